This design comes from an exercise in tuning for small area, a short achievable clock period and few clock cycles per item on the open sky130 flow, not from production work.
RTL that was checked went through simulation tests only; none was proved equivalent to the original.
Runs are listed by start time; runs that overlapped did not see each other's results, and the first one shown may already differ from the original design.
Some runs may be left out. An edit can pass the tests and still lose a function that they never use.
Function not checked in runs 3 to 5 and 11: the RTL went through the layout flow alone.
Power figures rest on the tool's default switching activity, not on a simulated workload. No driver is modelled on the clock port, so clocking that relies on it looks cheaper here than on a real chip.

**flow/design.v**
```verilog
module sta_chan_est #(
   parameter int unsigned N_SC        = 52,
   parameter int unsigned DW          = 32,
   parameter int unsigned ALPHA_SHIFT = 1
) (
   input  logic            ap_clk,
   input  logic            ap_rst,
   input  logic [2*DW-1:0] in_stream_TDATA,
   input  logic            in_stream_TVALID,
   output logic            in_stream_TREADY,
   input  logic            in_stream_TLAST,
   input  logic [1:0]      mode,
   input  logic            init,
   output logic [2*DW-1:0] estStream_TDATA,
   output logic            estStream_TVALID,
   input  logic            estStream_TREADY,
   output logic            estStream_TLAST,
   output logic [31:0]     sym_count,
   output logic            len_err
);
   localparam int unsigned MW = (N_SC > 1) ? $clog2(N_SC) : 1;
   typedef enum logic [1:0] {S_FIRST = 2'd0, S_MID = 2'd1, S_FLUSH = 2'd2} t_state;
   t_state          r_state;
   logic [2*DW-1:0] r_p, r_c;
   logic [31:0]     r_idx;
   logic [1:0]      r_mode;
   logic            r_hist_valid;
   logic [2*DW-1:0] r_mem [N_SC];
   logic [2*DW-1:0] r_tdata;
   logic            r_tvalid, r_tlast, r_len_err;
   logic [31:0]     r_sym_count;
   logic            w_load, w_acc, w_emit, w_in_range;
   logic [31:0]     w_k;
   logic [MW-1:0]   w_mi;
   logic [1:0]      w_mode_in;
   logic [2*DW-1:0] w_a, w_b, w_n, w_h, w_out;
   function automatic logic [DW-1:0] f_freq(input logic [DW-1:0] a, input logic [DW-1:0] b,
                                            input logic [DW-1:0] n);
      logic signed [DW+1:0] s;
      s = $signed({{2{a[DW-1]}}, a}) + $signed({b[DW-1], b, 1'b0}) + $signed({{2{n[DW-1]}}, n});
      s = s >>> 2;
      f_freq = s[DW-1:0];
   endfunction
   function automatic logic [DW-1:0] f_temp(input logic [DW-1:0] f, input logic [DW-1:0] h);
      logic signed [DW:0] d;
      d = $signed({f[DW-1], f}) - $signed({h[DW-1], h});
      d = d >>> ALPHA_SHIFT;
      f_temp = h + d[DW-1:0];
   endfunction
   assign w_load           = !r_tvalid || estStream_TREADY;
   assign in_stream_TREADY = !ap_rst && (r_state != S_FLUSH) && w_load;
   assign w_acc            = in_stream_TVALID && in_stream_TREADY;
   assign w_emit           = (w_acc && r_state == S_MID) || (r_state == S_FLUSH && w_load);
   assign w_mode_in        = (mode == 2'd3) ? 2'd0 : mode;
   assign w_k        = r_idx - 32'd1;
   assign w_in_range = (w_k < N_SC);
   assign w_mi       = w_in_range ? w_k[MW-1:0] : '0;
   assign w_h        = r_mem[w_mi];
   assign w_a = r_p;
   assign w_b = r_c;
   assign w_n = (r_state == S_FLUSH) ? r_c : in_stream_TDATA;
   always_comb begin
      logic [DW-1:0] fv;
      w_out = '0;
      for (int c = 0; c < 2; c++) begin
         fv = f_freq(w_a[c*DW +: DW], w_b[c*DW +: DW], w_n[c*DW +: DW]);
         case (r_mode)
            2'd2:    w_out[c*DW +: DW] = w_b[c*DW +: DW];
            2'd1:    w_out[c*DW +: DW] = fv;
            default: w_out[c*DW +: DW] = (r_hist_valid && w_in_range) ?
                                         f_temp(fv, w_h[c*DW +: DW]) : fv;
         endcase
      end
   end
   always_ff @(posedge ap_clk) begin
      if (ap_rst) begin
         r_state      <= S_FIRST;
         r_p          <= '0;
         r_c          <= '0;
         r_idx        <= '0;
         r_mode       <= '0;
         r_hist_valid <= 1'b0;
         r_tdata      <= '0;
         r_tvalid     <= 1'b0;
         r_tlast      <= 1'b0;
         r_len_err    <= 1'b0;
         r_sym_count  <= '0;
      end else begin
         if (w_load) begin
            r_tvalid <= w_emit;
            if (w_emit) begin
               r_tdata <= w_out;
               r_tlast <= (r_state == S_FLUSH);
            end
         end
         if (w_emit && w_in_range) r_mem[w_mi] <= w_out;
         case (r_state)
            S_FIRST: if (w_acc) begin
               r_p    <= in_stream_TDATA;
               r_c    <= in_stream_TDATA;
               r_idx  <= 32'd1;
               r_mode <= w_mode_in;
               if (in_stream_TLAST) begin
                  if (N_SC != 1) r_len_err <= 1'b1;
                  r_state <= S_FLUSH;
               end else begin
                  r_state <= S_MID;
               end
            end
            S_MID: if (w_acc) begin
               r_p   <= r_c;
               r_c   <= in_stream_TDATA;
               r_idx <= r_idx + 32'd1;
               if (in_stream_TLAST) begin
                  if (r_idx + 32'd1 != N_SC) r_len_err <= 1'b1;
                  r_state <= S_FLUSH;
               end
            end
            S_FLUSH: if (w_load) begin
               r_state      <= S_FIRST;
               r_sym_count  <= r_sym_count + 32'd1;
               r_hist_valid <= 1'b1;
            end
            default: r_state <= S_FIRST;
         endcase
         if (init) r_hist_valid <= 1'b0;
      end
   end
   assign estStream_TDATA  = r_tdata;
   assign estStream_TVALID = r_tvalid;
   assign estStream_TLAST  = r_tlast;
   assign sym_count        = r_sym_count;
   assign len_err          = r_len_err;
endmodule
```
**flow/constraint.sdc**
```tcl
create_clock -name core_clock -period 11.0 [get_ports {ap_clk}]
set_input_delay 2.2000 -clock core_clock [delete_from_list [all_inputs] [get_ports {ap_clk}]]
set_output_delay 2.2000 -clock core_clock [all_outputs]
set_load 0.01 [all_outputs]
```
**flow/run.sh**
```bash
#!/bin/bash
# synth_recipe.tcl (not shown) runs the flow's synth.tcl, then flattens the netlist and writes it again
# the make line also repeats each setting of config.mk as NAME=value (left out here)
make -C /OpenROAD-flow-scripts/flow DESIGN_CONFIG=/design/flow/config.mk WORK_HOME=/design/flow/orfs CLKGATE_MAP_FILE= SYNTH_SCRIPT=/design/flow/synth_recipe.tcl finish
```
**flow/config.mk**
```make
export PLATFORM = sky130hd
export DESIGN_NAME = sta_chan_est
export DESIGN_NICKNAME = sta_chan_est
export VERILOG_FILES = /design/flow/design.v
export SDC_FILE = /design/flow/constraint.sdc
export NUM_CORES = 4
export LEC_CHECK = 0
export CAP_MARGIN = 20
export CORE_MARGIN = 2
export CORE_UTILIZATION = 30
export PLACE_DENSITY = 0.5
export SLEW_MARGIN = 20
```
==> flow_summary.yaml, run 1 <==
floorplan:
  placement_rows: 259
  num_ports: 172
  core_region_area_um2: 498000
  floorplan.initialDensity: 0.301
  design.die.area_um2: 506000
  die_width_um: 711
  fp.dieH_um: 711
worst_setup_path:
  critPathMaxStageDelay_ns: 0.59
  cell_repeated_most_along_the_worst_path: "sky130_fd_sc_hd__buf_4"
  total_buffers_and_inverters_traversed_by_the_critical_path: 9
  start_kind: "flip-flop"
  cp.arrival_ns: 11.28
  timing.critical_path.fanout_max: 27
  end_kind: "flip-flop"
  worst_path_dominant_cell_family: "compound AO/OA/AOI/OAI gates"
  critical_path.slowest_cell: "sky130_fd_sc_hd__a2111oi_0"
  cp_data_required_time_ns: 11.72
  crit_type: "flip-flop to flip-flop"
timing:
  tightestPinTransition_ns: 1.25
  slew_violations: 0
  fmax_ghz: 0.0947
  period_share: 0.960
  hold_ws_ns: 0.453
  hold_violations: 0
  skew_ns: 0.0691
  finalSetupViolCount: 0
  rsz_0062_raised_after_global_routing: "no"
  finalWorstPathRequiredPeriod_ns: 10.56
  timing.slew.headroom: 0.166
  smallest_setup_slack_after_layout_ns: 0.443
route:
  detail_route.first_pass.iterations: 9
  antenna_left: 0
  drt_wirelength_um: 617000
  dr.first_iter.drc_count: 15000
  routed-via-count: 106000
  routed_via_density: 5.69
  route.detailed.drc: 0
  wl_per_cell_um: 33.3
grt:
  grt_start_max_net_pins: 97
  grt_overflow_total: 0
  grt_antenna_before_repair: 39
  grt_first_pass_wirelength_um: 832000
  globalRouteTotalUtil: 0.234
  number_of_global_route_vias_before_repair: 97300
clocking:
  worstSkewPairLatency_ns: 1.01
  clock-root-buffer: "sky130_fd_sc_hd__clkbuf_16"
  clock-sinks: 3592
  cts_tree: "built"
  cts-root-to-sink-buffers: 4
  cts_buffer_count: 393
  maximum_level_of_the_cts_h_tree: 5
  cts.hold.buffers_added: 0
  worst_setup_hold_path_clk_slew_ns: 0.06
cells_and_area:
  area_occupied_by_registers_um2: 105000
  final_core_util: 0.357
  layout_commonest_cell: "sky130_fd_sc_hd__edfxtp_1"
  multi_input_area_um2: 43500
  area_growth_syn_to_layout_pct: 18.3
  final_cell_mix: "sky130_fd_sc_hd__edfxtp_1 (3,328), sky130_fd_sc_hd__nand2_1 (1,788), sky130_fd_sc_hd__a21oi_1 (836), sky130_fd_sc_hd__buf_4 (543), sky130_fd_sc_hd__mux2i_1 (453)"
  drive_above_1_share: 0.127
  fill_cells: 48000
  fin_nets: 11900
logic_synthesis:
  netlist_instances: 11000
  synth_warnings: 1
  register_bit_count_reported_by_yosys: 3592
  syn-mean-instance-area_um2: 13.6
  register_area_share_after_synthesis: 0.701
  synth_edf_count: 3328
  synth_area_um2: 150000
  ys_async_sr_fraction: 0
  ys_types: 91
  yosys_most_used_dff: "sky130_fd_sc_hd__edfxtp_1"
power:
  p_per_area_nw_per_um2: 199
  design_power_total_mw: 35.3
  power_leakage_nw: 59.4
  power.ir.vdd_worst_uv: 143
run_status:
  outcome: "no timing/DRC/antenna violations"
place:
  io_buffers: 171
  finalWeightedCongestion: 0.896
  pre_cts_ws_ns: -0.108
  detailed_place_hpwl_um: 364000
job:
  cap_viol_max_count: 0
min_path:
  worst_hold_path_type: "flip-flop to flip-flop"
-- worst paths after layout --
path                                  from                        to  slack [ns]  cells past startpoint
hold / removal    r_tdata[55]$_SDFFE_PP0P_  r_tdata[55]$_SDFFE_PP0P_        0.45                      2
setup / recovery     r_idx[0]$_SDFFE_PP0P_    r_mem[3][60]$_DFFE_PP_        0.44                     40
setup reg to reg     r_idx[0]$_SDFFE_PP0P_    r_mem[3][60]$_DFFE_PP_        0.44                     40
hold reg to reg   r_tdata[55]$_SDFFE_PP0P_  r_tdata[55]$_SDFFE_PP0P_        0.45                      2
-- worst register-to-register path: cells and delay by family (launching register included) --
kind	cells	cell delay (ns)
and+or+nand+nor	13	2.96
xor gates and xnor gates	2	0.28
AOI/OAI and AO/OA	14	3.80
buffers and inverters	9	2.21
adders and majority gates	2	0.68
DFF	1	0.35
-- synth_stat cells (125+ instances only) --
cell type,count,share of area
sky130_fd_sc_hd__a211oi_1,178,0.0089
sky130_fd_sc_hd__a21oi_1,877,0.029
sky130_fd_sc_hd__a221oi_1,168,0.0098
sky130_fd_sc_hd__a22oi_1,125,0.0062
sky130_fd_sc_hd__a31oi_1,272,0.011
sky130_fd_sc_hd__buf_1,152,0.0038
sky130_fd_sc_hd__clkbuf_1,516,0.013
sky130_fd_sc_hd__dfxtp_1,264,0.035
sky130_fd_sc_hd__edfxtp_1,3328,0.67
sky130_fd_sc_hd__ha_1,194,0.016
sky130_fd_sc_hd__inv_1,131,0.0033
sky130_fd_sc_hd__mux2i_1,453,0.030
sky130_fd_sc_hd__nand2_1,1802,0.045
sky130_fd_sc_hd__nor2_1,441,0.011
sky130_fd_sc_hd__o21ai_0,272,0.0091
sky130_fd_sc_hd__o221ai_1,144,0.0084
sky130_fd_sc_hd__o22ai_1,233,0.0097
sky130_fd_sc_hd__xnor2_1,128,0.0075
-- flip-flops by register name, summed over array words and instances (netlist names) --
signal	cells
r_mode	2
r_p	64
r_sym_count	32
r_tdata	64
r_len_err	1
r_state	2
r_idx	32
r_hist_valid	1
r_c	64
r_mem	3328
r_tlast	1
r_tvalid	1
-- repair_timing --
action / 4_1_cts / 5_1_grt
hold endpoints to repair: 0 / 0
setup buffers: 0 / 7
gates resized for setup: 0 / 10
setup endpoints to repair: 0 / 633
-- where the power goes --
group / total, mW / switching (mW) / internal (mW)
Combinational: 5.90 / 3.96 / 1.95
Sequential: 16.4 / 0.0543 / 16.3
Clock: 13.1 / 5.67 / 7.41
Total: 35.3 / 9.68 / 25.7
-- final cells by class --
type	count	share of cell area
well taps	6655	0.0469
repair buffers	806	0.0430
flip-flops and latches	3592	0.592
inverters	133	0.00282
multi-input cells	6611	0.245
diodes	18	0.000253
clock inverters	216	0.0113
clock buffers	507	0.0591
-- per-layer routing --
| metal | track usage | wire (µm) | part of all wire | vias to the layer above |
|---|---|---|---|---|
| met5 | 0 | 156 | 0.00025 | - |
| met4 | 0.0957 | 29300 | 0.047 | 22 |
| met3 | 0.0436 | 61100 | 0.099 | 1105 |
| met2 | 0.359 | 273000 | 0.44 | 5912 |
| met1 | 0.325 | 254000 | 0.41 | 54900 |
| li1 | - | - | - | 43600 |
-- per-stage QoR --
| step | instance area, µm² | TNS (ns) | std cells |
|---|---|---|---|
| global route | 178000 | 0 | 18500 |
| CTS | 177000 | 0 | 18500 |
| global placement | 165000 | -11.03 | 17800 |
| detailed placement | 165000 | -7.21 | 17800 |
| floorplan | 150000 | -2.41 | 11000 |
| finish | 178000 | 0 | 18500 |
-- cell families after synthesis --
| group | share of synthesized area |
|---|---|
| flops | 0.701 |
| xor+xnor | 0.0121 |
| compound gates | 0.127 |
| mux | 0.0374 |
| buf+inv | 0.0208 |
| fa+ha+maj | 0.0255 |
| simple gates | 0.0766 |
Testbench counts, summed over its fixed seeds: cycles 16,968, items 16,640.
==> run 2, diff against run 1 <==
==> flow/design.v (replaced) <==
module sta_chan_est #(
   parameter int unsigned N_SC        = 52,
   parameter int unsigned DW          = 32,
   parameter int unsigned ALPHA_SHIFT = 1
) (
   input  logic            ap_clk,
   input  logic            ap_rst,
   input  logic [2*DW-1:0] in_stream_TDATA,
   input  logic            in_stream_TVALID,
   output logic            in_stream_TREADY,
   input  logic            in_stream_TLAST,
   input  logic [1:0]      mode,
   input  logic            init,
   output logic [2*DW-1:0] estStream_TDATA,
   output logic            estStream_TVALID,
   input  logic            estStream_TREADY,
   output logic            estStream_TLAST,
   output logic [31:0]     sym_count,
   output logic            len_err
);
   localparam int unsigned KW = $clog2(N_SC + 1);    
   localparam int unsigned W  = 2 * DW;
   logic [N_SC*W-1:0] r_ring;           
   logic [KW-1:0]     r_rot;            
   logic              r_fresh;          
   logic              r_in_rdy;
   logic              r_x_v, r_x_last;
   logic [1:0]        r_x_mode;
   logic [W-1:0]      r_x;
   logic              r_c_v, r_c_last;
   logic [KW-1:0]     r_k;
   logic [1:0]        r_mode;
   logic [W-1:0]      r_p, r_c;
   logic              r_hv;
   logic              r_o_v, r_o_last;
   logic [W-1:0]      r_o;
   logic              r_s_v, r_s_last, r_s_err;
   logic [W-1:0]      r_s;
   logic              r_len_err;
   logic [31:0]       r_sym;
   logic          w_k_lt, w_aligned, w_emit, w_consume, w_first, w_wr, w_acc, w_otake;
   logic [KW-1:0] w_k_inc, w_rot_inc;
   function automatic logic [KW-1:0] f_inc(input logic [KW-1:0] v);
      f_inc = (v == KW'(N_SC - 1)) ? '0 : v + 1'b1;
   endfunction
   assign w_k_lt    = (r_k != KW'(N_SC));
   assign w_aligned = !w_k_lt || r_fresh || (r_rot == r_k);
   assign w_emit    = r_c_v && w_aligned && !r_s_v && (r_c_last || r_x_v);
   assign w_consume = r_x_v && (!r_c_v || w_emit);
   assign w_first   = !r_c_v || r_c_last;
   assign w_wr      = w_emit && w_k_lt;
   assign w_acc     = in_stream_TVALID && r_in_rdy;
   assign w_otake   = !r_o_v || estStream_TREADY;
   assign w_k_inc   = (r_k == KW'(N_SC)) ? r_k : r_k + 1'b1;
   assign w_rot_inc = (r_fresh && w_wr) ? f_inc(r_k) : f_inc(r_rot);
   logic [W-1:0] w_y, w_n, w_h;
   logic         w_sel;
   assign w_n   = r_c_last ? r_c : r_x;
   assign w_h   = r_ring[W-1:0];
   assign w_sel = r_hv && w_k_lt && (r_mode == 2'd0);
   always_comb begin
      logic signed [DW+2:0] t;
      for (int c = 0; c < 2; c++) begin
         t = $signed({{3{r_p[c*DW+DW-1]}}, r_p[c*DW +: DW]})
           + $signed({{2{r_c[c*DW+DW-1]}}, r_c[c*DW +: DW], 1'b0})
           + $signed({{3{w_n[c*DW+DW-1]}}, w_n[c*DW +: DW]})
           + (w_sel ? $signed({w_h[c*DW+DW-1], w_h[c*DW +: DW], 2'b00}) : $signed((DW+3)'(0)));
         if (r_mode == 2'd2)  w_y[c*DW +: DW] = r_c[c*DW +: DW];
         else if (w_sel)      w_y[c*DW +: DW] = t[DW+2:3];
         else                 w_y[c*DW +: DW] = t[DW+1:2];
      end
   end
   logic          n_x_v, n_c_v, n_c_last, n_s_v, n_fresh, n_k_lt, n_aligned;
   logic [KW-1:0] n_k, n_rot;
   always_comb begin
      n_x_v    = w_acc || (r_x_v && !w_consume);
      n_c_v    = w_consume ? 1'b1 : (w_emit ? 1'b0 : r_c_v);
      n_c_last = w_consume ? r_x_last : r_c_last;
      n_k      = w_consume ? (w_first ? '0 : w_k_inc) : r_k;
      n_rot    = w_rot_inc;
      n_fresh  = r_fresh && !w_wr;
      n_s_v    = w_otake ? 1'b0 : (r_s_v || w_emit);
      n_k_lt   = (n_k != KW'(N_SC));
      n_aligned = !n_k_lt || n_fresh || (n_rot == n_k);
   end
   always_ff @(posedge ap_clk) begin
      r_ring <= {(w_wr ? w_y : w_h), r_ring[N_SC*W-1:W]};
      if (w_acc) begin
         r_x      <= in_stream_TDATA;
         r_x_last <= in_stream_TLAST;
         r_x_mode <= (mode == 2'd3) ? 2'd0 : mode;
      end
      if (w_consume) begin
         r_p <= w_first ? r_x : r_c;
         r_c <= r_x;
      end
      if (w_otake) begin
         if (r_s_v)       r_o <= r_s;
         else             r_o <= w_y;
      end
      if (w_emit && !w_otake) r_s <= w_y;
      if (ap_rst) begin
         r_rot     <= '0;
         r_fresh   <= 1'b1;
         r_in_rdy  <= 1'b1;
         r_x_v     <= 1'b0;
         r_c_v     <= 1'b0;
         r_c_last  <= 1'b0;
         r_k       <= '0;
         r_mode    <= '0;
         r_hv      <= 1'b0;
         r_o_v     <= 1'b0;
         r_o_last  <= 1'b0;
         r_s_v     <= 1'b0;
         r_s_last  <= 1'b0;
         r_s_err   <= 1'b0;
         r_len_err <= 1'b0;
         r_sym     <= '0;
      end else begin
         r_rot    <= n_rot;
         r_fresh  <= n_fresh;
         r_x_v    <= n_x_v;
         r_in_rdy <= !n_x_v || !n_c_v || (n_aligned && !n_s_v);
         r_c_v    <= n_c_v;
         r_c_last <= n_c_last;
         r_k      <= n_k;
         if (w_consume && w_first) r_mode <= r_x_mode;
         if (w_emit && r_c_last) r_hv <= 1'b1;
         if (init) r_hv <= 1'b0;
         r_s_v <= n_s_v;
         if (w_emit && !w_otake) begin
            r_s_last <= r_c_last;
            r_s_err  <= r_c_last && (r_k != KW'(N_SC - 1));
         end
         if (w_otake) begin
            if (r_s_v) begin
               r_o_v    <= 1'b1;
               r_o_last <= r_s_last;
               if (r_s_last) begin
                  r_sym <= r_sym + 32'd1;
                  if (r_s_err) r_len_err <= 1'b1;
               end
            end else begin
               r_o_v    <= w_emit;
               r_o_last <= r_c_last;
               if (w_emit && r_c_last) begin
                  r_sym <= r_sym + 32'd1;
                  if (r_k != KW'(N_SC - 1)) r_len_err <= 1'b1;
               end
            end
         end
      end
   end
   assign in_stream_TREADY = r_in_rdy;
   assign estStream_TDATA  = r_o;
   assign estStream_TVALID = r_o_v;
   assign estStream_TLAST  = r_o_last;
   assign sym_count        = r_sym;
   assign len_err          = r_len_err;
endmodule
==> flow_summary.yaml, run 2 <==
run_status:
  outcome: "no timing/DRC/antenna violations"
route:
  route.detailed.drc: 0
  antenna_left: 0
  routed_via_density: 3.84
  drt_wirelength_um: 159000
  detail_route.first_pass.iterations: 5
  routed-via-count: 39800
  wl_per_cell_um: 15.4
  dr.first_iter.drc_count: 2238
logic_synthesis:
  syn-mean-instance-area_um2: 16.0
  synth_edf_count: 323
  ys_top_cells_by_area: "sky130_fd_sc_hd__dfxtp_1 (74%), sky130_fd_sc_hd__edfxtp_1 (11%), sky130_fd_sc_hd__fa_1 (2.9%), sky130_fd_sc_hd__nand2_1 (1.5%), sky130_fd_sc_hd__mux2_2 (1.1%)"
  yosys.cell_count.top_type: "sky130_fd_sc_hd__dfxtp_1"
  synth_warnings: 1
  ys_async_sr_fraction: 0
  synth_top_cells_by_count: "sky130_fd_sc_hd__dfxtp_1 (3,386), sky130_fd_sc_hd__nand2_1 (354), sky130_fd_sc_hd__edfxtp_1 (323)"
  synthDominantCellAreaShare: 0.745
  yosys_most_used_dff: "sky130_fd_sc_hd__dfxtp_1"
  netlist_instances: 5689
  synth_area_um2: 91000
  register_bit_count_reported_by_yosys: 3709
  register_area_share_after_synthesis: 0.851
  synth_largest_area_cell: "sky130_fd_sc_hd__dfxtp_1"
  ys_types: 80
worst_setup_path:
  cp_data_required_time_ns: 11.62
  start_kind: "flip-flop"
  crit_type: "flip-flop to flip-flop"
  cp.arrival_ns: 7.02
  timing.critical_path.fanout_max: 124
  critPathMaxStageDelay_ns: 0.68
  crit_chain: "inv_1, ha_1, and2_1, a21boi_4, buf_12, and2_1, fa_1, ha_1, fa_1, a211oi_1, o211ai_1, a21oi_1, o21ai_1, o31ai_1, xnor2_1, a211oi_1, o31ai_1"
  worst_r2r_startpoint: "r_k[0]$_SDFF_PP0_"
  critical_path_startpoint: "r_k[0]$_SDFF_PP0_"
  end_kind: "flip-flop"
  critical_path.slowest_cell: "sky130_fd_sc_hd__o31ai_1"
clocking:
  cts_tree: "built"
  worst_setup_hold_path_clk_slew_ns: 0.06
  cts_setup_buffers: 0
  cts.hold.buffers_added: 0
  cts-root-to-sink-buffers: 4
  clock-root-buffer: "sky130_fd_sc_hd__clkbuf_16"
  clock-sinks: 3709
  cts_buffer_count: 343
  postCtsResizedCells: 0
  worstSkewPairLatency_ns: 0.91
  maximum_level_of_the_cts_h_tree: 5
grt:
  grt_first_pass_wirelength_um: 246000
  number_of_global_route_vias_before_repair: 41000
  grt_start_max_net_pins: 125
  grt_antenna_before_repair: 12
  grt_overflow_total: 0
  globalRouteTotalUtil: 0.103
floorplan:
  design.die.area_um2: 308000
  floorplan.initialDensity: 0.301
  fp.dieH_um: 555
  die_width_um: 555
  num_ports: 172
  placement_rows: 202
  core_region_area_um2: 302000
cells_and_area:
  layout_commonest_cell: "sky130_fd_sc_hd__dfxtp_1"
  fill_cells: 28400
  top_register: "r_ring"
  fin_nets: 6381
  drive_above_1_share: 0.111
  area_growth_syn_to_layout_pct: 20.2
  largest_reg_flops: 3328
  final_cell_mix: "sky130_fd_sc_hd__dfxtp_1 (3,384), sky130_fd_sc_hd__clkbuf_16 (357), sky130_fd_sc_hd__nand2_1 (354), sky130_fd_sc_hd__edfxtp_1 (323), sky130_fd_sc_hd__inv_1 (186)"
timing:
  finalSetupViolCount: 0
  timing.slew.headroom: 0.217
  finalWorstPathRequiredPeriod_ns: 6.40
  period_share: 0.582
  smallest_setup_slack_after_layout_ns: 4.60
  timing.setup.tns_ns: 0
  rsz_0062_raised_after_global_routing: "no"
  skew_ns: 0.0670
  slew_violations: 0
  tightestPinTransition_ns: 1.16
  hold_violations: 0
  fmax_ghz: 0.156
place:
  pre_cts_ws_ns: 4.76
  detailed_place_hpwl_um: 98600
  finalWeightedCongestion: 0.810
  io_buffers: 171
job:
  cap_viol_max_count: 0
min_path:
  hold_path.startpoint: "r_ring[1845]$_DFF_P_"
  worst_hold_path_type: "flip-flop to flip-flop"
power:
  power_leakage_nw: 43.0
  power.ir.vdd_worst_uv: 143
  p_per_area_nw_per_um2: 268
## run 2: cell count changes in the layout (fill, tap and decap cells not counted), moves of 149 or more
cell / before / now
sky130_fd_sc_hd__dfxtp_1: 263 / 3384
sky130_fd_sc_hd__edfxtp_1: 3328 / 323
sky130_fd_sc_hd__nand2_1: 1788 / 354
sky130_fd_sc_hd__a21oi_1: 836 / 112
sky130_fd_sc_hd__buf_4: 543 / 18
sky130_fd_sc_hd__mux2i_1: 453 / 54
sky130_fd_sc_hd__o22ai_1: 233 / 4
sky130_fd_sc_hd__a31oi_1: 260 / 37
sky130_fd_sc_hd__nor2_1: 367 / 144
sky130_fd_sc_hd__a221oi_1: 166 / 4
sky130_fd_sc_hd__a211oi_1: 174 / 25
## run 2: cell families after synthesis
logic type	after synthesis	synth area share
flops	3709	0.851
simple gates	754	0.0385
compound gates	494	0.0344
buf+inv	304	0.0129
fa+ha+maj	198	0.0379
mux	141	0.0167
xor+xnor	89	0.00856
## run 2: worst max-delay path, delay by kind of cell (launching register included)
family | cells | cell delay [ns]
compound gates | 8 | 3.02
xor+xnor | 1 | 0.18
fa+ha+maj | 4 | 1.31
buf+inv | 2 | 0.55
flops | 1 | 0.48
simple gates | 2 | 0.45
## run 2: where the power goes
group	internal, mW	switching [mW]
sequential	14.7	0.396
combinational	0.921	1.33
clock	6.99	5.02
total	22.6	6.75
## run 2: final timing paths
check	endpoint	slack, ns	cells past startpoint
setup / recovery	r_o[59]$_DFFE_PP_	4.60	17
hold / removal	r_ring[1781]$_DFF_P_	0.29	0
setup reg to reg	r_o[59]$_DFFE_PP_	4.60	17
hold reg to reg	r_ring[1781]$_DFF_P_	0.29	0
## run 2: area by class of cell
class / instances / area [µm²] / share of cell area
clock buffer: 498 / 10200 / 0.0930
sequential: 3709 / 77500 / 0.708
antenna: 8 / 20.0 / 0.000183
clock inverter: 128 / 1740 / 0.0159
inverter: 191 / 729 / 0.00666
timing repair buffer: 190 / 1860 / 0.0170
tap: 3978 / 4980 / 0.0455
multi-input combinational: 1676 / 12500 / 0.114
## run 2: through the flow
stage | area (µm²) | hold slack, ns | power [mW] | instances | util
CTS | 109000 | 0.275 | 29.9 | 10400 | 0.362
finish | 109000 | 0.285 | 29.4 | 10400 | 0.362
floorplan | 91000 | 0.310 | 16.6 | 5689 | -
detailed placement | 97500 | 0.312 | 17.7 | 9744 | 0.323
global placement | 97500 | 0.310 | 17.7 | 9744 | 0.323
global route | 109000 | 0.289 | 30.7 | 10400 | 0.362
## run 2: per-layer routing
| layer | track usage | part of all wire |
|---|---|---|
| met1 | 0.138 | 0.48 |
| met2 | 0.161 | 0.44 |
| met3 | 0.0240 | 0.046 |
| met5 | 0 | 0.00014 |
| met4 | 0.0400 | 0.035 |
Testbench counts for the RTL of run 2, summed over its fixed seeds: cycles 16,664, items 16,640.
==> run 3, diff against run 2 <==
==> flow/design.v (replaced) <==
module sta_chan_est #(
   parameter int unsigned N_SC        = 52,
   parameter int unsigned DW          = 32,
   parameter int unsigned ALPHA_SHIFT = 1
) (
   input  logic            ap_clk,
   input  logic            ap_rst,
   input  logic [2*DW-1:0] in_stream_TDATA,
   input  logic            in_stream_TVALID,
   output logic            in_stream_TREADY,
   input  logic            in_stream_TLAST,
   input  logic [1:0]      mode,
   input  logic            init,
   output logic [2*DW-1:0] estStream_TDATA,
   output logic            estStream_TVALID,
   input  logic            estStream_TREADY,
   output logic            estStream_TLAST,
   output logic [31:0]     sym_count,
   output logic            len_err
);
   localparam int unsigned KW = $clog2(N_SC + 1);    
   localparam int unsigned W  = 2 * DW;
   localparam int unsigned TW = DW + 3;              
   logic [N_SC*W-1:0] r_ring;           
   logic [KW-1:0]     r_rot;            
   logic              r_fresh;          
   logic              r_in_rdy;
   logic              r_x_v, r_x_last;
   logic [1:0]        r_x_mode;
   logic [W-1:0]      r_x;
   logic              r_c_v, r_c_last;
   logic [KW-1:0]     r_k;
   logic [1:0]        r_mode;
   logic [W-1:0]      r_p, r_c;
   logic              r_hv;
   logic              r_emit, r_consume, r_wr, r_sel, r_byp;
   logic              r_o_v, r_o_last;
   logic [W-1:0]      r_o;
   logic              r_s_v, r_s_last, r_s_err;
   logic [W-1:0]      r_s;
   logic              r_len_err;
   logic [31:0]       r_sym;
   logic          w_first, w_acc, w_otake, w_err;
   function automatic logic [KW-1:0] f_inc(input logic [KW-1:0] v);
      f_inc = (v == KW'(N_SC - 1)) ? '0 : v + 1'b1;
   endfunction
   assign w_first = !r_c_v || r_c_last;
   assign w_acc   = in_stream_TVALID && r_in_rdy;
   assign w_otake = !r_o_v || estStream_TREADY;
   assign w_err   = (r_k != KW'(N_SC - 1));
   logic [W-1:0] w_y, w_n, w_h;
   assign w_n = r_c_last ? r_c : r_x;
   assign w_h = r_ring[W-1:0];
   always_comb begin
      logic [TW-1:0] a, b, n, h, s1, c1, s2, c2, t;
      for (int c = 0; c < 2; c++) begin
         a = TW'($signed(r_p[c*DW +: DW]));
         b = TW'($signed(r_c[c*DW +: DW])) << 1;
         h = r_sel ? (TW'($signed(w_h[c*DW +: DW])) << 2) : '0;
         n = TW'($signed(w_n[c*DW +: DW]));
         s1 = a ^ b ^ h;
         c1 = ((a & b) | (a & h) | (b & h)) << 1;
         s2 = s1 ^ c1 ^ n;
         c2 = ((s1 & c1) | (s1 & n) | (c1 & n)) << 1;
         t  = s2 + c2;
         if (r_byp)      w_y[c*DW +: DW] = r_c[c*DW +: DW];
         else if (r_sel) w_y[c*DW +: DW] = t[DW+2:3];
         else            w_y[c*DW +: DW] = t[DW+1:2];
      end
   end
   logic          n_x_v, n_c_v, n_c_last, n_s_v, n_fresh, n_k_lt, n_aligned, n_hv, n_emit;
   logic [KW-1:0] n_k, n_rot;
   logic [1:0]    n_mode;
   always_comb begin
      n_x_v     = w_acc || (r_x_v && !r_consume);
      n_c_v     = r_consume ? 1'b1 : (r_emit ? 1'b0 : r_c_v);
      n_c_last  = r_consume ? r_x_last : r_c_last;
      n_k       = r_consume ? (w_first ? '0 : ((r_k == KW'(N_SC)) ? r_k : r_k + 1'b1)) : r_k;
      n_mode    = (r_consume && w_first) ? r_x_mode : r_mode;
      n_rot     = (r_fresh && r_wr) ? f_inc(r_k) : f_inc(r_rot);
      n_fresh   = r_fresh && !r_wr;
      n_s_v     = w_otake ? 1'b0 : (r_s_v || r_emit);
      n_hv      = !init && (r_hv || (r_emit && r_c_last));
      n_k_lt    = (n_k != KW'(N_SC));
      n_aligned = !n_k_lt || n_fresh || (n_rot == n_k);
      n_emit    = n_c_v && n_aligned && !n_s_v && (n_c_last || n_x_v);
   end
   always_ff @(posedge ap_clk) begin
      r_ring <= {(r_wr ? w_y : w_h), r_ring[N_SC*W-1:W]};
      if (w_acc) begin
         r_x      <= in_stream_TDATA;
         r_x_last <= in_stream_TLAST;
         r_x_mode <= (mode == 2'd3) ? 2'd0 : mode;
      end
      if (r_consume) begin
         r_p <= w_first ? r_x : r_c;
         r_c <= r_x;
      end
      if (w_otake) begin
         if (r_s_v) r_o <= r_s;
         else       r_o <= w_y;
      end
      if (r_emit && !w_otake) r_s <= w_y;
      if (ap_rst) begin
         r_rot     <= '0;
         r_fresh   <= 1'b1;
         r_in_rdy  <= 1'b1;
         r_x_v     <= 1'b0;
         r_c_v     <= 1'b0;
         r_c_last  <= 1'b0;
         r_k       <= '0;
         r_mode    <= '0;
         r_hv      <= 1'b0;
         r_emit    <= 1'b0;
         r_consume <= 1'b0;
         r_wr      <= 1'b0;
         r_sel     <= 1'b0;
         r_byp     <= 1'b0;
         r_o_v     <= 1'b0;
         r_o_last  <= 1'b0;
         r_s_v     <= 1'b0;
         r_s_last  <= 1'b0;
         r_s_err   <= 1'b0;
         r_len_err <= 1'b0;
         r_sym     <= '0;
      end else begin
         r_rot     <= n_rot;
         r_fresh   <= n_fresh;
         r_x_v     <= n_x_v;
         r_in_rdy  <= !n_x_v || !n_c_v || (n_aligned && !n_s_v);
         r_c_v     <= n_c_v;
         r_c_last  <= n_c_last;
         r_k       <= n_k;
         r_mode    <= n_mode;
         r_hv      <= n_hv;
         r_emit    <= n_emit;
         r_consume <= n_x_v && (!n_c_v || n_emit);
         r_wr      <= n_emit && n_k_lt;
         r_sel     <= n_hv && n_k_lt && (n_mode == 2'd0);
         r_byp     <= (n_mode == 2'd2);
         r_s_v <= n_s_v;
         if (r_emit && !w_otake) begin
            r_s_last <= r_c_last;
            r_s_err  <= r_c_last && w_err;
         end
         if (w_otake) begin
            if (r_s_v) begin
               r_o_v    <= 1'b1;
               r_o_last <= r_s_last;
               if (r_s_last) begin
                  r_sym <= r_sym + 32'd1;
                  if (r_s_err) r_len_err <= 1'b1;
               end
            end else begin
               r_o_v    <= r_emit;
               r_o_last <= r_c_last;
               if (r_emit && r_c_last) begin
                  r_sym <= r_sym + 32'd1;
                  if (w_err) r_len_err <= 1'b1;
               end
            end
         end
      end
   end
   assign in_stream_TREADY = r_in_rdy;
   assign estStream_TDATA  = r_o;
   assign estStream_TVALID = r_o_v;
   assign estStream_TLAST  = r_o_last;
   assign sym_count        = r_sym;
   assign len_err          = r_len_err;
endmodule
--- a/flow/config.mk
+++ b/flow/config.mk
@@ -5,8 +5,10 @@
 export SDC_FILE = /design/flow/constraint.sdc
 export NUM_CORES = 4
 export LEC_CHECK = 0
+export ABC_CLOCK_PERIOD_IN_PS = 2500
 export CAP_MARGIN = 20
 export CORE_MARGIN = 2
 export CORE_UTILIZATION = 30
 export PLACE_DENSITY = 0.5
+export SETUP_SLACK_MARGIN = 5
 export SLEW_MARGIN = 20
==> flow_summary.yaml, run 3 <==
run_status:
  outcome: "no timing/DRC/antenna violations"
logic_synthesis:
  netlist_instances: 5561
  yosys_most_used_dff: "sky130_fd_sc_hd__dfxtp_1"
  ys_types: 80
  synthDominantCellAreaShare: 0.747
  register_area_share_after_synthesis: 0.853
  yosys.cell_count.top_type: "sky130_fd_sc_hd__dfxtp_1"
  register_bit_count_reported_by_yosys: 3714
  synth_edf_count: 323
  synth_top_cells_by_count: "sky130_fd_sc_hd__dfxtp_1 (3,391), sky130_fd_sc_hd__nand2_1 (331), sky130_fd_sc_hd__edfxtp_1 (323)"
  synth_warnings: 1
  ys_top_cells_by_area: "sky130_fd_sc_hd__dfxtp_1 (75%), sky130_fd_sc_hd__edfxtp_1 (11%), sky130_fd_sc_hd__fa_1 (2.9%), sky130_fd_sc_hd__mux2_2 (1.8%), sky130_fd_sc_hd__nand2_1 (1.4%)"
  ys_async_sr_fraction: 0
  synth_area_um2: 90900
  syn-mean-instance-area_um2: 16.4
  synth_largest_area_cell: "sky130_fd_sc_hd__dfxtp_1"
clocking:
  worstSkewPairLatency_ns: 0.86
  cts.hold.buffers_added: 0
  maximum_level_of_the_cts_h_tree: 5
  cts_buffer_count: 330
  clock-root-buffer: "sky130_fd_sc_hd__clkbuf_16"
  cts-root-to-sink-buffers: 4
  worst_setup_hold_path_clk_slew_ns: 0.07
  cts_tree: "built"
  clock-sinks: 3714
  cts_setup_buffers: 0
min_path:
  whs_path_depth: 0
  worst_hold_path_type: "flip-flop to flip-flop"
power:
  p_per_area_nw_per_um2: 286
  power.ir.vdd_worst_uv: 178
  power_leakage_nw: 42.8
route:
  routed-via-count: 39100
  detail_route.first_pass.iterations: 5
  dr.first_iter.drc_count: 1851
  route.detailed.drc: 0
  wl_per_cell_um: 15.1
  routed_via_density: 3.83
  drt_wirelength_um: 154000
  antenna_left: 0
cells_and_area:
  drive_above_1_share: 0.116
  largest_reg_flops: 3328
  post_layout_nonfiller_instances: 10200
  final_area_um2: 109000
  layout_commonest_cell: "sky130_fd_sc_hd__dfxtp_1"
  fin_nets: 6249
  final_cell_mix: "sky130_fd_sc_hd__dfxtp_1 (3,385), sky130_fd_sc_hd__clkbuf_16 (345), sky130_fd_sc_hd__nand2_1 (331), sky130_fd_sc_hd__edfxtp_1 (323), sky130_fd_sc_hd__clkdlybuf4s50_1 (170)"
  area_growth_syn_to_layout_pct: 19.4
  top_register: "r_ring"
  fill_cells: 28600
place:
  pre_cts_ws_ns: 5.34
  detailed_place.area_um2: 97400
  detailed_place_hpwl_um: 93100
  placed_cells: 9621
  finalWeightedCongestion: 0.826
  io_buffers: 171
timing:
  finalSetupViolCount: 0
  period_share: 0.503
  hold_violations: 0
  timing.setup.tns_ns: 0
  smallest_setup_slack_after_layout_ns: 5.47
  tightestPinTransition_ns: 1.07
  skew_ns: 0.0506
  finalWorstPathRequiredPeriod_ns: 5.53
  rsz_0062_raised_after_global_routing: "no"
  timing.slew.headroom: 0.286
  fmax_ghz: 0.181
  slew_violations: 0
worst_setup_path:
  cell_repeated_most_along_the_worst_path: "sky130_fd_sc_hd__fa_1"
  r2r_cells: 16
  timing.critical_path.fanout_max: 110
  end_kind: "flip-flop"
  critPathMaxStageDelay_ns: 0.96
  crit_type: "flip-flop to flip-flop"
  cp.arrival_ns: 6.14
  critical_path.slowest_cell: "sky130_fd_sc_hd__a2111oi_1"
  start_kind: "flip-flop"
  cp_depth: 16
  crit_chain: "buf_12, nand2_1, fa_1, inv_1, fa_1, inv_1, fa_1, nand2b_1, a21oi_1, o31ai_1, a2111oi_1, o211a_1, a311oi_1, a31oi_1, a21oi_1, mux2_2"
  worst-r2r-setup-slack_ns: 5.47
  cp_data_required_time_ns: 11.61
  worst_path_dominant_cell_family: "compound AO/OA/AOI/OAI gates"
  total_buffers_and_inverters_traversed_by_the_critical_path: 3
floorplan:
  fp.dieH_um: 555
  design.die.area_um2: 308000
  num_ports: 172
  placement_rows: 202
  core_region_area_um2: 302000
  die_width_um: 555
  floorplan.initialDensity: 0.301
grt:
  grt_start_max_net_pins: 110
  grt_first_pass_wirelength_um: 240000
  number_of_global_route_vias_before_repair: 40300
  grt_antenna_before_repair: 11
  globalRouteTotalUtil: 0.0997
  grt_overflow_total: 0
job:
  cap_viol_max_count: 0
## run 3: changes by cell type after synthesis, sizes merged, moves of 17 or more
cell,previous run,this run
o21ai,148,108
xor2,29,46
mux2,87,150
nor3,34,13
nand2,354,331
inv,190,125
## run 3: area by class of cell
class                   instances  area [µm²]  area share
diodes                          4        10.0   0.0000922
clock buffers                 474        9820      0.0904
clock inverters               114        1360      0.0126
inverters                     127         484     0.00446
multi-input cells            1613       12500       0.115
flip-flops and latches       3714       77600       0.715
well taps                    3978        4980      0.0458
repair buffers                189        1860      0.0171
## run 3: per-layer routing
layer	vias to the layer above	wire length [µm]	share of wire	global-route usage
met1	19000	76000	0.49	0.140
met4	8	4160	0.027	0.0327
li1	19100	-	-	-
met2	696	67100	0.44	0.151
met3	315	6710	0.044	0.0225
met5	-	51	0.00033	0
## run 3: stage by stage
stage               utilization  hold slack (ns)  total power, mW
detailed placement        0.322            0.312             19.8
finish                    0.359            0.297             31.0
global placement          0.322            0.309             19.9
CTS                       0.359            0.296             31.5
floorplan                     -            0.310             18.4
global route              0.359            0.296             32.5
## run 3: final timing paths
path                         from                    to
max              r_sel$_SDFF_PP0_     r_o[63]$_DFFE_PN_
min          r_ring[1813]$_DFF_P_  r_ring[1749]$_DFF_P_
max reg2reg      r_sel$_SDFF_PP0_     r_o[63]$_DFFE_PN_
min reg2reg  r_ring[1813]$_DFF_P_  r_ring[1749]$_DFF_P_
## run 3: cells by family (layout without fill, tap and decap cells)
group / Yosys count / in the layout / synth area share
DFF: 3714 / 3714 / 0.853
muxes: 199 / 199 / 0.0241
other: 0 / 4 / 0
and+or+nand+nor: 704 / 704 / 0.0355
xor gates and xnor gates: 99 / 99 / 0.00954
adders and majority gates: 202 / 202 / 0.0385
AOI/OAI and AO/OA: 409 / 409 / 0.0294
buffers and inverters: 234 / 904 / 0.00977
## run 3: repair_timing
| item | 4_1_cts | 5_1_grt |
|---|---|---|
| hold endpoints to repair | 0 | 0 |
| gates resized for setup | 0 | 1 |
| setup endpoints to repair | 0 | 2 |
## run 3: power breakdown
group / internal, mW / switching [mW] / total, mW
registers: 15.9 / 0.657 / 16.6
logic: 1.19 / 1.71 / 2.90
clock network: 6.74 / 4.79 / 11.5
==> run 4, diff against run 3 <==
--- a/flow/design.v
+++ b/flow/design.v
@@ -21,6 +21,41 @@
    localparam int unsigned KW = $clog2(N_SC + 1);    
    localparam int unsigned W  = 2 * DW;
    localparam int unsigned TW = DW + 3;              
+   function automatic logic [TW-1:0] f_add(input logic [TW-1:0] a, input logic [TW-1:0] b);
+      logic [TW-1:0] g, p, gg, pp;
+      int            j;
+      g  = a & b;
+      p  = a ^ b;
+      gg = g;
+      pp = p;
+      for (int l = 0; (1 << l) < TW; l++) begin
+         for (int i = 0; i < TW; i++) begin
+            if (((i >> l) & 1) == 1) begin
+               j     = ((i >> l) << l) - 1;
+               gg[i] = gg[i] | (pp[i] & gg[j]);
+               pp[i] = pp[i] & pp[j];
+            end
+         end
+      end
+      f_add = p ^ {gg[TW-2:0], 1'b0};
+   endfunction
+   function automatic logic [31:0] f_inc32(input logic [31:0] v);
+      logic [31:0] pp;
+      int          j;
+      pp = v;
+      for (int l = 0; l < 5; l++) begin
+         for (int i = 0; i < 32; i++) begin
+            if (((i >> l) & 1) == 1) begin
+               j     = ((i >> l) << l) - 1;
+               pp[i] = pp[i] & pp[j];
+            end
+         end
+      end
+      f_inc32 = v ^ {pp[30:0], 1'b1};
+   endfunction
+   function automatic logic [KW-1:0] f_inc(input logic [KW-1:0] v);
+      f_inc = (v == KW'(N_SC - 1)) ? '0 : v + 1'b1;
+   endfunction
    logic [N_SC*W-1:0] r_ring;           
    logic [KW-1:0]     r_rot;            
    logic              r_fresh;          
@@ -32,6 +67,7 @@
    logic [KW-1:0]     r_k;
    logic [1:0]        r_mode;
    logic [W-1:0]      r_p, r_c;
+   logic [2*TW-1:0]   r_u;
    logic              r_hv;
    logic              r_emit, r_consume, r_wr, r_sel, r_byp;
    logic              r_o_v, r_o_last;
@@ -41,61 +77,60 @@
    logic              r_len_err;
    logic [31:0]       r_sym;
    logic          w_first, w_acc, w_otake, w_err;
-   function automatic logic [KW-1:0] f_inc(input logic [KW-1:0] v);
-      f_inc = (v == KW'(N_SC - 1)) ? '0 : v + 1'b1;
-   endfunction
    assign w_first = !r_c_v || r_c_last;
    assign w_acc   = in_stream_TVALID && r_in_rdy;
    assign w_otake = !r_o_v || estStream_TREADY;
    assign w_err   = (r_k != KW'(N_SC - 1));
-   logic [W-1:0] w_y, w_n, w_h;
-   assign w_n = r_c_last ? r_c : r_x;
-   assign w_h = r_ring[W-1:0];
-   always_comb begin
-      logic [TW-1:0] a, b, n, h, s1, c1, s2, c2, t;
-      for (int c = 0; c < 2; c++) begin
-         a = TW'($signed(r_p[c*DW +: DW]));
-         b = TW'($signed(r_c[c*DW +: DW])) << 1;
-         h = r_sel ? (TW'($signed(w_h[c*DW +: DW])) << 2) : '0;
-         n = TW'($signed(w_n[c*DW +: DW]));
-         s1 = a ^ b ^ h;
-         c1 = ((a & b) | (a & h) | (b & h)) << 1;
-         s2 = s1 ^ c1 ^ n;
-         c2 = ((s1 & c1) | (s1 & n) | (c1 & n)) << 1;
-         t  = s2 + c2;
-         if (r_byp)      w_y[c*DW +: DW] = r_c[c*DW +: DW];
-         else if (r_sel) w_y[c*DW +: DW] = t[DW+2:3];
-         else            w_y[c*DW +: DW] = t[DW+1:2];
-      end
-   end
-   logic          n_x_v, n_c_v, n_c_last, n_s_v, n_fresh, n_k_lt, n_aligned, n_hv, n_emit;
+   logic          n_x_v, n_c_v, n_c_last, n_s_v, n_fresh, n_k_lt, n_aligned, n_hv, n_emit, n_sel;
    logic [KW-1:0] n_k, n_rot;
    logic [1:0]    n_mode;
+   logic [W-1:0]  n_p, n_c;
    always_comb begin
       n_x_v     = w_acc || (r_x_v && !r_consume);
       n_c_v     = r_consume ? 1'b1 : (r_emit ? 1'b0 : r_c_v);
       n_c_last  = r_consume ? r_x_last : r_c_last;
       n_k       = r_consume ? (w_first ? '0 : ((r_k == KW'(N_SC)) ? r_k : r_k + 1'b1)) : r_k;
       n_mode    = (r_consume && w_first) ? r_x_mode : r_mode;
+      n_p       = r_consume ? (w_first ? r_x : r_c) : r_p;
+      n_c       = r_consume ? r_x : r_c;
       n_rot     = (r_fresh && r_wr) ? f_inc(r_k) : f_inc(r_rot);
       n_fresh   = r_fresh && !r_wr;
       n_s_v     = w_otake ? 1'b0 : (r_s_v || r_emit);
-      n_hv      = !init && (r_hv || (r_emit && r_c_last));
+      n_hv      = r_hv || (r_emit && r_c_last);
       n_k_lt    = (n_k != KW'(N_SC));
       n_aligned = !n_k_lt || n_fresh || (n_rot == n_k);
       n_emit    = n_c_v && n_aligned && !n_s_v && (n_c_last || n_x_v);
+      n_sel     = n_hv && n_k_lt && (n_mode == 2'd0);
+   end
+   logic [W-1:0]    w_y, w_n, w_h1;
+   logic [2*TW-1:0] n_u;
+   assign w_n  = r_c_last ? r_c : r_x;
+   assign w_h1 = r_ring[2*W-1:W];       
+   always_comb begin
+      logic [TW-1:0] a, b, h, s1, c1, t;
+      for (int c = 0; c < 2; c++) begin
+         a  = TW'($signed(n_p[c*DW +: DW]));
+         b  = TW'($signed(n_c[c*DW +: DW])) << 1;
+         h  = n_sel ? (TW'($signed(w_h1[c*DW +: DW])) << 2) : '0;
+         s1 = a ^ b ^ h;
+         c1 = ((a & b) | (a & h) | (b & h)) << 1;
+         n_u[c*TW +: TW] = f_add(s1, c1);
+         t = f_add(r_u[c*TW +: TW], TW'($signed(w_n[c*DW +: DW])));
+         if (r_byp)      w_y[c*DW +: DW] = r_c[c*DW +: DW];
+         else if (r_sel) w_y[c*DW +: DW] = t[DW+2:3];
+         else            w_y[c*DW +: DW] = t[DW+1:2];
+      end
    end
    always_ff @(posedge ap_clk) begin
-      r_ring <= {(r_wr ? w_y : w_h), r_ring[N_SC*W-1:W]};
+      r_ring <= {(r_wr ? w_y : r_ring[W-1:0]), r_ring[N_SC*W-1:W]};
       if (w_acc) begin
          r_x      <= in_stream_TDATA;
          r_x_last <= in_stream_TLAST;
          r_x_mode <= (mode == 2'd3) ? 2'd0 : mode;
       end
-      if (r_consume) begin
-         r_p <= w_first ? r_x : r_c;
-         r_c <= r_x;
-      end
+      r_p <= n_p;
+      r_c <= n_c;
+      r_u <= n_u;
       if (w_otake) begin
          if (r_s_v) r_o <= r_s;
          else       r_o <= w_y;
@@ -132,11 +167,11 @@
          r_c_last  <= n_c_last;
          r_k       <= n_k;
          r_mode    <= n_mode;
-         r_hv      <= n_hv;
+         r_hv      <= n_hv && !init;
          r_emit    <= n_emit;
          r_consume <= n_x_v && (!n_c_v || n_emit);
          r_wr      <= n_emit && n_k_lt;
-         r_sel     <= n_hv && n_k_lt && (n_mode == 2'd0);
+         r_sel     <= n_sel;
          r_byp     <= (n_mode == 2'd2);
          r_s_v <= n_s_v;
          if (r_emit && !w_otake) begin
@@ -148,14 +183,14 @@
                r_o_v    <= 1'b1;
                r_o_last <= r_s_last;
                if (r_s_last) begin
-                  r_sym <= r_sym + 32'd1;
+                  r_sym <= f_inc32(r_sym);
                   if (r_s_err) r_len_err <= 1'b1;
                end
             end else begin
                r_o_v    <= r_emit;
                r_o_last <= r_c_last;
                if (r_emit && r_c_last) begin
-                  r_sym <= r_sym + 32'd1;
+                  r_sym <= f_inc32(r_sym);
                   if (w_err) r_len_err <= 1'b1;
                end
             end
--- a/flow/config.mk
+++ b/flow/config.mk
@@ -9,6 +9,8 @@
 export CAP_MARGIN = 20
 export CORE_MARGIN = 2
 export CORE_UTILIZATION = 30
+export CTS_CLUSTER_DIAMETER = 80
+export CTS_CLUSTER_SIZE = 30
 export PLACE_DENSITY = 0.5
 export SETUP_SLACK_MARGIN = 5
 export SLEW_MARGIN = 20
==> flow_summary.yaml, run 4 <==
place:
  detailed_place_hpwl_um: 97600
  detailed_place.area_um2: 99500
  pre_cts_ws_ns: 3.07
  placed_cells: 10100
  io_buffers: 171
  finalWeightedCongestion: 0.768
power:
  power.ir.vdd_worst_uv: 137
  design_power_total_mw: 29.7
  power_leakage_nw: 41.7
  p_per_area_nw_per_um2: 283
cells_and_area:
  post_layout_nonfiller_instances: 10400
  area_growth_syn_to_layout_pct: 13.1
  drive_above_1_share: 0.0874
  final_area_um2: 105000
  largest_reg_flops: 3328
  final_core_util: 0.341
  fin_nets: 6489
  layout_commonest_cell: "sky130_fd_sc_hd__dfxtp_1"
  top_register: "r_ring"
  biggest_registers_after_layout: "r_ring: 3328 flops, r_u: 70 flops"
  final_cell_mix: "sky130_fd_sc_hd__dfxtp_1 (3,576), sky130_fd_sc_hd__inv_1 (255), sky130_fd_sc_hd__mux2_2 (231), sky130_fd_sc_hd__nor2_1 (213), sky130_fd_sc_hd__nand2_1 (209)"
grt:
  globalRouteTotalUtil: 0.0988
  grt_overflow_total: 0
  grt_antenna_before_repair: 17
  number_of_global_route_vias_before_repair: 39900
  grt_first_pass_wirelength_um: 242000
  grt_start_max_net_pins: 73
logic_synthesis:
  yosys_most_used_dff: "sky130_fd_sc_hd__dfxtp_1"
  synth_edf_count: 197
  synthDominantCellAreaShare: 0.773
  synth_warnings: 1
  syn-mean-instance-area_um2: 15.7
  synth_top_cells_by_count: "sky130_fd_sc_hd__dfxtp_1 (3,585), sky130_fd_sc_hd__inv_1 (260), sky130_fd_sc_hd__mux2_2 (231)"
  netlist_instances: 5916
  ys_top_cells_by_area: "sky130_fd_sc_hd__dfxtp_1 (77%), sky130_fd_sc_hd__edfxtp_1 (6.4%), sky130_fd_sc_hd__mux2_2 (2.8%), sky130_fd_sc_hd__ha_1 (1.9%), sky130_fd_sc_hd__fa_1 (1.8%)"
  yosys.cell_count.top_type: "sky130_fd_sc_hd__dfxtp_1"
  register_bit_count_reported_by_yosys: 3782
  register_area_share_after_synthesis: 0.837
  synth_largest_area_cell: "sky130_fd_sc_hd__dfxtp_1"
  ys_async_sr_fraction: 0
  synth_area_um2: 92900
  ys_types: 79
floorplan:
  fp.dieH_um: 560
  design.die.area_um2: 314000
  num_ports: 172
  die_width_um: 560
  placement_rows: 204
  core_region_area_um2: 308000
  floorplan.initialDensity: 0.301
clocking:
  cts_tree: "built"
  cts-root-to-sink-buffers: 4
  worst_setup_hold_path_clk_slew_ns: 0.11
  cts_buffer_count: 165
  clock-root-buffer: "sky130_fd_sc_hd__clkbuf_16"
  clock-sinks: 3782
  maximum_level_of_the_cts_h_tree: 4
  worstSkewPairLatency_ns: 0.88
timing:
  hold_ws_ns: 0.300
  finalSetupViolCount: 0
  skew_ns: 0.0431
  timing.slew.headroom: 0.276
  timing.setup.tns_ns: 0
  finalWorstPathRequiredPeriod_ns: 5.80
  rsz_0062_raised_after_global_routing: "no"
  fmax_ghz: 0.173
  smallest_setup_slack_after_layout_ns: 5.20
  slew_violations: 0
  period_share: 0.527
  tightestPinTransition_ns: 1.09
  hold_violations: 0
worst_setup_path:
  timing.critical_path.fanout_max: 10
  start_kind: "flip-flop"
  end_kind: "flip-flop"
  worst-r2r-setup-slack_ns: 5.20
  crit_type: "flip-flop to flip-flop"
  critPathMaxStageDelay_ns: 0.48
  total_buffers_and_inverters_traversed_by_the_critical_path: 3
  cell_repeated_most_along_the_worst_path: "sky130_fd_sc_hd__nand2_1"
  worst_path_dominant_cell_family: "compound AO/OA/AOI/OAI gates"
  critical_path.slowest_cell: "sky130_fd_sc_hd__fa_1"
  cp.arrival_ns: 6.55
  cp_data_required_time_ns: 11.76
run_status:
  outcome: "no timing/DRC/antenna violations"
route:
  routed_via_density: 3.81
  routed-via-count: 39600
  wl_per_cell_um: 15.2
  antenna_left: 0
  detail_route.first_pass.iterations: 5
  dr.first_iter.drc_count: 1862
  drt_wirelength_um: 158000
  route.detailed.drc: 0
min_path:
  worst_hold_path_type: "flip-flop to flip-flop"
job:
  cap_viol_max_count: 0
## run 4: cell count changes after synthesis, moves of 18 or more
cell                       change
sky130_fd_sc_hd__edfxtp_1    -126
sky130_fd_sc_hd__mux2_2       +83
sky130_fd_sc_hd__nor2_1       +80
sky130_fd_sc_hd__a21oi_1      +74
sky130_fd_sc_hd__and2_1       -42
sky130_fd_sc_hd__dfxtp_1     +194
sky130_fd_sc_hd__nor3_1       +18
sky130_fd_sc_hd__nand2_1     -122
sky130_fd_sc_hd__inv_1       +136
sky130_fd_sc_hd__mux2i_1      +42
sky130_fd_sc_hd__fa_1         -46
sky130_fd_sc_hd__ha_1         +66
## run 4: path summary, 6_finish.rpt
check / startpoint / endpoint / depth (start not counted)
max reg2reg: r_k[0]$_SDFF_PP0_ / r_u[68]$_DFF_P_ / 25
min: r_ring[1429]$_DFF_P_ / r_ring[1365]$_DFF_P_ / 0
min reg2reg: r_ring[1429]$_DFF_P_ / r_ring[1365]$_DFF_P_ / 0
max: r_k[0]$_SDFF_PP0_ / r_u[68]$_DFF_P_ / 25
## run 4: logic make-up (layout without fill, tap and decap cells)
kind of cell | after synthesis | count (layout) | share of synthesized area
xor+xnor | 119 | 119 | 0.0112
other cells | 0 | 8 | 0
buf+inv | 369 | 719 | 0.0151
compound gates | 471 | 471 | 0.0317
flops | 3782 | 3782 | 0.837
fa+ha+maj | 222 | 222 | 0.0367
mux | 322 | 322 | 0.0378
simple gates | 631 | 633 | 0.0310
## run 4: repair_timing
item                                    CTS  global route
gates resized for setup                  22            29
hold buffers                              0             0
setup buffers                            14             9
pin swaps                                 4             7
endpoints found under the setup margin   65            18
gates cloned                              4             1
## run 4: area by class of cell
| type | count | area (µm²) |
|---|---|---|
| fill | 29700 | 203000 |
| sequential | 3782 | 77700 |
| multi-input combinational | 1767 | 14000 |
| tap | 4120 | 5150 |
| clock buffer | 201 | 4310 |
| timing repair buffer | 219 | 2230 |
| inverter | 260 | 983 |
| clock inverter | 39 | 643 |
| antenna | 8 | 20.0 |
## run 4: routing by layer
metal  share of wire  global-route usage
met5         0.00025                   0
met4           0.025              0.0265
met3           0.045              0.0213
met2            0.43               0.151
met1            0.50               0.141
## run 4: report_power, final
part | internal [mW] | switching [mW]
Combinational | 2.04 | 2.71
Clock | 2.95 | 4.14
Sequential | 16.9 | 0.905
## run 4: worst reg2reg max path, delay by kind of cell, from the launching register on
family	cells	cell delay, ns
simple gates	7	1.13
xor+xnor	2	0.28
fa+ha+maj	5	1.61
flops	1	0.36
buf+inv	3	0.33
compound gates	8	1.97
==> run 5, diff against run 4 <==
--- a/flow/config.mk
+++ b/flow/config.mk
@@ -9,8 +9,8 @@
 export CAP_MARGIN = 20
 export CORE_MARGIN = 2
 export CORE_UTILIZATION = 30
-export CTS_CLUSTER_DIAMETER = 80
-export CTS_CLUSTER_SIZE = 30
+export CTS_CLUSTER_DIAMETER = 60
+export CTS_CLUSTER_SIZE = 35
 export PLACE_DENSITY = 0.5
 export SETUP_SLACK_MARGIN = 5
 export SLEW_MARGIN = 20
==> flow_summary.yaml, run 5 <==
logic_synthesis:
  synth_area_um2: 92900
  fraction_of_the_mapped_netlist_area_in_compound_gates: 0.0317
  synth_edf_count: 197
  synth_fa_ha_area_frac: 0.0367
  synthDominantCellAreaShare: 0.773
  yosys_most_used_dff: "sky130_fd_sc_hd__dfxtp_1"
  synth_comb_area_leader: "multiplexers"
  synthXorXnorAreaFrac: 0.0112
  synth_largest_area_cell: "sky130_fd_sc_hd__dfxtp_1"
  ys_types: 79
  synthSimpleGateAreaFrac: 0.0310
  register_bit_count_reported_by_yosys: 3782
  syn-mean-instance-area_um2: 15.7
  synth_warnings: 1
  synth_top_cells_by_count: "sky130_fd_sc_hd__dfxtp_1 (3,585), sky130_fd_sc_hd__inv_1 (260), sky130_fd_sc_hd__mux2_2 (231)"
  yosys.cell_count.top_type: "sky130_fd_sc_hd__dfxtp_1"
  ys_async_sr_fraction: 0
  ys_top_cells_by_area: "sky130_fd_sc_hd__dfxtp_1 (77%), sky130_fd_sc_hd__edfxtp_1 (6.4%), sky130_fd_sc_hd__mux2_2 (2.8%), sky130_fd_sc_hd__ha_1 (1.9%), sky130_fd_sc_hd__fa_1 (1.8%)"
  post_synth_mux_area_share: 0.0378
  netlist_instances: 5916
  register_area_share_after_synthesis: 0.837
route:
  detail_route.first_pass.iterations: 5
  drt_wirelength_um: 158000
  routed-via-count: 39700
  routed_via_density: 3.80
  wl_per_cell_um: 15.1
  route.detailed.drc: 0
  dr.first_iter.drc_count: 1958
  antenna_left: 0
power:
  power_leakage_nw: 42.5
  power.ir.vdd_worst_uv: 141
  pwr-share-clk: 0.269
  cell_internal_pwr_mw: 22.6
  switching_share: 0.270
  p_per_area_nw_per_um2: 290
  design_power_total_mw: 30.9
  switchingPower_mw: 8.35
  power.share.combinational: 0.153
  seq_power_share: 0.577
timing:
  fmax_ghz: 0.173
  slew_violations: 0
  timing.setup.tns_ns: 0
  skew_ns: 0.0486
  tightestPinTransition_ns: 1.11
  finalWorstPathRequiredPeriod_ns: 5.77
  rsz_0062_raised_after_global_routing: "no"
  timing.slew.headroom: 0.260
  finalSetupViolCount: 0
  period_share: 0.525
  hold_violations: 0
worst_setup_path:
  timing.critical_path.fanout_max: 10
  end_kind: "flip-flop"
  crit_type: "flip-flop to flip-flop"
  critPathMaxStageDelay_ns: 0.48
  critical_path_startpoint: "r_k[0]$_SDFF_PP0_"
  cell_repeated_most_along_the_worst_path: "sky130_fd_sc_hd__nand2_1"
  cp_data_required_time_ns: 11.78
  total_buffers_and_inverters_traversed_by_the_critical_path: 3
  worst_path_dominant_cell_family: "compound AO/OA/AOI/OAI gates"
  start_kind: "flip-flop"
  rr_endpoint: "r_u[68]$_DFF_P_"
  worst-r2r-setup-slack_ns: 5.23
  worst_r2r_startpoint: "r_k[0]$_SDFF_PP0_"
  critical_path.slowest_cell: "sky130_fd_sc_hd__fa_1"
  r2r_cells: 25
  cp.arrival_ns: 6.55
cells_and_area:
  biggest_registers_after_layout: "r_ring: 3328 flops, r_u: 70 flops"
  largest_reg_flops: 3328
  top_register: "r_ring"
  final_core_util: 0.346
  fill_cells: 29500
  layout_commonest_cell: "sky130_fd_sc_hd__dfxtp_1"
  area_growth_syn_to_layout_pct: 15.0
  drive_above_1_share: 0.100
  fin_nets: 6502
  final_cell_mix: "sky130_fd_sc_hd__dfxtp_1 (3,576), sky130_fd_sc_hd__inv_1 (255), sky130_fd_sc_hd__mux2_2 (231), sky130_fd_sc_hd__nor2_1 (213), sky130_fd_sc_hd__nand2_1 (209)"
clocking:
  clock-root-buffer: "sky130_fd_sc_hd__clkbuf_16"
  cts.hold.buffers_added: 0
  worst_setup_hold_path_clk_slew_ns: 0.11
  worstSkewPairLatency_ns: 0.88
  clock-sinks: 3782
  cts_buffer_count: 179
  maximum_level_of_the_cts_h_tree: 4
  cts-root-to-sink-buffers: 4
  cts_tree: "built"
grt:
  grt_start_max_net_pins: 73
  grt_first_pass_wirelength_um: 242000
  grt_antenna_before_repair: 16
  globalRouteTotalUtil: 0.0991
  grt_overflow_total: 0
  number_of_global_route_vias_before_repair: 39900
floorplan:
  num_ports: 172
  die_width_um: 560
  placement_rows: 204
  fp.dieH_um: 560
  core_region_area_um2: 308000
  floorplan.initialDensity: 0.301
  design.die.area_um2: 314000
min_path:
  worst_hold_path_type: "flip-flop to flip-flop"
  hold_path.startpoint: "r_ring[2810]$_DFF_P_"
  whs_path_depth: 0
  holdPathEnd: "r_ring[2746]$_DFF_P_"
place:
  detailed_place_hpwl_um: 97600
  finalWeightedCongestion: 0.768
  io_buffers: 171
run_status:
  outcome: "no timing/DRC/antenna violations"
job:
  cap_viol_max_count: 0
run 5: power by group through the flow:
stage | Sequential [mW] | Combinational, mW | Clock [mW]
after detailed placement | 18.2 | 4.70 | 0
after global routing | 18.2 | 5.33 | 9.17
after CTS | 18.0 | 4.80 | 8.67
after floorplan | 17.8 | 3.17 | 0
final | 17.8 | 4.75 | 8.33
after global placement | 18.2 | 4.63 | 0
run 5: metrics by stage:
step,instances,instance area [µm²],setup slack [ns],hold WS (ns)
3_3_place_gp,10100,99500,3.23,0.310
3_5_place_dp,10100,99500,3.07,0.312
5_1_grt,10500,107000,4.94,0.289
4_1_cts,10500,107000,5.01,0.282
2_1_floorplan,5916,92900,5.00,0.310
6_report,10500,107000,5.23,0.292
run 5: cell families (layout without fill, tap and decap cells):
| kind of cell | after synthesis | after routing |
|---|---|---|
| XOR/XNOR | 119 | 119 |
| buffers and inverters | 369 | 790 |
| flip-flops | 3782 | 3782 |
| other | 0 | 8 |
| AO/OA/AOI/OAI | 471 | 471 |
| multiplexers | 322 | 322 |
| AND/OR/NAND/NOR | 631 | 633 |
| adder cells (fa/ha/maj) | 222 | 222 |
run 5: timing repair:
| action | in CTS | in global routing |
|---|---|---|
| endpoints found under the setup margin | 65 | 20 |
| cloned | 4 | 1 |
| pin swaps | 4 | 7 |
| gates resized for setup | 22 | 30 |
| setup buffers | 14 | 8 |
run 5: cell type report:
type / instances / area [µm²] / area share
antenna: 8 / 20.0 / 0.000188
clock buffer: 203 / 4690 / 0.0440
clock inverter: 109 / 2020 / 0.0189
inverter: 260 / 983 / 0.00921
multi-input combinational: 1767 / 14000 / 0.131
sequential: 3782 / 77700 / 0.728
tap: 4120 / 5150 / 0.0483
timing repair buffer: 218 / 2220 / 0.0208
run 5: layer usage:
| layer | global-route usage | wire (µm) | part of all wire | up-vias |
|---|---|---|---|---|
| met5 | 0 | 77 | 0.00049 | - |
| met4 | 0.0293 | 4060 | 0.026 | 12 |
| met3 | 0.0214 | 7650 | 0.048 | 257 |
| met2 | 0.150 | 67100 | 0.43 | 600 |
| met1 | 0.141 | 78900 | 0.50 | 19100 |
| li1 | - | - | - | 19800 |
run 5: how the worst max path moves through the flow:
| stage | endpoint | slack [ns] | depth (start not counted) |
|---|---|---|---|
| final | r_u[68]$_DFF_P_ | 5.23 | 25 |
| after global routing | r_u[68]$_DFF_P_ | 4.94 | 25 |
| after CTS | r_u[68]$_DFF_P_ | 5.01 | 23 |
| after detailed placement | r_u[33]$_DFF_P_ | 3.07 | 20 |
| after global placement | r_u[33]$_DFF_P_ | 3.23 | 21 |
| after floorplan | r_u[33]$_DFF_P_ | 5.00 | 22 |
==> run 6, diff against run 5 <==
--- a/flow/design.v
+++ b/flow/design.v
@@ -69,6 +69,8 @@
    logic [W-1:0]      r_p, r_c;
    logic [2*TW-1:0]   r_u;
    logic              r_hv;
+   logic              r_klt, r_klt1;      
+   logic              r_mode0, r_x_mode0;
    logic              r_emit, r_consume, r_wr, r_sel, r_byp;
    logic              r_o_v, r_o_last;
    logic [W-1:0]      r_o;
@@ -97,10 +99,10 @@
       n_fresh   = r_fresh && !r_wr;
       n_s_v     = w_otake ? 1'b0 : (r_s_v || r_emit);
       n_hv      = r_hv || (r_emit && r_c_last);
-      n_k_lt    = (n_k != KW'(N_SC));
+      n_k_lt    = r_consume ? (w_first || r_klt1) : r_klt;
       n_aligned = !n_k_lt || n_fresh || (n_rot == n_k);
       n_emit    = n_c_v && n_aligned && !n_s_v && (n_c_last || n_x_v);
-      n_sel     = n_hv && n_k_lt && (n_mode == 2'd0);
+      n_sel     = n_hv && n_k_lt && ((r_consume && w_first) ? r_x_mode0 : r_mode0);
    end
    logic [W-1:0]    w_y, w_n, w_h1;
    logic [2*TW-1:0] n_u;
@@ -127,6 +129,7 @@
          r_x      <= in_stream_TDATA;
          r_x_last <= in_stream_TLAST;
          r_x_mode <= (mode == 2'd3) ? 2'd0 : mode;
+         r_x_mode0 <= (mode == 2'd0) || (mode == 2'd3);
       end
       r_p <= n_p;
       r_c <= n_c;
@@ -145,6 +148,9 @@
          r_c_last  <= 1'b0;
          r_k       <= '0;
          r_mode    <= '0;
+         r_mode0   <= 1'b1;
+         r_klt     <= 1'b1;
+         r_klt1    <= 1'b1;
          r_hv      <= 1'b0;
          r_emit    <= 1'b0;
          r_consume <= 1'b0;
@@ -167,6 +173,9 @@
          r_c_last  <= n_c_last;
          r_k       <= n_k;
          r_mode    <= n_mode;
+         r_mode0   <= (n_mode == 2'd0);
+         r_klt     <= n_k_lt;
+         r_klt1    <= (n_k < KW'(N_SC - 1));
          r_hv      <= n_hv && !init;
          r_emit    <= n_emit;
          r_consume <= n_x_v && (!n_c_v || n_emit);
==> flow/flow/run.sh (new file) <==
#!/bin/bash
set -euo pipefail
export SETUP_SLACK_MARGIN=7.8
bash standard.sh > standard_flow.log 2>&1
==> flow/standard.sh (new file) <==
#!/bin/bash
# synth_recipe.tcl (not shown) runs the flow's synth.tcl, then flattens the netlist and writes it again
# the make line also repeats each setting of config.mk as NAME=value (left out here)
make -C /OpenROAD-flow-scripts/flow DESIGN_CONFIG=/design/flow/config.mk WORK_HOME=/design/flow/orfs CLKGATE_MAP_FILE= SYNTH_SCRIPT=/design/flow/synth_recipe.tcl "${@:-finish}"
==> flow/config.mk (replaced) <==
export PLATFORM = sky130hd
export DESIGN_NAME = sta_chan_est
export DESIGN_NICKNAME = sta_chan_est
export VERILOG_FILES = /design/flow/design.v
export SDC_FILE = /design/flow/constraint.sdc
export NUM_CORES = 4
export LEC_CHECK = 0
export CAP_MARGIN = 20
export CORE_MARGIN = 2
export CORE_UTILIZATION = 30
export CTS_CLUSTER_DIAMETER = 80
export CTS_CLUSTER_SIZE = 30
export PLACE_DENSITY = 0.5
export SLEW_MARGIN = 20
removed: flow/run.sh
==> flow_summary.yaml, run 6 <==
logic_synthesis:
  ys_async_sr_fraction: 0
  register_bit_count_reported_by_yosys: 3786
  synth_comb_area_leader: "adder cells"
  synthXorXnorAreaFrac: 0.0113
  ys_top_cells_by_area: "sky130_fd_sc_hd__dfxtp_1 (77%), sky130_fd_sc_hd__edfxtp_1 (6.4%), sky130_fd_sc_hd__mux2_2 (2.6%), sky130_fd_sc_hd__ha_1 (1.9%), sky130_fd_sc_hd__fa_1 (1.8%)"
  netlist_instances: 6004
  synth_area_um2: 93400
  synth_fa_ha_area_frac: 0.0366
  register_area_share_after_synthesis: 0.833
  post_synth_mux_area_share: 0.0348
  yosys_most_used_dff: "sky130_fd_sc_hd__dfxtp_1"
  yosys.cell_count.top_type: "sky130_fd_sc_hd__dfxtp_1"
  synth_largest_area_cell: "sky130_fd_sc_hd__dfxtp_1"
  synth_warnings: 1
  synthDominantCellAreaShare: 0.769
  synth_edf_count: 198
  fraction_of_the_mapped_netlist_area_in_compound_gates: 0.0365
  synthSimpleGateAreaFrac: 0.0324
  synth_top_cells_by_count: "sky130_fd_sc_hd__dfxtp_1 (3,588), sky130_fd_sc_hd__inv_1 (269), sky130_fd_sc_hd__nor2_1 (245)"
  ys_types: 82
  syn-mean-instance-area_um2: 15.6
cells_and_area:
  final_area_um2: 112000
  post_layout_nonfiller_instances: 10800
  area_occupied_by_registers_um2: 77900
  top_register: "r_ring"
  final_cell_mix: "sky130_fd_sc_hd__dfxtp_1 (3,545), sky130_fd_sc_hd__inv_1 (262), sky130_fd_sc_hd__nor2_1 (217), sky130_fd_sc_hd__nand2_1 (201), sky130_fd_sc_hd__edfxtp_1 (198)"
  largest_reg_flops: 3328
  drive_above_1_share: 0.196
  fin_nets: 6832
  fill_cells: 29200
  biggest_registers_after_layout: "r_ring: 3328 flops, r_u: 70 flops"
  area_growth_syn_to_layout_pct: 19.5
  multi_input_area_um2: 17500
  final_core_util: 0.361
  layout_commonest_cell: "sky130_fd_sc_hd__dfxtp_1"
floorplan:
  placement_rows: 204
  die_width_um: 562
  num_ports: 172
  design.die.area_um2: 316000
  floorplan.initialDensity: 0.302
  core_region_area_um2: 309000
  fp.dieH_um: 562
job:
  cap_viol_max_count: 0
grt:
  grt_first_pass_wirelength_um: 260000
  grt_start_max_net_pins: 66
  number_of_global_route_vias_before_repair: 41800
  globalRouteTotalUtil: 0.108
  grt_overflow_total: 0
  grt_antenna_before_repair: 26
worst_setup_path:
  worstSetupEndpoint: "r_u[68]$_DFF_P_"
  worst_r2r_startpoint: "r_consume$_SDFF_PP0_"
  timing.critical_path.fanout_max: 10
  critical_path_startpoint: "r_consume$_SDFF_PP0_"
  r2r_cells: 22
  cp_data_required_time_ns: 11.74
  crit_type: "flip-flop to flip-flop"
  worst-r2r-setup-slack_ns: 6.38
  end_kind: "flip-flop"
  start_kind: "flip-flop"
  cp.arrival_ns: 5.36
  rr_endpoint: "r_u[68]$_DFF_P_"
clocking:
  worst_setup_hold_path_clk_slew_ns: 0.10
  cts_buffer_count: 169
  worstSkewPairLatency_ns: 0.89
  cts_tree: "built"
  maximum_level_of_the_cts_h_tree: 4
  clock-root-buffer: "sky130_fd_sc_hd__clkbuf_16"
  cts-root-to-sink-buffers: 4
  clock-sinks: 3786
run_status:
  outcome: "no timing/DRC/antenna violations"
route:
  routed-via-count: 41600
  drt_wirelength_um: 174000
  detail_route.first_pass.iterations: 5
  routed-wl-met3_um: 7000
  routed_via_density: 3.87
  m1WireLength_um: 88000
  dr.first_iter.drc_count: 2005
  dr.max_layer_used: "met5"
  wl_per_cell_um: 16.1
  route.detailed.drc: 0
  antenna_left: 0
  route.met2.wl_um: 71300
timing:
  fmax_ghz: 0.216
  rsz_0062_raised_after_global_routing: "yes"
  hold_ws_ns: 0.293
  smallest_setup_slack_after_layout_ns: 6.38
  hold_violations: 0
  finalSetupViolCount: 0
  timing.setup.tns_ns: 0
  skew_ns: 0.0646
  timing.slew.headroom: 0.215
  period_share: 0.420
  slew_violations: 0
  tightestPinTransition_ns: 1.18
  finalWorstPathRequiredPeriod_ns: 4.62
place:
  pre_cts_ws_ns: 4.50
  io_buffers: 171
  finalWeightedCongestion: 0.795
  placed_cells: 10200
  detailed_place.area_um2: 101000
  detailed_place_hpwl_um: 104000
power:
  p_per_area_nw_per_um2: 285
  design_power_total_mw: 31.8
  power_leakage_nw: 44.3
  power.ir.vdd_worst_uv: 121
min_path:
  worst_hold_path_type: "flip-flop to flip-flop"
  whs_path_depth: 0
[run 6: metal layers]
layer / up-vias / global-route usage
met2: 589 / 0.157
met4: 6 / 0.0480
met1: 20100 / 0.156
li1: 20600 / -
met5: - / 0
met3: 284 / 0.0186
[run 6: how the worst min path moves through the flow]
| stage | startpoint | end |
|---|---|---|
| after floorplan | r_ring[1064]$_DFF_P_ | r_ring[1000]$_DFF_P_ |
| after global placement | r_ring[707]$_DFF_P_ | r_ring[643]$_DFF_P_ |
| after detailed placement | r_ring[1132]$_DFF_P_ | r_ring[1068]$_DFF_P_ |
| after CTS | r_ring[1684]$_DFF_P_ | r_ring[1620]$_DFF_P_ |
| after global routing | r_ring[1492]$_DFF_P_ | r_ring[1428]$_DFF_P_ |
| final | r_ring[1684]$_DFF_P_ | r_ring[1620]$_DFF_P_ |
[run 6: kinds of logic (layout without fill, tap and decap cells)]
kind of cell    count (synthesis)  in the layout
compound gates                520            520
fa+ha+maj                     223            223
buf+inv                       383           1005
flops                        3786           3786
mux                           297            297
xor+xnor                      120            120
other cells                     0              9
simple gates                  675            677
[run 6: cell type report]
class	instances	share of cell area
Antenna cell	9	0.000202
Timing Repair inverter	2	0.000135
Inverter	270	0.00922
Clock buffer	207	0.0398
Timing Repair Buffer	471	0.0414
Sequential cell	3786	0.698
Clock inverter	55	0.00858
Tap cell	4120	0.0462
Multi-Input combinational cell	1837	0.157
[run 6: report_power, final]
group          switching (mW)  internal (mW)
sequential              0.950           16.7
combinational            3.45           3.21
clock                    4.36           3.07
total                    8.76           23.0
[run 6: worst max-delay path, stage by stage, from the launching register on]
cell                        delay (ns)
sky130_fd_sc_hd__dfxtp_4          0.41
sky130_fd_sc_hd__buf_6            0.13
sky130_fd_sc_hd__buf_8            0.13
sky130_fd_sc_hd__nand2_4          0.06
sky130_fd_sc_hd__mux2i_2          0.17
sky130_fd_sc_hd__nor3_4           0.22
sky130_fd_sc_hd__buf_6            0.14
sky130_fd_sc_hd__buf_12           0.13
sky130_fd_sc_hd__nand2_1          0.07
sky130_fd_sc_hd__fa_1             0.48
sky130_fd_sc_hd__inv_1            0.04
sky130_fd_sc_hd__ha_1             0.21
sky130_fd_sc_hd__fa_2             0.37
sky130_fd_sc_hd__a211oi_4         0.26
sky130_fd_sc_hd__o21ai_2          0.12
sky130_fd_sc_hd__a32oi_2          0.19
sky130_fd_sc_hd__buf_4            0.17
sky130_fd_sc_hd__o22ai_4          0.10
sky130_fd_sc_hd__o2111ai_4        0.23
sky130_fd_sc_hd__o211ai_1         0.12
sky130_fd_sc_hd__and2_1           0.18
sky130_fd_sc_hd__fa_1             0.37
sky130_fd_sc_hd__xor2_1           0.17
[run 6: timing repair]
item                                    4_1_cts  5_1_grt
hold buffers                                  0        0
endpoints found under the setup margin      535      389
pin swaps                                   129      158
cloned                                       15        2
setup buffers                               172       92
gates resized for setup                     910      278
Testbench counts for the RTL of run 6, summed over its fixed seeds: cycles 16,664, items 16,640.
==> run 7, diff against run 6 <==
==> flow/run.sh (new file) <==
#!/bin/bash
# synth_recipe.tcl (not shown) runs the flow's synth.tcl, then flattens the netlist and writes it again
# the make line also repeats each setting of config.mk as NAME=value (left out here)
make -C /OpenROAD-flow-scripts/flow DESIGN_CONFIG=/design/flow/config.mk WORK_HOME=/design/flow/orfs CLKGATE_MAP_FILE= SYNTH_SCRIPT=/design/flow/synth_recipe.tcl finish
--- a/flow/config.mk
+++ b/flow/config.mk
@@ -11,4 +11,5 @@
 export CTS_CLUSTER_DIAMETER = 80
 export CTS_CLUSTER_SIZE = 30
 export PLACE_DENSITY = 0.5
+export SETUP_SLACK_MARGIN = 5
 export SLEW_MARGIN = 20
removed: flow/flow/run.sh
removed: flow/standard.sh
==> flow_summary.yaml, run 7 <==
worst_setup_path:
  cp.arrival_ns: 6.30
  cp_data_required_time_ns: 11.74
  cell_repeated_most_along_the_worst_path: "sky130_fd_sc_hd__fa_1"
  critical_path.slowest_cell: "sky130_fd_sc_hd__dfxtp_4"
  critPathMaxStageDelay_ns: 0.54
  timing.critical_path.fanout_max: 37
  critical_path_startpoint: "r_consume$_SDFF_PP0_"
  r2r_cells: 22
  worst_r2r_startpoint: "r_consume$_SDFF_PP0_"
  crit_type: "flip-flop to flip-flop"
  start_kind: "flip-flop"
  end_kind: "flip-flop"
  crit_chain: "buf_12, clkinvlp_4, or3_1, o21ai_1, nor3_2, buf_4, buf_12, nand2_1, fa_1, inv_1, ha_1, fa_1, a211oi_2, o21a_1, o32ai_1, buf_4, a311o_1, a31oi_2, o211ai_1, and2_1, fa_1, xor2_1"
logic_synthesis:
  synth_area_um2: 93400
  netlist_instances: 6004
  syn-mean-instance-area_um2: 15.6
  register_bit_count_reported_by_yosys: 3786
  synth_largest_area_cell: "sky130_fd_sc_hd__dfxtp_1"
  yosys_most_used_dff: "sky130_fd_sc_hd__dfxtp_1"
  synth_top_cells_by_count: "sky130_fd_sc_hd__dfxtp_1 (3,588), sky130_fd_sc_hd__inv_1 (269), sky130_fd_sc_hd__nor2_1 (245)"
  ys_async_sr_fraction: 0
  synth_edf_count: 198
  synth_warnings: 1
  ys_types: 82
  ys_top_cells_by_area: "sky130_fd_sc_hd__dfxtp_1 (77%), sky130_fd_sc_hd__edfxtp_1 (6.4%), sky130_fd_sc_hd__mux2_2 (2.6%), sky130_fd_sc_hd__ha_1 (1.9%), sky130_fd_sc_hd__fa_1 (1.8%)"
  register_area_share_after_synthesis: 0.833
  yosys.cell_count.top_type: "sky130_fd_sc_hd__dfxtp_1"
  synthDominantCellAreaShare: 0.769
route:
  routed-via-count: 40000
  route.detailed.drc: 0
  drt_wirelength_um: 161000
  routed_via_density: 3.83
  antenna_left: 0
  wl_per_cell_um: 15.4
  detail_route.first_pass.iterations: 5
  dr.first_iter.drc_count: 2088
grt:
  grt_overflow_total: 0
  grt_first_pass_wirelength_um: 248000
  grt_antenna_before_repair: 13
  met1_capacity_usage_during_global_routing: 0.143
  met2_usage: 0.158
  grt_use_met3: 0.0181
  number_of_global_route_vias_before_repair: 40600
  globalRouteTotalUtil: 0.102
  grt_start_max_net_pins: 74
  grt_busiest_layer: "met2"
timing:
  timing.setup.tns_ns: 0
  tightestPinTransition_ns: 1.23
  slew_violations: 0
  fmax_ghz: 0.180
  finalWorstPathRequiredPeriod_ns: 5.55
  rsz_0062_raised_after_global_routing: "no"
  period_share: 0.505
  smallest_setup_slack_after_layout_ns: 5.45
  hold_violations: 0
  timing.slew.headroom: 0.173
  finalSetupViolCount: 0
  skew_ns: 0.0694
  hold_ws_ns: 0.284
cells_and_area:
  biggest_registers_after_layout: "r_ring: 3328 flops, r_u: 70 flops"
  final_core_util: 0.340
  final_cell_mix: "sky130_fd_sc_hd__dfxtp_1 (3,582), sky130_fd_sc_hd__inv_1 (264), sky130_fd_sc_hd__nor2_1 (244), sky130_fd_sc_hd__nand2_1 (221), sky130_fd_sc_hd__mux2_2 (213)"
  largest_reg_flops: 3328
  drive_above_1_share: 0.0787
  fill_cells: 29800
  area_growth_syn_to_layout_pct: 12.7
  top_register: "r_ring"
  layout_commonest_cell: "sky130_fd_sc_hd__dfxtp_1"
  fin_nets: 6562
clocking:
  cts_buffer_count: 166
  cts-root-to-sink-buffers: 4
  clock-sinks: 3786
  clock-root-buffer: "sky130_fd_sc_hd__clkbuf_16"
  cts.hold.buffers_added: 0
  cts_tree: "built"
  worst_setup_hold_path_clk_slew_ns: 0.11
  worstSkewPairLatency_ns: 0.88
  maximum_level_of_the_cts_h_tree: 4
floorplan:
  floorplan.initialDensity: 0.302
  fp.dieH_um: 562
  design.die.area_um2: 316000
  num_ports: 172
  placement_rows: 204
  core_region_area_um2: 309000
  die_width_um: 562
place:
  io_buffers: 171
  detailed_place_hpwl_um: 103000
  pre_cts_ws_ns: 4.37
  finalWeightedCongestion: 0.795
min_path:
  whs_path_depth: 0
  worst_hold_path_type: "flip-flop to flip-flop"
  hold_path.startpoint: "r_ring[1447]$_DFF_P_"
power:
  power.ir.vdd_worst_uv: 123
  p_per_area_nw_per_um2: 278
  power_leakage_nw: 41.7
job:
  cap_viol_max_count: 0
run_status:
  outcome: "no timing/DRC/antenna violations"
## run 7: cell types whose count changed in the layout (fill, tap and decap cells not counted), sizes merged
cell / change
clkinvlp: -6
inv: -7
clkbuf: -1
clkdlybuf4s50: +101
nand2b: -1
clkinv: -11
bufbuf: -4
diode: -5
buf: -358
## run 7: report_power, final
part | switching [mW] | internal, mW | leakage [nW]
clock network | 4.17 | 2.94 | 2.39
registers | 0.869 | 16.7 | 31.2
logic | 2.59 | 1.95 | 8.04
## run 7: worst max-delay path: cells and delay by family (launching register included)
| family | cells | cell delay (ns) |
|---|---|---|
| flops | 1 | 0.54 |
| compound gates | 7 | 1.72 |
| xor+xnor | 1 | 0.15 |
| fa+ha+maj | 4 | 1.18 |
| buf+inv | 6 | 1.02 |
| simple gates | 4 | 0.78 |
## run 7: through the flow
stage	power, mW	area, µm²	cells
floorplan	20.6	93400	6004
global placement	22.5	100000	10200
detailed placement	22.5	100000	10200
CTS	29.7	105000	10500
global route	30.9	105000	10500
finish	29.3	105000	10500
## run 7: area by class of cell
class	count	area, µm²	area share
flip-flops and latches	3786	77800	0.739
multi-input cells	1836	14200	0.135
clock inverters	33	629	0.00598
well taps	4120	5150	0.0490
diodes	4	10.0	0.0000951
inverters	270	1020	0.00974
clock buffers	209	4360	0.0414
repair buffers	207	2060	0.0195
## run 7: cells by family (layout without fill, tap and decap cells)
family	count (synthesis)	in the layout	share of synthesized area
other cells	0	4	0
flops	3786	3786	0.833
buf+inv	383	719	0.0155
compound gates	520	520	0.0365
simple gates	675	676	0.0324
fa+ha+maj	223	223	0.0366
xor+xnor	120	120	0.0113
mux	297	297	0.0348
## run 7: worst paths after layout
path	to	slack, ns
worst max-delay path	r_u[33]$_DFF_P_	5.45
worst min-delay path	r_ring[1383]$_DFF_P_	0.28
worst max register to register	r_u[33]$_DFF_P_	5.45
worst min register to register	r_ring[1383]$_DFF_P_	0.28
## run 7: repair_timing
action                                  in CTS  in global routing
pin swaps                                    0                  1
gates cloned                                 1                  0
gates resized for setup                      8                 10
setup buffers                                6                  1
endpoints found under the setup margin      23                  9
endpoints found under the hold margin        0                  0
## run 7: per-layer routing
layer / part of all wire / up-vias
li1: - / 20000
met1: 0.50 / 19300
met2: 0.44 / 528
met3: 0.035 / 258
met4: 0.030 / 0
met5: 0 / -
==> run 8, diff against run 7 <==
==> flow/design.v (replaced) <==
module sta_chan_est #(
   parameter int unsigned N_SC        = 52,
   parameter int unsigned DW          = 32,
   parameter int unsigned ALPHA_SHIFT = 1
) (
   input  logic            ap_clk,
   input  logic            ap_rst,
   input  logic [2*DW-1:0] in_stream_TDATA,
   input  logic            in_stream_TVALID,
   output logic            in_stream_TREADY,
   input  logic            in_stream_TLAST,
   input  logic [1:0]      mode,
   input  logic            init,
   output logic [2*DW-1:0] estStream_TDATA,
   output logic            estStream_TVALID,
   input  logic            estStream_TREADY,
   output logic            estStream_TLAST,
   output logic [31:0]     sym_count,
   output logic            len_err
);
   localparam int unsigned KW = $clog2(N_SC + 1);    
   localparam int unsigned W  = 2 * DW;
   localparam int unsigned TW = DW + 3;              
   function automatic logic [31:0] f_inc32(input logic [31:0] v);
      logic [31:0] pp;
      int          j;
      pp = v;
      for (int l = 0; l < 5; l++) begin
         for (int i = 0; i < 32; i++) begin
            if (((i >> l) & 1) == 1) begin
               j     = ((i >> l) << l) - 1;
               pp[i] = pp[i] & pp[j];
            end
         end
      end
      f_inc32 = v ^ {pp[30:0], 1'b1};
   endfunction
   function automatic logic [KW-1:0] f_inc(input logic [KW-1:0] v);
      f_inc = (v == KW'(N_SC - 1)) ? '0 : v + 1'b1;
   endfunction
   logic [N_SC*W-1:0] r_ring;           
   logic [KW-1:0]     r_rot;            
   logic              r_fresh;          
   logic              r_in_rdy;
   logic              r_x_v, r_x_last, r_x_mode0, r_x_byp;
   logic [W-1:0]      r_x;
   logic              r_c_v, r_c_last;
   logic [KW-1:0]     r_k;
   logic              r_klt1;           
   logic              r_mode0, r_byp;   
   logic [W-1:0]      r_p, r_c;
   logic              r_hv;
   logic              r_emit, r_consume, r_cfirst, r_wr, r_sel;
   logic              r_e1, r_e1_last, r_e1_err, r_e1_sel, r_e1_wr;
   logic [2*TW-1:0]   r_cs_s, r_cs_c;
   logic              r_o_v, r_o_last;
   logic [W-1:0]      r_o;
   logic              r_q1_v, r_q1_last, r_q1_err, r_q2_v, r_q2_last, r_q2_err;
   logic [W-1:0]      r_q1, r_q2;
   logic              r_len_err;
   logic [31:0]       r_sym;
   logic          w_first, w_acc, w_otake, w_pop, w_direct, w_push;
   assign w_first  = !r_c_v || r_c_last;
   assign w_acc    = in_stream_TVALID && r_in_rdy;
   assign w_otake  = !r_o_v || estStream_TREADY;
   assign w_pop    = w_otake && r_q1_v;
   assign w_direct = w_otake && !r_q1_v && r_e1;
   assign w_push   = r_e1 && !w_direct;
   logic          n_x_v, n_c_v, n_c_last, n_fresh, n_k_lt, n_aligned, n_hv, n_emit, n_consume;
   logic          n_mode0, n_q1_v, n_q2_v, n_space;
   logic [KW-1:0] n_k, n_rot;
   always_comb begin
      n_x_v     = w_acc || (r_x_v && !r_consume);
      n_c_v     = r_consume ? 1'b1 : (r_emit ? 1'b0 : r_c_v);
      n_c_last  = r_consume ? r_x_last : r_c_last;
      n_k       = r_consume ? (w_first ? '0 : ((r_k == KW'(N_SC)) ? r_k : r_k + 1'b1)) : r_k;
      n_k_lt    = (n_k != KW'(N_SC));
      n_mode0   = r_cfirst ? r_x_mode0 : r_mode0;
      n_rot     = (r_fresh && r_wr) ? f_inc(r_k) : f_inc(r_rot);
      n_fresh   = r_fresh && !r_wr;
      n_hv      = !init && (r_hv || (r_emit && r_c_last));
      n_aligned = !n_k_lt || n_fresh || (n_rot == n_k);
      n_q2_v    = (r_q2_v && !w_pop) || (r_q1_v && !w_pop && w_push) || (r_q2_v && w_push);
      n_q1_v    = n_q2_v || (r_q1_v && !w_pop) || w_push || (r_q2_v && w_pop);
      n_space   = !n_q2_v && !(n_q1_v && r_emit);
      n_emit    = n_c_v && n_aligned && n_space && (n_c_last || n_x_v);
      n_consume = n_x_v && (!n_c_v || n_emit);
   end
   logic [W-1:0]    w_y, w_n, w_h;
   logic [2*TW-1:0] n_cs_s, n_cs_c;
   assign w_n = r_c_last ? r_c : r_x;
   assign w_h = r_ring[W-1:0];
   always_comb begin
      logic [TW-1:0] a, b, n, h, s1, c1, s2, c2, t;
      for (int c = 0; c < 2; c++) begin
         a  = r_byp ? '0 : TW'($signed(r_p[c*DW +: DW]));
         b  = TW'($signed(r_c[c*DW +: DW])) << (r_byp ? 2 : 1);
         n  = r_byp ? '0 : TW'($signed(w_n[c*DW +: DW]));
         h  = r_sel ? (TW'($signed(w_h[c*DW +: DW])) << 2) : '0;
         s1 = a ^ b ^ h;
         c1 = ((a & b) | (a & h) | (b & h)) << 1;
         s2 = s1 ^ c1 ^ n;
         c2 = ((s1 & c1) | (s1 & n) | (c1 & n)) << 1;
         n_cs_s[c*TW +: TW] = s2;
         n_cs_c[c*TW +: TW] = c2;
         t = r_cs_s[c*TW +: TW] + r_cs_c[c*TW +: TW];
         w_y[c*DW +: DW] = r_e1_sel ? t[DW+2:3] : t[DW+1:2];
      end
   end
   always_ff @(posedge ap_clk) begin
      r_ring <= {r_ring[W-1:0], (r_e1_wr ? w_y : r_ring[N_SC*W-1 -: W]),
                 r_ring[(N_SC-1)*W-1:W]};
      r_cs_s <= n_cs_s;
      r_cs_c <= n_cs_c;
      if (w_acc) begin
         r_x       <= in_stream_TDATA;
         r_x_last  <= in_stream_TLAST;
         r_x_mode0 <= (mode == 2'd0) || (mode == 2'd3);
         r_x_byp   <= (mode == 2'd2);
      end
      if (r_consume) begin
         r_p <= r_cfirst ? r_x : r_c;
         r_c <= r_x;
      end
      if (w_pop) begin
         if (r_q2_v) begin
            r_q1      <= r_q2;
            r_q1_last <= r_q2_last;
            r_q1_err  <= r_q2_err;
         end else if (w_push) begin
            r_q1      <= w_y;
            r_q1_last <= r_e1_last;
            r_q1_err  <= r_e1_err;
         end
      end else if (w_push && !r_q1_v) begin
         r_q1      <= w_y;
         r_q1_last <= r_e1_last;
         r_q1_err  <= r_e1_err;
      end
      if (w_push && (w_pop ? r_q2_v : r_q1_v)) begin
         r_q2      <= w_y;
         r_q2_last <= r_e1_last;
         r_q2_err  <= r_e1_err;
      end
      if (ap_rst) begin
         r_rot     <= '0;
         r_fresh   <= 1'b1;
         r_in_rdy  <= 1'b1;
         r_x_v     <= 1'b0;
         r_c_v     <= 1'b0;
         r_c_last  <= 1'b0;
         r_k       <= '0;
         r_klt1    <= 1'b1;
         r_mode0   <= 1'b1;
         r_byp     <= 1'b0;
         r_hv      <= 1'b0;
         r_emit    <= 1'b0;
         r_consume <= 1'b0;
         r_cfirst  <= 1'b0;
         r_wr      <= 1'b0;
         r_sel     <= 1'b0;
         r_e1      <= 1'b0;
         r_e1_last <= 1'b0;
         r_e1_err  <= 1'b0;
         r_e1_sel  <= 1'b0;
         r_e1_wr   <= 1'b0;
         r_q1_v    <= 1'b0;
         r_q2_v    <= 1'b0;
         r_o       <= '0;
         r_o_v     <= 1'b0;
         r_o_last  <= 1'b0;
         r_len_err <= 1'b0;
         r_sym     <= '0;
      end else begin
         r_rot     <= n_rot;
         r_fresh   <= n_fresh;
         r_x_v     <= n_x_v;
         r_in_rdy  <= !n_x_v || !n_c_v || (n_aligned && n_space);
         r_c_v     <= n_c_v;
         r_c_last  <= n_c_last;
         r_k       <= n_k;
         r_klt1    <= (n_k < KW'(N_SC - 1));
         r_mode0   <= n_mode0;
         r_byp     <= r_cfirst ? r_x_byp : r_byp;
         r_hv      <= n_hv;
         r_emit    <= n_emit;
         r_consume <= n_consume;
         r_cfirst  <= n_consume && (!n_c_v || n_c_last);
         r_wr      <= n_emit && n_k_lt;
         r_sel     <= n_hv && n_k_lt && n_mode0;
         r_e1      <= r_emit;
         r_e1_last <= r_c_last;
         r_e1_err  <= r_c_last && (r_k != KW'(N_SC - 1));
         r_e1_sel  <= r_sel;
         r_e1_wr   <= r_wr;
         r_q1_v <= n_q1_v;
         r_q2_v <= n_q2_v;
         if (w_otake) begin
            if (r_q1_v) begin
               r_o      <= r_q1;
               r_o_v    <= 1'b1;
               r_o_last <= r_q1_last;
               if (r_q1_last) begin
                  r_sym <= f_inc32(r_sym);
                  if (r_q1_err) r_len_err <= 1'b1;
               end
            end else begin
               r_o      <= w_y;
               r_o_v    <= r_e1;
               r_o_last <= r_e1_last;
               if (r_e1 && r_e1_last) begin
                  r_sym <= f_inc32(r_sym);
                  if (r_e1_err) r_len_err <= 1'b1;
               end
            end
         end
      end
   end
   assign in_stream_TREADY = r_in_rdy;
   assign estStream_TDATA  = r_o;
   assign estStream_TVALID = r_o_v;
   assign estStream_TLAST  = r_o_last;
   assign sym_count        = r_sym;
   assign len_err          = r_len_err;
endmodule
==> flow_summary.yaml, run 8 <==
floorplan:
  fp.dieH_um: 573
  floorplan.initialDensity: 0.302
  design.die.area_um2: 328000
  die_width_um: 573
  placement_rows: 208
  core_region_area_um2: 321000
  num_ports: 172
worst_setup_path:
  r2r_cells: 11
  timing.critical_path.fanout_max: 15
  cell_repeated_most_along_the_worst_path: "sky130_fd_sc_hd__nand4_1"
  rr_endpoint: "r_q1[60]$_DFFE_PP_"
  worst_r2r_startpoint: "r_cs_s[37]$_DFF_P_"
  critPathMaxStageDelay_ns: 0.53
  critical_path.slowest_cell: "sky130_fd_sc_hd__a21oi_4"
  crit_chain: "clkdlybuf4s50_1, nor2b_4, a21oi_4, nand4_1, nor4_1, nand4_1, nor2_1, nand4_1, xor2_1, nor2_1"
  cp_data_required_time_ns: 11.70
  worst-r2r-setup-slack_ns: 6.93
  crit_type: "input pin to flip-flop"
  cp.arrival_ns: 5.06
  end_kind: "flip-flop"
  start_kind: "input pin"
cells_and_area:
  biggest_registers_after_layout: "r_ring: 3328 flops, r_cs_c: 68 flops, r_cs_s: 68 flops"
  drive_above_1_share: 0.0676
  layout_commonest_cell: "sky130_fd_sc_hd__dfxtp_1"
  final_cell_mix: "sky130_fd_sc_hd__dfxtp_1 (3,587), sky130_fd_sc_hd__edfxtp_1 (327), sky130_fd_sc_hd__nor2_1 (287), sky130_fd_sc_hd__a21oi_1 (218), sky130_fd_sc_hd__clkdlybuf4s50_1 (170)"
  post_layout_nonfiller_instances: 10600
  multi_input_area_um2: 14400
  area_occupied_by_registers_um2: 81800
  fill_cells: 30800
  final_core_util: 0.338
  largest_reg_flops: 3328
  top_register: "r_ring"
  fin_nets: 6506
  area_growth_syn_to_layout_pct: 12.0
timing:
  timing.slew.headroom: 0.275
  timing.setup.tns_ns: 0
  hold_ws_ns: 0.295
  tightestPinTransition_ns: 1.08
  finalSetupViolCount: 0
  slew_violations: 0
  rsz_0062_raised_after_global_routing: "no"
  period_share: 0.397
  hold_violations: 0
  finalWorstPathRequiredPeriod_ns: 4.36
  fmax_ghz: 0.229
  skew_ns: 0.0500
logic_synthesis:
  ys_types: 75
  synth_area_um2: 97000
  syn-mean-instance-area_um2: 16.1
  netlist_instances: 6011
  synthDominantCellAreaShare: 0.742
  synth_warnings: 1
  ys_async_sr_fraction: 0
  register_bit_count_reported_by_yosys: 3922
  synth_top_cells_by_count: "sky130_fd_sc_hd__dfxtp_1 (3,595), sky130_fd_sc_hd__edfxtp_1 (327), sky130_fd_sc_hd__nor2_1 (289)"
  synth_edf_count: 327
  yosys_most_used_dff: "sky130_fd_sc_hd__dfxtp_1"
  ys_top_cells_by_area: "sky130_fd_sc_hd__dfxtp_1 (74%), sky130_fd_sc_hd__edfxtp_1 (10%), sky130_fd_sc_hd__fa_1 (2.7%), sky130_fd_sc_hd__mux2_2 (1.9%), sky130_fd_sc_hd__mux2i_1 (1.3%)"
  synth_largest_area_cell: "sky130_fd_sc_hd__dfxtp_1"
  register_area_share_after_synthesis: 0.843
  yosys.cell_count.top_type: "sky130_fd_sc_hd__dfxtp_1"
grt:
  number_of_global_route_vias_before_repair: 40900
  globalRouteTotalUtil: 0.0985
  grt_first_pass_wirelength_um: 250000
  grt_start_max_net_pins: 96
  grt_overflow_total: 0
  grt_antenna_before_repair: 28
route:
  drt_wirelength_um: 162000
  routed-via-count: 40700
  detail_route.first_pass.iterations: 5
  route.detailed.drc: 0
  antenna_left: 0
  wl_per_cell_um: 15.3
  routed_via_density: 3.84
  dr.first_iter.drc_count: 2140
power:
  p_per_area_nw_per_um2: 256
  power.ir.vdd_worst_uv: 127
  power_leakage_nw: 41.7
job:
  cap_viol_max_count: 0
clocking:
  worstSkewPairLatency_ns: 0.85
  worst_setup_hold_path_clk_slew_ns: 0.10
  cts_tree: "built"
  postCtsResizedCells: 0
  clock-sinks: 3922
  cts-root-to-sink-buffers: 4
  cts_buffer_count: 166
  cts_setup_buffers: 0
  cts.hold.buffers_added: 0
  maximum_level_of_the_cts_h_tree: 4
  clock-root-buffer: "sky130_fd_sc_hd__clkbuf_16"
run_status:
  outcome: "no timing/DRC/antenna violations"
min_path:
  holdPathEnd: "r_ring[1496]$_DFF_P_"
  whs_path_depth: 0
  hold_path.startpoint: "r_ring[1560]$_DFF_P_"
  worst_hold_path_type: "flip-flop to flip-flop"
place:
  detailed_place_hpwl_um: 105000
  io_buffers: 171
  placed_cells: 10400
  finalWeightedCongestion: 0.782
-- run 8: cell types whose count changed in the layout (fill, tap and decap cells not counted), moves of 19 or more --
cell	delta
sky130_fd_sc_hd__mux2i_1	+40
sky130_fd_sc_hd__a31oi_1	-26
sky130_fd_sc_hd__ha_1	-62
sky130_fd_sc_hd__and2_1	+54
sky130_fd_sc_hd__inv_1	-188
sky130_fd_sc_hd__a21o_1	-19
sky130_fd_sc_hd__nor2_1	+43
sky130_fd_sc_hd__nand2_1	-81
sky130_fd_sc_hd__a21oi_1	+60
sky130_fd_sc_hd__edfxtp_1	+129
sky130_fd_sc_hd__mux2_2	-53
sky130_fd_sc_hd__fa_1	+48
sky130_fd_sc_hd__nor2b_1	+62
-- run 8: kinds of logic after synthesis --
| logic type | after synthesis | synth area share |
|---|---|---|
| XOR/XNOR | 106 | 0.00957 |
| AND/OR/NAND/NOR | 774 | 0.0384 |
| adder cells (fa/ha/maj) | 209 | 0.0372 |
| AO/OA/AOI/OAI | 492 | 0.0315 |
| buffers and inverters | 224 | 0.00870 |
| flip-flops | 3922 | 0.843 |
| other | 1 | 0.0000387 |
| multiplexers | 283 | 0.0313 |
-- run 8: worst max-delay path by stage --
stage / from / endpoint / slack (ns) / depth (start not counted)
floorplan: estStream_TREADY / r_q1[0]$_DFFE_PP_ / 5.66 / 5
detailed placement: estStream_TREADY / r_sym[31]$_SDFFE_PP0P_ / 5.44 / 10
finish: estStream_TREADY / r_sym[31]$_SDFFE_PP0P_ / 6.64 / 10
CTS: estStream_TREADY / r_sym[31]$_SDFFE_PP0P_ / 6.40 / 10
global route: estStream_TREADY / r_sym[31]$_SDFFE_PP0P_ / 6.50 / 10
global placement: estStream_TREADY / r_sym[31]$_SDFFE_PP0P_ / 5.51 / 10
-- run 8: metal layers --
layer,track usage,vias up,wire (µm)
li1,-,20000,-
met1,0.136,19800,78300
met2,0.159,630,73400
met3,0.0159,251,6170
met4,0.0288,0,4500
met5,0,-,0
-- run 8: worst max-delay path: cells and delay by family --
family	cells	cell delay, ns
simple gates	7	1.59
compound gates	1	0.53
buf+inv	1	0.52
xor+xnor	1	0.20
-- run 8: area by class of cell --
type	instances	share of cell area
Sequential cell	3922	0.753
Multi-Input combinational cell	1866	0.133
Timing Repair Buffer	191	0.0174
Clock buffer	194	0.0399
Clock inverter	33	0.00471
Antenna cell	2	0.0000461
Tap cell	4305	0.0496
Inverter	78	0.00273
-- run 8: power breakdown --
group	total (mW)	switching (mW)	leakage, nW	internal [mW]
sequential	16.4	0.461	32.3	16.0
clock	7.13	4.18	2.35	2.95
combinational	4.23	2.72	7.02	1.51
total	27.8	7.35	41.7	20.4
-- run 8: metrics by stage --
stage / setup slack (ns) / power [mW] / cell area [µm²]
after floorplan: 5.66 / 19.2 / 97000
after global placement: 5.51 / 21.0 / 104000
after detailed placement: 5.44 / 21.1 / 104000
after CTS: 6.40 / 28.3 / 109000
after global routing: 6.50 / 29.2 / 109000
final: 6.64 / 27.8 / 109000
Testbench counts for the RTL of run 8, summed over its fixed seeds: cycles 16,672, items 16,640.
==> run 9, diff against run 8 <==
==> flow/flow/run.sh (new file) <==
#!/bin/bash
set -euo pipefail
export SETUP_SLACK_MARGIN=7.8
bash standard.sh > standard_flow.log 2>&1
==> flow/standard.sh (new file) <==
#!/bin/bash
# synth_recipe.tcl (not shown) runs the flow's synth.tcl, then flattens the netlist and writes it again
# the make line also repeats each setting of config.mk as NAME=value (left out here)
make -C /OpenROAD-flow-scripts/flow DESIGN_CONFIG=/design/flow/config.mk WORK_HOME=/design/flow/orfs CLKGATE_MAP_FILE= SYNTH_SCRIPT=/design/flow/synth_recipe.tcl "${@:-finish}"
--- a/flow/config.mk
+++ b/flow/config.mk
@@ -11,5 +11,4 @@
 export CTS_CLUSTER_DIAMETER = 80
 export CTS_CLUSTER_SIZE = 30
 export PLACE_DENSITY = 0.5
-export SETUP_SLACK_MARGIN = 5
 export SLEW_MARGIN = 20
removed: flow/run.sh
==> flow_summary.yaml, run 9 <==
run_status:
  outcome: "no timing/DRC/antenna violations"
floorplan:
  num_ports: 172
  placement_rows: 208
  core_region_area_um2: 321000
  fp.dieH_um: 573
  die_width_um: 573
  design.die.area_um2: 328000
  floorplan.initialDensity: 0.302
timing:
  rsz_0062_raised_after_global_routing: "yes"
  hold_ws_ns: 0.234
  skew_ns: 0.0966
  timing.slew.headroom: 0.344
  slew_violations: 0
  finalSetupViolCount: 0
  tightestPinTransition_ns: 0.984
  fmax_ghz: 0.272
  hold_violations: 0
  timing.setup.tns_ns: 0
  period_share: 0.335
  finalWorstPathRequiredPeriod_ns: 3.68
route:
  wl_per_cell_um: 15.6
  dr.first_iter.drc_count: 2137
  route.detailed.drc: 0
  drt_wirelength_um: 168000
  detail_route.first_pass.iterations: 8
  antenna_left: 0
  routed_via_density: 3.85
  routed-via-count: 41300
clocking:
  worstSkewPairLatency_ns: 0.91
  cts_buffer_count: 172
  worst_setup_hold_path_clk_slew_ns: 0.11
  clock-sinks: 3922
  maximum_level_of_the_cts_h_tree: 4
  cts-root-to-sink-buffers: 4
  cts_tree: "built"
  clock-root-buffer: "sky130_fd_sc_hd__clkbuf_16"
logic_synthesis:
  netlist_instances: 6011
  synth_edf_count: 327
  register_area_share_after_synthesis: 0.843
  yosys.cell_count.top_type: "sky130_fd_sc_hd__dfxtp_1"
  synth_top_cells_by_count: "sky130_fd_sc_hd__dfxtp_1 (3,595), sky130_fd_sc_hd__edfxtp_1 (327), sky130_fd_sc_hd__nor2_1 (289)"
  register_bit_count_reported_by_yosys: 3922
  ys_async_sr_fraction: 0
  ys_top_cells_by_area: "sky130_fd_sc_hd__dfxtp_1 (74%), sky130_fd_sc_hd__edfxtp_1 (10%), sky130_fd_sc_hd__fa_1 (2.7%), sky130_fd_sc_hd__mux2_2 (1.9%), sky130_fd_sc_hd__mux2i_1 (1.3%)"
  ys_types: 75
  synthDominantCellAreaShare: 0.742
  synth_area_um2: 97000
  synth_warnings: 1
  synth_largest_area_cell: "sky130_fd_sc_hd__dfxtp_1"
  yosys_most_used_dff: "sky130_fd_sc_hd__dfxtp_1"
  syn-mean-instance-area_um2: 16.1
worst_setup_path:
  critical_path.slowest_cell: "sky130_fd_sc_hd__dfxtp_4"
  cp.arrival_ns: 1.48
  crit_chain: "buf_6"
  timing.critical_path.fanout_max: 2
  worst_r2r_startpoint: "r_cs_c[1]$_DFF_P_"
  end_kind: "primary output"
  worst_path_dominant_cell_family: "flip-flops"
  critical_path_startpoint: "r_o[34]$_SDFFE_PP0P_"
  rr_endpoint: "r_o[27]$_SDFFE_PP0P_"
  start_kind: "flip-flop"
  r2r_cells: 13
  cp_data_required_time_ns: 8.80
  critPathMaxStageDelay_ns: 0.46
  crit_type: "flip-flop to primary output"
  total_buffers_and_inverters_traversed_by_the_critical_path: 1
  worst-r2r-setup-slack_ns: 7.72
cells_and_area:
  layout_commonest_cell: "sky130_fd_sc_hd__dfxtp_1"
  top_register: "r_ring"
  final_core_util: 0.347
  drive_above_1_share: 0.137
  final_cell_mix: "sky130_fd_sc_hd__dfxtp_1 (3,484), sky130_fd_sc_hd__edfxtp_1 (327), sky130_fd_sc_hd__nor2_1 (284), sky130_fd_sc_hd__clkbuf_16 (178), sky130_fd_sc_hd__a21oi_1 (173)"
  biggest_registers_after_layout: "r_ring: 3328 flops, r_cs_c: 68 flops, r_cs_s: 68 flops"
  largest_reg_flops: 3328
  post_layout_nonfiller_instances: 10700
  fin_nets: 6620
  area_growth_syn_to_layout_pct: 15.1
power:
  power_leakage_nw: 43.0
  p_per_area_nw_per_um2: 260
  power.ir.vdd_worst_uv: 125
grt:
  grt_antenna_before_repair: 15
  grt_first_pass_wirelength_um: 257000
  grt_overflow_total: 0
  number_of_global_route_vias_before_repair: 42200
  grt_start_max_net_pins: 82
  globalRouteTotalUtil: 0.102
job:
  cap_viol_max_count: 0
min_path:
  holdPathEnd: "r_ring[1582]$_DFF_P_"
  whs_path_depth: 0
  worst_hold_path_type: "flip-flop to flip-flop"
  hold_path.startpoint: "r_ring[1646]$_DFF_P_"
place:
  placed_cells: 10400
  finalWeightedCongestion: 0.778
  io_buffers: 171
  detailed_place_hpwl_um: 105000
==> run 9: area by class of cell <==
| class | instances | area, µm² |
|---|---|---|
| clock buffers | 218 | 4620 |
| repair buffers | 293 | 3110 |
| multi-input cells | 1872 | 15500 |
| flip-flops and latches | 3922 | 82000 |
| diodes | 12 | 30.0 |
| clock inverters | 39 | 667 |
| fillers | 30600 | 210000 |
| well taps | 4305 | 5390 |
| inverters | 78 | 299 |
==> run 9: stage by stage <==
stage	setup slack (ns)	area (µm²)	power [mW]
2_1_floorplan	6.73	97400	19.3
3_3_place_gp	5.62	104000	21.0
3_5_place_dp	5.59	104000	21.1
4_1_cts	7.21	111000	29.1
5_1_grt	7.25	112000	30.5
6_report	7.32	112000	29.0
==> run 9: power breakdown <==
part	switching, mW	leakage [nW]	internal (mW)
logic	2.92	8.13	2.07
clock network	4.33	2.55	3.14
registers	0.527	32.3	16.0
==> run 9: logic make-up (layout without fill, tap and decap cells) <==
| kind of cell | after synthesis | in the layout | synth area share |
|---|---|---|---|
| AOI/OAI and AO/OA | 492 | 493 | 0.0315 |
| xor gates and xnor gates | 106 | 106 | 0.00957 |
| adders and majority gates | 209 | 209 | 0.0372 |
| buffers and inverters | 224 | 628 | 0.00870 |
| DFF | 3922 | 3922 | 0.843 |
| muxes | 283 | 283 | 0.0313 |
| other | 1 | 14 | 0.0000387 |
| and+or+nand+nor | 774 | 779 | 0.0384 |
==> run 9: repair_timing <==
| item | 4_1_cts | 5_1_grt |
|---|---|---|
| setup endpoints to repair | 437 | 324 |
| pin swaps | 33 | 36 |
| resized for setup | 868 | 89 |
| setup buffers | 72 | 28 |
| hold buffers | 0 | 0 |
| gates cloned | 8 | 1 |
==> run 9: layer usage <==
| metal | vias up | wire (µm) | GRT usage |
|---|---|---|---|
| met3 | 264 | 7020 | 0.0189 |
| met1 | 20100 | 80400 | 0.139 |
| met5 | - | 0 | 0 |
| met4 | 0 | 5880 | 0.0340 |
| li1 | 20300 | - | - |
| met2 | 593 | 74500 | 0.162 |
==> run 9: worst max-delay path by stage <==
stage | endpoint | depth (start not counted) | slack [ns]
global placement | r_q1[55]$_DFFE_PP_ | 5 | 5.62
detailed placement | r_q1[55]$_DFFE_PP_ | 5 | 5.59
floorplan | r_q1[0]$_DFFE_PP_ | 5 | 6.73
global route | sym_count[27] | 1 | 7.25
finish | estStream_TDATA[34] | 1 | 7.32
CTS | estStream_TDATA[33] | 1 | 7.21
==> run 10, diff against run 9 <==
--- a/flow/design.v
+++ b/flow/design.v
@@ -42,15 +42,13 @@
    logic [KW-1:0]     r_rot;            
    logic              r_fresh;          
    logic              r_in_rdy;
-   logic              r_x_v, r_x_last, r_x_mode0, r_x_byp;
-   logic [W-1:0]      r_x;
    logic              r_c_v, r_c_last;
    logic [KW-1:0]     r_k;
-   logic              r_klt1;           
+   logic              r_klt;            
    logic              r_mode0, r_byp;   
    logic [W-1:0]      r_p, r_c;
    logic              r_hv;
-   logic              r_emit, r_consume, r_cfirst, r_wr, r_sel;
+   logic              r_flush, r_sel;
    logic              r_e1, r_e1_last, r_e1_err, r_e1_sel, r_e1_wr;
    logic [2*TW-1:0]   r_cs_s, r_cs_c;
    logic              r_o_v, r_o_last;
@@ -59,44 +57,55 @@
    logic [W-1:0]      r_q1, r_q2;
    logic              r_len_err;
    logic [31:0]       r_sym;
-   logic          w_first, w_acc, w_otake, w_pop, w_direct, w_push;
+   logic          w_first, w_acc, w_emit, w_wr, w_otake, w_pop, w_direct, w_push;
    assign w_first  = !r_c_v || r_c_last;
    assign w_acc    = in_stream_TVALID && r_in_rdy;
+   assign w_emit   = r_flush || (w_acc && r_c_v && !r_c_last);
+   assign w_wr     = w_emit && r_klt;
    assign w_otake  = !r_o_v || estStream_TREADY;
    assign w_pop    = w_otake && r_q1_v;
    assign w_direct = w_otake && !r_q1_v && r_e1;
    assign w_push   = r_e1 && !w_direct;
-   logic          n_x_v, n_c_v, n_c_last, n_fresh, n_k_lt, n_aligned, n_hv, n_emit, n_consume;
-   logic          n_mode0, n_q1_v, n_q2_v, n_space;
-   logic [KW-1:0] n_k, n_rot;
+   logic          n_c_v, n_c_last, n_fresh, n_k_lt, n_aligned, n_hv, n_mode0, n_byp;
+   logic          n_q1_v, n_q2_v, n_space;
+   logic [KW-1:0] n_k;
+   logic          a0_fresh, a1_fresh, a0_aligned, a1_aligned, a0_klt, a1_klt;
+   logic [KW-1:0] a0_k, a1_k, a0_rot, a1_rot;
    always_comb begin
-      n_x_v     = w_acc || (r_x_v && !r_consume);
-      n_c_v     = r_consume ? 1'b1 : (r_emit ? 1'b0 : r_c_v);
-      n_c_last  = r_consume ? r_x_last : r_c_last;
-      n_k       = r_consume ? (w_first ? '0 : ((r_k == KW'(N_SC)) ? r_k : r_k + 1'b1)) : r_k;
-      n_k_lt    = (n_k != KW'(N_SC));
-      n_mode0   = r_cfirst ? r_x_mode0 : r_mode0;
-      n_rot     = (r_fresh && r_wr) ? f_inc(r_k) : f_inc(r_rot);
-      n_fresh   = r_fresh && !r_wr;
-      n_hv      = !init && (r_hv || (r_emit && r_c_last));
-      n_aligned = !n_k_lt || n_fresh || (n_rot == n_k);
+      a0_k       = r_k;
+      a0_klt     = r_klt;
+      a0_rot     = (r_fresh && r_flush && r_klt) ? f_inc(r_k) : f_inc(r_rot);
+      a0_fresh   = r_fresh && !(r_flush && r_klt);
+      a0_aligned = !a0_klt || a0_fresh || (a0_rot == a0_k);
+      a1_k       = w_first ? '0 : ((r_k == KW'(N_SC)) ? r_k : r_k + 1'b1);
+      a1_klt     = (a1_k != KW'(N_SC));
+      a1_rot     = (r_fresh && r_c_v && r_klt) ? f_inc(r_k) : f_inc(r_rot);
+      a1_fresh   = r_fresh && !(r_c_v && r_klt);
+      a1_aligned = !a1_klt || a1_fresh || (a1_rot == a1_k);
+      n_c_v     = w_acc ? 1'b1 : (r_flush ? 1'b0 : r_c_v);
+      n_c_last  = w_acc ? in_stream_TLAST : r_c_last;
+      n_k       = w_acc ? a1_k : a0_k;
+      n_k_lt    = w_acc ? a1_klt : a0_klt;
+      n_fresh   = w_acc ? a1_fresh : a0_fresh;
+      n_aligned = w_acc ? a1_aligned : a0_aligned;
+      n_mode0   = (w_acc && w_first) ? ((mode == 2'd0) || (mode == 2'd3)) : r_mode0;
+      n_byp     = (w_acc && w_first) ? (mode == 2'd2) : r_byp;
+      n_hv      = !init && (r_hv || r_flush);
       n_q2_v    = (r_q2_v && !w_pop) || (r_q1_v && !w_pop && w_push) || (r_q2_v && w_push);
       n_q1_v    = n_q2_v || (r_q1_v && !w_pop) || w_push || (r_q2_v && w_pop);
-      n_space   = !n_q2_v && !(n_q1_v && r_emit);
-      n_emit    = n_c_v && n_aligned && n_space && (n_c_last || n_x_v);
-      n_consume = n_x_v && (!n_c_v || n_emit);
+      n_space   = !n_q2_v && !(n_q1_v && w_emit);
    end
    logic [W-1:0]    w_y, w_n, w_h;
    logic [2*TW-1:0] n_cs_s, n_cs_c;
-   assign w_n = r_c_last ? r_c : r_x;
+   assign w_n = r_c_last ? r_c : in_stream_TDATA;
    assign w_h = r_ring[W-1:0];
    always_comb begin
       logic [TW-1:0] a, b, n, h, s1, c1, s2, c2, t;
       for (int c = 0; c < 2; c++) begin
          a  = r_byp ? '0 : TW'($signed(r_p[c*DW +: DW]));
          b  = TW'($signed(r_c[c*DW +: DW])) << (r_byp ? 2 : 1);
+         h  = r_sel ? (TW'($signed(w_h[c*DW +: DW])) << 2) : '0;
          n  = r_byp ? '0 : TW'($signed(w_n[c*DW +: DW]));
-         h  = r_sel ? (TW'($signed(w_h[c*DW +: DW])) << 2) : '0;
          s1 = a ^ b ^ h;
          c1 = ((a & b) | (a & h) | (b & h)) << 1;
          s2 = s1 ^ c1 ^ n;
@@ -113,14 +122,8 @@
       r_cs_s <= n_cs_s;
       r_cs_c <= n_cs_c;
       if (w_acc) begin
-         r_x       <= in_stream_TDATA;
-         r_x_last  <= in_stream_TLAST;
-         r_x_mode0 <= (mode == 2'd0) || (mode == 2'd3);
-         r_x_byp   <= (mode == 2'd2);
-      end
-      if (r_consume) begin
-         r_p <= r_cfirst ? r_x : r_c;
-         r_c <= r_x;
+         r_p <= w_first ? in_stream_TDATA : r_c;
+         r_c <= in_stream_TDATA;
       end
       if (w_pop) begin
          if (r_q2_v) begin
@@ -146,18 +149,14 @@
          r_rot     <= '0;
          r_fresh   <= 1'b1;
          r_in_rdy  <= 1'b1;
-         r_x_v     <= 1'b0;
          r_c_v     <= 1'b0;
          r_c_last  <= 1'b0;
          r_k       <= '0;
-         r_klt1    <= 1'b1;
+         r_klt     <= 1'b1;
          r_mode0   <= 1'b1;
          r_byp     <= 1'b0;
          r_hv      <= 1'b0;
-         r_emit    <= 1'b0;
-         r_consume <= 1'b0;
-         r_cfirst  <= 1'b0;
-         r_wr      <= 1'b0;
+         r_flush   <= 1'b0;
          r_sel     <= 1'b0;
          r_e1      <= 1'b0;
          r_e1_last <= 1'b0;
@@ -172,27 +171,23 @@
          r_len_err <= 1'b0;
          r_sym     <= '0;
       end else begin
-         r_rot     <= n_rot;
+         r_rot     <= w_acc ? a1_rot : a0_rot;
          r_fresh   <= n_fresh;
-         r_x_v     <= n_x_v;
-         r_in_rdy  <= !n_x_v || !n_c_v || (n_aligned && n_space);
+         r_in_rdy  <= !n_c_v || (n_aligned && n_space);
          r_c_v     <= n_c_v;
          r_c_last  <= n_c_last;
          r_k       <= n_k;
-         r_klt1    <= (n_k < KW'(N_SC - 1));
+         r_klt     <= n_k_lt;
          r_mode0   <= n_mode0;
-         r_byp     <= r_cfirst ? r_x_byp : r_byp;
+         r_byp     <= n_byp;
          r_hv      <= n_hv;
-         r_emit    <= n_emit;
-         r_consume <= n_consume;
-         r_cfirst  <= n_consume && (!n_c_v || n_c_last);
-         r_wr      <= n_emit && n_k_lt;
+         r_flush   <= n_c_v && n_c_last && n_aligned && n_space;
          r_sel     <= n_hv && n_k_lt && n_mode0;
-         r_e1      <= r_emit;
+         r_e1      <= w_emit;
          r_e1_last <= r_c_last;
          r_e1_err  <= r_c_last && (r_k != KW'(N_SC - 1));
          r_e1_sel  <= r_sel;
-         r_e1_wr   <= r_wr;
+         r_e1_wr   <= w_wr;
          r_q1_v <= n_q1_v;
          r_q2_v <= n_q2_v;
          if (w_otake) begin
==> flow_summary.yaml, run 10 <==
run_status:
  outcome: "no timing/DRC/antenna violations"
place:
  detailed_place_hpwl_um: 106000
  io_buffers: 171
  detailed_place.area_um2: 102000
  finalWeightedCongestion: 0.774
logic_synthesis:
  synth_area_um2: 95300
  ys_top_cells_by_area: "sky130_fd_sc_hd__dfxtp_1 (75%), sky130_fd_sc_hd__edfxtp_1 (8.2%), sky130_fd_sc_hd__fa_1 (2.8%), sky130_fd_sc_hd__nand2_1 (1.4%), sky130_fd_sc_hd__a21oi_1 (1.3%)"
  ys_types: 80
  synth_largest_area_cell: "sky130_fd_sc_hd__dfxtp_1"
  yosys_most_used_dff: "sky130_fd_sc_hd__dfxtp_1"
  synth_top_cells_by_count: "sky130_fd_sc_hd__dfxtp_1 (3,592), sky130_fd_sc_hd__nand2_1 (362), sky130_fd_sc_hd__nor2_1 (294)"
  synth_warnings: 1
  netlist_instances: 6138
  ys_async_sr_fraction: 0
  synth_edf_count: 260
  syn-mean-instance-area_um2: 15.5
  synthDominantCellAreaShare: 0.755
  register_area_share_after_synthesis: 0.837
  register_bit_count_reported_by_yosys: 3852
  yosys.cell_count.top_type: "sky130_fd_sc_hd__dfxtp_1"
worst_setup_path:
  worst-r2r-setup-slack_ns: 7.74
  r2r_cells: 13
  rr_endpoint: "r_q1[29]$_DFFE_PP_"
  critPathMaxStageDelay_ns: 0.46
  crit_chain: "buf_6"
  worst_path_dominant_cell_family: "flip-flops"
  cp.arrival_ns: 1.46
  cp_data_required_time_ns: 8.80
  end_kind: "primary output"
  critical_path.slowest_cell: "sky130_fd_sc_hd__dfxtp_4"
  crit_type: "flip-flop to primary output"
  timing.critical_path.fanout_max: 2
  worst_r2r_startpoint: "r_cs_c[1]$_DFF_P_"
  total_buffers_and_inverters_traversed_by_the_critical_path: 1
  start_kind: "flip-flop"
timing:
  slew_violations: 0
  fmax_ghz: 0.273
  finalWorstPathRequiredPeriod_ns: 3.66
  rsz_0062_raised_after_global_routing: "yes"
  timing.slew.headroom: 0.166
  tightestPinTransition_ns: 1.25
  hold_violations: 0
  period_share: 0.332
  timing.setup.tns_ns: 0
  finalSetupViolCount: 0
  skew_ns: 0.0579
floorplan:
  design.die.area_um2: 322000
  fp.dieH_um: 568
  placement_rows: 206
  die_width_um: 568
  core_region_area_um2: 315000
  floorplan.initialDensity: 0.302
  num_ports: 172
cells_and_area:
  drive_above_1_share: 0.124
  final_core_util: 0.346
  multi_input_area_um2: 15900
  biggest_registers_after_layout: "r_ring: 3328 flops, r_cs_c: 68 flops, r_cs_s: 68 flops"
  fill_cells: 30300
  area_growth_syn_to_layout_pct: 14.5
  largest_reg_flops: 3328
  top_register: "r_ring"
  fin_nets: 6725
  layout_commonest_cell: "sky130_fd_sc_hd__dfxtp_1"
  final_area_um2: 109000
  final_cell_mix: "sky130_fd_sc_hd__dfxtp_1 (3,483), sky130_fd_sc_hd__nand2_1 (357), sky130_fd_sc_hd__nor2_1 (288), sky130_fd_sc_hd__edfxtp_1 (260), sky130_fd_sc_hd__a21oi_1 (215)"
  area_occupied_by_registers_um2: 79900
clocking:
  worstSkewPairLatency_ns: 0.87
  cts_buffer_count: 164
  cts_tree: "built"
  maximum_level_of_the_cts_h_tree: 4
  cts-root-to-sink-buffers: 4
  worst_setup_hold_path_clk_slew_ns: 0.10
  clock-root-buffer: "sky130_fd_sc_hd__clkbuf_16"
  clock-sinks: 3852
power:
  power.ir.vdd_worst_uv: 148
  design_power_total_mw: 27.4
  power_leakage_nw: 42.8
  p_per_area_nw_per_um2: 251
route:
  route.detailed.drc: 0
  antenna_left: 0
  dr.first_iter.drc_count: 2486
  routed-via-count: 41900
  routed_via_density: 3.93
  detail_route.first_pass.iterations: 5
  wl_per_cell_um: 15.8
  drt_wirelength_um: 168000
grt:
  grt_start_max_net_pins: 84
  grt_antenna_before_repair: 52
  number_of_global_route_vias_before_repair: 42300
  grt_first_pass_wirelength_um: 259000
  met2_usage: 0.165
  globalRouteTotalUtil: 0.103
  grt_overflow_total: 0
  grt_busiest_layer: "met2"
  grt_use_met3: 0.0229
  met1_capacity_usage_during_global_routing: 0.138
min_path:
  holdPathEnd: "r_ring[1605]$_DFF_P_"
  whs_path_depth: 0
  worst_hold_path_type: "flip-flop to flip-flop"
  hold_path.startpoint: "r_ring[1669]$_DFF_P_"
job:
  cap_viol_max_count: 0
## run 10: worst max-delay path by stage
| stage | from | cells past startpoint | to |
|---|---|---|---|
| 2_1_floorplan | estStream_TREADY | 4 | r_q1[0]$_DFFE_PP_ |
| 3_3_place_gp | estStream_TREADY | 11 | r_sym[31]$_SDFFE_PP0P_ |
| 3_5_place_dp | estStream_TREADY | 11 | r_sym[31]$_SDFFE_PP0P_ |
| 4_1_cts | r_o[26]$_SDFFE_PP0P_ | 1 | estStream_TDATA[26] |
| 5_1_grt | r_o[59]$_SDFFE_PP0P_ | 1 | estStream_TDATA[59] |
| 6_report | r_o[59]$_SDFFE_PP0P_ | 1 | estStream_TDATA[59] |
## run 10: layer usage
metal	wire, µm	share of wire
met3	8440	0.050
met4	5360	0.032
met1	78500	0.47
met5	206	0.0012
met2	75800	0.45
## run 10: cell type report
cell class                      count  area share
Tap cell                         4160      0.0477
Sequential cell                  3852       0.733
Antenna cell                        8    0.000184
Clock buffer                      187      0.0394
Clock inverter                     32     0.00416
Multi-Input combinational cell   2054       0.146
Timing Repair inverter              1    0.000149
Inverter                           84     0.00314
Timing Repair Buffer              287      0.0265
## run 10: where the power goes
group,internal (mW),switching (mW),leakage (nW)
sequential,15.6,0.452,31.8
combinational,1.74,2.62,8.76
clock,2.89,4.11,2.31
total,20.2,7.18,42.8
## run 10: repair_timing
item	in CTS	in global routing
setup buffers	70	23
pin swaps	26	36
endpoints found under the setup margin	509	237
cloned	8	0
hold buffers	0	0
resized for setup	850	111
## run 10: cell families (layout without fill, tap and decap cells)
family | count (synthesis) | count (layout) | synth area share
and+or+nand+nor | 984 | 987 | 0.0473
AOI/OAI and AO/OA | 536 | 538 | 0.0350
DFF | 3852 | 3852 | 0.837
muxes | 218 | 218 | 0.0243
other | 1 | 10 | 0.0000394
adders and majority gates | 209 | 209 | 0.0379
xor gates and xnor gates | 100 | 100 | 0.00919
buffers and inverters | 238 | 591 | 0.00951
## run 10: metrics by stage
stage,worst slack (ns),hold slack [ns],cells
finish,7.34,0.298,10700
global route,7.28,0.286,10700
CTS,7.24,0.293,10600
floorplan,6.91,0.310,6139
global placement,5.72,0.310,10300
detailed placement,5.75,0.312,10300
Testbench counts for the RTL of run 10, summed over its fixed seeds: cycles 16,664, items 16,640.
==> run 11, diff against run 10 <==
--- a/flow/design.v
+++ b/flow/design.v
@@ -49,7 +49,7 @@
    logic [W-1:0]      r_p, r_c;
    logic              r_hv;
    logic              r_flush, r_sel;
-   logic              r_e1, r_e1_last, r_e1_err, r_e1_sel, r_e1_wr;
+   logic              r_e1, r_e1_last, r_e1_err, r_e1_wr;
    logic [2*TW-1:0]   r_cs_s, r_cs_c;
    logic              r_o_v, r_o_last;
    logic [W-1:0]      r_o;
@@ -102,10 +102,10 @@
    always_comb begin
       logic [TW-1:0] a, b, n, h, s1, c1, s2, c2, t;
       for (int c = 0; c < 2; c++) begin
-         a  = r_byp ? '0 : TW'($signed(r_p[c*DW +: DW]));
-         b  = TW'($signed(r_c[c*DW +: DW])) << (r_byp ? 2 : 1);
+         a  = r_byp ? '0 : (TW'($signed(r_p[c*DW +: DW])) << (r_sel ? 0 : 1));
+         b  = TW'($signed(r_c[c*DW +: DW])) << (r_byp ? 3 : (r_sel ? 1 : 2));
          h  = r_sel ? (TW'($signed(w_h[c*DW +: DW])) << 2) : '0;
-         n  = r_byp ? '0 : TW'($signed(w_n[c*DW +: DW]));
+         n  = r_byp ? '0 : (TW'($signed(w_n[c*DW +: DW])) << (r_sel ? 0 : 1));
          s1 = a ^ b ^ h;
          c1 = ((a & b) | (a & h) | (b & h)) << 1;
          s2 = s1 ^ c1 ^ n;
@@ -113,7 +113,7 @@
          n_cs_s[c*TW +: TW] = s2;
          n_cs_c[c*TW +: TW] = c2;
          t = r_cs_s[c*TW +: TW] + r_cs_c[c*TW +: TW];
-         w_y[c*DW +: DW] = r_e1_sel ? t[DW+2:3] : t[DW+1:2];
+         w_y[c*DW +: DW] = t[DW+2:3];
       end
    end
    always_ff @(posedge ap_clk) begin
@@ -161,7 +161,6 @@
          r_e1      <= 1'b0;
          r_e1_last <= 1'b0;
          r_e1_err  <= 1'b0;
-         r_e1_sel  <= 1'b0;
          r_e1_wr   <= 1'b0;
          r_q1_v    <= 1'b0;
          r_q2_v    <= 1'b0;
@@ -186,7 +185,6 @@
          r_e1      <= w_emit;
          r_e1_last <= r_c_last;
          r_e1_err  <= r_c_last && (r_k != KW'(N_SC - 1));
-         r_e1_sel  <= r_sel;
          r_e1_wr   <= w_wr;
          r_q1_v <= n_q1_v;
          r_q2_v <= n_q2_v;
==> flow_summary.yaml, run 11 <==
timing:
  skew_ns: 0.0439
  fmax_ghz: 0.271
  timing.setup.tns_ns: 0
  period_share: 0.335
  slew_violations: 0
  timing.slew.headroom: 0.343
  hold_ws_ns: 0.295
  finalSetupViolCount: 0
  rsz_0062_raised_after_global_routing: "yes"
  finalWorstPathRequiredPeriod_ns: 3.68
  hold_violations: 0
  tightestPinTransition_ns: 0.986
worst_setup_path:
  total_buffers_and_inverters_traversed_by_the_critical_path: 1
  timing.critical_path.fanout_max: 2
  start_kind: "flip-flop"
  worst_path_dominant_cell_family: "flip-flops"
  critical_path.slowest_cell: "sky130_fd_sc_hd__dfxtp_4"
  crit_type: "flip-flop to primary output"
  crit_chain: "buf_6"
  end_kind: "primary output"
  cp_data_required_time_ns: 8.80
  critPathMaxStageDelay_ns: 0.46
  cp.arrival_ns: 1.48
clocking:
  worst_setup_hold_path_clk_slew_ns: 0.11
  cts_buffer_count: 176
  maximum_level_of_the_cts_h_tree: 4
  cts-root-to-sink-buffers: 4
  clock-root-buffer: "sky130_fd_sc_hd__clkbuf_16"
  cts_tree: "built"
  clock-sinks: 3851
  worstSkewPairLatency_ns: 0.89
cells_and_area:
  drive_above_1_share: 0.126
  fin_nets: 6799
  final_core_util: 0.345
  biggest_registers_after_layout: "r_ring: 3328 flops, r_cs_c: 68 flops, r_cs_s: 68 flops"
  area_growth_syn_to_layout_pct: 14.6
  largest_reg_flops: 3328
  top_register: "r_ring"
  final_cell_mix: "sky130_fd_sc_hd__dfxtp_1 (3,485), sky130_fd_sc_hd__nand2_1 (476), sky130_fd_sc_hd__edfxtp_1 (260), sky130_fd_sc_hd__mux2i_1 (247), sky130_fd_sc_hd__nor2_1 (210)"
  layout_commonest_cell: "sky130_fd_sc_hd__dfxtp_1"
  post_layout_nonfiller_instances: 10900
logic_synthesis:
  syn-mean-instance-area_um2: 15.5
  yosys_most_used_dff: "sky130_fd_sc_hd__dfxtp_1"
  netlist_instances: 6235
  ys_async_sr_fraction: 0
  synth_area_um2: 96400
  ys_top_cells_by_area: "sky130_fd_sc_hd__dfxtp_1 (75%), sky130_fd_sc_hd__edfxtp_1 (8.1%), sky130_fd_sc_hd__fa_1 (2.7%), sky130_fd_sc_hd__mux2i_1 (2.6%), sky130_fd_sc_hd__nand2_1 (1.9%)"
  synthDominantCellAreaShare: 0.746
  synth_top_cells_by_count: "sky130_fd_sc_hd__dfxtp_1 (3,591), sky130_fd_sc_hd__nand2_1 (481), sky130_fd_sc_hd__edfxtp_1 (260)"
  ys_types: 84
  register_area_share_after_synthesis: 0.827
  synth_largest_area_cell: "sky130_fd_sc_hd__dfxtp_1"
  yosys.cell_count.top_type: "sky130_fd_sc_hd__dfxtp_1"
  synth_edf_count: 260
  synth_warnings: 1
  register_bit_count_reported_by_yosys: 3851
job:
  cap_viol_max_count: 0
run_status:
  outcome: "no timing/DRC/antenna violations"
place:
  finalWeightedCongestion: 0.795
  detailed_place_hpwl_um: 102000
  placed_cells: 10600
  io_buffers: 171
grt:
  grt_overflow_total: 0
  grt_first_pass_wirelength_um: 257000
  number_of_global_route_vias_before_repair: 42400
  grt_antenna_before_repair: 46
  grt_start_max_net_pins: 136
  globalRouteTotalUtil: 0.101
route:
  dr.first_iter.drc_count: 2244
  route.detailed.drc: 0
  drt_wirelength_um: 166000
  routed_via_density: 3.84
  antenna_left: 0
  wl_per_cell_um: 15.2
  routed-via-count: 41900
  detail_route.first_pass.iterations: 7
power:
  power_leakage_nw: 43.1
  p_per_area_nw_per_um2: 255
  power.ir.vdd_worst_uv: 155
floorplan:
  num_ports: 172
  fp.dieH_um: 571
  core_region_area_um2: 320000
  floorplan.initialDensity: 0.301
  placement_rows: 208
  design.die.area_um2: 326000
  die_width_um: 571
min_path:
  worst_hold_path_type: "flip-flop to flip-flop"
## run 11: cell types whose count changed in the layout (fill, tap and decap cells not counted), sizes merged, moves of 16 or more
| cell | change |
|---|---|
| mux2i | +126 |
| mux2 | +23 |
| nor2 | -82 |
| clkbuf | +16 |
| a211oi | +81 |
| and2 | -63 |
| buf | -21 |
| or2 | +59 |
| inv | +104 |
| a21oi | -105 |
| nand2 | +119 |
| a22o | -18 |
| nor2b | -68 |
| a21o | -16 |
## run 11: final cells by class
class                      instances  area (µm²)
timing repair buffer             266        2750
tap                             4305        5390
clock inverter                    66        1220
inverter                         167         648
multi-input combinational       2058       15900
fill                           30500      210000
sequential                      3851       79900
clock buffer                     203        4580
antenna                           10        25.0
## run 11: metrics by stage
step	power, mW	cell area, µm²	setup slack, ns
after global routing	29.6	110000	7.24
after CTS	28.5	110000	7.21
after detailed placement	20.5	103000	5.33
after floorplan	18.9	96600	6.67
final	28.2	110000	7.32
after global placement	20.5	103000	5.41
## run 11: repair_timing
item,4_1_cts,5_1_grt
setup buffers,52,24
endpoints found under the setup margin,504,153
gates cloned,8,0
resized for setup,773,49
pin swaps,2,14
hold buffers,0,0
## run 11: power by group
part | switching [mW] | internal, mW | leakage [nW]
logic | 2.28 | 1.40 | 8.65
clock network | 4.53 | 3.24 | 2.78
registers | 0.590 | 16.1 | 31.7
## run 11: per-layer routing
| metal | track usage | vias up | wire, µm |
|---|---|---|---|
| met3 | 0.0240 | 301 | 8620 |
| met2 | 0.152 | 651 | 70400 |
| met4 | 0.0338 | 24 | 5290 |
| met1 | 0.142 | 20200 | 81500 |
| met5 | 0 | - | 159 |
| li1 | - | 20700 | - |
## run 11: final timing paths
check        slack [ns]  depth (start not counted)              endpoint                 start
max reg2reg        7.91                         10    r_q1[63]$_DFFE_PP_    r_cs_s[37]$_DFF_P_
min                0.29                          0  r_ring[1650]$_DFF_P_  r_ring[1714]$_DFF_P_
min reg2reg        0.29                          0  r_ring[1650]$_DFF_P_  r_ring[1714]$_DFF_P_
max                7.32                          1   estStream_TDATA[43]  r_o[43]$_SDFFE_PP0P_
## run 11: logic make-up (layout without fill, tap and decap cells)
kind of cell,count (synthesis),after routing,synth area share
AOI/OAI and AO/OA,448,449,0.0311
xor gates and xnor gates,110,110,0.0102
adders and majority gates,208,208,0.0371
buffers and inverters,333,702,0.0132
DFF,3851,3851,0.827
muxes,369,369,0.0402
other,1,12,0.0000389
and+or+nand+nor,915,920,0.0410
==> run 12, diff against run 11 <==
--- a/flow/design.v
+++ b/flow/design.v
@@ -49,7 +49,7 @@
    logic [W-1:0]      r_p, r_c;
    logic              r_hv;
    logic              r_flush, r_sel;
-   logic              r_e1, r_e1_last, r_e1_err, r_e1_wr;
+   logic              r_e1, r_e1_last, r_e1_err, r_e1_sel, r_e1_wr;
    logic [2*TW-1:0]   r_cs_s, r_cs_c;
    logic              r_o_v, r_o_last;
    logic [W-1:0]      r_o;
@@ -102,10 +102,10 @@
    always_comb begin
       logic [TW-1:0] a, b, n, h, s1, c1, s2, c2, t;
       for (int c = 0; c < 2; c++) begin
-         a  = r_byp ? '0 : (TW'($signed(r_p[c*DW +: DW])) << (r_sel ? 0 : 1));
-         b  = TW'($signed(r_c[c*DW +: DW])) << (r_byp ? 3 : (r_sel ? 1 : 2));
+         a  = r_byp ? '0 : TW'($signed(r_p[c*DW +: DW]));
+         b  = TW'($signed(r_c[c*DW +: DW])) << (r_byp ? 2 : 1);
          h  = r_sel ? (TW'($signed(w_h[c*DW +: DW])) << 2) : '0;
-         n  = r_byp ? '0 : (TW'($signed(w_n[c*DW +: DW])) << (r_sel ? 0 : 1));
+         n  = r_byp ? '0 : TW'($signed(w_n[c*DW +: DW]));
          s1 = a ^ b ^ h;
          c1 = ((a & b) | (a & h) | (b & h)) << 1;
          s2 = s1 ^ c1 ^ n;
@@ -113,7 +113,7 @@
          n_cs_s[c*TW +: TW] = s2;
          n_cs_c[c*TW +: TW] = c2;
          t = r_cs_s[c*TW +: TW] + r_cs_c[c*TW +: TW];
-         w_y[c*DW +: DW] = t[DW+2:3];
+         w_y[c*DW +: DW] = r_e1_sel ? t[DW+2:3] : t[DW+1:2];
       end
    end
    always_ff @(posedge ap_clk) begin
@@ -161,6 +161,7 @@
          r_e1      <= 1'b0;
          r_e1_last <= 1'b0;
          r_e1_err  <= 1'b0;
+         r_e1_sel  <= 1'b0;
          r_e1_wr   <= 1'b0;
          r_q1_v    <= 1'b0;
          r_q2_v    <= 1'b0;
@@ -185,6 +186,7 @@
          r_e1      <= w_emit;
          r_e1_last <= r_c_last;
          r_e1_err  <= r_c_last && (r_k != KW'(N_SC - 1));
+         r_e1_sel  <= r_sel;
          r_e1_wr   <= w_wr;
          r_q1_v <= n_q1_v;
          r_q2_v <= n_q2_v;
==> flow/flow/run.sh (replaced) <==
#!/bin/bash
set -euo pipefail
export SETUP_SLACK_MARGIN=7.4
bash standard.sh > standard_flow.log 2>&1
==> flow_summary.yaml, run 12 <==
worst_setup_path:
  worst_r2r_startpoint: "r_cs_s[5]$_DFF_P_"
  end_kind: "primary output"
  timing.critical_path.fanout_max: 2
  critical_path.slowest_cell: "sky130_fd_sc_hd__dfxtp_4"
  critPathMaxStageDelay_ns: 0.46
  crit_type: "flip-flop to primary output"
  worst-r2r-setup-slack_ns: 7.47
  start_kind: "flip-flop"
  cp.arrival_ns: 1.47
  worst_path_dominant_cell_family: "flip-flops"
  cp_depth: 1
  r2r_cells: 10
  rr_endpoint: "r_ring[3228]$_DFF_P_"
  cp_data_required_time_ns: 8.80
  crit_chain: "buf_6"
  total_buffers_and_inverters_traversed_by_the_critical_path: 1
cells_and_area:
  multi_input_area_um2: 14900
  post_layout_nonfiller_instances: 10600
  biggest_registers_after_layout: "r_ring: 3328 flops, r_cs_c: 68 flops, r_cs_s: 68 flops"
  final_core_util: 0.342
  area_occupied_by_registers_um2: 79900
  drive_above_1_share: 0.102
  largest_reg_flops: 3328
  final_area_um2: 108000
  layout_commonest_cell: "sky130_fd_sc_hd__dfxtp_1"
  top_register: "r_ring"
  fill_cells: 30200
  fin_nets: 6679
  final_cell_mix: "sky130_fd_sc_hd__dfxtp_1 (3,486), sky130_fd_sc_hd__nand2_1 (358), sky130_fd_sc_hd__nor2_1 (292), sky130_fd_sc_hd__edfxtp_1 (260), sky130_fd_sc_hd__a21oi_1 (237)"
  area_growth_syn_to_layout_pct: 13.4
logic_synthesis:
  netlist_instances: 6138
  ys_types: 80
  ys_async_sr_fraction: 0
  synth_warnings: 1
  synth_top_cells_by_count: "sky130_fd_sc_hd__dfxtp_1 (3,592), sky130_fd_sc_hd__nand2_1 (362), sky130_fd_sc_hd__nor2_1 (294)"
  yosys.cell_count.top_type: "sky130_fd_sc_hd__dfxtp_1"
  synth_largest_area_cell: "sky130_fd_sc_hd__dfxtp_1"
  register_area_share_after_synthesis: 0.837
  synth_area_um2: 95300
  syn-mean-instance-area_um2: 15.5
  synthDominantCellAreaShare: 0.755
  register_bit_count_reported_by_yosys: 3852
  ys_top_cells_by_area: "sky130_fd_sc_hd__dfxtp_1 (75%), sky130_fd_sc_hd__edfxtp_1 (8.2%), sky130_fd_sc_hd__fa_1 (2.8%), sky130_fd_sc_hd__nand2_1 (1.4%), sky130_fd_sc_hd__a21oi_1 (1.3%)"
  synth_edf_count: 260
  yosys_most_used_dff: "sky130_fd_sc_hd__dfxtp_1"
floorplan:
  num_ports: 172
  placement_rows: 206
  design.die.area_um2: 322000
  fp.dieH_um: 568
  die_width_um: 568
  core_region_area_um2: 315000
  floorplan.initialDensity: 0.302
power:
  power.ir.vdd_worst_uv: 123
  power_leakage_nw: 42.6
  design_power_total_mw: 27.0
  p_per_area_nw_per_um2: 250
timing:
  hold_violations: 0
  slew_violations: 0
  fmax_ghz: 0.272
  finalSetupViolCount: 0
  hold_ws_ns: 0.292
  timing.slew.headroom: 0.273
  finalWorstPathRequiredPeriod_ns: 3.67
  timing.setup.tns_ns: 0
  rsz_0062_raised_after_global_routing: "yes"
  period_share: 0.334
  tightestPinTransition_ns: 1.06
  smallest_setup_slack_after_layout_ns: 7.33
  skew_ns: 0.0507
place:
  finalWeightedCongestion: 0.799
  io_buffers: 171
  placed_cells: 10300
  detailed_place.area_um2: 102000
  pre_cts_ws_ns: 5.90
  detailed_place_hpwl_um: 102000
route:
  wl_per_cell_um: 15.4
  detail_route.first_pass.iterations: 7
  routed-via-count: 41500
  drt_wirelength_um: 163000
  routed_via_density: 3.90
  antenna_left: 0
  route.detailed.drc: 0
  dr.first_iter.drc_count: 2555
grt:
  grt_first_pass_wirelength_um: 252000
  number_of_global_route_vias_before_repair: 41900
  globalRouteTotalUtil: 0.101
  grt_start_max_net_pins: 83
  grt_antenna_before_repair: 55
  grt_overflow_total: 0
min_path:
  hold_path.startpoint: "r_ring[1505]$_DFF_P_"
  holdPathEnd: "r_ring[1441]$_DFF_P_"
  whs_path_depth: 0
  worst_hold_path_type: "flip-flop to flip-flop"
clocking:
  cts-root-to-sink-buffers: 4
  clock-sinks: 3852
  cts.hold.buffers_added: 0
  clock-root-buffer: "sky130_fd_sc_hd__clkbuf_16"
  cts_buffer_count: 171
  cts_tree: "built"
  worstSkewPairLatency_ns: 0.88
  maximum_level_of_the_cts_h_tree: 4
  worst_setup_hold_path_clk_slew_ns: 0.11
run_status:
  outcome: "no timing/DRC/antenna violations"
job:
  cap_viol_max_count: 0
## run 12: cell count changes in the layout (fill, tap and decap cells not counted), sizes merged, moves of 18 or more
cell,previous run,this run
mux2i,247,121
nand2,481,362
a21oi,136,241
inv,202,112
a211oi,96,15
nor2,213,294
nor2b,16,84
and2,13,76
or2,65,6
buf,195,165
mux2,120,97
a22o,1,19
## run 12: layout make-up
| type | count | area share |
|---|---|---|
| Antenna cell | 12 | 0.000278 |
| Clock buffer | 195 | 0.0412 |
| Clock inverter | 51 | 0.00700 |
| Inverter | 84 | 0.00317 |
| Multi-Input combinational cell | 2052 | 0.138 |
| Sequential cell | 3852 | 0.740 |
| Tap cell | 4160 | 0.0482 |
| Timing Repair Buffer | 236 | 0.0221 |
| Timing Repair inverter | 1 | 0.000151 |
## run 12: worst max-delay path by stage
stage,start,end,slack [ns]
2_1_floorplan,estStream_TREADY,r_q1[0]$_DFFE_PP_,6.91
3_5_place_dp,estStream_TREADY,r_q1[55]$_DFFE_PP_,5.90
4_1_cts,r_o[0]$_SDFFE_PP0P_,estStream_TDATA[0],7.23
5_1_grt,r_o[0]$_SDFFE_PP0P_,estStream_TDATA[0],7.27
6_report,r_o[0]$_SDFFE_PP0P_,estStream_TDATA[0],7.33
3_3_place_gp,estStream_TREADY,r_q1[55]$_DFFE_PP_,5.89
## run 12: logic make-up after synthesis
kind of cell,share of synthesized area
xor gates and xnor gates,0.00919
and+or+nand+nor,0.0473
adders and majority gates,0.0379
muxes,0.0243
other,0.0000394
buffers and inverters,0.00951
AOI/OAI and AO/OA,0.0350
DFF,0.837
## run 12: routing by layer
| metal | vias up | track usage | part of all wire |
|---|---|---|---|
| met3 | 343 | 0.0245 | 0.050 |
| li1 | 20400 | - | - |
| met5 | - | 0 | 0.0013 |
| met4 | 38 | 0.0368 | 0.036 |
| met2 | 672 | 0.158 | 0.44 |
| met1 | 20100 | 0.134 | 0.47 |
## run 12: report_power, final
group | total [mW] | switching [mW] | leakage, nW | internal, mW
sequential | 16.0 | 0.436 | 31.8 | 15.6
clock | 7.35 | 4.28 | 2.53 | 3.07
combinational | 3.63 | 2.25 | 8.28 | 1.38
## run 12: what timing repair did
action / in CTS / in global routing
setup buffers: 43 / 4
setup endpoints to repair: 317 / 109
gates cloned: 5 / 0
pin swaps: 4 / 4
gates resized for setup: 758 / 25
Testbench counts for the RTL of run 12, summed over its fixed seeds: cycles 16,664, items 16,640.
==> run 13, diff against run 12 <==
==> flow/flow/run.sh (replaced) <==
#!/bin/bash
set -euo pipefail
export SETUP_SLACK_MARGIN=7.4
export CTS_ARGS="-sink_clustering_enable -repair_clock_nets -sink_clustering_size 30 -sink_clustering_max_diameter 80 -dont_use_dummy_load"
bash standard.sh > standard_flow.log 2>&1
==> flow_summary.yaml, run 13 <==
run_status:
  outcome: "no timing/DRC/antenna violations"
timing:
  period_share: 0.330
  skew_ns: 0.0876
  tightestPinTransition_ns: 1.08
  fmax_ghz: 0.276
  slew_violations: 0
  rsz_0062_raised_after_global_routing: "yes"
  finalSetupViolCount: 0
  timing.slew.headroom: 0.279
  hold_ws_ns: 0.259
  hold_violations: 0
  finalWorstPathRequiredPeriod_ns: 3.63
  timing.setup.tns_ns: 0
grt:
  grt_antenna_before_repair: 57
  globalRouteTotalUtil: 0.101
  grt_overflow_total: 0
  number_of_global_route_vias_before_repair: 41800
  grt_first_pass_wirelength_um: 252000
  grt_start_max_net_pins: 83
place:
  detailed_place.area_um2: 102000
  detailed_place_hpwl_um: 102000
  io_buffers: 171
  finalWeightedCongestion: 0.799
logic_synthesis:
  ys_top_cells_by_area: "sky130_fd_sc_hd__dfxtp_1 (75%), sky130_fd_sc_hd__edfxtp_1 (8.2%), sky130_fd_sc_hd__fa_1 (2.8%), sky130_fd_sc_hd__nand2_1 (1.4%), sky130_fd_sc_hd__a21oi_1 (1.3%)"
  synthXorXnorAreaFrac: 0.00919
  synthSimpleGateAreaFrac: 0.0473
  yosys.cell_count.top_type: "sky130_fd_sc_hd__dfxtp_1"
  synth_area_um2: 95300
  synth_fa_ha_area_frac: 0.0379
  yosys_most_used_dff: "sky130_fd_sc_hd__dfxtp_1"
  register_bit_count_reported_by_yosys: 3852
  synth_largest_area_cell: "sky130_fd_sc_hd__dfxtp_1"
  netlist_instances: 6138
  fraction_of_the_mapped_netlist_area_in_compound_gates: 0.0350
  synth_top_cells_by_count: "sky130_fd_sc_hd__dfxtp_1 (3,592), sky130_fd_sc_hd__nand2_1 (362), sky130_fd_sc_hd__nor2_1 (294)"
  ys_async_sr_fraction: 0
  synthDominantCellAreaShare: 0.755
  synth_edf_count: 260
  register_area_share_after_synthesis: 0.837
  syn-mean-instance-area_um2: 15.5
  synth_warnings: 1
  post_synth_mux_area_share: 0.0243
  synth_comb_area_leader: "simple AND/OR/NAND/NOR gates"
  ys_types: 80
worst_setup_path:
  critical_path.slowest_cell: "sky130_fd_sc_hd__dfxtp_4"
  r2r_cells: 10
  cp_depth: 1
  cp.arrival_ns: 1.43
  crit_type: "flip-flop to primary output"
  worst_r2r_startpoint: "r_cs_s[5]$_DFF_P_"
  rr_endpoint: "r_ring[3227]$_DFF_P_"
  start_kind: "flip-flop"
  timing.critical_path.fanout_max: 2
  crit_chain: "buf_6"
  total_buffers_and_inverters_traversed_by_the_critical_path: 1
  end_kind: "primary output"
  worst-r2r-setup-slack_ns: 7.51
  critPathMaxStageDelay_ns: 0.45
  worst_path_dominant_cell_family: "flip-flops"
  cp_data_required_time_ns: 8.80
route:
  routed-via-count: 41300
  dr.first_iter.drc_count: 2501
  detail_route.first_pass.iterations: 6
  routed_via_density: 3.91
  antenna_left: 0
  route.detailed.drc: 0
  wl_per_cell_um: 15.4
  drt_wirelength_um: 163000
cells_and_area:
  fill_cells: 30300
  fin_nets: 6679
  biggest_registers_after_layout: "r_ring: 3328 flops, r_cs_c: 68 flops, r_cs_s: 68 flops"
  final_core_util: 0.339
  final_area_um2: 107000
  top_register: "r_ring"
  largest_reg_flops: 3328
  layout_commonest_cell: "sky130_fd_sc_hd__dfxtp_1"
  multi_input_area_um2: 14900
  final_cell_mix: "sky130_fd_sc_hd__dfxtp_1 (3,490), sky130_fd_sc_hd__nand2_1 (358), sky130_fd_sc_hd__nor2_1 (292), sky130_fd_sc_hd__edfxtp_1 (260), sky130_fd_sc_hd__a21oi_1 (237)"
  drive_above_1_share: 0.0938
  area_occupied_by_registers_um2: 79900
  area_growth_syn_to_layout_pct: 12.3
job:
  cap_viol_max_count: 0
power:
  power.ir.vdd_worst_uv: 123
  p_per_area_nw_per_um2: 246
  power_leakage_nw: 42.1
clocking:
  clock-root-buffer: "sky130_fd_sc_hd__clkbuf_16"
  maximum_level_of_the_cts_h_tree: 4
  cts_tree: "built"
  clock-sinks: 3852
  worst_setup_hold_path_clk_slew_ns: 0.11
  worstSkewPairLatency_ns: 0.88
  cts_buffer_count: 171
  cts-root-to-sink-buffers: 4
min_path:
  hold_path.startpoint: "r_ring[1222]$_DFF_P_"
  worst_hold_path_type: "flip-flop to flip-flop"
  holdPathEnd: "r_ring[1158]$_DFF_P_"
  whs_path_depth: 0
floorplan:
  fp.dieH_um: 568
  num_ports: 172
  die_width_um: 568
  floorplan.initialDensity: 0.302
  design.die.area_um2: 322000
  placement_rows: 206
  core_region_area_um2: 315000
## run 13: metal layers
layer | track usage | wire length (µm)
met3 | 0.0248 | 8470
met2 | 0.158 | 71400
met1 | 0.134 | 77000
met5 | 0 | 221
met4 | 0.0370 | 6130
## run 13: per-stage QoR
stage                     instances  power (mW)  setup slack (ns)
after floorplan                6139        18.3              6.91
after global placement        10300        19.8              5.89
after detailed placement      10300        19.8              5.90
after CTS                     10600        26.7              7.26
after global routing          10600        27.7              7.30
final                         10600        26.3              7.37
## run 13: area by class of cell
cell class	count	area share
timing repair inverter	1	0.000152
multi-input combinational	2052	0.139
tap	4160	0.0486
inverter	84	0.00320
antenna	12	0.000281
timing repair buffer	236	0.0217
sequential	3852	0.747
clock buffer	171	0.0400
## run 13: kinds of logic after synthesis
group                      count (synthesis)
DFF                                     3852
and+or+nand+nor                          984
AOI/OAI and AO/OA                        536
buffers and inverters                    238
muxes                                    218
adders and majority gates                209
xor gates and xnor gates                 100
other                                      1
## run 13: where the power goes
group / total, mW / internal [mW] / switching, mW
combinational: 3.63 / 1.38 / 2.25
sequential: 16.0 / 15.6 / 0.435
clock: 6.72 / 2.79 / 3.92
total: 26.3 / 19.7 / 6.61
## run 13: how the worst max path moves through the flow
| stage | from | end | slack, ns |
|---|---|---|---|
| 6_report | r_o[42]$_SDFFE_PP0P_ | estStream_TDATA[42] | 7.37 |
| 5_1_grt | r_o[0]$_SDFFE_PP0P_ | estStream_TDATA[0] | 7.30 |
| 4_1_cts | r_o[0]$_SDFFE_PP0P_ | estStream_TDATA[0] | 7.26 |
| 3_5_place_dp | estStream_TREADY | r_q1[55]$_DFFE_PP_ | 5.90 |
| 3_3_place_gp | estStream_TREADY | r_q1[55]$_DFFE_PP_ | 5.89 |
| 2_1_floorplan | estStream_TREADY | r_q1[0]$_DFFE_PP_ | 6.91 |
## run 13: repair_timing
action / 4_1_cts / 5_1_grt
setup endpoints to repair: 322 / 72
hold buffers: 0 / 0
gates cloned: 5 / 0
pin swaps: 4 / 4
setup buffers: 43 / 4
resized for setup: 742 / 22
==> run 14, diff against run 13 <==
--- a/flow/config.mk
+++ b/flow/config.mk
@@ -7,8 +7,8 @@
 export LEC_CHECK = 0
 export CAP_MARGIN = 20
 export CORE_MARGIN = 2
-export CORE_UTILIZATION = 30
+export CORE_UTILIZATION = 60
 export CTS_CLUSTER_DIAMETER = 80
 export CTS_CLUSTER_SIZE = 30
-export PLACE_DENSITY = 0.5
+export PLACE_DENSITY = 0.8
 export SLEW_MARGIN = 20
==> flow_summary.yaml, run 14 <==
run_status:
  outcome: "no timing/DRC/antenna violations"
power:
  switching_share: 0.250
  design_power_total_mw: 25.8
  cell_internal_pwr_mw: 19.3
  p_per_area_nw_per_um2: 249
  power_leakage_nw: 41.7
  power.share.combinational: 0.132
  switchingPower_mw: 6.46
  power.ir.vdd_worst_uv: 201
  pwr-share-clk: 0.245
  seq_power_share: 0.623
timing:
  timing.setup.tns_ns: 0
  finalSetupViolCount: 0
  skew_ns: 0.101
  finalWorstPathRequiredPeriod_ns: 3.59
  hold_ws_ns: 0.263
  tightestPinTransition_ns: 1.13
  hold_violations: 0
  fmax_ghz: 0.279
  slew_violations: 0
  period_share: 0.326
  timing.slew.headroom: 0.249
  smallest_setup_slack_after_layout_ns: 7.41
  rsz_0062_raised_after_global_routing: "yes"
worst_setup_path:
  start_kind: "flip-flop"
  critical_path.slowest_cell: "sky130_fd_sc_hd__dfxtp_4"
  total_buffers_and_inverters_traversed_by_the_critical_path: 1
  worst-r2r-setup-slack_ns: 7.50
  crit_type: "flip-flop to primary output"
  end_kind: "primary output"
  critPathMaxStageDelay_ns: 0.45
  crit_chain: "buf_6"
  timing.critical_path.fanout_max: 2
  cp.arrival_ns: 1.39
  worst_path_dominant_cell_family: "flip-flops"
  cp_data_required_time_ns: 8.80
clocking:
  worstSkewPairLatency_ns: 0.82
  cts-root-to-sink-buffers: 3
  cts_tree: "built"
  cts_buffer_count: 152
  worst_setup_hold_path_clk_slew_ns: 0.11
  clock-root-buffer: "sky130_fd_sc_hd__clkbuf_16"
  maximum_level_of_the_cts_h_tree: 4
  clock-sinks: 3852
job:
  cap_viol_max_count: 0
place:
  placed_cells: 8240
  finalWeightedCongestion: 0.871
  detailed_place_hpwl_um: 97000
  pre_cts_ws_ns: 5.61
  io_buffers: 171
  detailed_place.area_um2: 99200
floorplan:
  num_ports: 172
  design.die.area_um2: 162000
  die_width_um: 402
  placement_rows: 146
  floorplan.initialDensity: 0.603
  core_region_area_um2: 158000
  fp.dieH_um: 402
grt:
  grt_antenna_before_repair: 25
  grt_first_pass_wirelength_um: 245000
  number_of_global_route_vias_before_repair: 42200
  globalRouteTotalUtil: 0.196
  grt_overflow_total: 0
  grt_start_max_net_pins: 89
cells_and_area:
  largest_reg_flops: 3328
  final_core_util: 0.655
  fill_cells: 10500
  final_cell_mix: "sky130_fd_sc_hd__dfxtp_1 (3,517), sky130_fd_sc_hd__nand2_1 (358), sky130_fd_sc_hd__nor2_1 (291), sky130_fd_sc_hd__edfxtp_1 (260), sky130_fd_sc_hd__a21oi_1 (238)"
  drive_above_1_share: 0.0855
  layout_commonest_cell: "sky130_fd_sc_hd__dfxtp_1"
  area_growth_syn_to_layout_pct: 8.61
  final_area_um2: 103000
  post_layout_nonfiller_instances: 8446
  fin_nets: 6654
  top_register: "r_ring"
  biggest_registers_after_layout: "r_ring: 3328 flops, r_cs_c: 68 flops, r_cs_s: 68 flops"
logic_synthesis:
  yosys_most_used_dff: "sky130_fd_sc_hd__dfxtp_1"
  fraction_of_the_mapped_netlist_area_in_compound_gates: 0.0350
  synthXorXnorAreaFrac: 0.00919
  syn-mean-instance-area_um2: 15.5
  register_bit_count_reported_by_yosys: 3852
  synth_comb_area_leader: "simple AND/OR/NAND/NOR gates"
  post_synth_mux_area_share: 0.0243
  netlist_instances: 6138
  yosys.cell_count.top_type: "sky130_fd_sc_hd__dfxtp_1"
  register_area_share_after_synthesis: 0.837
  synth_warnings: 1
  ys_top_cells_by_area: "sky130_fd_sc_hd__dfxtp_1 (75%), sky130_fd_sc_hd__edfxtp_1 (8.2%), sky130_fd_sc_hd__fa_1 (2.8%), sky130_fd_sc_hd__nand2_1 (1.4%), sky130_fd_sc_hd__a21oi_1 (1.3%)"
  ys_async_sr_fraction: 0
  ys_types: 80
  synthDominantCellAreaShare: 0.755
  synth_fa_ha_area_frac: 0.0379
  synth_top_cells_by_count: "sky130_fd_sc_hd__dfxtp_1 (3,592), sky130_fd_sc_hd__nand2_1 (362), sky130_fd_sc_hd__nor2_1 (294)"
  synth_largest_area_cell: "sky130_fd_sc_hd__dfxtp_1"
  synth_edf_count: 260
  synth_area_um2: 95300
  synthSimpleGateAreaFrac: 0.0473
route:
  drt_wirelength_um: 159000
  detail_route.first_pass.iterations: 6
  routed-via-count: 41700
  route.detailed.drc: 0
  antenna_left: 0
  dr.first_iter.drc_count: 3072
  routed_via_density: 4.93
  wl_per_cell_um: 18.8
min_path:
  worst_hold_path_type: "flip-flop to flip-flop"
## run 14: final cells by class
| type | count | area, µm² | share of cell area |
|---|---|---|---|
| Timing Repair Buffer | 227 | 1870 | 0.0181 |
| Clock buffer | 152 | 3800 | 0.0368 |
| Antenna cell | 3 | 7.51 | 0.0000726 |
| Inverter | 84 | 343 | 0.00331 |
| Tap cell | 2072 | 2590 | 0.0251 |
| Timing Repair inverter | 1 | 16.3 | 0.000157 |
| Sequential cell | 3852 | 79900 | 0.772 |
| Multi-Input combinational cell | 2055 | 14900 | 0.144 |
## run 14: path summary, 6_finish.rpt
path / to / cells after the start / start
worst max register to register: r_q1[63]$_DFFE_PP_ / 11 / r_cs_s[37]$_DFF_P_
worst max-delay path: estStream_TDATA[0] / 1 / r_o[0]$_SDFFE_PP0P_
worst min-delay path: r_ring[1034]$_DFF_P_ / 0 / r_ring[1098]$_DFF_P_
worst min register to register: r_ring[1034]$_DFF_P_ / 0 / r_ring[1098]$_DFF_P_
## run 14: per-layer routing
metal	wire, µm	part of all wire	GRT usage
met4	4180	0.026	0.0572
met3	10100	0.064	0.0435
met2	70800	0.44	0.303
met5	78	0.00049	0
met1	74000	0.46	0.280
## run 14: power by group through the flow
stage               logic [mW]  clock network (mW)  registers [mW]
global route              3.74                6.92            16.2
floorplan                 2.15                   0            16.1
CTS                       3.33                6.45            16.1
detailed placement        3.33                   0            16.3
finish                    3.42                6.31            16.1
global placement          3.25                   0            16.3
## run 14: timing repair
action / CTS / global route
setup buffers: 33 / 11
hold buffers: 0 / 0
setup endpoints to repair: 376 / 79
pin swaps: 5 / 8
resized for setup: 571 / 42
cloned: 5 / 2
## run 14: cell families after synthesis
| family | Yosys count |
|---|---|
| adder cells (fa/ha/maj) | 209 |
| buffers and inverters | 238 |
| multiplexers | 218 |
| other | 1 |
| AO/OA/AOI/OAI | 536 |
| XOR/XNOR | 100 |
| flip-flops | 3852 |
| AND/OR/NAND/NOR | 984 |
==> run 15, diff against run 14 <==
--- a/flow/config.mk
+++ b/flow/config.mk
@@ -7,8 +7,8 @@
 export LEC_CHECK = 0
 export CAP_MARGIN = 20
 export CORE_MARGIN = 2
-export CORE_UTILIZATION = 60
+export CORE_UTILIZATION = 45
 export CTS_CLUSTER_DIAMETER = 80
 export CTS_CLUSTER_SIZE = 30
-export PLACE_DENSITY = 0.8
+export PLACE_DENSITY = 0.65
 export SLEW_MARGIN = 20
==> flow_summary.yaml, run 15 <==
run_status:
  outcome: "no timing/DRC/antenna violations"
grt:
  grt_first_pass_wirelength_um: 233000
  grt_antenna_before_repair: 38
  number_of_global_route_vias_before_repair: 40500
  globalRouteTotalUtil: 0.138
  grt_overflow_total: 0
  grt_start_max_net_pins: 137
logic_synthesis:
  ys_top_cells_by_area: "sky130_fd_sc_hd__dfxtp_1 (75%), sky130_fd_sc_hd__edfxtp_1 (8.2%), sky130_fd_sc_hd__fa_1 (2.8%), sky130_fd_sc_hd__nand2_1 (1.4%), sky130_fd_sc_hd__a21oi_1 (1.3%)"
  synth_area_um2: 95300
  synth_top_cells_by_count: "sky130_fd_sc_hd__dfxtp_1 (3,592), sky130_fd_sc_hd__nand2_1 (362), sky130_fd_sc_hd__nor2_1 (294)"
  register_area_share_after_synthesis: 0.837
  yosys_most_used_dff: "sky130_fd_sc_hd__dfxtp_1"
  ys_async_sr_fraction: 0
  ys_types: 80
  syn-mean-instance-area_um2: 15.5
  synth_largest_area_cell: "sky130_fd_sc_hd__dfxtp_1"
  synth_warnings: 1
  synthDominantCellAreaShare: 0.755
  synth_edf_count: 260
  register_bit_count_reported_by_yosys: 3852
  netlist_instances: 6138
  yosys.cell_count.top_type: "sky130_fd_sc_hd__dfxtp_1"
cells_and_area:
  layout_commonest_cell: "sky130_fd_sc_hd__dfxtp_1"
  area_growth_syn_to_layout_pct: 9.77
  final_cell_mix: "sky130_fd_sc_hd__dfxtp_1 (3,517), sky130_fd_sc_hd__nand2_1 (358), sky130_fd_sc_hd__nor2_1 (291), sky130_fd_sc_hd__edfxtp_1 (260), sky130_fd_sc_hd__a21oi_1 (237)"
  area_occupied_by_registers_um2: 79900
  top_register: "r_ring"
  largest_reg_flops: 3328
  fill_cells: 17400
  multi_input_area_um2: 14900
  biggest_registers_after_layout: "r_ring: 3328 flops, r_cs_c: 68 flops, r_cs_s: 68 flops"
  fin_nets: 6653
  drive_above_1_share: 0.0857
clocking:
  cts_buffer_count: 156
  worst_setup_hold_path_clk_slew_ns: 0.10
  cts-root-to-sink-buffers: 3
  cts_tree: "built"
  clock-root-buffer: "sky130_fd_sc_hd__clkbuf_16"
  maximum_level_of_the_cts_h_tree: 4
  worstSkewPairLatency_ns: 0.82
  clock-sinks: 3852
route:
  wl_per_cell_um: 16.3
  detail_route.first_pass.iterations: 5
  antenna_left: 0
  routed-via-count: 40700
  dr.first_iter.drc_count: 2252
  drt_wirelength_um: 150000
  routed_via_density: 4.44
  route.detailed.drc: 0
job:
  cap_viol_max_count: 0
min_path:
  worst_hold_path_type: "flip-flop to flip-flop"
timing:
  timing.setup.tns_ns: 0
  finalSetupViolCount: 0
  period_share: 0.324
  finalWorstPathRequiredPeriod_ns: 3.57
  timing.slew.headroom: 0.299
  hold_violations: 0
  smallest_setup_slack_after_layout_ns: 7.43
  tightestPinTransition_ns: 1.05
  slew_violations: 0
  skew_ns: 0.0881
  rsz_0062_raised_after_global_routing: "yes"
  fmax_ghz: 0.280
power:
  power_leakage_nw: 41.8
  design_power_total_mw: 25.9
  p_per_area_nw_per_um2: 247
  power.ir.vdd_worst_uv: 210
worst_setup_path:
  end_kind: "primary output"
  critical_path_startpoint: "r_o[32]$_SDFFE_PP0P_"
  rr_endpoint: "r_q1[60]$_DFFE_PP_"
  worst_path_dominant_cell_family: "flip-flops"
  critical_path.slowest_cell: "sky130_fd_sc_hd__dfxtp_4"
  critPathMaxStageDelay_ns: 0.44
  cp.arrival_ns: 1.37
  r2r_cells: 11
  worst_r2r_startpoint: "r_cs_s[37]$_DFF_P_"
  cp_depth: 1
  total_buffers_and_inverters_traversed_by_the_critical_path: 1
  timing.critical_path.fanout_max: 2
  crit_chain: "buf_6"
  start_kind: "flip-flop"
  worst-r2r-setup-slack_ns: 7.51
  cp_data_required_time_ns: 8.80
  worstSetupEndpoint: "estStream_TDATA[32]"
  crit_type: "flip-flop to primary output"
place:
  finalWeightedCongestion: 0.829
  pre_cts_ws_ns: 5.97
  detailed_place_hpwl_um: 94900
  io_buffers: 171
floorplan:
  floorplan.initialDensity: 0.454
  placement_rows: 168
  fp.dieH_um: 464
  die_width_um: 464
  core_region_area_um2: 210000
  design.die.area_um2: 215000
  num_ports: 172
-- run 15: cell counts after synthesis --
Identical to the previous run, type by type.
-- run 15: how the worst min path moves through the flow --
stage                      endpoint  cells past startpoint            startpoint  slack (ns)
6_report       r_ring[1798]$_DFF_P_                      0  r_ring[1862]$_DFF_P_        0.25
5_1_grt        r_ring[1798]$_DFF_P_                      0  r_ring[1862]$_DFF_P_        0.25
4_1_cts        r_ring[1798]$_DFF_P_                      0  r_ring[1862]$_DFF_P_        0.25
3_5_place_dp    r_ring[108]$_DFF_P_                      0   r_ring[172]$_DFF_P_        0.31
3_3_place_gp   r_ring[2540]$_DFF_P_                      0  r_ring[2604]$_DFF_P_        0.31
2_1_floorplan     r_ring[0]$_DFF_P_                      0    r_ring[64]$_DFF_P_        0.31
-- run 15: layout make-up --
class / count / area share
sequential: 3852 / 0.764
multi-input combinational: 2049 / 0.142
clock buffer: 156 / 0.0373
tap: 2805 / 0.0336
timing repair buffer: 228 / 0.0193
inverter: 84 / 0.00329
timing repair inverter: 1 / 0.000108
antenna: 3 / 0.0000718
-- run 15: kinds of logic (layout without fill, tap and decap cells) --
| kind of cell | after synthesis | in the layout | synth area share |
|---|---|---|---|
| AND/OR/NAND/NOR | 984 | 984 | 0.0473 |
| multiplexers | 218 | 218 | 0.0243 |
| flip-flops | 3852 | 3852 | 0.837 |
| adder cells (fa/ha/maj) | 209 | 209 | 0.0379 |
| buffers and inverters | 238 | 469 | 0.00951 |
| other | 1 | 5 | 0.0000394 |
| XOR/XNOR | 100 | 100 | 0.00919 |
| AO/OA/AOI/OAI | 536 | 536 | 0.0350 |
-- run 15: report_power, final --
part / switching, mW / internal (mW) / total (mW)
clock network: 3.80 / 2.55 / 6.35
registers: 0.458 / 15.6 / 16.0
logic: 2.15 / 1.33 / 3.48
-- run 15: timing repair --
action | 4_1_cts | 5_1_grt
hold buffers | 0 | 0
setup buffers | 36 | 4
hold endpoints to repair | 0 | 0
cloned | 0 | 1
resized for setup | 659 | 16
pin swaps | 4 | 6
endpoints found under the setup margin | 331 | 83
-- run 15: layer usage --
metal,track usage,vias to the layer above,part of all wire
met2,0.213,645,0.44
met5,0,-,0.0013
met1,0.191,19500,0.48
met3,0.0303,290,0.046
li1,-,20200,-
met4,0.0498,32,0.035
-- run 15: per-stage QoR --
stage | util | hold WS, ns | cells | instance area [µm²]
floorplan | - | 0.310 | 6139 | 95400
global placement | 0.477 | 0.310 | 8976 | 100000
detailed placement | 0.477 | 0.312 | 8976 | 100000
CTS | 0.497 | 0.254 | 9168 | 104000
global route | 0.498 | 0.247 | 9176 | 105000
finish | 0.498 | 0.254 | 9178 | 105000
==> run 16, diff against run 15 <==
==> flow/flow/run.sh (replaced) <==
#!/bin/bash
set -euo pipefail
export SETUP_SLACK_MARGIN=7.25
export CTS_ARGS="-sink_clustering_enable -repair_clock_nets -sink_clustering_size 30 -sink_clustering_max_diameter 80 -dont_use_dummy_load"
bash standard.sh > standard_flow.log 2>&1
==> flow_summary.yaml, run 16 <==
clocking:
  cts_tree: "built"
  clock-sinks: 3852
  worst_setup_hold_path_clk_slew_ns: 0.10
  cts_buffer_count: 155
  clock-root-buffer: "sky130_fd_sc_hd__clkbuf_16"
  maximum_level_of_the_cts_h_tree: 4
  cts.hold.buffers_added: 0
  cts-root-to-sink-buffers: 3
  worstSkewPairLatency_ns: 0.84
cells_and_area:
  top_register: "r_ring"
  largest_reg_flops: 3328
  fin_nets: 6615
  drive_above_1_share: 0.0708
  area_growth_syn_to_layout_pct: 9.32
  final_core_util: 0.496
  layout_commonest_cell: "sky130_fd_sc_hd__dfxtp_1"
  final_cell_mix: "sky130_fd_sc_hd__dfxtp_1 (3,535), sky130_fd_sc_hd__nand2_1 (359), sky130_fd_sc_hd__nor2_1 (291), sky130_fd_sc_hd__edfxtp_1 (260), sky130_fd_sc_hd__a21oi_1 (238)"
  biggest_registers_after_layout: "r_ring: 3328 flops, r_cs_c: 68 flops, r_cs_s: 68 flops"
power:
  power_leakage_nw: 41.6
  p_per_area_nw_per_um2: 247
  power.ir.vdd_worst_uv: 182
logic_synthesis:
  synth_edf_count: 260
  synthDominantCellAreaShare: 0.755
  register_area_share_after_synthesis: 0.837
  register_bit_count_reported_by_yosys: 3852
  ys_types: 80
  synth_warnings: 1
  ys_async_sr_fraction: 0
  synth_top_cells_by_count: "sky130_fd_sc_hd__dfxtp_1 (3,592), sky130_fd_sc_hd__nand2_1 (362), sky130_fd_sc_hd__nor2_1 (294)"
  synth_largest_area_cell: "sky130_fd_sc_hd__dfxtp_1"
  yosys_most_used_dff: "sky130_fd_sc_hd__dfxtp_1"
  ys_top_cells_by_area: "sky130_fd_sc_hd__dfxtp_1 (75%), sky130_fd_sc_hd__edfxtp_1 (8.2%), sky130_fd_sc_hd__fa_1 (2.8%), sky130_fd_sc_hd__nand2_1 (1.4%), sky130_fd_sc_hd__a21oi_1 (1.3%)"
  syn-mean-instance-area_um2: 15.5
  netlist_instances: 6138
  synth_area_um2: 95300
  yosys.cell_count.top_type: "sky130_fd_sc_hd__dfxtp_1"
route:
  detail_route.first_pass.iterations: 5
  routed-via-count: 40600
  antenna_left: 0
  routed_via_density: 4.44
  dr.first_iter.drc_count: 2338
  drt_wirelength_um: 149000
  route.detailed.drc: 0
  wl_per_cell_um: 16.3
timing:
  rsz_0062_raised_after_global_routing: "yes"
  timing.slew.headroom: 0.293
  period_share: 0.334
  fmax_ghz: 0.272
  slew_violations: 0
  tightestPinTransition_ns: 1.06
  timing.setup.tns_ns: 0
  skew_ns: 0.0957
  hold_violations: 0
  finalWorstPathRequiredPeriod_ns: 3.68
  finalSetupViolCount: 0
  smallest_setup_slack_after_layout_ns: 7.32
  hold_ws_ns: 0.273
floorplan:
  num_ports: 172
  core_region_area_um2: 210000
  design.die.area_um2: 215000
  floorplan.initialDensity: 0.454
  die_width_um: 464
  placement_rows: 168
  fp.dieH_um: 464
grt:
  grt_antenna_before_repair: 39
  grt_start_max_net_pins: 87
  grt_first_pass_wirelength_um: 234000
  globalRouteTotalUtil: 0.138
  grt_overflow_total: 0
  number_of_global_route_vias_before_repair: 40600
worst_setup_path:
  timing.critical_path.fanout_max: 3
  end_kind: "primary output"
  worst-r2r-setup-slack_ns: 7.37
  cp_data_required_time_ns: 8.80
  critPathMaxStageDelay_ns: 0.42
  critical_path.slowest_cell: "sky130_fd_sc_hd__dfxtp_1"
  worst_r2r_startpoint: "r_cs_c[1]$_DFF_P_"
  cp.arrival_ns: 1.48
  start_kind: "flip-flop"
  crit_type: "flip-flop to primary output"
  total_buffers_and_inverters_traversed_by_the_critical_path: 1
  critical_path_startpoint: "r_sym[30]$_SDFFE_PP0P_"
  worst_path_dominant_cell_family: "flip-flops"
  crit_chain: "dlygate4sd2_1"
min_path:
  hold_path.startpoint: "r_ring[148]$_DFF_P_"
  worst_hold_path_type: "flip-flop to flip-flop"
run_status:
  outcome: "no timing/DRC/antenna violations"
job:
  cap_viol_max_count: 0
place:
  detailed_place_hpwl_um: 94400
  io_buffers: 171
  pre_cts_ws_ns: 6.00
  finalWeightedCongestion: 0.860
-- run 16: cell types whose count changed in the layout (fill, tap and decap cells not counted), moves of 2 or more --
cell	previous run	this run
sky130_fd_sc_hd__a21boi_1	0	2
sky130_fd_sc_hd__buf_12	3	1
sky130_fd_sc_hd__buf_2	33	35
sky130_fd_sc_hd__buf_4	75	16
sky130_fd_sc_hd__buf_6	47	2
sky130_fd_sc_hd__clkbuf_2	1	5
sky130_fd_sc_hd__clkdlybuf4s15_1	0	13
sky130_fd_sc_hd__clkdlybuf4s15_2	0	21
sky130_fd_sc_hd__dfxtp_1	3517	3535
sky130_fd_sc_hd__dfxtp_2	29	22
sky130_fd_sc_hd__dfxtp_4	46	35
sky130_fd_sc_hd__diode_2	3	5
sky130_fd_sc_hd__dlygate4sd2_1	0	25
-- run 16: power by group --
part	switching (mW)	internal, mW
Combinational	2.12	1.25
Sequential	0.445	15.6
Clock	3.79	2.54
-- run 16: path summary, 6_finish.rpt --
check	depth (start not counted)	endpoint
max reg2reg	11	r_q1[29]$_DFFE_PP_
min	0	r_ring[84]$_DFF_P_
max	1	sym_count[30]
min reg2reg	0	r_ring[84]$_DFF_P_
-- run 16: stage by stage --
step                      instance area (µm²)  instances  power (mW)
final                                  104000       9142        25.7
after global routing                   104000       9139        26.9
after CTS                              104000       9135        26.0
after detailed placement               100000       8975        19.7
after global placement                 100000       8975        19.7
after floorplan                         95400       6139        18.3
-- run 16: final cells by class --
cell class / count / area, µm²
fillers: 17500 / 106000
flip-flops and latches: 3852 / 79900
multi-input cells: 2050 / 14800
clock buffers: 155 / 3880
well taps: 2805 / 3510
repair buffers: 190 / 1680
inverters: 84 / 343
repair inverters: 1 / 16.3
diodes: 5 / 12.5
-- run 16: logic make-up (layout without fill, tap and decap cells) --
group	Yosys count	in the layout	share of synthesized area
DFF	3852	3852	0.837
and+or+nand+nor	984	985	0.0473
AOI/OAI and AO/OA	536	536	0.0350
buffers and inverters	238	430	0.00951
muxes	218	218	0.0243
adders and majority gates	209	209	0.0379
xor gates and xnor gates	100	100	0.00919
other	1	7	0.0000394
-- run 16: routing by layer --
layer	track usage	wire, µm	up-vias
met1	0.189	71000	19500
met5	0	226	-
met4	0.0540	5990	36
met2	0.211	64000	604
met3	0.0351	7650	280
li1	-	-	20200
-- run 16: repair_timing --
item	CTS	global route
resized for setup	374	38
setup endpoints to repair	216	121
setup buffers	3	2
pin swaps	2	0
gates cloned	2	0
==> run 17, diff against run 16 <==
==> flow/flow/run.sh (replaced) <==
#!/bin/bash
set -euo pipefail
export SETUP_SLACK_MARGIN=7.4
export CTS_ARGS="-sink_clustering_enable -repair_clock_nets -sink_clustering_size 40 -sink_clustering_max_diameter 50 -dont_use_dummy_load"
bash standard.sh > standard_flow.log 2>&1
--- a/flow/config.mk
+++ b/flow/config.mk
@@ -8,7 +8,7 @@
 export CAP_MARGIN = 20
 export CORE_MARGIN = 2
 export CORE_UTILIZATION = 45
-export CTS_CLUSTER_DIAMETER = 80
-export CTS_CLUSTER_SIZE = 30
+export CTS_CLUSTER_DIAMETER = 50
+export CTS_CLUSTER_SIZE = 40
 export PLACE_DENSITY = 0.65
 export SLEW_MARGIN = 20
==> flow_summary.yaml, run 17 <==
route:
  wl_per_cell_um: 16.4
  antenna_left: 0
  dr.first_iter.drc_count: 2187
  routed-via-count: 41100
  dr.max_layer_used: "met5"
  m1WireLength_um: 71300
  drt_wirelength_um: 151000
  detail_route.first_pass.iterations: 5
  routed_via_density: 4.45
  routed-wl-met3_um: 7740
  route.detailed.drc: 0
  route.met2.wl_um: 66800
worst_setup_path:
  worst_path_dominant_cell_family: "flip-flops"
  cp_data_required_time_ns: 8.80
  total_buffers_and_inverters_traversed_by_the_critical_path: 1
  crit_chain: "buf_6"
  end_kind: "primary output"
  critical_path.slowest_cell: "sky130_fd_sc_hd__dfxtp_4"
  critPathMaxStageDelay_ns: 0.43
  start_kind: "flip-flop"
  cp.arrival_ns: 1.36
  worst-r2r-setup-slack_ns: 7.49
  crit_type: "flip-flop to primary output"
  timing.critical_path.fanout_max: 2
clocking:
  maximum_level_of_the_cts_h_tree: 4
  cts-root-to-sink-buffers: 3
  cts_buffer_count: 208
  cts_tree: "built"
  clock-root-buffer: "sky130_fd_sc_hd__clkbuf_16"
  worstSkewPairLatency_ns: 0.86
  worst_setup_hold_path_clk_slew_ns: 0.10
  clock-sinks: 3852
logic_synthesis:
  register_bit_count_reported_by_yosys: 3852
  synth_largest_area_cell: "sky130_fd_sc_hd__dfxtp_1"
  ys_async_sr_fraction: 0
  syn-mean-instance-area_um2: 15.5
  register_area_share_after_synthesis: 0.837
  synth_area_um2: 95300
  synth_edf_count: 260
  ys_top_cells_by_area: "sky130_fd_sc_hd__dfxtp_1 (75%), sky130_fd_sc_hd__edfxtp_1 (8.2%), sky130_fd_sc_hd__fa_1 (2.8%), sky130_fd_sc_hd__nand2_1 (1.4%), sky130_fd_sc_hd__a21oi_1 (1.3%)"
  synth_top_cells_by_count: "sky130_fd_sc_hd__dfxtp_1 (3,592), sky130_fd_sc_hd__nand2_1 (362), sky130_fd_sc_hd__nor2_1 (294)"
  synthDominantCellAreaShare: 0.755
  synth_warnings: 1
  yosys.cell_count.top_type: "sky130_fd_sc_hd__dfxtp_1"
  netlist_instances: 6138
  ys_types: 80
  yosys_most_used_dff: "sky130_fd_sc_hd__dfxtp_1"
job:
  cap_viol_max_count: 0
floorplan:
  floorplan.initialDensity: 0.454
  num_ports: 172
  fp.dieH_um: 464
  core_region_area_um2: 210000
  placement_rows: 168
  design.die.area_um2: 215000
  die_width_um: 464
place:
  placed_cells: 8976
  finalWeightedCongestion: 0.829
  io_buffers: 171
  detailed_place_hpwl_um: 94900
  detailed_place.area_um2: 100000
cells_and_area:
  final_area_um2: 106000
  drive_above_1_share: 0.0924
  final_core_util: 0.504
  biggest_registers_after_layout: "r_ring: 3328 flops, r_cs_c: 68 flops, r_cs_s: 68 flops"
  top_register: "r_ring"
  post_layout_nonfiller_instances: 9226
  largest_reg_flops: 3328
  layout_commonest_cell: "sky130_fd_sc_hd__dfxtp_1"
  final_cell_mix: "sky130_fd_sc_hd__dfxtp_1 (3,517), sky130_fd_sc_hd__nand2_1 (358), sky130_fd_sc_hd__nor2_1 (291), sky130_fd_sc_hd__edfxtp_1 (260), sky130_fd_sc_hd__a21oi_1 (238)"
  area_growth_syn_to_layout_pct: 11.2
  fin_nets: 6702
timing:
  finalSetupViolCount: 0
  timing.setup.tns_ns: 0
  period_share: 0.324
  slew_violations: 0
  finalWorstPathRequiredPeriod_ns: 3.56
  skew_ns: 0.0960
  rsz_0062_raised_after_global_routing: "yes"
  timing.slew.headroom: 0.283
  hold_violations: 0
  fmax_ghz: 0.281
  tightestPinTransition_ns: 1.07
grt:
  grt_overflow_total: 0
  grt_antenna_before_repair: 36
  globalRouteTotalUtil: 0.139
  grt_first_pass_wirelength_um: 235000
  number_of_global_route_vias_before_repair: 41000
  grt_start_max_net_pins: 137
run_status:
  outcome: "no timing/DRC/antenna violations"
power:
  power_leakage_nw: 42.5
  p_per_area_nw_per_um2: 253
  power.ir.vdd_worst_uv: 189
min_path:
  worst_hold_path_type: "flip-flop to flip-flop"
-- run 17: cell counts after synthesis --
Identical to the previous run, type by type.
-- run 17: cells by family after synthesis --
| kind of cell | after synthesis | synth area share |
|---|---|---|
| fa+ha+maj | 209 | 0.0379 |
| other cells | 1 | 0.0000394 |
| compound gates | 536 | 0.0350 |
| buf+inv | 238 | 0.00951 |
| flops | 3852 | 0.837 |
| mux | 218 | 0.0243 |
| xor+xnor | 100 | 0.00919 |
| simple gates | 984 | 0.0473 |
-- run 17: path summary, 6_finish.rpt --
path                            cells past startpoint                 start                    to
worst max-delay path                                1  r_o[32]$_SDFFE_PP0P_   estStream_TDATA[32]
worst min-delay path                                0  r_ring[2535]$_DFF_P_  r_ring[2471]$_DFF_P_
worst max register to register                     10    r_cs_s[45]$_DFF_P_    r_q1[62]$_DFFE_PP_
worst min register to register                      0  r_ring[2535]$_DFF_P_  r_ring[2471]$_DFF_P_
-- run 17: metrics by stage --
step                power [mW]  hold WS (ns)  setup WS, ns
floorplan                 18.3         0.310          6.91
global placement          19.7         0.310          6.00
detailed placement        19.7         0.312          5.97
CTS                       27.1         0.232          7.19
global route              28.0         0.238          7.36
finish                    26.8         0.236          7.44
-- run 17: power breakdown --
group | internal, mW | leakage [nW] | switching [mW]
clock | 3.34 | 2.56 | 3.96
combinational | 1.34 | 8.14 | 2.15
sequential | 15.6 | 31.8 | 0.457
-- run 17: worst register-to-register path, cell delays in order (launching register included) --
cell,delay [ns]
sky130_fd_sc_hd__dfxtp_1,0.31
sky130_fd_sc_hd__ha_1,0.39
sky130_fd_sc_hd__nand4_1,0.16
sky130_fd_sc_hd__or2_1,0.27
sky130_fd_sc_hd__a211oi_1,0.37
sky130_fd_sc_hd__nor2_1,0.16
sky130_fd_sc_hd__o31a_1,0.42
sky130_fd_sc_hd__o41ai_4,0.43
sky130_fd_sc_hd__xnor2_1,0.26
sky130_fd_sc_hd__mux2i_4,0.16
sky130_fd_sc_hd__mux2_1,0.32
-- run 17: final cells by class --
class,instances,area (µm²)
Fill cell,17300,104000
Tap cell,2805,3510
Timing Repair inverter,1,11.3
Inverter,84,344
Antenna cell,2,5.00
Sequential cell,3852,79900
Timing Repair Buffer,225,2080
Clock buffer,208,5200
Multi-Input combinational cell,2049,14800
-- run 17: routing by layer --
| layer | vias to the layer above | global-route usage |
|---|---|---|
| met5 | - | 0 |
| met4 | 36 | 0.0524 |
| met3 | 317 | 0.0339 |
| met2 | 717 | 0.215 |
| met1 | 19700 | 0.190 |
| li1 | 20400 | - |
-- run 17: timing repair --
| item | 4_1_cts | 5_1_grt |
|---|---|---|
| resized for setup | 668 | 22 |
| setup endpoints to repair | 331 | 70 |
| hold buffers | 0 | 0 |
| setup buffers | 32 | 5 |
| gates cloned | 0 | 1 |
| pin swaps | 5 | 4 |

afterwards: timing with drivers on the ports:
The flow's constraints put no driver on any port. The routed layouts listed below were extracted and timed again, unchanged, in two steps.
Step 1 sets driving cells, clkbuf_16 on the clock port and buf_2 on the other inputs (assumed; they add their load-dependent delay and slew).
Step 2, shift: input delay + t, output delay - t, t = (earliest + latest rising clock arrival at the registers) / 2. This alone moves slack from input paths to output paths.
Slacks: ideal ports / drivers / drivers and shift; pairs: ideal ports / drivers.
run	shift t [ns]	setup slack, ns	pins driven straight from the clock port
run 1	1.091	0.443 / 0.443 / -0.202	1
run 2	0.975	4.603 / 4.603 / 4.603	1
run 3	0.922	5.468 / 5.468 / 5.468	1
run 4	0.934	5.204 / 5.204 / 5.204	1
run 5	0.943	5.229 / 5.229 / 5.229	1
run 6	0.941	6.380 / 6.380 / 6.380	1
run 7	0.939	5.445 / 5.445 / 5.445	1
run 8	0.923	6.638 / 6.577 / 5.685	1
run 9	0.930	7.317 / 7.227 / 6.780	1
run 10	0.917	7.343 / 7.258 / 6.777	1
run 11	0.956	7.316 / 7.224 / 6.798	1
run 12	0.938	7.329 / 7.233 / 6.478	1
run 13	0.907	7.374 / 7.278 / 6.502	1
run 14	0.845	7.414 / 7.336 / 6.521	1
run 15	0.856	7.431 / 7.349 / 6.695	1
run 16	0.872	7.322 / 7.239 / 6.534	1
run 17	0.897	7.437 / 7.352 / 6.553	1
Met with ideal ports but missed after step 2: setup timing in run 1. For run 8, which loses most, drivers alone change the setup slack by -0.061 ns; drivers and shift together by -0.953 ns.
